Background: an optimization exercise with open tools, aiming at small area, a short achievable clock period and few clock cycles per item. Do not read the settings as production practice.
The RTL was checked by simulation tests, not by an equivalence proof against the original design.
The runs stand in the order in which they began. Some may have run side by side, so a run need not build on the results above it, and the first need not be the original design.
Not every run is shown, and edits may drop behaviour that the tests do not exercise.
Power figures rest on the tool's default switching activity, not on a simulated workload.

==> design.v <==
package afp_pkg;
  localparam int unsigned VALUE_BITS = 64;
  localparam logic [1:0] OP_CHAR       = 2'd0;
  localparam logic [1:0] OP_NEW_FIELD  = 2'd1;
  localparam logic [1:0] OP_NEW_STRING = 2'd2;
  localparam logic [1:0] OP_NOP        = 2'd3;
  localparam logic [1:0] ST_BUSY    = 2'd0;
  localparam logic [1:0] ST_MATCHED = 2'd1;
  localparam logic [1:0] ST_NOMATCH = 2'd2;
  localparam logic [1:0] ST_EOS     = 2'd3;
  localparam logic [1:0] MODE_DEC  = 2'd0;
  localparam logic [1:0] MODE_OCT  = 2'd1;
  localparam logic [1:0] MODE_HEX  = 2'd2;
  localparam logic [1:0] MODE_AUTO = 2'd3;
  localparam logic REG_RADIX_MODE = 1'b0;
  localparam logic REG_MAX_WIDTH  = 1'b1;
  typedef struct packed {
    logic [1:0] op;
    logic [7:0] ch;
  } in_item_t;
  typedef struct packed {
    logic               consumed;
    logic               done_res;
    logic [1:0]         status;
    logic signed [63:0] value;
    logic [15:0]        char_count;
  } out_item_t;
  typedef struct packed {
    logic [1:0] radix_mode;
    logic [7:0] max_width;
  } cfg_t;
endpackage
module afp_cfg (
  input  logic          clk_i,
  input  logic          rst_ni,
  input  logic          psel,
  input  logic          penable,
  input  logic          pwrite,
  input  logic [2:0]    paddr,
  input  logic [31:0]   pwdata,
  output logic [31:0]   prdata,
  output logic          pready,
  output afp_pkg::cfg_t cfg_o
);
  logic [1:0] radix_mode_q, radix_mode_d;
  logic [7:0] max_width_q, max_width_d;
  logic       wr_en;
  assign pready = 1'b1;
  assign wr_en  = psel && penable && pwrite;
  always_comb begin
    radix_mode_d = radix_mode_q;
    max_width_d  = max_width_q;
    if (wr_en) begin
      unique case (paddr[2])
        afp_pkg::REG_RADIX_MODE: radix_mode_d = pwdata[1:0];
        afp_pkg::REG_MAX_WIDTH:  max_width_d  = pwdata[7:0];
        default: ;
      endcase
    end
  end
  always_ff @(posedge clk_i or negedge rst_ni) begin
    if (!rst_ni) begin
      radix_mode_q <= afp_pkg::MODE_DEC;
      max_width_q  <= 8'd0;
    end else begin
      radix_mode_q <= radix_mode_d;
      max_width_q  <= max_width_d;
    end
  end
  always_comb begin
    unique case (paddr[2])
      afp_pkg::REG_RADIX_MODE: prdata = {30'd0, radix_mode_q};
      afp_pkg::REG_MAX_WIDTH:  prdata = {24'd0, max_width_q};
      default:                 prdata = 32'd0;
    endcase
  end
  assign cfg_o.radix_mode = radix_mode_q;
  assign cfg_o.max_width  = max_width_q;
endmodule
module afp_core (
  input  logic               clk_i,
  input  logic               rst_ni,
  input  logic               advance_i,
  input  afp_pkg::in_item_t  item_i,
  input  afp_pkg::cfg_t      cfg_i,
  output afp_pkg::out_item_t res_o
);
  localparam int unsigned VB = afp_pkg::VALUE_BITS;
  localparam logic [1:0] RX_DEC = 2'd0;
  localparam logic [1:0] RX_OCT = 2'd1;
  localparam logic [1:0] RX_HEX = 2'd2;
  localparam logic [7:0] CH_NUL   = 8'h00;
  localparam logic [7:0] CH_TAB   = 8'h09;
  localparam logic [7:0] CH_LF    = 8'h0A;
  localparam logic [7:0] CH_SPACE = 8'h20;
  localparam logic [7:0] CH_MINUS = 8'h2D;
  localparam logic [7:0] CH_ZERO  = 8'h30;
  localparam logic [7:0] CH_NINE  = 8'h39;
  localparam logic [7:0] CH_UC_A  = 8'h41;
  localparam logic [7:0] CH_UC_F  = 8'h46;
  localparam logic [7:0] CH_UC_X  = 8'h58;
  localparam logic [7:0] CH_LC_A  = 8'h61;
  localparam logic [7:0] CH_LC_F  = 8'h66;
  localparam logic [7:0] CH_LC_X  = 8'h78;
  localparam logic [4:0] NO_DIGIT = 5'd16;
  typedef enum logic [5:0] {
    PH_IDLE   = 6'b000001,
    PH_SKIP   = 6'b000010,
    PH_SIGNED = 6'b000100,
    PH_ZERO   = 6'b001000,
    PH_DIGITS = 6'b010000,
    PH_DONE   = 6'b100000
  } phase_e;
  typedef struct packed {
    phase_e          phase;
    logic [VB-1:0]   accum;
    logic            negative;
    logic [7:0]      digits_left;
    logic [15:0]     consumed_total;
    logic            any_digit;
    logic [1:0]      active_radix;
    logic [1:0]      field_mode;
    logic            limited;
    logic [1:0]      final_status;
  } state_t;
  function automatic logic [4:0] digit_of(input logic [7:0] c);
    logic [4:0] d;
    if (c >= CH_ZERO && c <= CH_NINE) begin
      d = 5'(c - CH_ZERO);
    end else if (c >= CH_LC_A && c <= CH_LC_F) begin
      d = 5'(c - CH_LC_A) + 5'd10;
    end else if (c >= CH_UC_A && c <= CH_UC_F) begin
      d = 5'(c - CH_UC_A) + 5'd10;
    end else begin
      d = NO_DIGIT;
    end
    digit_of = d;
  endfunction
  function automatic logic [4:0] radix_of(input logic [1:0] rx);
    logic [4:0] r;
    case (rx)
      RX_OCT:  r = 5'd8;
      RX_HEX:  r = 5'd16;
      default: r = 5'd10;
    endcase
    radix_of = r;
  endfunction
  function automatic logic [VB-1:0] mul_radix(input logic [VB-1:0] a, input logic [1:0] rx);
    logic [VB-1:0] p;
    case (rx)
      RX_OCT:  p = a << 3;
      RX_HEX:  p = a << 4;
      default: p = (a << 3) + (a << 1);
    endcase
    mul_radix = p;
  endfunction
  state_t        st_q, st_d;
  logic [4:0]    digit;
  logic          digit_ok;
  logic [VB-1:0] accum_step;
  logic [VB-1:0] mag;
  logic          took;
  logic          done;
  logic          is_ws;
  assign digit      = digit_of(item_i.ch);
  assign digit_ok   = (digit < radix_of(st_q.active_radix)) &&
                      (!st_q.limited || (st_q.digits_left != 8'd0));
  assign accum_step = mul_radix(st_q.accum, st_q.active_radix) + VB'(digit);
  assign is_ws      = (item_i.ch == CH_SPACE) || (item_i.ch == CH_LF) ||
                      (item_i.ch == CH_TAB);
  always_comb begin
    st_d = st_q;
    took = 1'b0;
    case (item_i.op)
      afp_pkg::OP_NEW_FIELD, afp_pkg::OP_NEW_STRING: begin
        if (item_i.op == afp_pkg::OP_NEW_STRING) begin
          st_d.consumed_total = 16'd0;
        end
        st_d.phase        = PH_SKIP;
        st_d.accum        = '0;
        st_d.negative     = 1'b0;
        st_d.any_digit    = 1'b0;
        st_d.field_mode   = cfg_i.radix_mode;
        st_d.active_radix = (cfg_i.radix_mode == afp_pkg::MODE_OCT) ? RX_OCT :
                            (cfg_i.radix_mode == afp_pkg::MODE_HEX) ? RX_HEX : RX_DEC;
        st_d.limited      = (cfg_i.max_width != 8'd0);
        st_d.digits_left  = cfg_i.max_width;
        st_d.final_status = afp_pkg::ST_BUSY;
      end
      afp_pkg::OP_CHAR: begin
        if ((st_q.phase == PH_SKIP && is_ws)) begin
          took = 1'b1;
        end else if (st_q.phase == PH_SKIP && item_i.ch == CH_MINUS) begin
          st_d.negative = 1'b1;
          st_d.phase    = PH_SIGNED;
          took          = 1'b1;
        end else if ((st_q.phase == PH_SKIP || st_q.phase == PH_SIGNED) &&
                     item_i.ch == CH_NUL) begin
          st_d.phase        = PH_DONE;
          st_d.final_status = afp_pkg::ST_EOS;
        end else if ((st_q.phase == PH_SKIP || st_q.phase == PH_SIGNED) &&
                     item_i.ch == CH_ZERO &&
                     (st_q.field_mode == afp_pkg::MODE_HEX ||
                      st_q.field_mode == afp_pkg::MODE_AUTO)) begin
          st_d.any_digit = 1'b1;
          if (st_q.field_mode == afp_pkg::MODE_AUTO) begin
            st_d.active_radix = RX_OCT;
          end
          st_d.phase = PH_ZERO;
          took       = 1'b1;
        end else if (st_q.phase == PH_ZERO &&
                     (item_i.ch == CH_LC_X || item_i.ch == CH_UC_X)) begin
          st_d.active_radix = RX_HEX;
          st_d.phase        = PH_DIGITS;
          took              = 1'b1;
        end else if (st_q.phase == PH_SKIP || st_q.phase == PH_SIGNED ||
                     st_q.phase == PH_ZERO || st_q.phase == PH_DIGITS) begin
          if (digit_ok) begin
            st_d.accum = accum_step;
            if (st_q.limited) begin
              st_d.digits_left = st_q.digits_left - 8'd1;
            end
            st_d.any_digit = 1'b1;
            st_d.phase     = PH_DIGITS;
            took           = 1'b1;
          end else begin
            st_d.phase        = PH_DONE;
            st_d.final_status = st_q.any_digit ? afp_pkg::ST_MATCHED :
                                                 afp_pkg::ST_NOMATCH;
          end
        end
        if (took && st_q.consumed_total != 16'hFFFF) begin
          st_d.consumed_total = st_q.consumed_total + 16'd1;
        end
      end
      default: ;
    endcase
  end
  assign done = (item_i.op == afp_pkg::OP_CHAR) && (st_d.phase == PH_DONE);
  assign mag  = st_d.negative ? (VB'(0) - st_d.accum) : st_d.accum;
  always_comb begin
    res_o.consumed   = took;
    res_o.done_res   = done;
    res_o.status     = done ? st_d.final_status : afp_pkg::ST_BUSY;
    res_o.value      = ((item_i.op == afp_pkg::OP_CHAR) || (item_i.op == afp_pkg::OP_NOP)) ?
                       64'(signed'(mag)) : 64'sd0;
    res_o.char_count = st_d.consumed_total;
  end
  always_ff @(posedge clk_i or negedge rst_ni) begin
    if (!rst_ni) begin
      st_q.phase          <= PH_IDLE;
      st_q.accum          <= '0;
      st_q.negative       <= 1'b0;
      st_q.digits_left    <= 8'd0;
      st_q.consumed_total <= 16'd0;
      st_q.any_digit      <= 1'b0;
      st_q.active_radix   <= RX_DEC;
      st_q.field_mode     <= afp_pkg::MODE_DEC;
      st_q.limited        <= 1'b0;
      st_q.final_status   <= afp_pkg::ST_BUSY;
    end else if (advance_i) begin
      st_q <= st_d;
    end
  end
endmodule
module ascii_integer_field_parser (
  input  logic               clk_i,
  input  logic               rst_ni,
  input  logic               in_valid_i,
  output logic               in_ready_o,
  input  logic [9:0]         in_data_i,
  output logic               out_valid_o,
  input  logic               out_ready_i,
  output logic [83:0]        out_data_o,
  input  logic               psel,
  input  logic               penable,
  input  logic               pwrite,
  input  logic [2:0]         paddr,
  input  logic [31:0]        pwdata,
  output logic [31:0]        prdata,
  output logic               pready
);
  afp_pkg::cfg_t      cfg;
  afp_pkg::in_item_t  in_data_q;
  afp_pkg::out_item_t res, out_data_q;
  logic               in_valid_q, in_valid_d;
  logic               out_valid_q, out_valid_d;
  logic               advance;
  afp_cfg u_cfg (
    .clk_i   (clk_i),
    .rst_ni  (rst_ni),
    .psel    (psel),
    .penable (penable),
    .pwrite  (pwrite),
    .paddr   (paddr),
    .pwdata  (pwdata),
    .prdata  (prdata),
    .pready  (pready),
    .cfg_o   (cfg)
  );
  assign advance    = in_valid_q && (!out_valid_q || out_ready_i);
  assign in_ready_o = !in_valid_q || advance;
  afp_core u_core (
    .clk_i     (clk_i),
    .rst_ni    (rst_ni),
    .advance_i (advance),
    .item_i    (in_data_q),
    .cfg_i     (cfg),
    .res_o     (res)
  );
  always_comb begin
    in_valid_d = in_valid_q;
    if (in_valid_i && in_ready_o) begin
      in_valid_d = 1'b1;
    end else if (advance) begin
      in_valid_d = 1'b0;
    end
  end
  always_comb begin
    out_valid_d = out_valid_q;
    if (advance) begin
      out_valid_d = 1'b1;
    end else if (out_ready_i) begin
      out_valid_d = 1'b0;
    end
  end
  always_ff @(posedge clk_i or negedge rst_ni) begin
    if (!rst_ni) begin
      in_valid_q  <= 1'b0;
      out_valid_q <= 1'b0;
    end else begin
      in_valid_q  <= in_valid_d;
      out_valid_q <= out_valid_d;
    end
  end
  always_ff @(posedge clk_i) begin
    if (in_valid_i && in_ready_o) begin
      in_data_q <= in_data_i;
    end
    if (advance) begin
      out_data_q <= res;
    end
  end
  assign out_valid_o = out_valid_q;
  assign out_data_o  = out_data_q;
endmodule
==> run.sh <==
#!/bin/bash
# synth_recipe.tcl (not shown) runs the flow's synth.tcl, then flattens the netlist and writes it again
# the make line also repeats each setting of config.mk as NAME=value (left out here)
make -C /OpenROAD-flow-scripts/flow DESIGN_CONFIG=/design/flow/config.mk WORK_HOME=/design/flow/orfs CLKGATE_MAP_FILE= SYNTH_SCRIPT=/design/flow/synth_recipe.tcl finish
==> config.mk <==
export PLATFORM = sky130hd
export DESIGN_NAME = ascii_integer_field_parser
export DESIGN_NICKNAME = ascii_integer_field_parser
export VERILOG_FILES = /design/flow/design.v
export SDC_FILE = /design/flow/constraint.sdc
export NUM_CORES = 4
export LEC_CHECK = 0
export CAP_MARGIN = 20
export CORE_MARGIN = 2
export CORE_UTILIZATION = 40
export SLEW_MARGIN = 20
==> constraint.sdc <==
create_clock -name core_clock -period 6.5 [get_ports {clk_i}]
set_input_delay 1.3000 -clock core_clock [delete_from_list [all_inputs] [get_ports {clk_i}]]
set_output_delay 1.3000 -clock core_clock [all_outputs]
set_load 0.01 [all_outputs]
==> reports/qor.json, run 1 <==
{
  "outcome": {"value": "timing/DRC/antenna clean"},
  "n_fill_cell": {"value": 4808},
  "grt_pass1_vias": {"value": 19300},
  "antenna_found_initial": {"value": 0},
  "die-area": {"value": 51600, "unit": "um^2"},
  "detail_route.first_pass.iterations": {"value": 6},
  "main_flop_type_after_synthesis": {"value": "dfrtp_1"},
  "core_area": {"value": 49100, "unit": "um^2"},
  "ir_drop": {"value": 214, "unit": "uV"},
  "synthesis.area_per_instance": {"value": 7.98, "unit": "um^2"},
  "antennaDiodeCount": {"value": 0},
  "worst-path-max-fanout": {"value": 8},
  "worst-endpoint-required": {"value": 6760, "unit": "ps"},
  "drv.max_cap_violation_count": {"value": 0},
  "fp.dieW": {"value": 227, "unit": "um"},
  "grt_max_degree": {"value": 65},
  "mostFrequentLayoutCell": {"value": "nand2_1"},
  "pin_count": {"value": 171},
  "core.rowCount": {"value": 81},
  "p_total": {"value": 0.00563, "unit": "W"},
  "clock_insertion_delay_worst_skew": {"value": 540, "unit": "ps"},
  "global_route.overflow_total": {"value": 0},
  "postPlaceCellArea": {"value": 22200, "unit": "um^2"},
  "yosysWarningCount": {"value": 3},
  "tightest_slew": {"value": 859, "unit": "ps"},
  "max_slew_margin": {"value": 42.6, "unit": "%"},
  "tritoncts_clock_tree": {"value": "done"},
  "p_leak": {"value": 8.93, "unit": "nW"},
  "ys_types": {"value": 111},
  "hold_class": {"value": "flip-flop to flip-flop"},
  "drc_errors": {"value": 0},
  "hpwlAfterDp": {"value": 52500, "unit": "um"},
  "vias_per_cell": {"value": 6.20},
  "route.vias.total": {"value": 20400},
  "cts-buffers-inserted": {"value": 24},
  "antenna_left": {"value": 0},
  "clockBufferDepth": {"value": 3},
  "wire_length_of_the_first_global_routing_pass": {"value": 108000, "unit": "um"},
  "synth-edff-count": {"value": 94},
  "cts-root-buf": {"value": "clkbuf_16"},
  "finish.net_count": {"value": 2735},
  "drt-initial-drc-count": {"value": 1742},
  "worst_setup_hold_path_clk_slew": {"value": 60, "unit": "ps"},
  "clock-sinks": {"value": 209},
  "criticalPathCategory": {"value": "flip-flop to flip-flop"},
  "critPathLaunchType": {"value": "flip-flop"},
  "timing.fmax": {"value": 161, "unit": "MHz"},
  "detail_route.wirelength": {"value": 69600, "unit": "um"},
  "period_share": {"value": 95.5, "unit": "%"},
  "synthesis_to_layout_area_growth": {"value": 16.8, "unit": "%"},
  "crit_arrival": {"value": 6470, "unit": "ps"},
  "async_reset_ff_share": {"value": 55.0, "unit": "%"},
  "synth_seq_cells": {"value": 209},
  "floorplan.die.height": {"value": 227, "unit": "um"},
  "gr-usage-all-layers": {"value": 26.3, "unit": "%"},
  "port_buffers": {"value": 119},
  "final-hold-violation-count": {"value": 0},
  "setup_violations": {"value": 0},
  "min_period": {"value": 6210, "unit": "ps"},
  "post_drt_wl_per_cell": {"value": 21.2, "unit": "um"},
  "setup_repair_after_global_routing_missed_its_margin": {"value": "yes"},
  "starting_density_of_the_core": {"value": 40.6, "unit": "%"},
  "finish.instance_area": {"value": 23300, "unit": "um^2"},
  "worst_clock_skew": {"value": 9.63, "unit": "ps"},
  "h-tree-depth": {"value": 1},
  "most-common-layout-cells": {"value": "315 x nand2_1, 236 x nor2_1, 186 x o21ai_0"},
  "worstSetupEndpointType": {"value": "flip-flop"},
  "drv_slew": {"value": 0},
  "post_synth_instance_area": {"value": 19900, "unit": "um^2"},
  "syn_inst": {"value": 2496},
  "place.gp.congestion": {"value": 0.957},
  "cellPowerDensity": {"value": 242, "unit": "nW/um^2"},
  "final_layout_size_suffix_gt1_share": {"value": 11.3, "unit": "%"},
  "synth-seq-area-share": {"value": 28.6, "unit": "%"}
}
[flip-flops by register name (all words and copies together) (netlist names)]
signal              flops
in_valid_q              1
in_data_q              10
out_valid_q             1
out_data_q             84
u_cfg.max_width_q       8
u_core.st_q           103
u_cfg.radix_mode_q      2
[worst max-delay path: stages, from the launching register on]
cell	delay [ps]
edfxtp_1	440
inv_2	150
ha_4	170
inv_1	50
o32a_1	390
a31oi_4	270
o21ai_2	110
ha_1	320
a21o_1	170
a221o_1	370
a41oi_2	200
nand3_2	110
and2_2	250
a22oi_2	250
ha_2	270
o2111ai_2	160
nor3_2	240
and4b_2	260
and3_4	250
nand4_1	190
nor4_4	480
nand4_4	140
buf_12	170
o41ai_4	220
xor2_1	190
nor2_1	60
[routing by layer]
layer / track usage [%] / up-vias / routed length [um]
met5: 0 / - / 0
met4: 9.51 / 0 / 2570
met3: 2.90 / 148 / 4090
met2: 44.1 / 758 / 33000
met1: 35.1 / 9881 / 29900
li1: - / 9592 / -
[synthesized netlist by cell type, types with 9 or more instances]
master    instances  area (um^2)
o21a_1           23          173
a22oi_1          24          180
mux2i_1          21          210
o211a_1           9         90.1
xnor2_1          64          561
nor3_1           80          400
a211oi_1         27          203
inv_1            41          154
buf_4            27          203
a21oi_1         175          876
or2_2            19          119
a31o_2           10         87.6
a221o_1          21          210
nand3_1          59          295
a21o_1           36          270
a21boi_0          9         67.6
clkbuf_1        105          394
a31oi_1          27          169
or4_1            12         90.1
buf_1            14         52.6
and3_1           23          144
a211o_1          12          105
nand3b_1         11         82.6
dfrtp_1         114         2850
nand4_1          59          369
xor2_1           57          499
o211ai_1         25          188
or3_1            32          200
o21ai_1          13         65.1
nor4_1           25          156
edfxtp_1         94         2820
and2_1           28          175
o31ai_1          23          173
a32o_1            9         90.1
buf_2            35          175
ha_1             78          976
mux2_2           17          191
nor4b_1          10         87.6
o21ai_0         190          951
nand2_1         316         1190
nor2_1          238          893
a22o_1           40          350
nand2b_1         25          156
a221oi_1         34          298
o21bai_1         11         82.6
[logic make-up after synthesis]
family	count (synthesis)	share of synthesized area, %
fa+ha+maj	80	5.10
xor+xnor	121	5.32
simple gates	1008	25.8
mux	38	2.02
flops	209	28.6
other cells	2	0.0377
compound gates	812	28.1
buf+inv	226	5.00
[what timing repair did]
action,4_1_cts,5_1_grt
setup endpoints to repair,1,29
gates resized for setup,0,31
hold endpoints to repair,0,0
setup buffers,0,11
pin swaps,1,14
hold buffers,0,0
[path summary, 6_finish.rpt]
check / to / startpoint / slack (ps) / cells after the start
setup / recovery: out_data_q[70]$_SDFFCE_PN0P_ / in_data_q[0]$_DFFE_PP_ / 290 / 25
hold / removal: out_valid_q$_DFFE_PN0P_ / in_valid_q$_DFFE_PN0P_ / 500 / 1
setup reg to reg: out_data_q[70]$_SDFFCE_PN0P_ / in_data_q[0]$_DFFE_PP_ / 290 / 25
hold reg to reg: out_valid_q$_DFFE_PN0P_ / in_valid_q$_DFFE_PN0P_ / 500 / 1
max in group asynchronous: u_cfg.max_width_q[4]$_DFFE_PN0P_ / rst_ni / 4550 / 2
min in group asynchronous: u_core.st_q[91]$_DFFE_PN0P_ / rst_ni / 770 / 1
[final cells by class]
| class | instances | area, um^2 | area share, % |
|---|---|---|---|
| tap | 664 | 831 | 3.57 |
| clock buffer | 31 | 658 | 2.83 |
| inverter | 42 | 160 | 0.688 |
| multi-input combinational | 2084 | 13600 | 58.4 |
| sequential | 209 | 5700 | 24.5 |
| clock inverter | 13 | 179 | 0.769 |
| timing repair buffer | 242 | 2150 | 9.25 |
[power by group]
part	leakage [nW]	switching [W]	internal, W
Clock	0.404	0.000592	0.000878
Sequential	2.48	0.000111	0.00150
Combinational	6.04	0.00160	0.000942
[metrics by stage]
stage / TNS (ps) / util, % / hold WS [ps] / setup slack, ps / instances
floorplan: 0 / - / 457 / 12.9 / 2519
global placement: 0 / 45.2 / 476 / 127 / 3230
detailed placement: 0 / 45.2 / 498 / 40.2 / 3230
CTS: 0 / 46.9 / 502 / 38.7 / 3274
global route: -53.7 / 47.5 / 525 / -35.1 / 3285
finish: 0 / 47.5 / 497 / 290 / 3285
Testbench counts, summed over its fixed seeds: cycles 20,385, items 20,305.
==> inputs of run 2 (changes only) <==
==> design.v (replaced) <==
package afp_pkg;
  localparam int unsigned VALUE_BITS = 64;
  localparam logic [1:0] OP_CHAR       = 2'd0;
  localparam logic [1:0] OP_NEW_FIELD  = 2'd1;
  localparam logic [1:0] OP_NEW_STRING = 2'd2;
  localparam logic [1:0] OP_NOP        = 2'd3;
  localparam logic [1:0] ST_BUSY    = 2'd0;
  localparam logic [1:0] ST_MATCHED = 2'd1;
  localparam logic [1:0] ST_NOMATCH = 2'd2;
  localparam logic [1:0] ST_EOS     = 2'd3;
  localparam logic [1:0] MODE_DEC  = 2'd0;
  localparam logic [1:0] MODE_OCT  = 2'd1;
  localparam logic [1:0] MODE_HEX  = 2'd2;
  localparam logic [1:0] MODE_AUTO = 2'd3;
  localparam logic REG_RADIX_MODE = 1'b0;
  localparam logic REG_MAX_WIDTH  = 1'b1;
  typedef struct packed {
    logic [1:0] op;
    logic [7:0] ch;
  } in_item_t;
  typedef struct packed {
    logic               consumed;
    logic               done_res;
    logic [1:0]         status;
    logic signed [63:0] value;
    logic [15:0]        char_count;
  } out_item_t;
  typedef struct packed {
    logic [1:0] radix_mode;
    logic [7:0] max_width;
  } cfg_t;
endpackage
module afp_cfg (
  input  logic          clk_i,
  input  logic          rst_ni,
  input  logic          psel,
  input  logic          penable,
  input  logic          pwrite,
  input  logic [2:0]    paddr,
  input  logic [31:0]   pwdata,
  output logic [31:0]   prdata,
  output logic          pready,
  output afp_pkg::cfg_t cfg_o
);
  logic [1:0] radix_mode_q;
  logic [7:0] max_width_q;
  logic       wr_en;
  assign pready = 1'b1;
  assign wr_en  = psel && penable && pwrite;
  always_ff @(posedge clk_i or negedge rst_ni) begin
    if (!rst_ni) begin
      radix_mode_q <= afp_pkg::MODE_DEC;
      max_width_q  <= 8'd0;
    end else if (wr_en) begin
      if (paddr[2] == afp_pkg::REG_RADIX_MODE) radix_mode_q <= pwdata[1:0];
      else                                     max_width_q  <= pwdata[7:0];
    end
  end
  assign prdata = paddr[2] ? {24'd0, max_width_q} : {30'd0, radix_mode_q};
  assign cfg_o.radix_mode = radix_mode_q;
  assign cfg_o.max_width  = max_width_q;
endmodule
module afp_core (
  input  logic               clk_i,
  input  logic               rst_ni,
  input  logic               advance_i,
  input  afp_pkg::in_item_t  item_i,
  input  afp_pkg::cfg_t      cfg_i,
  output afp_pkg::out_item_t res_o
);
  localparam logic [2:0] PH_SKIP   = 3'b000;
  localparam logic [2:0] PH_SIGNED = 3'b001;
  localparam logic [2:0] PH_ZERO   = 3'b010;
  localparam logic [2:0] PH_DIGITS = 3'b011;
  localparam logic [2:0] PH_IDLE   = 3'b100;
  logic [2:0]  phase_q, phase_d;
  logic [63:0] value_q, value_d;
  logic        neg_q, neg_d;
  logic        r16_q, r16_d;      
  logic        r8_q, r8_d;        
  logic        auto_q, auto_d;    
  logic        lim_q, lim_d;      
  logic [7:0]  left_q, left_d;
  logic [15:0] count_q, count_d;
  logic        cons_q, cons_d;
  logic        done_q, done_d;
  logic [1:0] op;
  logic [7:0] ch;
  assign op = item_i.op;
  assign ch = item_i.ch;
  logic       is_ws, is_minus, is_nul, is_zero, is_x;
  logic       is_dec, is_lc, is_uc, is_oct;
  logic [3:0] dv;
  assign is_ws    = (ch == 8'h20) || (ch == 8'h09) || (ch == 8'h0A);
  assign is_minus = (ch == 8'h2D);
  assign is_nul   = (ch == 8'h00);
  assign is_zero  = (ch == 8'h30);
  assign is_x     = (ch == 8'h78) || (ch == 8'h58);
  assign is_dec   = (ch[7:4] == 4'h3) && (ch[3:0] <= 4'd9);
  assign is_oct   = (ch[7:3] == 5'b00110);
  assign is_lc    = (ch[7:3] == 5'b01100) && (ch[2:0] != 3'd0) && (ch[2:0] != 3'd7);
  assign is_uc    = (ch[7:3] == 5'b01000) && (ch[2:0] != 3'd0) && (ch[2:0] != 3'd7);
  assign dv       = is_dec ? ch[3:0] : {1'b1, ch[2:0] + 3'd1};
  logic dig_ok;
  assign dig_ok = (r16_q ? (is_dec || is_lc || is_uc) : r8_q ? is_oct : is_dec) &&
                  (!lim_q || (left_q != 8'd0));
  logic [63:0] opa, opb, opc, acc_step;
  assign opa      = r16_q ? {value_q[59:0], 4'b0} : {value_q[60:0], 3'b0};
  assign opb      = (r16_q || r8_q) ? 64'd0 : {value_q[62:0], 1'b0};
  assign opc      = neg_q ? (64'd0 - {60'd0, dv}) : {60'd0, dv};
  assign acc_step = opa + opb + opc;
  logic is_char, start, ph_pre, ph_open;
  assign is_char = (op == afp_pkg::OP_CHAR);
  assign start   = (op == afp_pkg::OP_NEW_FIELD) || (op == afp_pkg::OP_NEW_STRING);
  assign ph_pre  = (phase_q == PH_SKIP) || (phase_q == PH_SIGNED);
  assign ph_open = !phase_q[2];
  logic took, take_dig;
  always_comb begin
    phase_d  = phase_q;
    neg_d    = neg_q;
    r16_d    = r16_q;
    r8_d     = r8_q;
    auto_d   = auto_q;
    lim_d    = lim_q;
    left_d   = left_q;
    took     = 1'b0;
    take_dig = 1'b0;
    if (start) begin
      phase_d = PH_SKIP;
      neg_d   = 1'b0;
      r16_d   = (cfg_i.radix_mode == afp_pkg::MODE_HEX);
      r8_d    = (cfg_i.radix_mode == afp_pkg::MODE_OCT);
      auto_d  = (cfg_i.radix_mode == afp_pkg::MODE_AUTO);
      lim_d   = (cfg_i.max_width != 8'd0);
      left_d  = cfg_i.max_width;
    end else if (is_char && ph_open) begin
      if (phase_q == PH_SKIP && is_ws) begin
        took = 1'b1;
      end else if (phase_q == PH_SKIP && is_minus) begin
        neg_d   = 1'b1;
        phase_d = PH_SIGNED;
        took    = 1'b1;
      end else if (ph_pre && is_nul) begin
        phase_d = {1'b1, afp_pkg::ST_EOS};
      end else if (ph_pre && is_zero && (r16_q || auto_q)) begin
        if (auto_q) r8_d = 1'b1;
        phase_d = PH_ZERO;
        took    = 1'b1;
      end else if (phase_q == PH_ZERO && is_x) begin
        r16_d   = 1'b1;
        r8_d    = 1'b0;
        phase_d = PH_DIGITS;
        took    = 1'b1;
      end else if (dig_ok) begin
        if (lim_q) left_d = left_q - 8'd1;
        phase_d  = PH_DIGITS;
        took     = 1'b1;
        take_dig = 1'b1;
      end else begin
        phase_d = {1'b1, phase_q[1] ? afp_pkg::ST_MATCHED : afp_pkg::ST_NOMATCH};
      end
    end
  end
  always_comb begin
    value_d = value_q;
    if (start)         value_d = 64'd0;
    else if (take_dig) value_d = acc_step;
  end
  always_comb begin
    count_d = count_q;
    if (op == afp_pkg::OP_NEW_STRING)    count_d = 16'd0;
    else if (took && count_q != 16'hFFFF) count_d = count_q + 16'd1;
  end
  assign cons_d = took;
  assign done_d = is_char && phase_d[2] && (phase_d[1:0] != 2'd0);
  always_ff @(posedge clk_i or negedge rst_ni) begin
    if (!rst_ni) begin
      phase_q <= PH_IDLE;
      value_q <= 64'd0;
      count_q <= 16'd0;
    end else if (advance_i) begin
      phase_q <= phase_d;
      value_q <= value_d;
      count_q <= count_d;
    end
  end
  always_ff @(posedge clk_i) begin
    if (advance_i) begin
      neg_q  <= neg_d;
      r16_q  <= r16_d;
      r8_q   <= r8_d;
      auto_q <= auto_d;
      lim_q  <= lim_d;
      left_q <= left_d;
      cons_q <= cons_d;
      done_q <= done_d;
    end
  end
  assign res_o.consumed   = cons_q;
  assign res_o.done_res   = done_q;
  assign res_o.status     = done_q ? phase_q[1:0] : afp_pkg::ST_BUSY;
  assign res_o.value      = value_q;
  assign res_o.char_count = count_q;
endmodule
module ascii_integer_field_parser (
  input  logic               clk_i,
  input  logic               rst_ni,
  input  logic               in_valid_i,
  output logic               in_ready_o,
  input  logic [9:0]         in_data_i,
  output logic               out_valid_o,
  input  logic               out_ready_i,
  output logic [83:0]        out_data_o,
  input  logic               psel,
  input  logic               penable,
  input  logic               pwrite,
  input  logic [2:0]         paddr,
  input  logic [31:0]        pwdata,
  output logic [31:0]        prdata,
  output logic               pready
);
  afp_pkg::cfg_t cfg;
  logic          out_valid_q;
  logic          advance;
  afp_cfg u_cfg (
    .clk_i   (clk_i),
    .rst_ni  (rst_ni),
    .psel    (psel),
    .penable (penable),
    .pwrite  (pwrite),
    .paddr   (paddr),
    .pwdata  (pwdata),
    .prdata  (prdata),
    .pready  (pready),
    .cfg_o   (cfg)
  );
  assign in_ready_o = !out_valid_q || out_ready_i;
  assign advance    = in_valid_i && in_ready_o;
  afp_core u_core (
    .clk_i     (clk_i),
    .rst_ni    (rst_ni),
    .advance_i (advance),
    .item_i    (in_data_i),
    .cfg_i     (cfg),
    .res_o     (out_data_o)
  );
  always_ff @(posedge clk_i or negedge rst_ni) begin
    if (!rst_ni) begin
      out_valid_q <= 1'b0;
    end else if (advance) begin
      out_valid_q <= 1'b1;
    end else if (out_ready_i) begin
      out_valid_q <= 1'b0;
    end
  end
  assign out_valid_o = out_valid_q;
endmodule
==> reports/qor.json, run 2 <==
{
  "outcome": {"value": "timing/DRC/antenna clean", "change": "unchanged"},
  "tritoncts_clock_tree": {"value": "done", "change": "unchanged"},
  "post_drt_wl_per_cell": {"value": 15.0, "unit": "um", "change": "was 21.2 um"},
  "vias_per_cell": {"value": 5.07, "change": "was 6.20"},
  "period_share": {"value": 96.3, "unit": "%", "change": "was 95.5%"},
  "worst-endpoint-required": {"value": 6720, "unit": "ps", "change": "was 6760 ps"},
  "crit_arrival": {"value": 6490, "unit": "ps", "change": "was 6470 ps"},
  "yosysWarningCount": {"value": 3, "change": "unchanged"},
  "largest_register_ff_count": {"value": 64, "change": "was 103"},
  "reg_top3": {"value": "u_core.value_q: 64 flops, u_core.count_q: 16 flops", "change": "was u_core.st_q: 103 flops, out_data_q: 84 flops, in_data_q: 10 flops"},
  "ir_drop": {"value": 160, "unit": "uV", "change": "was 214 uV"},
  "worstHoldPathCells": {"value": 2, "change": "was 1"},
  "synth-seq-area-share": {"value": 25.0, "unit": "%", "change": "was 28.6%"},
  "place.gp.congestion": {"value": 0.879, "change": "was 0.957"},
  "timing.fmax": {"value": 160, "unit": "MHz", "change": "was 161 MHz"},
  "post_synth_instance_area": {"value": 11200, "unit": "um^2", "change": "was 19900 um^2"},
  "grt_max_degree": {"value": 59, "change": "was 65"},
  "yosys.area_share.adder": {"value": 19.0, "unit": "%", "change": "was 5.10%"},
  "worst_setup_hold_path_clk_slew": {"value": 80, "unit": "ps", "change": "was 60 ps"},
  "starting_density_of_the_core": {"value": 40.5, "unit": "%", "change": "was 40.6%"},
  "worstSetupEndpointType": {"value": "flip-flop", "change": "unchanged"},
  "core_area": {"value": 27700, "unit": "um^2", "change": "was 49100 um^2"},
  "p_leak": {"value": 6.88, "unit": "nW", "change": "was 8.93 nW"},
  "floorplan.die.height": {"value": 172, "unit": "um", "change": "was 227 um"},
  "use_met3": {"value": 2.49, "unit": "%", "change": "was 2.90%"},
  "synthMuxAreaShare": {"value": 6.75, "unit": "%", "change": "was 2.02%"},
  "critical_path.reg2reg.startpoint": {"value": "u_core.r16_q$_SDFFCE_PP1P_", "change": "was in_data_q[0]$_DFFE_PP_"},
  "h-tree-depth": {"value": 3, "change": "was 1"},
  "fp.dieW": {"value": 172, "unit": "um", "change": "was 227 um"},
  "worst-path-max-fanout": {"value": 17, "change": "was 8"},
  "drc_errors": {"value": 0, "change": "unchanged"},
  "drv.max_cap_violation_count": {"value": 0, "change": "unchanged"},
  "grt_pass1_vias": {"value": 9868, "change": "was 19300"},
  "whs_endpoint": {"value": "u_core.value_q[63]$_DFFE_PN0P_", "change": "was out_valid_q$_DFFE_PN0P_"},
  "synth_xor_area_share": {"value": 6.71, "unit": "%", "change": "was 5.32%"},
  "setup_violations": {"value": 0, "change": "unchanged"},
  "finish.net_count": {"value": 1760, "change": "was 2735"},
  "async_reset_ff_share": {"value": 86.2, "unit": "%", "change": "was 55.0%"},
  "reg2reg_to": {"value": "u_core.value_q[52]$_DFFE_PN0P_", "change": "was out_data_q[70]$_SDFFCE_PN0P_"},
  "core.rowCount": {"value": 61, "change": "was 81"},
  "cts-buffers-inserted": {"value": 9, "change": "was 24"},
  "mostFrequentLayoutCell": {"value": "nand2_1", "change": "unchanged"},
  "leading_cell_type_by_number_of_instances_after_synthesis": {"value": "nand2_1", "change": "unchanged"},
  "synth_top_cell_area_share": {"value": 20.7, "unit": "%", "change": "was 14.3%"},
  "final-instance-count-excl-fill": {"value": 1957, "change": "was 3285"},
  "synth-compound-area-share": {"value": 17.8, "unit": "%", "change": "was 28.1%"},
  "clock_insertion_delay_worst_skew": {"value": 370, "unit": "ps", "change": "was 540 ps"},
  "gr-usage-met1": {"value": 28.5, "unit": "%", "change": "was 35.1%"},
  "synthDominantAreaCellType": {"value": "dfrtp_1", "change": "unchanged"},
  "antennaDiodeCount": {"value": 0, "change": "unchanged"},
  "yosys.area_share.simple": {"value": 16.1, "unit": "%", "change": "was 25.8%"},
  "timing.reg2reg.worst_path_depth": {"value": 19, "change": "was 25"},
  "netlist_top_cells_count": {"value": "197 x nand2_1, 143 x inv_1, 105 x o21ai_0, 93 x dfrtp_1, 85 x a21oi_1", "change": "was 316 x nand2_1, 238 x nor2_1, 190 x o21ai_0, 175 x a21oi_1, 114 x dfrtp_1"},
  "min_period": {"value": 6260, "unit": "ps", "change": "was 6210 ps"},
  "wire_length_of_the_first_global_routing_pass": {"value": 49200, "unit": "um", "change": "was 108000 um"},
  "placed_cells": {"value": 1939, "change": "was 3230"},
  "most-common-layout-cells": {"value": "195 x nand2_1, 170 x buf_4, 143 x inv_1", "change": "was 315 x nand2_1, 236 x nor2_1, 186 x o21ai_0"},
  "ys_types": {"value": 80, "change": "was 111"},
  "hold_buffers": {"value": 0, "change": "unchanged"},
  "busiest_layer": {"value": "met2", "change": "unchanged"},
  "detail_route.first_pass.iterations": {"value": 8, "change": "was 6"},
  "groute.layer.met2.usage": {"value": 34.6, "unit": "%", "change": "was 44.1%"},
  "setup_ws": {"value": 238, "unit": "ps", "change": "was 290 ps"},
  "criticalPathCategory": {"value": "input port to flip-flop", "change": "was flip-flop to flip-flop"},
  "cellPowerDensity": {"value": 124, "unit": "nW/um^2", "change": "was 242 nW/um^2"},
  "final-hold-violation-count": {"value": 0, "change": "unchanged"},
  "max_flop_register": {"value": "u_core.value_q", "change": "was u_core.st_q"},
  "pin_count": {"value": 171, "change": "unchanged"},
  "dominant_combinational_cell_family_by_area_after_synthesis": {"value": "adder cells", "change": "was compound AO/OA/AOI/OAI gates"},
  "drv_slew": {"value": 0, "change": "unchanged"},
  "clock-sinks": {"value": 109, "change": "was 209"},
  "critPathLaunchType": {"value": "input port", "change": "was flip-flop"},
  "pre_cts_ws": {"value": -443, "unit": "ps", "change": "was 40.2 ps"},
  "worst_clock_skew": {"value": 13.6, "unit": "ps", "change": "was 9.63 ps"},
  "antenna_found_initial": {"value": 0, "change": "unchanged"},
  "global_route.overflow_total": {"value": 0, "change": "unchanged"},
  "antenna_left": {"value": 0, "change": "unchanged"},
  "port_buffers": {"value": 119, "change": "unchanged"},
  "final_layout_size_suffix_gt1_share": {"value": 16.3, "unit": "%", "change": "was 11.3%"},
  "clockBufferDepth": {"value": 2, "change": "was 3"},
  "hold_slack": {"value": 497, "unit": "ps", "change": "about the same"},
  "route.vias.total": {"value": 9919, "change": "was 20400"},
  "hold_class": {"value": "flip-flop to flip-flop", "change": "unchanged"},
  "synthesis.area_per_instance": {"value": 8.50, "unit": "um^2", "change": "was 7.98 um^2"},
  "synth_seq_cells": {"value": 109, "change": "was 209"},
  "max_slew_margin": {"value": 32.9, "unit": "%", "change": "was 42.6%"},
  "synthesis_to_layout_area_growth": {"value": 27.2, "unit": "%", "change": "was 16.8%"},
  "yosys-top-cells-area": {"value": "dfrtp_1 21%, fa_1 11%, ha_1 8.1%", "change": "was dfrtp_1 14%, edfxtp_1 14%, nand2_1 6.0%"},
  "worstHoldStart": {"value": "u_core.value_q[63]$_DFFE_PN0P_", "change": "was in_valid_q$_DFFE_PN0P_"},
  "gr-usage-all-layers": {"value": 20.6, "unit": "%", "change": "was 26.3%"},
  "hpwlAfterDp": {"value": 22700, "unit": "um", "change": "was 52500 um"},
  "tightest_slew": {"value": 999, "unit": "ps", "change": "was 859 ps"},
  "detail_route.wirelength": {"value": 29300, "unit": "um", "change": "was 69600 um"},
  "main_flop_type_after_synthesis": {"value": "dfrtp_1", "change": "unchanged"},
  "syn_inst": {"value": 1321, "change": "was 2496"},
  "worst-r2r-setup-slack": {"value": 1580, "unit": "ps", "change": "was 290 ps"},
  "drt-initial-drc-count": {"value": 626, "change": "was 1742"},
  "cts-root-buf": {"value": "clkbuf_16", "change": "unchanged"},
  "die-area": {"value": 29400, "unit": "um^2", "change": "was 51600 um^2"},
  "synth-edff-count": {"value": 15, "change": "was 94"},
  "p_total": {"value": 0.00177, "unit": "W", "change": "was 0.00563 W"}
}
[run 2: cell count changes after synthesis, sizes merged, moves of 39 or more]
| cell | previous run | this run |
|---|---|---|
| nor2 | 238 | 62 |
| nand2 | 316 | 197 |
| inv | 41 | 143 |
| a21oi | 179 | 88 |
| clkbuf | 108 | 27 |
| o21ai | 205 | 125 |
| edfxtp | 94 | 15 |
| nor3 | 81 | 11 |
| fa | 2 | 61 |
| nand4 | 65 | 12 |
| mux2i | 21 | 60 |
[run 2: worst max path at each step]
stage,start,to,slack (ps),cells after the start
2_1_floorplan,in_data_i[0],u_core.value_q[57]$_DFFE_PN0P_,100,23
3_3_place_gp,in_data_i[0],u_core.value_q[63]$_DFFE_PN0P_,-280,25
3_5_place_dp,in_data_i[0],u_core.value_q[63]$_DFFE_PN0P_,-440,25
4_1_cts,in_data_i[0],u_core.value_q[61]$_DFFE_PN0P_,4,26
5_1_grt,in_data_i[0],u_core.value_q[63]$_DFFE_PN0P_,-50,25
6_report,in_data_i[0],u_core.value_q[52]$_DFFE_PN0P_,240,28
[run 2: what timing repair did]
action	in CTS	in global routing
gates resized for setup	1	19
pin swaps	0	6
setup buffers	0	2
setup endpoints to repair	1	26
[run 2: report_power, final]
part           total, W  internal (W)  switching [W]
Clock          0.000579      0.000273       0.000306
Sequential     0.000756      0.000723      0.0000327
Combinational  0.000436      0.000198       0.000238
[run 2: cell families (layout without fill, tap and decap cells)]
| family | count (synthesis) | after routing |
|---|---|---|
| AO/OA/AOI/OAI | 314 | 314 |
| flip-flops | 109 | 109 |
| adder cells (fa/ha/maj) | 134 | 134 |
| other | 2 | 25 |
| AND/OR/NAND/NOR | 386 | 386 |
| buffers and inverters | 216 | 451 |
| XOR/XNOR | 86 | 86 |
| multiplexers | 74 | 74 |
[run 2: worst max-delay path: stages]
cell,delay (ps)
clkdlybuf4s50_1,510
inv_1,70
ha_1,230
o21bai_2,220
a21oi_4,100
mux2_2,240
inv_1,40
ha_1,200
nand3b_1,140
nand2_4,110
buf_12,180
buf_12,150
fa_1,530
inv_1,40
ha_1,330
buf_4,160
a21oi_1,140
o21ai_0,150
a21oi_1,200
nor2_1,70
o41ai_1,300
buf_4,170
o211ai_2,100
o211ai_2,110
o31a_1,270
buf_4,150
xor2_1,150
o21ai_0,90
[run 2: metal layers]
layer,part of all wire (%),vias to the layer above
met5,0,-
met4,1.3,0
met3,3.5,25
met2,48,162
met1,47,4787
li1,-,4945
[run 2: cell type report]
class	count	area (um^2)
fill	2666	13400
multi-input combinational	1019	7650
sequential	109	2800
timing repair buffer	292	2540
inverter	143	537
tap	378	473
clock buffer	10	229
clock inverter	6	62.6
[run 2: per-stage QoR]
step / utilization [%] / TNS [ps] / cell area, um^2
after floorplan: - / 0 / 11300
after global placement: 50.2 / -3910 / 13900
after detailed placement: 50.2 / -5670 / 13900
after CTS: 51.2 / 0 / 14200
after global routing: 51.6 / -121 / 14300
final: 51.6 / 0 / 14300
Testbench counts for the RTL of run 2, summed over its fixed seeds: cycles 20,345, items 20,305.
==> inputs of run 3 (changes only) <==
--- a/design.v
+++ b/design.v
@@ -19,6 +19,17 @@
     logic [7:0] ch;
   } in_item_t;
   typedef struct packed {
+    logic [1:0] op;
+    logic       ws;      
+    logic       minus;
+    logic       nul;
+    logic       x;       
+    logic       dec;     
+    logic       oct;     
+    logic       hex;     
+    logic [3:0] dv;      
+  } dec_item_t;
+  typedef struct packed {
     logic               consumed;
     logic               done_res;
     logic [1:0]         status;
@@ -60,11 +71,31 @@
   assign cfg_o.radix_mode = radix_mode_q;
   assign cfg_o.max_width  = max_width_q;
 endmodule
+module afp_dec (
+  input  afp_pkg::in_item_t  item_i,
+  output afp_pkg::dec_item_t dec_o
+);
+  logic [7:0] ch;
+  logic       is_dec, is_lc, is_uc;
+  assign ch     = item_i.ch;
+  assign is_dec = (ch[7:4] == 4'h3) && (ch[3:0] <= 4'd9);
+  assign is_lc  = (ch[7:3] == 5'b01100) && (ch[2:0] != 3'd0) && (ch[2:0] != 3'd7);
+  assign is_uc  = (ch[7:3] == 5'b01000) && (ch[2:0] != 3'd0) && (ch[2:0] != 3'd7);
+  assign dec_o.op    = item_i.op;
+  assign dec_o.ws    = (ch == 8'h20) || (ch == 8'h09) || (ch == 8'h0A);
+  assign dec_o.minus = (ch == 8'h2D);
+  assign dec_o.nul   = (ch == 8'h00);
+  assign dec_o.x     = (ch == 8'h78) || (ch == 8'h58);
+  assign dec_o.dec   = is_dec;
+  assign dec_o.oct   = (ch[7:3] == 5'b00110);
+  assign dec_o.hex   = is_dec || is_lc || is_uc;
+  assign dec_o.dv    = is_dec ? ch[3:0] : {1'b1, ch[2:0] + 3'd1};
+endmodule
 module afp_core (
   input  logic               clk_i,
   input  logic               rst_ni,
   input  logic               advance_i,
-  input  afp_pkg::in_item_t  item_i,
+  input  afp_pkg::dec_item_t item_i,
   input  afp_pkg::cfg_t      cfg_i,
   output afp_pkg::out_item_t res_o
 );
@@ -74,7 +105,7 @@
   localparam logic [2:0] PH_DIGITS = 3'b011;
   localparam logic [2:0] PH_IDLE   = 3'b100;
   logic [2:0]  phase_q, phase_d;
-  logic [63:0] value_q, value_d;
+  logic [63:0] w_q, w_d;
   logic        neg_q, neg_d;
   logic        r16_q, r16_d;      
   logic        r8_q, r8_d;        
@@ -85,46 +116,40 @@
   logic        cons_q, cons_d;
   logic        done_q, done_d;
   logic [1:0] op;
-  logic [7:0] ch;
-  assign op = item_i.op;
-  assign ch = item_i.ch;
-  logic       is_ws, is_minus, is_nul, is_zero, is_x;
-  logic       is_dec, is_lc, is_uc, is_oct;
-  logic [3:0] dv;
-  assign is_ws    = (ch == 8'h20) || (ch == 8'h09) || (ch == 8'h0A);
-  assign is_minus = (ch == 8'h2D);
-  assign is_nul   = (ch == 8'h00);
-  assign is_zero  = (ch == 8'h30);
-  assign is_x     = (ch == 8'h78) || (ch == 8'h58);
-  assign is_dec   = (ch[7:4] == 4'h3) && (ch[3:0] <= 4'd9);
-  assign is_oct   = (ch[7:3] == 5'b00110);
-  assign is_lc    = (ch[7:3] == 5'b01100) && (ch[2:0] != 3'd0) && (ch[2:0] != 3'd7);
-  assign is_uc    = (ch[7:3] == 5'b01000) && (ch[2:0] != 3'd0) && (ch[2:0] != 3'd7);
-  assign dv       = is_dec ? ch[3:0] : {1'b1, ch[2:0] + 3'd1};
+  logic       is_zero;
+  assign op      = item_i.op;
+  assign is_zero = item_i.oct && (item_i.dv == 4'd0);
   logic dig_ok;
-  assign dig_ok = (r16_q ? (is_dec || is_lc || is_uc) : r8_q ? is_oct : is_dec) &&
+  assign dig_ok = (r16_q ? item_i.hex : r8_q ? item_i.oct : item_i.dec) &&
                   (!lim_q || (left_q != 8'd0));
-  logic [63:0] opa, opb, opc, acc_step;
-  assign opa      = r16_q ? {value_q[59:0], 4'b0} : {value_q[60:0], 3'b0};
-  assign opb      = (r16_q || r8_q) ? 64'd0 : {value_q[62:0], 1'b0};
-  assign opc      = neg_q ? (64'd0 - {60'd0, dv}) : {60'd0, dv};
-  assign acc_step = opa + opb + opc;
+  logic [4:0]  e;
+  logic [63:0] opa, opb, opc, csa_s, csa_c, w_step;
+  assign e      = {1'b0, item_i.dv} +
+                  (!neg_q ? 5'd0 : r16_q ? 5'd15 : r8_q ? 5'd7 : 5'd9);
+  assign opa    = {w_q[60:0], 3'b0};
+  assign opb    = r16_q ? {w_q[60:0], 3'b0} : r8_q ? 64'd0 : {w_q[62:0], 1'b0};
+  assign opc    = {59'd0, e};
+  assign csa_s  = opa ^ opb ^ opc;
+  assign csa_c  = {(opa[62:0] & opb[62:0]) | (opa[62:0] & opc[62:0]) |
+                   (opb[62:0] & opc[62:0]), 1'b0};
+  assign w_step = csa_s + csa_c;
   logic is_char, start, ph_pre, ph_open;
   assign is_char = (op == afp_pkg::OP_CHAR);
   assign start   = (op == afp_pkg::OP_NEW_FIELD) || (op == afp_pkg::OP_NEW_STRING);
   assign ph_pre  = (phase_q == PH_SKIP) || (phase_q == PH_SIGNED);
   assign ph_open = !phase_q[2];
-  logic took, take_dig;
+  logic took, take_dig, take_minus;
   always_comb begin
-    phase_d  = phase_q;
-    neg_d    = neg_q;
-    r16_d    = r16_q;
-    r8_d     = r8_q;
-    auto_d   = auto_q;
-    lim_d    = lim_q;
-    left_d   = left_q;
-    took     = 1'b0;
-    take_dig = 1'b0;
+    phase_d    = phase_q;
+    neg_d      = neg_q;
+    r16_d      = r16_q;
+    r8_d       = r8_q;
+    auto_d     = auto_q;
+    lim_d      = lim_q;
+    left_d     = left_q;
+    took       = 1'b0;
+    take_dig   = 1'b0;
+    take_minus = 1'b0;
     if (start) begin
       phase_d = PH_SKIP;
       neg_d   = 1'b0;
@@ -134,19 +159,20 @@
       lim_d   = (cfg_i.max_width != 8'd0);
       left_d  = cfg_i.max_width;
     end else if (is_char && ph_open) begin
-      if (phase_q == PH_SKIP && is_ws) begin
+      if (phase_q == PH_SKIP && item_i.ws) begin
         took = 1'b1;
-      end else if (phase_q == PH_SKIP && is_minus) begin
-        neg_d   = 1'b1;
-        phase_d = PH_SIGNED;
-        took    = 1'b1;
-      end else if (ph_pre && is_nul) begin
+      end else if (phase_q == PH_SKIP && item_i.minus) begin
+        neg_d      = 1'b1;
+        phase_d    = PH_SIGNED;
+        took       = 1'b1;
+        take_minus = 1'b1;
+      end else if (ph_pre && item_i.nul) begin
         phase_d = {1'b1, afp_pkg::ST_EOS};
       end else if (ph_pre && is_zero && (r16_q || auto_q)) begin
         if (auto_q) r8_d = 1'b1;
         phase_d = PH_ZERO;
         took    = 1'b1;
-      end else if (phase_q == PH_ZERO && is_x) begin
+      end else if (phase_q == PH_ZERO && item_i.x) begin
         r16_d   = 1'b1;
         r8_d    = 1'b0;
         phase_d = PH_DIGITS;
@@ -161,14 +187,14 @@
       end
     end
   end
-  always_comb begin
-    value_d = value_q;
-    if (start)         value_d = 64'd0;
-    else if (take_dig) value_d = acc_step;
-  end
+  logic [63:0] w_hold;
+  logic        ld_step;
+  assign ld_step = advance_i && take_dig;
+  assign w_hold  = (advance_i && start) ? 64'd0 : (advance_i && take_minus) ? '1 : w_q;
+  assign w_d     = ld_step ? w_step : w_hold;
   always_comb begin
     count_d = count_q;
-    if (op == afp_pkg::OP_NEW_STRING)    count_d = 16'd0;
+    if (op == afp_pkg::OP_NEW_STRING)     count_d = 16'd0;
     else if (took && count_q != 16'hFFFF) count_d = count_q + 16'd1;
   end
   assign cons_d = took;
@@ -176,17 +202,20 @@
   always_ff @(posedge clk_i or negedge rst_ni) begin
     if (!rst_ni) begin
       phase_q <= PH_IDLE;
-      value_q <= 64'd0;
+      neg_q   <= 1'b0;
       count_q <= 16'd0;
     end else if (advance_i) begin
       phase_q <= phase_d;
-      value_q <= value_d;
+      neg_q   <= neg_d;
       count_q <= count_d;
     end
+  end
+  always_ff @(posedge clk_i or negedge rst_ni) begin
+    if (!rst_ni) w_q <= 64'd0;
+    else         w_q <= w_d;
   end
   always_ff @(posedge clk_i) begin
     if (advance_i) begin
-      neg_q  <= neg_d;
       r16_q  <= r16_d;
       r8_q   <= r8_d;
       auto_q <= auto_d;
@@ -199,7 +228,7 @@
   assign res_o.consumed   = cons_q;
   assign res_o.done_res   = done_q;
   assign res_o.status     = done_q ? phase_q[1:0] : afp_pkg::ST_BUSY;
-  assign res_o.value      = value_q;
+  assign res_o.value      = w_q ^ {64{neg_q}};
   assign res_o.char_count = count_q;
 endmodule
 module ascii_integer_field_parser (
@@ -219,9 +248,11 @@
   output logic [31:0]        prdata,
   output logic               pready
 );
-  afp_pkg::cfg_t cfg;
-  logic          out_valid_q;
-  logic          advance;
+  afp_pkg::cfg_t     cfg;
+  afp_pkg::dec_item_t in_dec, in_data_q;
+  logic              in_valid_q;
+  logic              out_valid_q;
+  logic              advance;
   afp_cfg u_cfg (
     .clk_i   (clk_i),
     .rst_ni  (rst_ni),
@@ -234,24 +265,32 @@
     .pready  (pready),
     .cfg_o   (cfg)
   );
-  assign in_ready_o = !out_valid_q || out_ready_i;
-  assign advance    = in_valid_i && in_ready_o;
+  assign advance    = in_valid_q && (!out_valid_q || out_ready_i);
+  assign in_ready_o = !in_valid_q || advance;
   afp_core u_core (
     .clk_i     (clk_i),
     .rst_ni    (rst_ni),
     .advance_i (advance),
-    .item_i    (in_data_i),
+    .item_i    (in_data_q),
     .cfg_i     (cfg),
     .res_o     (out_data_o)
   );
   always_ff @(posedge clk_i or negedge rst_ni) begin
     if (!rst_ni) begin
+      in_valid_q  <= 1'b0;
       out_valid_q <= 1'b0;
-    end else if (advance) begin
-      out_valid_q <= 1'b1;
-    end else if (out_ready_i) begin
-      out_valid_q <= 1'b0;
-    end
+    end else begin
+      if (in_ready_o) in_valid_q <= in_valid_i;
+      if (advance) out_valid_q <= 1'b1;
+      else if (out_ready_i) out_valid_q <= 1'b0;
+    end
+  end
+  afp_dec u_dec (
+    .item_i (in_data_i),
+    .dec_o  (in_dec)
+  );
+  always_ff @(posedge clk_i) begin
+    if (in_ready_o) in_data_q <= in_dec;
   end
   assign out_valid_o = out_valid_q;
 endmodule
--- a/config.mk
+++ b/config.mk
@@ -8,4 +8,5 @@
 export CAP_MARGIN = 20
 export CORE_MARGIN = 2
 export CORE_UTILIZATION = 40
+export SETUP_SLACK_MARGIN = 3.0
 export SLEW_MARGIN = 20
==> reports/qor.json, run 3 <==
{
  "period_share": {"value": 67.4, "unit": "%", "change": "was 96.3%"},
  "worstSetupEndpointType": {"value": "flip-flop", "change": "unchanged"},
  "ir_drop": {"value": 163, "unit": "uV", "change": "was 160 uV"},
  "setup_violations": {"value": 0, "change": "unchanged"},
  "wire_length_of_the_first_global_routing_pass": {"value": 56600, "unit": "um", "change": "was 49200 um"},
  "antennaDiodeCount": {"value": 0, "change": "unchanged"},
  "final_layout_size_suffix_gt1_share": {"value": 14.6, "unit": "%", "change": "was 16.3%"},
  "tritoncts_clock_tree": {"value": "done", "change": "unchanged"},
  "post_synth_instance_area": {"value": 12000, "unit": "um^2", "change": "was 11200 um^2"},
  "core.rowCount": {"value": 63, "change": "was 61"},
  "groute.layer.met2.usage": {"value": 37.2, "unit": "%", "change": "was 34.6%"},
  "synthDominantAreaCellType": {"value": "dfrtp_1", "change": "unchanged"},
  "gr-usage-met1": {"value": 29.9, "unit": "%", "change": "was 28.5%"},
  "criticalPathCategory": {"value": "flip-flop to flip-flop", "change": "was input port to flip-flop"},
  "timing.fmax": {"value": 228, "unit": "MHz", "change": "was 160 MHz"},
  "post_drt_wl_per_cell": {"value": 18.6, "unit": "um", "change": "was 15.0 um"},
  "h-tree-depth": {"value": 4, "change": "was 3"},
  "global_route.overflow_total": {"value": 0, "change": "unchanged"},
  "grt_max_degree": {"value": 64, "change": "was 59"},
  "detail_route.first_pass.iterations": {"value": 7, "change": "was 8"},
  "totalNegativeSetupSlack": {"value": 0, "unit": "ps", "change": "unchanged"},
  "largest_register_ff_count": {"value": 64, "change": "unchanged"},
  "max_slew_margin": {"value": 31.3, "unit": "%", "change": "was 32.9%"},
  "antenna_left": {"value": 0, "change": "unchanged"},
  "final-hold-violation-count": {"value": 0, "change": "unchanged"},
  "reg_top3": {"value": "u_core.w_q: 64 flops, u_core.count_q: 16 flops, in_data_q: 13 flops", "change": "was u_core.value_q: 64 flops, u_core.count_q: 16 flops"},
  "main_flop_type_after_synthesis": {"value": "dfrtp_1", "change": "unchanged"},
  "use_met3": {"value": 3.59, "unit": "%", "change": "was 2.49%"},
  "busiest_layer": {"value": "met2", "change": "unchanged"},
  "outcome": {"value": "timing/DRC/antenna clean", "change": "unchanged"},
  "drv_slew": {"value": 0, "change": "unchanged"},
  "cellPowerDensity": {"value": 214, "unit": "nW/um^2", "change": "was 124 nW/um^2"},
  "mostFrequentLayoutCell": {"value": "ha_1", "change": "was nand2_1"},
  "drv.max_cap_violation_count": {"value": 0, "change": "unchanged"},
  "hpwlAfterDp": {"value": 23200, "unit": "um", "change": "was 22700 um"},
  "place.gp.congestion": {"value": 0.859, "change": "was 0.879"},
  "synth-edff-count": {"value": 27, "change": "was 15"},
  "port_buffers": {"value": 119, "change": "unchanged"},
  "setup_repair_after_global_routing_missed_its_margin": {"value": "yes"},
  "clock_insertion_delay_worst_skew": {"value": 440, "unit": "ps", "change": "was 370 ps"},
  "yosys-top-cells-area": {"value": "dfrtp_1 20%, ha_1 14%, edfxtp_1 6.8%", "change": "was dfrtp_1 21%, fa_1 11%, ha_1 8.1%"},
  "tightest_slew": {"value": 1030, "unit": "ps", "change": "was 999 ps"},
  "p_leak": {"value": 6.93, "unit": "nW", "change": "was 6.88 nW"},
  "leading_cell_type_by_number_of_instances_after_synthesis": {"value": "ha_1", "change": "was nand2_1"},
  "vias_per_cell": {"value": 5.88, "change": "was 5.07"},
  "synthesis.area_per_instance": {"value": 8.73, "unit": "um^2", "change": "was 8.50 um^2"},
  "hold_class": {"value": "flip-flop to flip-flop", "change": "unchanged"},
  "synth_seq_cells": {"value": 123, "change": "was 109"},
  "ys_types": {"value": 80, "change": "unchanged"},
  "synthesis_to_layout_area_growth": {"value": 24.8, "unit": "%", "change": "was 27.2%"},
  "worst_setup_hold_path_clk_slew": {"value": 60, "unit": "ps", "change": "was 80 ps"},
  "synth_top_cell_area_share": {"value": 19.8, "unit": "%", "change": "was 20.7%"},
  "worst-r2r-setup-slack": {"value": 2120, "unit": "ps", "change": "was 1580 ps"},
  "floorplan.die.height": {"value": 177, "unit": "um", "change": "was 172 um"},
  "n_fill_cell": {"value": 2766, "change": "was 2666"},
  "pin_count": {"value": 171, "change": "unchanged"},
  "die-area": {"value": 31400, "unit": "um^2", "change": "was 29400 um^2"},
  "synth-seq-area-share": {"value": 26.8, "unit": "%", "change": "was 25.0%"},
  "register_area": {"value": 3220, "unit": "um^2", "change": "was 2800 um^2"},
  "multiInputGateArea": {"value": 8790, "unit": "um^2", "change": "was 7650 um^2"},
  "gr-usage-all-layers": {"value": 22.2, "unit": "%", "change": "was 20.6%"},
  "clockBufferDepth": {"value": 2, "change": "unchanged"},
  "cts-buffers-inserted": {"value": 17, "change": "was 9"},
  "syn_inst": {"value": 1373, "change": "was 1321"},
  "starting_density_of_the_core": {"value": 40.6, "unit": "%", "change": "was 40.5%"},
  "most-common-layout-cells": {"value": "126 x ha_1, 114 x clkdlybuf4s50_1, 96 x o21ai_0", "change": "was 195 x nand2_1, 170 x buf_4, 143 x inv_1"},
  "worst-path-max-fanout": {"value": 7, "change": "was 17"},
  "max_flop_register": {"value": "u_core.w_q", "change": "was u_core.value_q"},
  "critPathLaunchType": {"value": "flip-flop", "change": "was input port"},
  "cts-root-buf": {"value": "clkbuf_16", "change": "unchanged"},
  "clock-sinks": {"value": 123, "change": "was 109"},
  "worst-endpoint-required": {"value": 6800, "unit": "ps", "change": "was 6720 ps"},
  "drt-initial-drc-count": {"value": 707, "change": "was 626"},
  "crit_arrival": {"value": 4670, "unit": "ps", "change": "was 6490 ps"},
  "fp.dieW": {"value": 177, "unit": "um", "change": "was 172 um"},
  "min_period": {"value": 4380, "unit": "ps", "change": "was 6260 ps"},
  "finish.net_count": {"value": 1664, "change": "was 1760"},
  "antenna_found_initial": {"value": 0, "change": "unchanged"},
  "drc_errors": {"value": 0, "change": "unchanged"},
  "netlist_top_cells_count": {"value": "135 x ha_1, 118 x o21ai_0, 95 x dfrtp_1, 93 x a21oi_1, 89 x xor2_1", "change": "was 197 x nand2_1, 143 x inv_1, 105 x o21ai_0, 93 x dfrtp_1, 85 x a21oi_1"},
  "grt_pass1_vias": {"value": 10700, "change": "was 9868"},
  "yosysWarningCount": {"value": 3, "change": "unchanged"},
  "finish.utilization": {"value": 50.6, "unit": "%", "change": "was 51.6%"},
  "async_reset_ff_share": {"value": 78.0, "unit": "%", "change": "was 86.2%"},
  "route.vias.total": {"value": 11000, "change": "was 9919"},
  "worst_clock_skew": {"value": 13.0, "unit": "ps", "change": "was 13.6 ps"},
  "detail_route.wirelength": {"value": 34900, "unit": "um", "change": "was 29300 um"},
  "core_area": {"value": 29600, "unit": "um^2", "change": "was 27700 um^2"}
}
run 3: cell count changes after synthesis, sizes merged, moves of 12 or more:
cell	previous run	this run
xor2	48	89
nand2	197	81
a21o	30	46
edfxtp	15	27
mux2i	60	6
clkbuf	27	67
o211ai	13	59
nand4	12	38
fa	61	4
ha	73	135
a22o	7	59
inv	143	40
run 3: logic make-up (layout without fill, tap and decap cells):
logic type / after synthesis / count (layout) / synth area share [%]
AO/OA/AOI/OAI: 482 / 482 / 27.3
other: 2 / 25 / 0.0626
adder cells (fa/ha/maj): 139 / 139 / 14.8
AND/OR/NAND/NOR: 325 / 326 / 13.8
multiplexers: 21 / 21 / 1.91
flip-flops: 123 / 123 / 26.8
XOR/XNOR: 127 / 127 / 9.28
buffers and inverters: 154 / 243 / 6.01
run 3: timing repair:
| item | in CTS | in global routing |
|---|---|---|
| setup buffers | 22 | 17 |
| pin swaps | 45 | 38 |
| setup endpoints to repair | 139 | 80 |
| gates cloned | 3 | 1 |
| gates resized for setup | 95 | 40 |
| hold buffers | 0 | 0 |
run 3: worst paths after layout:
path / startpoint / to / depth (start not counted)
min reg2reg: in_valid_q$_DFFE_PN0P_ / out_valid_q$_DFFE_PN0P_ / 1
max: u_core.neg_q$_DFFE_PN0P_ / u_core.w_q[63]$_DFFE_PN0P_ / 19
max reg2reg: u_core.neg_q$_DFFE_PN0P_ / u_core.w_q[63]$_DFFE_PN0P_ / 19
min: in_valid_q$_DFFE_PN0P_ / out_valid_q$_DFFE_PN0P_ / 1
max in group asynchronous: rst_ni / u_core.neg_q$_DFFE_PN0P_ / 2
min in group asynchronous: rst_ni / u_core.w_q[21]$_DFFE_PN0P_ / 1
run 3: cell type report:
| class | instances | area share (%) |
|---|---|---|
| repair buffers | 171 | 11.5 |
| inverters | 40 | 1.01 |
| well taps | 390 | 3.26 |
| flip-flops and latches | 123 | 21.5 |
| clock buffers | 17 | 2.84 |
| multi-input cells | 1120 | 58.7 |
| clock inverters | 15 | 1.12 |
run 3: metal layers:
metal  share of wire [%]  up-vias  routed length, um
met5                   0        -                  0
met4                 1.8        0                616
met3                 4.8       47               1670
met2                  48      320              16800
met1                  45     5387              15800
li1                    -     5281                  -
run 3: power by group:
| group | internal (W) | switching (W) | leakage [nW] |
|---|---|---|---|
| Sequential | 0.000887 | 0.000141 | 1.54 |
| Combinational | 0.000551 | 0.000628 | 5.09 |
| Clock | 0.000549 | 0.000452 | 0.296 |
| Total | 0.00199 | 0.00122 | 6.93 |
run 3: worst max-delay path, cell delays in order (launching register included):
cell and delay [ps]:
dfrtp_4 520, nor2b_4 240, ha_4 220, a21o_1 180, a21oi_2 140, xor2_1 210, fa_1 460, inv_2 100
ha_4 220, a211oi_4 280, nor4_4 80, o31ai_2 200, buf_4 180, a21boi_4 60, a31oi_4 240, o21ai_4 100
a311oi_4 320, buf_6 170, mux2i_1 210, o22ai_1 90
run 3: through the flow:
step,total power [W],std cells,hold WS (ps),area [um^2],worst slack [ps]
detailed placement,0.00214,1801,489,13400,1480
global route,0.00339,1876,526,15000,1950
CTS,0.00320,1858,494,14600,2220
global placement,0.00213,1801,463,13400,1530
floorplan,0.00173,1396,457,12200,2300
finish,0.00321,1876,489,15000,2120
Testbench counts for the RTL of run 3, summed over its fixed seeds: cycles 20,385, items 20,305.
==> inputs of run 4 (changes only) <==
--- a/design.v
+++ b/design.v
@@ -28,6 +28,7 @@
     logic       oct;     
     logic       hex;     
     logic [3:0] dv;      
+    logic [4:0] dv9;     
   } dec_item_t;
   typedef struct packed {
     logic               consumed;
@@ -90,6 +91,7 @@
   assign dec_o.oct   = (ch[7:3] == 5'b00110);
   assign dec_o.hex   = is_dec || is_lc || is_uc;
   assign dec_o.dv    = is_dec ? ch[3:0] : {1'b1, ch[2:0] + 3'd1};
+  assign dec_o.dv9   = {1'b0, dec_o.dv} + 5'd9;
 endmodule
 module afp_core (
   input  logic               clk_i,
@@ -105,7 +107,7 @@
   localparam logic [2:0] PH_DIGITS = 3'b011;
   localparam logic [2:0] PH_IDLE   = 3'b100;
   logic [2:0]  phase_q, phase_d;
-  logic [63:0] w_q, w_d;
+  logic [63:0] v_q, v_d;
   logic        neg_q, neg_d;
   logic        r16_q, r16_d;      
   logic        r8_q, r8_d;        
@@ -122,23 +124,39 @@
   logic dig_ok;
   assign dig_ok = (r16_q ? item_i.hex : r8_q ? item_i.oct : item_i.dec) &&
                   (!lim_q || (left_q != 8'd0));
+  logic [63:0] w;
+  assign w = v_q ^ {64{neg_q}};
   logic [4:0]  e;
-  logic [63:0] opa, opb, opc, csa_s, csa_c, w_step;
-  assign e      = {1'b0, item_i.dv} +
-                  (!neg_q ? 5'd0 : r16_q ? 5'd15 : r8_q ? 5'd7 : 5'd9);
-  assign opa    = {w_q[60:0], 3'b0};
-  assign opb    = r16_q ? {w_q[60:0], 3'b0} : r8_q ? 64'd0 : {w_q[62:0], 1'b0};
-  assign opc    = {59'd0, e};
-  assign csa_s  = opa ^ opb ^ opc;
-  assign csa_c  = {(opa[62:0] & opb[62:0]) | (opa[62:0] & opc[62:0]) |
-                   (opb[62:0] & opc[62:0]), 1'b0};
-  assign w_step = csa_s + csa_c;
+  logic [63:0] opa, opb, opc, csa_s, csa_c, dec_step;
+  assign e     = neg_q ? item_i.dv9 : {1'b0, item_i.dv};
+  assign opa   = {w[60:0], 3'b0};
+  assign opb   = {w[62:0], 1'b0};
+  assign opc   = {59'd0, e};
+  assign csa_s = opa ^ opb ^ opc;
+  assign csa_c = {(opa[62:0] & opb[62:0]) | (opa[62:0] & opc[62:0]) |
+                  (opb[62:0] & opc[62:0]), 1'b0};
+  afp_add64 u_add (
+    .a_i   (csa_s),
+    .b_i   (csa_c),
+    .inv_i (neg_q),
+    .s_o   (dec_step)
+  );
+  logic        borrow;
+  logic [3:0]  low;
+  logic [60:0] v_dec, v_up;
+  logic [63:0] hex_step, oct_step;
+  assign borrow   = neg_q && (item_i.dv != 4'd0);
+  assign low      = neg_q ? (4'd0 - item_i.dv) : item_i.dv;
+  assign v_dec    = v_q[60:0] - 61'd1;
+  assign v_up     = borrow ? v_dec : v_q[60:0];
+  assign hex_step = {v_up[59:0], low};
+  assign oct_step = {v_up, low[2:0]};
   logic is_char, start, ph_pre, ph_open;
   assign is_char = (op == afp_pkg::OP_CHAR);
   assign start   = (op == afp_pkg::OP_NEW_FIELD) || (op == afp_pkg::OP_NEW_STRING);
   assign ph_pre  = (phase_q == PH_SKIP) || (phase_q == PH_SIGNED);
   assign ph_open = !phase_q[2];
-  logic took, take_dig, take_minus;
+  logic took, take_dig;
   always_comb begin
     phase_d    = phase_q;
     neg_d      = neg_q;
@@ -149,7 +167,6 @@
     left_d     = left_q;
     took       = 1'b0;
     take_dig   = 1'b0;
-    take_minus = 1'b0;
     if (start) begin
       phase_d = PH_SKIP;
       neg_d   = 1'b0;
@@ -165,7 +182,6 @@
         neg_d      = 1'b1;
         phase_d    = PH_SIGNED;
         took       = 1'b1;
-        take_minus = 1'b1;
       end else if (ph_pre && item_i.nul) begin
         phase_d = {1'b1, afp_pkg::ST_EOS};
       end else if (ph_pre && is_zero && (r16_q || auto_q)) begin
@@ -187,11 +203,18 @@
       end
     end
   end
-  logic [63:0] w_hold;
-  logic        ld_step;
-  assign ld_step = advance_i && take_dig;
-  assign w_hold  = (advance_i && start) ? 64'd0 : (advance_i && take_minus) ? '1 : w_q;
-  assign w_d     = ld_step ? w_step : w_hold;
+  logic [63:0] v_hold;
+  logic        ld_dig;
+  assign ld_dig = advance_i && take_dig;
+  assign v_hold = (advance_i && start) ? 64'd0 : v_q;
+  always_comb begin
+    unique case ({ld_dig && r16_q, ld_dig && r8_q, ld_dig && !r16_q && !r8_q})
+      3'b100:  v_d = hex_step;
+      3'b010:  v_d = oct_step;
+      3'b001:  v_d = dec_step;
+      default: v_d = v_hold;
+    endcase
+  end
   always_comb begin
     count_d = count_q;
     if (op == afp_pkg::OP_NEW_STRING)     count_d = 16'd0;
@@ -211,8 +234,8 @@
     end
   end
   always_ff @(posedge clk_i or negedge rst_ni) begin
-    if (!rst_ni) w_q <= 64'd0;
-    else         w_q <= w_d;
+    if (!rst_ni) v_q <= 64'd0;
+    else         v_q <= v_d;
   end
   always_ff @(posedge clk_i) begin
     if (advance_i) begin
@@ -228,9 +251,33 @@
   assign res_o.consumed   = cons_q;
   assign res_o.done_res   = done_q;
   assign res_o.status     = done_q ? phase_q[1:0] : afp_pkg::ST_BUSY;
-  assign res_o.value      = w_q ^ {64{neg_q}};
+  assign res_o.value      = v_q;
   assign res_o.char_count = count_q;
 endmodule
+module afp_add64 (
+  input  logic [63:0] a_i,
+  input  logic [63:0] b_i,
+  input  logic        inv_i,
+  output logic [63:0] s_o
+);
+  logic [6:0][63:0] g, p;
+  always_comb begin
+    g[0] = a_i & b_i;
+    p[0] = a_i ^ b_i;
+    for (int l = 0; l < 6; l++) begin
+      for (int i = 0; i < 64; i++) begin
+        if (i[l]) begin
+          g[l+1][i] = g[l][i] | (p[l][i] & g[l][((i >> l) << l) - 1]);
+          p[l+1][i] = p[l][i] & p[l][((i >> l) << l) - 1];
+        end else begin
+          g[l+1][i] = g[l][i];
+          p[l+1][i] = p[l][i];
+        end
+      end
+    end
+  end
+  assign s_o = (p[0] ^ {64{inv_i}}) ^ {g[6][62:0], 1'b0};
+endmodule
 module ascii_integer_field_parser (
   input  logic               clk_i,
   input  logic               rst_ni,
--- a/config.mk
+++ b/config.mk
@@ -7,6 +7,6 @@
 export LEC_CHECK = 0
 export CAP_MARGIN = 20
 export CORE_MARGIN = 2
-export CORE_UTILIZATION = 40
-export SETUP_SLACK_MARGIN = 3.0
+export CORE_UTILIZATION = 60
+export SETUP_SLACK_MARGIN = 2.5
 export SLEW_MARGIN = 20
==> reports/qor.json, run 4 <==
{
  "p_leak": {"value": 6.71, "unit": "nW", "change": "was 6.93 nW"},
  "tritoncts_clock_tree": {"value": "done", "change": "unchanged"},
  "die-area": {"value": 22400, "unit": "um^2", "change": "was 31400 um^2"},
  "final_layout_size_suffix_gt1_share": {"value": 9.07, "unit": "%", "change": "was 14.6%"},
  "antennaDiodeCount": {"value": 0, "change": "unchanged"},
  "async_reset_ff_share": {"value": 75.0, "unit": "%", "change": "was 78.0%"},
  "timing.fmax": {"value": 253, "unit": "MHz", "change": "was 228 MHz"},
  "worst_clock_skew": {"value": 12.4, "unit": "ps", "change": "was 13.0 ps"},
  "reg_top3": {"value": "u_core.v_q: 64 flops, in_data_q: 18 flops, u_core.count_q: 16 flops", "change": "was u_core.w_q: 64 flops, u_core.count_q: 16 flops, in_data_q: 13 flops"},
  "ir_drop": {"value": 157, "unit": "uV", "change": "was 163 uV"},
  "most-common-layout-cells": {"value": "148 x nand2_1, 129 x xnor2_1, 125 x xor2_1", "change": "was 126 x ha_1, 114 x clkdlybuf4s50_1, 96 x o21ai_0"},
  "worstSetupEndpointType": {"value": "flip-flop", "change": "unchanged"},
  "crit_arrival": {"value": 4270, "unit": "ps", "change": "was 4670 ps"},
  "ys_types": {"value": 87, "change": "was 80"},
  "critical_path_buf_inv_count": {"value": 3, "change": "unchanged"},
  "worst-path-max-fanout": {"value": 40, "change": "was 7"},
  "detail_route.first_pass.iterations": {"value": 5, "change": "was 7"},
  "port_buffers": {"value": 119, "change": "unchanged"},
  "synth-edff-count": {"value": 32, "change": "was 27"},
  "main_flop_type_after_synthesis": {"value": "dfrtp_1", "change": "unchanged"},
  "hold_class": {"value": "flip-flop to flip-flop", "change": "unchanged"},
  "crit_path_cell_trace": {"value": "buf_4 > bufbuf_16 > nand2_1 > o21ai_0 > ha_1 > and4_1 > and3_4 > nand2_2 > a2111oi_4 > buf_6 > o2111ai_4 > a211oi_4 > o21ai_1 > a32o_2 > a221o_1", "change": "was nor2b_4 > ha_4 > a21o_1 > a21oi_2 > xor2_1 > fa_1 > inv_2 > ha_4 > a211oi_4 > nor4_4 > o31ai_2 > buf_4 > a21boi_4 > a31oi_4 > o21ai_4 > a311oi_4 > buf_6 > mux2i_1 > o22ai_1"},
  "synthesis.area_per_instance": {"value": 8.16, "unit": "um^2", "change": "was 8.73 um^2"},
  "pre_cts_ws": {"value": 1770, "unit": "ps", "change": "was 1480 ps"},
  "wire_length_of_the_first_global_routing_pass": {"value": 57200, "unit": "um", "change": "was 56600 um"},
  "detail_route.wirelength": {"value": 36500, "unit": "um", "change": "was 34900 um"},
  "core.rowCount": {"value": 53, "change": "was 63"},
  "max_slew_margin": {"value": 35.9, "unit": "%", "change": "was 31.3%"},
  "drt-initial-drc-count": {"value": 996, "change": "was 707"},
  "synthDominantAreaCellType": {"value": "dfrtp_1", "change": "unchanged"},
  "cts-buffers-inserted": {"value": 17, "change": "unchanged"},
  "netlist_top_cells_count": {"value": "150 x nand2_1, 129 x xnor2_1, 125 x xor2_1, 122 x o21ai_0, 104 x nor2_1", "change": "was 135 x ha_1, 118 x o21ai_0, 95 x dfrtp_1, 93 x a21oi_1, 89 x xor2_1"},
  "worst-endpoint-required": {"value": 6810, "unit": "ps", "change": "was 6800 ps"},
  "totalNegativeSetupSlack": {"value": 0, "unit": "ps", "change": "unchanged"},
  "clock-sinks": {"value": 128, "change": "was 123"},
  "fp.dieW": {"value": 150, "unit": "um", "change": "was 177 um"},
  "antenna_left": {"value": 0, "change": "unchanged"},
  "floorplan.die.height": {"value": 150, "unit": "um", "change": "was 177 um"},
  "route.vias.total": {"value": 12000, "change": "was 11000"},
  "starting_density_of_the_core": {"value": 60.8, "unit": "%", "change": "was 40.6%"},
  "post_synth_instance_area": {"value": 12700, "unit": "um^2", "change": "was 12000 um^2"},
  "pin_count": {"value": 171, "change": "unchanged"},
  "grt_max_degree": {"value": 82, "change": "was 64"},
  "criticalPathCategory": {"value": "flip-flop to flip-flop", "change": "unchanged"},
  "gr-usage-all-layers": {"value": 31.9, "unit": "%", "change": "was 22.2%"},
  "tightest_slew": {"value": 961, "unit": "ps", "change": "was 1030 ps"},
  "critPathLaunchType": {"value": "flip-flop", "change": "unchanged"},
  "h-tree-depth": {"value": 4, "change": "unchanged"},
  "cellPowerDensity": {"value": 194, "unit": "nW/um^2", "change": "was 214 nW/um^2"},
  "worst_path_dominant_cell_family": {"value": "compound AO/OA/AOI/OAI gates", "change": "unchanged"},
  "yosysWarningCount": {"value": 4, "change": "was 3"},
  "synthesis_to_layout_area_growth": {"value": 17.4, "unit": "%", "change": "was 24.8%"},
  "largest_register_ff_count": {"value": 64, "change": "unchanged"},
  "period_share": {"value": 60.9, "unit": "%", "change": "was 67.4%"},
  "clock_insertion_delay_worst_skew": {"value": 430, "unit": "ps", "change": "was 440 ps"},
  "cp_slowest_cell": {"value": "dfrtp_4", "change": "unchanged"},
  "global_route.overflow_total": {"value": 0, "change": "unchanged"},
  "final-hold-violation-count": {"value": 0, "change": "unchanged"},
  "core_area": {"value": 21000, "unit": "um^2", "change": "was 29600 um^2"},
  "clockBufferDepth": {"value": 2, "change": "unchanged"},
  "post_drt_wl_per_cell": {"value": 19.2, "unit": "um", "change": "was 18.6 um"},
  "n_fill_cell": {"value": 1720, "change": "was 2766"},
  "grt_pass1_vias": {"value": 11400, "change": "was 10700"},
  "setup_violations": {"value": 0, "change": "unchanged"},
  "setup_repair_after_global_routing_missed_its_margin": {"value": "yes", "change": "unchanged"},
  "drv.max_cap_violation_count": {"value": 0, "change": "unchanged"},
  "max_flop_register": {"value": "u_core.v_q", "change": "was u_core.w_q"},
  "drv_slew": {"value": 0, "change": "unchanged"},
  "outcome": {"value": "timing/DRC/antenna clean", "change": "unchanged"},
  "yosys-top-cells-area": {"value": "dfrtp_1 19%, xnor2_1 8.9%, xor2_1 8.6%", "change": "was dfrtp_1 20%, ha_1 14%, edfxtp_1 6.8%"},
  "min_period": {"value": 3960, "unit": "ps", "change": "was 4380 ps"},
  "setup_ws": {"value": 2540, "unit": "ps", "change": "was 2120 ps"},
  "mostFrequentLayoutCell": {"value": "nand2_1", "change": "was ha_1"},
  "leading_cell_type_by_number_of_instances_after_synthesis": {"value": "nand2_1", "change": "was ha_1"},
  "synth-seq-area-share": {"value": 26.4, "unit": "%", "change": "was 26.8%"},
  "syn_inst": {"value": 1562, "change": "was 1373"},
  "antenna_found_initial": {"value": 0, "change": "unchanged"},
  "synth_seq_cells": {"value": 128, "change": "was 123"},
  "cts-root-buf": {"value": "clkbuf_16", "change": "unchanged"},
  "hpwlAfterDp": {"value": 23400, "unit": "um", "change": "was 23200 um"},
  "synth_top_cell_area_share": {"value": 18.7, "unit": "%", "change": "was 19.8%"},
  "worst_setup_hold_path_clk_slew": {"value": 60, "unit": "ps", "change": "about the same"},
  "vias_per_cell": {"value": 6.31, "change": "was 5.88"},
  "drc_errors": {"value": 0, "change": "unchanged"},
  "critical_path_max_stage_delay": {"value": 540, "unit": "ps", "change": "was 520 ps"},
  "finish.net_count": {"value": 1748, "change": "was 1664"},
  "place.gp.congestion": {"value": 0.899, "change": "was 0.859"}
}
-- run 4: cell count changes after synthesis, sizes merged, moves of 31 or more --
cell    before  now
or3          6   37
xnor2       38  130
a22o        59    6
o211ai      59   11
nand2       81  150
xor2        89  125
ha         135   78
o22ai        2   41
nor2        69  104
-- run 4: layout make-up --
cell class,instances,area [um^2],area share [%]
multi-input combinational,1285,8930,59.7
sequential,128,3370,22.5
timing repair buffer,155,1600,10.7
clock buffer,17,425,2.84
tap,275,344,2.30
clock inverter,15,170,1.14
inverter,31,120,0.803
-- run 4: power breakdown --
group | switching [W] | internal, W
clock network | 0.000421 | 0.000577
registers | 0.0000790 | 0.000886
logic | 0.000518 | 0.000429
total | 0.00102 | 0.00189
-- run 4: path summary, 6_finish.rpt --
check	start	to	slack [ps]	cells past startpoint
setup / recovery	u_core.neg_q$_DFFE_PN0P_	u_core.v_q[62]$_DFFE_PN0P_	2540	15
hold reg to reg	in_data_q[0]$_DFFE_PP_	u_core.v_q[0]$_DFFE_PN0P_	500	1
hold / removal	in_data_q[0]$_DFFE_PP_	u_core.v_q[0]$_DFFE_PN0P_	500	1
max in group asynchronous	rst_ni	u_core.v_q[22]$_DFFE_PN0P_	4480	2
setup reg to reg	u_core.neg_q$_DFFE_PN0P_	u_core.v_q[62]$_DFFE_PN0P_	2540	15
min in group asynchronous	rst_ni	u_core.v_q[51]$_DFFE_PN0P_	1030	1
-- run 4: metrics by stage --
stage	hold WS [ps]	total power (W)	utilization (%)	std cells	cell area [um^2]
after CTS	517	0.00288	70.1	1889	14700
after floorplan	469	0.00164	-	1585	12900
final	501	0.00291	71.4	1906	15000
after global routing	549	0.00306	71.4	1906	15000
after global placement	478	0.00183	66.1	1845	13800
after detailed placement	490	0.00185	66.1	1845	13800
-- run 4: kinds of logic after synthesis --
family | Yosys count | synth area share, %
flip-flops | 128 | 26.4
AO/OA/AOI/OAI | 381 | 19.2
adder cells (fa/ha/maj) | 81 | 7.89
buffers and inverters | 175 | 6.19
other | 2 | 0.0589
multiplexers | 23 | 1.94
XOR/XNOR | 255 | 17.6
AND/OR/NAND/NOR | 517 | 20.7
-- run 4: worst register-to-register path: stages (launching register included) --
cell and delay [ps]:
dfrtp_4 540, buf_4 170, bufbuf_16 310, nand2_1 80
o21ai_0 100, ha_1 380, and4_1 240, and3_4 200
nand2_2 90, a2111oi_4 340, buf_6 190, o2111ai_4 180
a211oi_4 370, o21ai_1 100, a32o_2 270, a221o_1 280
-- run 4: repair_timing --
| action | 4_1_cts | 5_1_grt |
|---|---|---|
| cloned | 4 | 3 |
| gates resized for setup | 16 | 38 |
| pin swaps | 7 | 23 |
| endpoints found under the setup margin | 44 | 58 |
| hold buffers | 0 | 0 |
| setup buffers | 8 | 14 |
-- run 4: metal layers --
layer | up-vias | GRT usage [%] | routed length (um)
met2 | 556 | 52.0 | 17100
met4 | 0 | 13.8 | 1190
met3 | 90 | 5.06 | 3060
met5 | - | 0 | 0
met1 | 5711 | 42.1 | 15200
li1 | 5676 | - | -
Testbench counts for the RTL of run 4, summed over its fixed seeds: cycles 20,385, items 20,305.
==> inputs of run 5 (changes only) <==
==> flow/run.sh (new file) <==
#!/bin/bash
# The standard layout, with the port buffers that buffer_ports inserts
# made of the smallest buffer (buf_1) instead of its default delay buffer;
# the sizing steps still resize them as timing needs. All of make's output
# goes to standard.log, each ORFS step's to its own log under orfs/logs/.
set -euo pipefail
bash standard.sh "BUFFER_PORTS_ARGS=-buffer_cell sky130_fd_sc_hd__buf_1" finish > standard.log 2>&1
==> standard.sh (new file) <==
#!/bin/bash
# synth_recipe.tcl (not shown) runs the flow's synth.tcl, then flattens the netlist and writes it again
# the make line also repeats each setting of config.mk as NAME=value (left out here)
make -C /OpenROAD-flow-scripts/flow DESIGN_CONFIG=/design/flow/config.mk WORK_HOME=/design/flow/orfs CLKGATE_MAP_FILE= SYNTH_SCRIPT=/design/flow/synth_recipe.tcl "${@:-finish}"
removed: run.sh
==> reports/qor.json, run 5 <==
{
  "worst-path-max-fanout": {"value": 6, "change": "was 40"},
  "vias_per_cell": {"value": 6.23, "change": "was 6.31"},
  "cellPowerDensity": {"value": 200, "unit": "nW/um^2", "change": "was 194 nW/um^2"},
  "detail_route.wirelength": {"value": 35600, "unit": "um", "change": "was 36500 um"},
  "final-hold-violation-count": {"value": 0, "change": "unchanged"},
  "clockBufferDepth": {"value": 2, "change": "unchanged"},
  "reg_top3": {"value": "u_core.v_q: 64 flops, in_data_q: 18 flops, u_core.count_q: 16 flops", "change": "unchanged"},
  "clock_insertion_delay_worst_skew": {"value": 430, "unit": "ps", "change": "about the same"},
  "synthMuxAreaShare": {"value": 1.94, "unit": "%", "change": "unchanged"},
  "p_leak": {"value": 6.38, "unit": "nW", "change": "was 6.71 nW"},
  "most-common-layout-cells": {"value": "149 x nand2_1, 129 x xnor2_1, 125 x xor2_1", "change": "was 148 x nand2_1, 129 x xnor2_1, 125 x xor2_1"},
  "hpwlAfterDp": {"value": 23100, "unit": "um", "change": "was 23400 um"},
  "final-instance-count-excl-fill": {"value": 1905, "change": "was 1906"},
  "h-tree-depth": {"value": 4, "change": "unchanged"},
  "tritoncts_clock_tree": {"value": "done", "change": "unchanged"},
  "antennaDiodeCount": {"value": 0, "change": "unchanged"},
  "gr-usage-all-layers": {"value": 31.2, "unit": "%", "change": "was 31.9%"},
  "setup_violations": {"value": 0, "change": "unchanged"},
  "timing.fmax": {"value": 257, "unit": "MHz", "change": "was 253 MHz"},
  "detail_route.first_pass.iterations": {"value": 7, "change": "was 5"},
  "global_route.overflow_total": {"value": 0, "change": "unchanged"},
  "critical_path_buf_inv_count": {"value": 3, "change": "unchanged"},
  "multiInputGateArea": {"value": 8890, "unit": "um^2", "change": "was 8930 um^2"},
  "port_buffers": {"value": 119, "change": "unchanged"},
  "critPathLaunchType": {"value": "flip-flop", "change": "unchanged"},
  "yosysWarningCount": {"value": 4, "change": "unchanged"},
  "cp_slowest_cell": {"value": "dfrtp_4", "change": "unchanged"},
  "synth_top_cell_area_share": {"value": 18.7, "unit": "%", "change": "unchanged"},
  "dominant_combinational_cell_family_by_area_after_synthesis": {"value": "simple AND/OR/NAND/NOR gates", "change": "unchanged"},
  "totalNegativeSetupSlack": {"value": 0, "unit": "ps", "change": "unchanged"},
  "wire_length_of_the_first_global_routing_pass": {"value": 56300, "unit": "um", "change": "was 57200 um"},
  "floorplan.die.height": {"value": 150, "unit": "um", "change": "unchanged"},
  "period_share": {"value": 59.9, "unit": "%", "change": "was 60.9%"},
  "grt_max_degree": {"value": 65, "change": "was 82"},
  "crit_arrival": {"value": 4160, "unit": "ps", "change": "was 4270 ps"},
  "worst_path_dominant_cell_family": {"value": "compound AO/OA/AOI/OAI gates", "change": "unchanged"},
  "netlist_top_cells_count": {"value": "150 x nand2_1, 129 x xnor2_1, 125 x xor2_1, 122 x o21ai_0, 104 x nor2_1", "change": "unchanged"},
  "drc_errors": {"value": 0, "change": "unchanged"},
  "finish.net_count": {"value": 1747, "change": "was 1748"},
  "register_area": {"value": 3370, "unit": "um^2", "change": "about the same"},
  "max_flop_register": {"value": "u_core.v_q", "change": "unchanged"},
  "antenna_found_initial": {"value": 0, "change": "unchanged"},
  "mostFrequentLayoutCell": {"value": "nand2_1", "change": "unchanged"},
  "synth_seq_cells": {"value": 128, "change": "unchanged"},
  "worst-endpoint-required": {"value": 6770, "unit": "ps", "change": "was 6810 ps"},
  "tightest_slew": {"value": 1010, "unit": "ps", "change": "was 961 ps"},
  "core_area": {"value": 21000, "unit": "um^2", "change": "unchanged"},
  "hold_class": {"value": "flip-flop to flip-flop", "change": "unchanged"},
  "synthesis_to_layout_area_growth": {"value": 11.2, "unit": "%", "change": "was 17.4%"},
  "yosys.area_share.simple": {"value": 20.7, "unit": "%", "change": "unchanged"},
  "main_flop_type_after_synthesis": {"value": "dfrtp_1", "change": "unchanged"},
  "pin_count": {"value": 171, "change": "unchanged"},
  "p_total": {"value": 0.00284, "unit": "W", "change": "was 0.00291 W"},
  "min_period": {"value": 3900, "unit": "ps", "change": "was 3960 ps"},
  "yosys.area_share.adder": {"value": 7.89, "unit": "%", "change": "unchanged"},
  "ys_types": {"value": 87, "change": "unchanged"},
  "antenna_left": {"value": 0, "change": "unchanged"},
  "clock-sinks": {"value": 128, "change": "unchanged"},
  "leading_cell_type_by_number_of_instances_after_synthesis": {"value": "nand2_1", "change": "unchanged"},
  "criticalPathCategory": {"value": "flip-flop to flip-flop", "change": "unchanged"},
  "worst_setup_hold_path_clk_slew": {"value": 70, "unit": "ps", "change": "was 60 ps"},
  "drt-initial-drc-count": {"value": 875, "change": "was 996"},
  "crit_top_cell": {"value": "o21ai_0"},
  "cts-buffers-inserted": {"value": 17, "change": "unchanged"},
  "crit_path_cell_trace": {"value": "clkinvlp_4 > buf_6 > or3_1 > o21ai_0 > ha_1 > and2_4 > a221o_1 > a221oi_4 > o211ai_1 > buf_4 > o21ai_1 > nand2_1 > a21boi_0 > xnor2_1 > o21ai_0", "change": "was buf_4 > bufbuf_16 > nand2_1 > o21ai_0 > ha_1 > and4_1 > and3_4 > nand2_2 > a2111oi_4 > buf_6 > o2111ai_4 > a211oi_4 > o21ai_1 > a32o_2 > a221o_1"},
  "hold_slack": {"value": 520, "unit": "ps", "change": "was 501 ps"},
  "synth-compound-area-share": {"value": 19.2, "unit": "%", "change": "unchanged"},
  "max_slew_margin": {"value": 32.2, "unit": "%", "change": "was 35.9%"},
  "fp.dieW": {"value": 150, "unit": "um", "change": "unchanged"},
  "yosys-top-cells-area": {"value": "dfrtp_1 19%, xnor2_1 8.9%, xor2_1 8.6%", "change": "unchanged"},
  "die-area": {"value": 22400, "unit": "um^2", "change": "unchanged"},
  "route.vias.total": {"value": 11900, "change": "was 12000"},
  "syn_inst": {"value": 1562, "change": "unchanged"},
  "largest_register_ff_count": {"value": 64, "change": "unchanged"},
  "grt_pass1_vias": {"value": 11000, "change": "was 11400"},
  "outcome": {"value": "timing/DRC/antenna clean", "change": "unchanged"},
  "cts-root-buf": {"value": "clkbuf_16", "change": "unchanged"},
  "synth-seq-area-share": {"value": 26.4, "unit": "%", "change": "unchanged"},
  "post_drt_wl_per_cell": {"value": 18.7, "unit": "um", "change": "was 19.2 um"},
  "post_synth_instance_area": {"value": 12700, "unit": "um^2", "change": "unchanged"},
  "starting_density_of_the_core": {"value": 60.8, "unit": "%", "change": "unchanged"},
  "placed_cells": {"value": 1846, "change": "was 1845"},
  "synth-edff-count": {"value": 32, "change": "unchanged"},
  "place.gp.congestion": {"value": 0.901, "change": "was 0.899"},
  "drv.max_cap_violation_count": {"value": 0, "change": "unchanged"},
  "n_fill_cell": {"value": 1849, "change": "was 1720"},
  "worst_clock_skew": {"value": 12.6, "unit": "ps", "change": "was 12.4 ps"},
  "critical_path_max_stage_delay": {"value": 480, "unit": "ps", "change": "was 540 ps"},
  "drv_slew": {"value": 0, "change": "unchanged"},
  "core.rowCount": {"value": 53, "change": "unchanged"},
  "setup_repair_after_global_routing_missed_its_margin": {"value": "no", "change": "was yes"},
  "async_reset_ff_share": {"value": 75.0, "unit": "%", "change": "unchanged"},
  "synth_xor_area_share": {"value": 17.6, "unit": "%", "change": "unchanged"},
  "final_layout_size_suffix_gt1_share": {"value": 8.96, "unit": "%", "change": "was 9.07%"},
  "synthesis.area_per_instance": {"value": 8.16, "unit": "um^2", "change": "unchanged"},
  "ir_drop": {"value": 187, "unit": "uV", "change": "was 157 uV"},
  "worstSetupEndpointType": {"value": "flip-flop", "change": "unchanged"},
  "synthDominantAreaCellType": {"value": "dfrtp_1", "change": "unchanged"}
}
run 5: power breakdown:
group          internal, W  switching [W]  leakage [nW]
sequential        0.000885      0.0000780          1.61
combinational     0.000392       0.000515          4.48
clock             0.000516       0.000450         0.286
run 5: kinds of logic after synthesis:
family | count (synthesis)
AOI/OAI and AO/OA | 381
and+or+nand+nor | 517
muxes | 23
buffers and inverters | 175
DFF | 128
adders and majority gates | 81
other | 2
xor gates and xnor gates | 255
run 5: path summary, 6_finish.rpt:
kind                                                 endpoint  cells past startpoint                      from  slack (ps)
worst min register to register      u_core.v_q[0]$_DFFE_PN0P_                      1    in_data_q[0]$_DFFE_PP_         520
max in group asynchronous       u_core.phase_q[0]$_DFFE_PN0P_                      2                    rst_ni        4360
min in group asynchronous          u_core.v_q[57]$_DFFE_PN0P_                      1                    rst_ni         910
worst max register to register     u_core.v_q[46]$_DFFE_PN0P_                     15  u_core.neg_q$_DFFE_PN0P_        2600
worst max-delay path               u_core.v_q[46]$_DFFE_PN0P_                     15  u_core.neg_q$_DFFE_PN0P_        2600
worst min-delay path                u_core.v_q[0]$_DFFE_PN0P_                      1    in_data_q[0]$_DFFE_PP_         520
run 5: routing by layer:
metal,vias up,GRT usage [%],part of all wire [%]
met1,5670,42.4,44
met4,0,11.2,2.2
met5,-,0,0
met3,73,4.94,6.8
li1,5670,-,-
met2,446,50.6,47
run 5: cell type report:
class	instances	area share (%)
clock buffers	17	3.00
flip-flops and latches	128	23.8
repair buffers	157	6.09
well taps	275	2.43
multi-input cells	1282	62.7
inverters	31	0.847
clock inverters	15	1.13
run 5: metrics by stage:
step	utilization, %	instance area, um^2	setup WS, ps
2_1_floorplan	-	12900	2500
3_3_place_gp	62.6	13100	1480
3_5_place_dp	62.6	13100	1490
4_1_cts	66.4	13900	2490
5_1_grt	67.6	14200	2460
6_report	67.6	14200	2600
run 5: timing repair:
item | in CTS | in global routing
setup endpoints to repair | 47 | 27
gates resized for setup | 13 | 31
setup buffers | 11 | 13
pin swaps | 6 | 15
cloned | 2 | 1
hold buffers | 0 | 0
==> inputs of run 6 (changes only) <==
--- a/design.v
+++ b/design.v
@@ -107,7 +107,7 @@
   localparam logic [2:0] PH_DIGITS = 3'b011;
   localparam logic [2:0] PH_IDLE   = 3'b100;
   logic [2:0]  phase_q, phase_d;
-  logic [63:0] v_q, v_d;
+  logic [63:0] w_q, w_d;
   logic        neg_q, neg_d;
   logic        r16_q, r16_d;      
   logic        r8_q, r8_d;        
@@ -124,39 +124,37 @@
   logic dig_ok;
   assign dig_ok = (r16_q ? item_i.hex : r8_q ? item_i.oct : item_i.dec) &&
                   (!lim_q || (left_q != 8'd0));
+  logic        rdec;
   logic [63:0] w;
-  assign w = v_q ^ {64{neg_q}};
-  logic [4:0]  e;
-  logic [63:0] opa, opb, opc, csa_s, csa_c, dec_step;
-  assign e     = neg_q ? item_i.dv9 : {1'b0, item_i.dv};
-  assign opa   = {w[60:0], 3'b0};
-  assign opb   = {w[62:0], 1'b0};
-  assign opc   = {59'd0, e};
-  assign csa_s = opa ^ opb ^ opc;
-  assign csa_c = {(opa[62:0] & opb[62:0]) | (opa[62:0] & opc[62:0]) |
-                  (opb[62:0] & opc[62:0]), 1'b0};
+  logic        ecarry;
+  logic [3:0]  elow;
+  logic [4:0]  edec;
+  logic [63:0] opa, opb, opc, csa_s, csa_c;
+  assign rdec   = !r16_q && !r8_q;
+  assign w      = w_q;
+  assign ecarry = neg_q && (item_i.dv != 4'd0);
+  assign elow   = item_i.dv - {3'd0, neg_q};
+  assign edec   = neg_q ? item_i.dv9 : {1'b0, item_i.dv};
+  assign opa    = r16_q ? {w[59:0], elow} :
+                  r8_q  ? {w[60:0], elow[2:0]} : {w[60:0], 3'b0};
+  assign opb    = r16_q ? {59'd0, ecarry, 4'd0} :
+                  r8_q  ? {60'd0, ecarry, 3'd0} : {w[62:0], 1'b0};
+  assign opc    = rdec ? {59'd0, edec} : 64'd0;
+  assign csa_s  = opa ^ opb ^ opc;
+  assign csa_c  = {(opa[62:0] & opb[62:0]) | (opa[62:0] & opc[62:0]) |
+                   (opb[62:0] & opc[62:0]), 1'b0};
+  logic [63:0] step;
   afp_add64 u_add (
-    .a_i   (csa_s),
-    .b_i   (csa_c),
-    .inv_i (neg_q),
-    .s_o   (dec_step)
+    .a_i (csa_s),
+    .b_i (csa_c),
+    .s_o (step)
   );
-  logic        borrow;
-  logic [3:0]  low;
-  logic [60:0] v_dec, v_up;
-  logic [63:0] hex_step, oct_step;
-  assign borrow   = neg_q && (item_i.dv != 4'd0);
-  assign low      = neg_q ? (4'd0 - item_i.dv) : item_i.dv;
-  assign v_dec    = v_q[60:0] - 61'd1;
-  assign v_up     = borrow ? v_dec : v_q[60:0];
-  assign hex_step = {v_up[59:0], low};
-  assign oct_step = {v_up, low[2:0]};
   logic is_char, start, ph_pre, ph_open;
   assign is_char = (op == afp_pkg::OP_CHAR);
   assign start   = (op == afp_pkg::OP_NEW_FIELD) || (op == afp_pkg::OP_NEW_STRING);
   assign ph_pre  = (phase_q == PH_SKIP) || (phase_q == PH_SIGNED);
   assign ph_open = !phase_q[2];
-  logic took, take_dig;
+  logic took, take_dig, take_minus;
   always_comb begin
     phase_d    = phase_q;
     neg_d      = neg_q;
@@ -167,6 +165,7 @@
     left_d     = left_q;
     took       = 1'b0;
     take_dig   = 1'b0;
+    take_minus = 1'b0;
     if (start) begin
       phase_d = PH_SKIP;
       neg_d   = 1'b0;
@@ -182,6 +181,7 @@
         neg_d      = 1'b1;
         phase_d    = PH_SIGNED;
         took       = 1'b1;
+        take_minus = 1'b1;
       end else if (ph_pre && item_i.nul) begin
         phase_d = {1'b1, afp_pkg::ST_EOS};
       end else if (ph_pre && is_zero && (r16_q || auto_q)) begin
@@ -203,18 +203,10 @@
       end
     end
   end
-  logic [63:0] v_hold;
-  logic        ld_dig;
+  logic ld_dig;
   assign ld_dig = advance_i && take_dig;
-  assign v_hold = (advance_i && start) ? 64'd0 : v_q;
-  always_comb begin
-    unique case ({ld_dig && r16_q, ld_dig && r8_q, ld_dig && !r16_q && !r8_q})
-      3'b100:  v_d = hex_step;
-      3'b010:  v_d = oct_step;
-      3'b001:  v_d = dec_step;
-      default: v_d = v_hold;
-    endcase
-  end
+  assign w_d    = ld_dig ? step : (advance_i && start) ? 64'd0 :
+                  (advance_i && take_minus) ? '1 : w_q;
   always_comb begin
     count_d = count_q;
     if (op == afp_pkg::OP_NEW_STRING)     count_d = 16'd0;
@@ -234,8 +226,8 @@
     end
   end
   always_ff @(posedge clk_i or negedge rst_ni) begin
-    if (!rst_ni) v_q <= 64'd0;
-    else         v_q <= v_d;
+    if (!rst_ni) w_q <= 64'd0;
+    else         w_q <= w_d;
   end
   always_ff @(posedge clk_i) begin
     if (advance_i) begin
@@ -251,13 +243,12 @@
   assign res_o.consumed   = cons_q;
   assign res_o.done_res   = done_q;
   assign res_o.status     = done_q ? phase_q[1:0] : afp_pkg::ST_BUSY;
-  assign res_o.value      = v_q;
+  assign res_o.value      = w_q ^ {64{neg_q}};
   assign res_o.char_count = count_q;
 endmodule
 module afp_add64 (
   input  logic [63:0] a_i,
   input  logic [63:0] b_i,
-  input  logic        inv_i,
   output logic [63:0] s_o
 );
   logic [6:0][63:0] g, p;
@@ -276,7 +267,7 @@
       end
     end
   end
-  assign s_o = (p[0] ^ {64{inv_i}}) ^ {g[6][62:0], 1'b0};
+  assign s_o = p[0] ^ {g[6][62:0], 1'b0};
 endmodule
 module ascii_integer_field_parser (
   input  logic               clk_i,
==> reports/qor.json, run 6 <==
{
  "tightest_slew": {"value": 989, "unit": "ps", "change": "was 1010 ps"},
  "clock-sinks": {"value": 128, "change": "unchanged"},
  "core.rowCount": {"value": 50, "change": "was 53"},
  "worst-r2r-setup-slack": {"value": 2400, "unit": "ps", "change": "was 2600 ps"},
  "final-hold-violation-count": {"value": 0, "change": "unchanged"},
  "clock_insertion_delay_worst_skew": {"value": 430, "unit": "ps", "change": "about the same"},
  "total_switching_power": {"value": 0.000993, "unit": "W", "change": "was 0.00104 W"},
  "detail_route.first_pass.iterations": {"value": 4, "change": "was 7"},
  "antenna_found_initial": {"value": 0, "change": "unchanged"},
  "hold_slack": {"value": 508, "unit": "ps", "change": "was 520 ps"},
  "cts-buffers-inserted": {"value": 17, "change": "unchanged"},
  "largest_register_ff_count": {"value": 64, "change": "unchanged"},
  "hold_class": {"value": "flip-flop to flip-flop", "change": "unchanged"},
  "worstSetupEndpointType": {"value": "flip-flop", "change": "unchanged"},
  "vias_per_cell": {"value": 5.87, "change": "was 6.23"},
  "worst-path-max-fanout": {"value": 6, "change": "unchanged"},
  "launch_point_of_the_worst_path": {"value": "in_data_q[5]$_DFFE_PP_", "change": "was u_core.neg_q$_DFFE_PN0P_"},
  "reg2reg_to": {"value": "u_core.w_q[58]$_DFFE_PN0P_", "change": "was u_core.v_q[46]$_DFFE_PN0P_"},
  "port_buffers": {"value": 119, "change": "unchanged"},
  "grt_pass1_vias": {"value": 8863, "change": "was 11000"},
  "drv.max_cap_violation_count": {"value": 0, "change": "unchanged"},
  "drv_slew": {"value": 0, "change": "unchanged"},
  "reg_top3": {"value": "u_core.w_q: 64 flops, in_data_q: 18 flops, u_core.count_q: 16 flops", "change": "was u_core.v_q: 64 flops, in_data_q: 18 flops, u_core.count_q: 16 flops"},
  "max_flop_register": {"value": "u_core.w_q", "change": "was u_core.v_q"},
  "max_slew_margin": {"value": 33.9, "unit": "%", "change": "was 32.2%"},
  "yosysWarningCount": {"value": 4, "change": "unchanged"},
  "core_area": {"value": 18700, "unit": "um^2", "change": "was 21000 um^2"},
  "finish.instance_area": {"value": 13100, "unit": "um^2", "change": "was 14200 um^2"},
  "sw_frac_of_total": {"value": 35.2, "unit": "%", "change": "was 36.7%"},
  "final_layout_size_suffix_gt1_share": {"value": 15.8, "unit": "%", "change": "was 8.96%"},
  "fp.dieW": {"value": 142, "unit": "um", "change": "was 150 um"},
  "syn_inst": {"value": 1215, "change": "was 1562"},
  "main_flop_type_after_synthesis": {"value": "dfrtp_1", "change": "unchanged"},
  "setup_violations": {"value": 0, "change": "unchanged"},
  "dominant_combinational_cell_family_by_area_after_synthesis": {"value": "compound AO/OA/AOI/OAI gates", "change": "was simple AND/OR/NAND/NOR gates"},
  "synthDominantAreaCellType": {"value": "dfrtp_1", "change": "unchanged"},
  "mostFrequentLayoutCell": {"value": "ha_1", "change": "was nand2_1"},
  "starting_density_of_the_core": {"value": 61.0, "unit": "%", "change": "was 60.8%"},
  "seqPwrFrac": {"value": 36.4, "unit": "%", "change": "was 34.0%"},
  "async_reset_ff_share": {"value": 75.0, "unit": "%", "change": "unchanged"},
  "antennaDiodeCount": {"value": 0, "change": "unchanged"},
  "gr-usage-all-layers": {"value": 27.2, "unit": "%", "change": "was 31.2%"},
  "yosys-top-cells-area": {"value": "dfrtp_1 21%, ha_1 15%, edfxtp_1 8.4%", "change": "was dfrtp_1 19%, xnor2_1 8.9%, xor2_1 8.6%"},
  "route.vias.total": {"value": 9273, "change": "was 11900"},
  "worst_clock_skew": {"value": 9.78, "unit": "ps", "change": "was 12.6 ps"},
  "crit_arrival": {"value": 4430, "unit": "ps", "change": "was 4160 ps"},
  "finish.net_count": {"value": 1528, "change": "was 1747"},
  "worst_setup_hold_path_clk_slew": {"value": 70, "unit": "ps", "change": "about the same"},
  "p_total": {"value": 0.00282, "unit": "W", "change": "was 0.00284 W"},
  "grt_max_degree": {"value": 71, "change": "was 65"},
  "synth-compound-area-share": {"value": 16.5, "unit": "%", "change": "was 19.2%"},
  "yosys.area_share.adder": {"value": 16.3, "unit": "%", "change": "was 7.89%"},
  "internal_power": {"value": 0.00183, "unit": "W", "change": "was 0.00179 W"},
  "worst-endpoint-required": {"value": 6820, "unit": "ps", "change": "was 6770 ps"},
  "post_synth_instance_area": {"value": 11400, "unit": "um^2", "change": "was 12700 um^2"},
  "critPathLaunchType": {"value": "flip-flop", "change": "unchanged"},
  "synthesis_to_layout_area_growth": {"value": 14.8, "unit": "%", "change": "was 11.2%"},
  "synthMuxAreaShare": {"value": 7.81, "unit": "%", "change": "was 1.94%"},
  "wire_length_of_the_first_global_routing_pass": {"value": 44300, "unit": "um", "change": "was 56300 um"},
  "ir_drop": {"value": 196, "unit": "uV", "change": "was 187 uV"},
  "setup.worst_path.end": {"value": "u_core.w_q[58]$_DFFE_PN0P_", "change": "was u_core.v_q[46]$_DFFE_PN0P_"},
  "die-area": {"value": 20100, "unit": "um^2", "change": "was 22400 um^2"},
  "place.gp.congestion": {"value": 0.844, "change": "was 0.901"},
  "hpwlAfterDp": {"value": 18000, "unit": "um", "change": "was 23100 um"},
  "totalNegativeSetupSlack": {"value": 0, "unit": "ps", "change": "unchanged"},
  "synth-seq-area-share": {"value": 29.5, "unit": "%", "change": "was 26.4%"},
  "yosys.area_share.simple": {"value": 14.7, "unit": "%", "change": "was 20.7%"},
  "clockBufferDepth": {"value": 2, "change": "unchanged"},
  "floorplan.die.height": {"value": 142, "unit": "um", "change": "was 150 um"},
  "timing.fmax": {"value": 244, "unit": "MHz", "change": "was 257 MHz"},
  "p_leak": {"value": 6.43, "unit": "nW", "change": "was 6.38 nW"},
  "hold_buffers": {"value": 0, "change": "unchanged"},
  "synthesis.area_per_instance": {"value": 9.40, "unit": "um^2", "change": "was 8.16 um^2"},
  "synth_seq_cells": {"value": 128, "change": "unchanged"},
  "global_route.overflow_total": {"value": 0, "change": "unchanged"},
  "outcome": {"value": "timing/DRC/antenna clean", "change": "unchanged"},
  "pin_count": {"value": 171, "change": "unchanged"},
  "post_drt_wl_per_cell": {"value": 17.2, "unit": "um", "change": "was 18.7 um"},
  "period_share": {"value": 63.1, "unit": "%", "change": "was 59.9%"},
  "drt-initial-drc-count": {"value": 498, "change": "was 875"},
  "ys_types": {"value": 77, "change": "was 87"},
  "h-tree-depth": {"value": 4, "change": "unchanged"},
  "timing.reg2reg.worst_path_depth": {"value": 15, "change": "unchanged"},
  "detail_route.wirelength": {"value": 27200, "unit": "um", "change": "was 35600 um"},
  "synth-edff-count": {"value": 32, "change": "unchanged"},
  "most-common-layout-cells": {"value": "130 x ha_1, 118 x buf_1, 97 x xor2_1", "change": "was 149 x nand2_1, 129 x xnor2_1, 125 x xor2_1"},
  "critical_path.reg2reg.startpoint": {"value": "in_data_q[5]$_DFFE_PP_", "change": "was u_core.neg_q$_DFFE_PN0P_"},
  "setup_repair_after_global_routing_missed_its_margin": {"value": "yes", "change": "was no"},
  "n_fill_cell": {"value": 1472, "change": "was 1849"},
  "criticalPathCategory": {"value": "flip-flop to flip-flop", "change": "unchanged"},
  "synth_xor_area_share": {"value": 10.0, "unit": "%", "change": "was 17.6%"},
  "synth_top_cell_area_share": {"value": 20.8, "unit": "%", "change": "was 18.7%"},
  "tritoncts_clock_tree": {"value": "done", "change": "unchanged"},
  "cellPowerDensity": {"value": 215, "unit": "nW/um^2", "change": "was 200 nW/um^2"},
  "leading_cell_type_by_number_of_instances_after_synthesis": {"value": "ha_1", "change": "was nand2_1"},
  "antenna_left": {"value": 0, "change": "unchanged"},
  "min_period": {"value": 4100, "unit": "ps", "change": "was 3900 ps"},
  "cts-root-buf": {"value": "clkbuf_16", "change": "unchanged"},
  "relative_contribution_of_the_clock_network_to_total_power": {"value": 35.5, "unit": "%", "change": "was 34.1%"},
  "netlist_top_cells_count": {"value": "134 x ha_1, 97 x xor2_1, 95 x dfrtp_1, 75 x a21oi_1, 73 x mux2_2", "change": "was 150 x nand2_1, 129 x xnor2_1, 125 x xor2_1, 122 x o21ai_0, 104 x nor2_1"},
  "comb_power_share": {"value": 28.1, "unit": "%", "change": "was 32.0%"},
  "postPlaceCellArea": {"value": 11900, "unit": "um^2", "change": "was 13100 um^2"},
  "drc_errors": {"value": 0, "change": "unchanged"}
}
[run 6: critical path, cell delays in order, from the launching register on]
cell      delay [ps]
edfxtp_1         410
or4_4            580
a32o_2           290
fa_1             460
ha_1             300
o211ai_1          90
o211ai_1         300
a311oi_2         140
buf_4            190
nand2_4           90
a32oi_4          130
buf_6            140
o31ai_4          320
or2_1            200
mux2i_1           90
nor4_1           260
[run 6: area by class of cell]
type	instances	area (um^2)	share of cell area, %
timing repair buffer	161	870	6.63
tap	234	293	2.23
multi-input combinational	984	7820	59.7
sequential	128	3370	25.7
clock inverter	14	154	1.17
inverter	41	154	1.17
clock buffer	18	450	3.44
[run 6: metal layers]
metal	global-route usage, %	routed length, um
met3	3.26	1000
met4	7.53	418
met5	0	0
met1	38.6	13100
met2	44.4	12700
[run 6: power groups by stage]
stage                     logic, W  clock network [W]  registers, W
after floorplan           0.000559                  0       0.00101
after global placement    0.000711                  0       0.00105
after detailed placement  0.000724                  0       0.00106
after CTS                 0.000782            0.00102       0.00103
after global routing      0.000884            0.00105       0.00104
final                     0.000794            0.00100       0.00103
[run 6: how the worst min path moves through the flow]
stage	startpoint	end	slack [ps]	cells past startpoint
3_5_place_dp	in_valid_q$_DFFE_PN0P_	out_valid_q$_DFFE_PN0P_	500	1
3_3_place_gp	in_valid_q$_DFFE_PN0P_	out_valid_q$_DFFE_PN0P_	490	1
4_1_cts	in_valid_q$_DFFE_PN0P_	out_valid_q$_DFFE_PN0P_	520	1
6_report	in_valid_q$_DFFE_PN0P_	out_valid_q$_DFFE_PN0P_	510	1
5_1_grt	in_valid_q$_DFFE_PN0P_	out_valid_q$_DFFE_PN0P_	550	1
2_1_floorplan	in_valid_q$_DFFE_PN0P_	out_valid_q$_DFFE_PN0P_	470	1
[run 6: cells by family (layout without fill, tap and decap cells)]
group,after synthesis,in the layout
simple gates,314,314
compound gates,291,291
fa+ha+maj,143,143
xor+xnor,131,131
flops,128,128
buf+inv,126,234
mux,80,80
other cells,2,25
[run 6: what timing repair did]
action,4_1_cts,5_1_grt
pin swaps,30,42
resized for setup,29,38
cloned,1,0
endpoints found under the hold margin,0,0
setup buffers,24,8
setup endpoints to repair,50,41
[run 6: stage by stage]
| stage | cells | utilization, % | setup slack (ps) |
|---|---|---|---|
| after detailed placement | 1515 | 63.7 | 1590 |
| after CTS | 1572 | 68.9 | 2400 |
| after floorplan | 1238 | - | 2540 |
| after global placement | 1515 | 63.7 | 1630 |
| after global routing | 1580 | 70.1 | 2240 |
| final | 1580 | 70.1 | 2400 |
Testbench counts for the RTL of run 6, summed over its fixed seeds: cycles 20,385, items 20,305.
==> inputs of run 7 (changes only) <==
--- a/design.v
+++ b/design.v
@@ -29,6 +29,8 @@
     logic       hex;     
     logic [3:0] dv;      
     logic [4:0] dv9;     
+    logic       nz;      
+    logic [3:0] dvm1;    
   } dec_item_t;
   typedef struct packed {
     logic               consumed;
@@ -92,6 +94,8 @@
   assign dec_o.hex   = is_dec || is_lc || is_uc;
   assign dec_o.dv    = is_dec ? ch[3:0] : {1'b1, ch[2:0] + 3'd1};
   assign dec_o.dv9   = {1'b0, dec_o.dv} + 5'd9;
+  assign dec_o.nz    = (dec_o.dv != 4'd0);
+  assign dec_o.dvm1  = dec_o.dv - 4'd1;
 endmodule
 module afp_core (
   input  logic               clk_i,
@@ -111,6 +115,7 @@
   logic        neg_q, neg_d;
   logic        r16_q, r16_d;      
   logic        r8_q, r8_d;        
+  logic        r10_q, r10_d;      
   logic        auto_q, auto_d;    
   logic        lim_q, lim_d;      
   logic [7:0]  left_q, left_d;
@@ -124,25 +129,21 @@
   logic dig_ok;
   assign dig_ok = (r16_q ? item_i.hex : r8_q ? item_i.oct : item_i.dec) &&
                   (!lim_q || (left_q != 8'd0));
-  logic        rdec;
-  logic [63:0] w;
-  logic        ecarry;
-  logic [3:0]  elow;
-  logic [4:0]  edec;
+  logic [4:0]  e;
   logic [63:0] opa, opb, opc, csa_s, csa_c;
-  assign rdec   = !r16_q && !r8_q;
-  assign w      = w_q;
-  assign ecarry = neg_q && (item_i.dv != 4'd0);
-  assign elow   = item_i.dv - {3'd0, neg_q};
-  assign edec   = neg_q ? item_i.dv9 : {1'b0, item_i.dv};
-  assign opa    = r16_q ? {w[59:0], elow} :
-                  r8_q  ? {w[60:0], elow[2:0]} : {w[60:0], 3'b0};
-  assign opb    = r16_q ? {59'd0, ecarry, 4'd0} :
-                  r8_q  ? {60'd0, ecarry, 3'd0} : {w[62:0], 1'b0};
-  assign opc    = rdec ? {59'd0, edec} : 64'd0;
-  assign csa_s  = opa ^ opb ^ opc;
-  assign csa_c  = {(opa[62:0] & opb[62:0]) | (opa[62:0] & opc[62:0]) |
-                   (opb[62:0] & opc[62:0]), 1'b0};
+  always_comb begin
+    if (!neg_q)     e = {1'b0, item_i.dv};
+    else if (r16_q) e = {item_i.nz, item_i.dvm1};
+    else if (r8_q)  e = {1'b0, item_i.nz, item_i.dvm1[2:0]};
+    else            e = item_i.dv9;
+  end
+  assign opa   = {w_q[60:0], 3'b0};
+  assign opb   = ({64{r16_q}} & {w_q[60:0], 3'b0}) |
+                 ({64{r10_q}} & {w_q[62:0], 1'b0});
+  assign opc   = {59'd0, e};
+  assign csa_s = opa ^ opb ^ opc;
+  assign csa_c = {(opa[62:0] & opb[62:0]) | (opa[62:0] & opc[62:0]) |
+                  (opb[62:0] & opc[62:0]), 1'b0};
   logic [63:0] step;
   afp_add64 u_add (
     .a_i (csa_s),
@@ -160,6 +161,7 @@
     neg_d      = neg_q;
     r16_d      = r16_q;
     r8_d       = r8_q;
+    r10_d      = r10_q;
     auto_d     = auto_q;
     lim_d      = lim_q;
     left_d     = left_q;
@@ -171,6 +173,8 @@
       neg_d   = 1'b0;
       r16_d   = (cfg_i.radix_mode == afp_pkg::MODE_HEX);
       r8_d    = (cfg_i.radix_mode == afp_pkg::MODE_OCT);
+      r10_d   = (cfg_i.radix_mode == afp_pkg::MODE_DEC) ||
+                (cfg_i.radix_mode == afp_pkg::MODE_AUTO);
       auto_d  = (cfg_i.radix_mode == afp_pkg::MODE_AUTO);
       lim_d   = (cfg_i.max_width != 8'd0);
       left_d  = cfg_i.max_width;
@@ -185,12 +189,16 @@
       end else if (ph_pre && item_i.nul) begin
         phase_d = {1'b1, afp_pkg::ST_EOS};
       end else if (ph_pre && is_zero && (r16_q || auto_q)) begin
-        if (auto_q) r8_d = 1'b1;
+        if (auto_q) begin
+          r8_d  = 1'b1;
+          r10_d = 1'b0;
+        end
         phase_d = PH_ZERO;
         took    = 1'b1;
       end else if (phase_q == PH_ZERO && item_i.x) begin
         r16_d   = 1'b1;
         r8_d    = 1'b0;
+        r10_d   = 1'b0;
         phase_d = PH_DIGITS;
         took    = 1'b1;
       end else if (dig_ok) begin
@@ -233,6 +241,7 @@
     if (advance_i) begin
       r16_q  <= r16_d;
       r8_q   <= r8_d;
+      r10_q  <= r10_d;
       auto_q <= auto_d;
       lim_q  <= lim_d;
       left_q <= left_d;
--- a/config.mk
+++ b/config.mk
@@ -8,5 +8,6 @@
 export CAP_MARGIN = 20
 export CORE_MARGIN = 2
 export CORE_UTILIZATION = 60
+export CTS_BUF_LIST = sky130_fd_sc_hd__clkbuf_4 sky130_fd_sc_hd__clkbuf_8
 export SETUP_SLACK_MARGIN = 2.5
 export SLEW_MARGIN = 20
==> reports/qor.json, run 7 <==
{
  "place.gp.congestion": {"value": 0.864, "change": "was 0.844"},
  "max_slew_margin": {"value": 32.9, "unit": "%", "change": "was 33.9%"},
  "die-area": {"value": 18900, "unit": "um^2", "change": "was 20100 um^2"},
  "async_reset_ff_share": {"value": 72.2, "unit": "%", "change": "was 75.0%"},
  "port_buffers": {"value": 119, "change": "unchanged"},
  "grt_max_degree": {"value": 113, "change": "was 71"},
  "antenna_left": {"value": 0, "change": "unchanged"},
  "floorplan.die.height": {"value": 138, "unit": "um", "change": "was 142 um"},
  "wire_length_of_the_first_global_routing_pass": {"value": 39500, "unit": "um", "change": "was 44300 um"},
  "reg_top3": {"value": "u_core.w_q: 64 flops, in_data_q: 22 flops, u_core.count_q: 16 flops", "change": "was u_core.w_q: 64 flops, in_data_q: 18 flops, u_core.count_q: 16 flops"},
  "vias_per_cell": {"value": 5.90, "change": "was 5.87"},
  "synth-seq-area-share": {"value": 32.9, "unit": "%", "change": "was 29.5%"},
  "totalNegativeSetupSlack": {"value": 0, "unit": "ps", "change": "unchanged"},
  "worst_setup_hold_path_clk_slew": {"value": 90, "unit": "ps", "change": "was 70 ps"},
  "antennaDiodeCount": {"value": 0, "change": "unchanged"},
  "criticalPathCategory": {"value": "flip-flop to flip-flop", "change": "unchanged"},
  "h-tree-depth": {"value": 4, "change": "unchanged"},
  "synth_top_cell_area_share": {"value": 22.2, "unit": "%", "change": "was 20.8%"},
  "detail_route.first_pass.iterations": {"value": 5, "change": "was 4"},
  "outcome": {"value": "timing/DRC/antenna clean", "change": "unchanged"},
  "synthesis.area_per_instance": {"value": 9.76, "unit": "um^2", "change": "was 9.40 um^2"},
  "tightest_slew": {"value": 1000, "unit": "ps", "change": "was 989 ps"},
  "largest_register_ff_count": {"value": 64, "change": "unchanged"},
  "timing.fmax": {"value": 251, "unit": "MHz", "change": "was 244 MHz"},
  "clockBufferDepth": {"value": 2, "change": "unchanged"},
  "synthDominantAreaCellType": {"value": "dfrtp_1", "change": "unchanged"},
  "finish.utilization": {"value": 69.5, "unit": "%", "change": "was 70.1%"},
  "worstSetupEndpointType": {"value": "flip-flop", "change": "unchanged"},
  "clock-sinks": {"value": 133, "change": "was 128"},
  "crit_path_cell_trace": {"value": "buf_4 > buf_12 > a22o_1 > ha_1 > ha_4 > nand4_1 > nor2_2 > o31ai_2 > buf_4 > a211oi_4 > o2111ai_2 > a21oi_2 > nor2_4 > o31ai_4 > buf_4 > xnor2_1 > o21ai_1", "change": "was or4_4 > a32o_2 > fa_1 > ha_1 > o211ai_1 > o211ai_1 > a311oi_2 > buf_4 > nand2_4 > a32oi_4 > buf_6 > o31ai_4 > or2_1 > mux2i_1 > nor4_1"},
  "final_layout_size_suffix_gt1_share": {"value": 11.8, "unit": "%", "change": "was 15.8%"},
  "hold_buffers": {"value": 0, "change": "unchanged"},
  "post_drt_wl_per_cell": {"value": 16.7, "unit": "um", "change": "was 17.2 um"},
  "synth_seq_cells": {"value": 133, "change": "was 128"},
  "final-hold-violation-count": {"value": 0, "change": "unchanged"},
  "leading_cell_type_by_number_of_instances_after_synthesis": {"value": "ha_1", "change": "unchanged"},
  "pin_count": {"value": 171, "change": "unchanged"},
  "p_total": {"value": 0.00255, "unit": "W", "change": "was 0.00282 W"},
  "placed_cells": {"value": 1387, "change": "was 1515"},
  "worst-path-max-fanout": {"value": 46, "change": "was 6"},
  "synth-edff-count": {"value": 37, "change": "was 32"},
  "yosysWarningCount": {"value": 4, "change": "unchanged"},
  "cts-root-buf": {"value": "clkbuf_8", "change": "was clkbuf_16"},
  "postPlaceCellArea": {"value": 11200, "unit": "um^2", "change": "was 11900 um^2"},
  "cellPowerDensity": {"value": 211, "unit": "nW/um^2", "change": "was 215 nW/um^2"},
  "ys_types": {"value": 67, "change": "was 77"},
  "critical_path_max_stage_delay": {"value": 480, "unit": "ps", "change": "was 580 ps"},
  "n_fill_cell": {"value": 1434, "change": "was 1472"},
  "syn_inst": {"value": 1096, "change": "was 1215"},
  "critPathLaunchType": {"value": "flip-flop", "change": "unchanged"},
  "netlist_top_cells_count": {"value": "136 x ha_1, 98 x o21ai_0, 95 x dfrtp_1, 86 x xor2_1, 60 x a22o_1", "change": "was 134 x ha_1, 97 x xor2_1, 95 x dfrtp_1, 75 x a21oi_1, 73 x mux2_2"},
  "p_leak": {"value": 5.81, "unit": "nW", "change": "was 6.43 nW"},
  "drv.max_cap_violation_count": {"value": 0, "change": "unchanged"},
  "fp.dieW": {"value": 138, "unit": "um", "change": "was 142 um"},
  "finish.net_count": {"value": 1407, "change": "was 1528"},
  "drt-initial-drc-count": {"value": 464, "change": "was 498"},
  "core_area": {"value": 17400, "unit": "um^2", "change": "was 18700 um^2"},
  "antenna_found_initial": {"value": 0, "change": "unchanged"},
  "worst-endpoint-required": {"value": 6840, "unit": "ps", "change": "was 6820 ps"},
  "yosys-top-cells-area": {"value": "dfrtp_1 22%, ha_1 16%, edfxtp_1 10%", "change": "was dfrtp_1 21%, ha_1 15%, edfxtp_1 8.4%"},
  "route.vias.total": {"value": 8555, "change": "was 9273"},
  "post_synth_instance_area": {"value": 10700, "unit": "um^2", "change": "was 11400 um^2"},
  "period_share": {"value": 61.3, "unit": "%", "change": "was 63.1%"},
  "finish.instance_area": {"value": 12100, "unit": "um^2", "change": "was 13100 um^2"},
  "cts-buffers-inserted": {"value": 17, "change": "unchanged"},
  "gr-usage-all-layers": {"value": 26.3, "unit": "%", "change": "was 27.2%"},
  "final-instance-count-excl-fill": {"value": 1450, "change": "was 1580"},
  "main_flop_type_after_synthesis": {"value": "dfrtp_1", "change": "unchanged"},
  "starting_density_of_the_core": {"value": 61.6, "unit": "%", "change": "was 61.0%"},
  "min_period": {"value": 3980, "unit": "ps", "change": "was 4100 ps"},
  "core.rowCount": {"value": 48, "change": "was 50"},
  "clock_insertion_delay_worst_skew": {"value": 460, "unit": "ps", "change": "was 430 ps"},
  "setup_violations": {"value": 0, "change": "unchanged"},
  "cp_slowest_cell": {"value": "edfxtp_1", "change": "was or4_4"},
  "drv_slew": {"value": 0, "change": "unchanged"},
  "detail_route.wirelength": {"value": 24200, "unit": "um", "change": "was 27200 um"},
  "max_flop_register": {"value": "u_core.w_q", "change": "unchanged"},
  "tritoncts_clock_tree": {"value": "done", "change": "unchanged"},
  "hold_class": {"value": "flip-flop to flip-flop", "change": "unchanged"},
  "most-common-layout-cells": {"value": "128 x ha_1, 118 x buf_1, 94 x o21ai_0, 94 x dfrtp_1, 86 x xor2_1", "change": "was 130 x ha_1, 118 x buf_1, 97 x xor2_1"},
  "drc_errors": {"value": 0, "change": "unchanged"},
  "ir_drop": {"value": 146, "unit": "uV", "change": "was 196 uV"},
  "worst_clock_skew": {"value": 18.3, "unit": "ps", "change": "was 9.78 ps"},
  "synthesis_to_layout_area_growth": {"value": 12.8, "unit": "%", "change": "was 14.8%"},
  "grt_pass1_vias": {"value": 7985, "change": "was 8863"},
  "setup_repair_after_global_routing_missed_its_margin": {"value": "yes", "change": "unchanged"},
  "hpwlAfterDp": {"value": 15900, "unit": "um", "change": "was 18000 um"},
  "mostFrequentLayoutCell": {"value": "ha_1", "change": "unchanged"},
  "crit_top_cell": {"value": "buf_4", "change": "was o211ai_1"},
  "global_route.overflow_total": {"value": 0, "change": "unchanged"},
  "multiInputGateArea": {"value": 6960, "unit": "um^2", "change": "was 7820 um^2"},
  "register_area": {"value": 3520, "unit": "um^2", "change": "was 3370 um^2"},
  "crit_arrival": {"value": 4320, "unit": "ps", "change": "was 4430 ps"}
}
-- run 7: cell count changes after synthesis, sizes merged, moves of 8 or more --
cell	delta
mux2	-62
a22o	+60
and2	-59
o21ai	+32
a21oi	-25
o211ai	+23
o31ai	-21
xnor2	+17
nand2	-16
xor2	-11
nor4	-9
and3	-8
-- run 7: logic make-up (layout without fill, tap and decap cells) --
kind of cell / Yosys count / after routing / synth area share, %
AOI/OAI and AO/OA: 340 / 340 / 22.0
xor gates and xnor gates: 137 / 137 / 11.2
adders and majority gates: 143 / 143 / 17.2
buffers and inverters: 116 / 222 / 5.06
DFF: 133 / 133 / 32.9
muxes: 19 / 19 / 1.91
other: 2 / 25 / 0.0702
and+or+nand+nor: 206 / 206 / 9.67
-- run 7: path summary, 6_finish.rpt --
check | startpoint | end | slack, ps | depth (start not counted)
worst max register to register | u_core.r16_q$_SDFFCE_PP1P_ | u_core.w_q[61]$_DFFE_PN0P_ | 2520 | 17
min in group asynchronous | rst_ni | u_core.w_q[45]$_DFFE_PN0P_ | 950 | 1
worst min register to register | in_valid_q$_DFFE_PN0P_ | out_valid_q$_DFFE_PN0P_ | 520 | 1
max in group asynchronous | rst_ni | u_core.neg_q$_DFFE_PN0P_ | 4380 | 2
worst min-delay path | in_valid_q$_DFFE_PN0P_ | out_valid_q$_DFFE_PN0P_ | 520 | 1
worst max-delay path | u_core.r16_q$_SDFFCE_PP1P_ | u_core.w_q[61]$_DFFE_PN0P_ | 2520 | 17
-- run 7: worst max-delay path, delay by kind of cell (launching register included) --
family          cells  cell delay (ps)
compound gates      7             1430
xor+xnor            1              110
fa+ha+maj           2              640
buf+inv             4              710
flops               1              480
simple gates        3              500
-- run 7: cell type report --
| class | count | share of cell area [%] |
|---|---|---|
| flip-flops and latches | 133 | 29.1 |
| clock inverters | 15 | 1.38 |
| repair buffers | 158 | 6.56 |
| well taps | 225 | 2.33 |
| inverters | 32 | 0.995 |
| clock buffers | 17 | 1.94 |
| multi-input cells | 870 | 57.6 |
-- run 7: power breakdown --
part           switching (W)  internal (W)
combinational       0.000439      0.000329
sequential          0.000108      0.000953
clock               0.000372      0.000350
total               0.000919       0.00163
-- run 7: metal layers --
metal	up-vias	GRT usage (%)	share of wire, %
met2	205	43.4	48
li1	4218	-	-
met1	4109	36.5	47
met4	0	6.87	1.2
met3	23	3.53	4.0
met5	-	0	0
-- run 7: stage by stage --
stage / hold slack, ps / setup WS [ps]
3_3_place_gp: 488 / 1770
3_5_place_dp: 508 / 1710
6_report: 518 / 2520
5_1_grt: 560 / 2320
4_1_cts: 515 / 2480
2_1_floorplan: 471 / 2510
-- run 7: repair_timing --
item,in CTS,in global routing
hold endpoints to repair,0,0
resized for setup,22,27
gates cloned,0,0
pin swaps,17,27
endpoints found under the setup margin,49,28
setup buffers,22,8
Testbench counts for the RTL of run 7, summed over its fixed seeds: cycles 20,385, items 20,305.
==> inputs of run 8 (changes only) <==
--- a/design.v
+++ b/design.v
@@ -24,13 +24,14 @@
     logic       minus;
     logic       nul;
     logic       x;       
+    logic       zero;    
     logic       dec;     
     logic       oct;     
     logic       hex;     
+  } cls_item_t;
+  typedef struct packed {
+    cls_item_t  cls;
     logic [3:0] dv;      
-    logic [4:0] dv9;     
-    logic       nz;      
-    logic [3:0] dvm1;    
   } dec_item_t;
   typedef struct packed {
     logic               consumed;
@@ -84,24 +85,24 @@
   assign is_dec = (ch[7:4] == 4'h3) && (ch[3:0] <= 4'd9);
   assign is_lc  = (ch[7:3] == 5'b01100) && (ch[2:0] != 3'd0) && (ch[2:0] != 3'd7);
   assign is_uc  = (ch[7:3] == 5'b01000) && (ch[2:0] != 3'd0) && (ch[2:0] != 3'd7);
-  assign dec_o.op    = item_i.op;
-  assign dec_o.ws    = (ch == 8'h20) || (ch == 8'h09) || (ch == 8'h0A);
-  assign dec_o.minus = (ch == 8'h2D);
-  assign dec_o.nul   = (ch == 8'h00);
-  assign dec_o.x     = (ch == 8'h78) || (ch == 8'h58);
-  assign dec_o.dec   = is_dec;
-  assign dec_o.oct   = (ch[7:3] == 5'b00110);
-  assign dec_o.hex   = is_dec || is_lc || is_uc;
-  assign dec_o.dv    = is_dec ? ch[3:0] : {1'b1, ch[2:0] + 3'd1};
-  assign dec_o.dv9   = {1'b0, dec_o.dv} + 5'd9;
-  assign dec_o.nz    = (dec_o.dv != 4'd0);
-  assign dec_o.dvm1  = dec_o.dv - 4'd1;
+  assign dec_o.cls.op    = item_i.op;
+  assign dec_o.cls.ws    = (ch == 8'h20) || (ch == 8'h09) || (ch == 8'h0A);
+  assign dec_o.cls.minus = (ch == 8'h2D);
+  assign dec_o.cls.nul   = (ch == 8'h00);
+  assign dec_o.cls.x     = (ch == 8'h78) || (ch == 8'h58);
+  assign dec_o.cls.zero  = (ch == 8'h30);
+  assign dec_o.cls.dec   = is_dec;
+  assign dec_o.cls.oct   = (ch[7:3] == 5'b00110);
+  assign dec_o.cls.hex   = is_dec || is_lc || is_uc;
+  assign dec_o.dv        = is_dec ? ch[3:0] : {1'b1, ch[2:0] + 3'd1};
 endmodule
 module afp_core (
   input  logic               clk_i,
   input  logic               rst_ni,
   input  logic               advance_i,
-  input  afp_pkg::dec_item_t item_i,
+  input  logic               load_i,     
+  input  afp_pkg::dec_item_t next_i,
+  input  afp_pkg::cls_item_t item_i,
   input  afp_pkg::cfg_t      cfg_i,
   output afp_pkg::out_item_t res_o
 );
@@ -125,17 +126,26 @@
   logic [1:0] op;
   logic       is_zero;
   assign op      = item_i.op;
-  assign is_zero = item_i.oct && (item_i.dv == 4'd0);
+  assign is_zero = item_i.zero;
   logic dig_ok;
   assign dig_ok = (r16_q ? item_i.hex : r8_q ? item_i.oct : item_i.dec) &&
                   (!lim_q || (left_q != 8'd0));
-  logic [4:0]  e;
+  logic        neg_n, r16_n, r8_n;
+  logic [3:0]  dvn;
+  logic [4:0]  e, e_n;
   logic [63:0] opa, opb, opc, csa_s, csa_c;
+  assign neg_n = advance_i ? neg_d : neg_q;
+  assign r16_n = advance_i ? r16_d : r16_q;
+  assign r8_n  = advance_i ? r8_d  : r8_q;
+  assign dvn   = next_i.dv;
   always_comb begin
-    if (!neg_q)     e = {1'b0, item_i.dv};
-    else if (r16_q) e = {item_i.nz, item_i.dvm1};
-    else if (r8_q)  e = {1'b0, item_i.nz, item_i.dvm1[2:0]};
-    else            e = item_i.dv9;
+    if (!neg_n)     e_n = {1'b0, dvn};
+    else if (r16_n) e_n = {1'b0, dvn} + 5'd15;
+    else if (r8_n)  e_n = {1'b0, dvn} + 5'd7;
+    else            e_n = {1'b0, dvn} + 5'd9;
+  end
+  always_ff @(posedge clk_i) begin
+    if (load_i) e <= e_n;
   end
   assign opa   = {w_q[60:0], 3'b0};
   assign opb   = ({64{r16_q}} & {w_q[60:0], 3'b0}) |
@@ -296,7 +306,8 @@
   output logic               pready
 );
   afp_pkg::cfg_t     cfg;
-  afp_pkg::dec_item_t in_dec, in_data_q;
+  afp_pkg::dec_item_t in_dec;
+  afp_pkg::cls_item_t in_data_q;
   logic              in_valid_q;
   logic              out_valid_q;
   logic              advance;
@@ -318,6 +329,8 @@
     .clk_i     (clk_i),
     .rst_ni    (rst_ni),
     .advance_i (advance),
+    .load_i    (in_ready_o),
+    .next_i    (in_dec),
     .item_i    (in_data_q),
     .cfg_i     (cfg),
     .res_o     (out_data_o)
@@ -337,7 +350,7 @@
     .dec_o  (in_dec)
   );
   always_ff @(posedge clk_i) begin
-    if (in_ready_o) in_data_q <= in_dec;
+    if (in_ready_o) in_data_q <= in_dec.cls;
   end
   assign out_valid_o = out_valid_q;
 endmodule
--- a/config.mk
+++ b/config.mk
@@ -11,3 +11,4 @@
 export CTS_BUF_LIST = sky130_fd_sc_hd__clkbuf_4 sky130_fd_sc_hd__clkbuf_8
 export SETUP_SLACK_MARGIN = 2.5
 export SLEW_MARGIN = 20
+export TNS_END_PERCENT = 0
==> reports/qor.json, run 8 <==
{
  "outcome": {"value": "timing/DRC/antenna clean", "change": "unchanged"},
  "worst-endpoint-required": {"value": 6830, "unit": "ps", "change": "was 6840 ps"},
  "mostFrequentLayoutCell": {"value": "o21ai_0", "change": "was ha_1"},
  "synth-seq-area-share": {"value": 31.3, "unit": "%", "change": "was 32.9%"},
  "synth-compound-area-share": {"value": 21.3, "unit": "%", "change": "was 22.0%"},
  "synth_seq_cells": {"value": 126, "change": "was 133"},
  "worst-path-max-fanout": {"value": 11, "change": "was 46"},
  "min_period": {"value": 3910, "unit": "ps", "change": "was 3980 ps"},
  "hold_buffers": {"value": 0, "change": "unchanged"},
  "max_slew_margin": {"value": 29.3, "unit": "%", "change": "was 32.9%"},
  "fp.dieW": {"value": 136, "unit": "um", "change": "was 138 um"},
  "drc_errors": {"value": 0, "change": "unchanged"},
  "register_area": {"value": 3290, "unit": "um^2", "change": "was 3520 um^2"},
  "final-hold-violation-count": {"value": 0, "change": "unchanged"},
  "drv_slew": {"value": 0, "change": "unchanged"},
  "largest_register_ff_count": {"value": 64, "change": "unchanged"},
  "antennaDiodeCount": {"value": 0, "change": "unchanged"},
  "vias_per_cell": {"value": 5.87, "change": "was 5.90"},
  "post_drt_wl_per_cell": {"value": 16.2, "unit": "um", "change": "was 16.7 um"},
  "dominant_combinational_cell_family_by_area_after_synthesis": {"value": "compound AO/OA/AOI/OAI gates", "change": "unchanged"},
  "synthMuxAreaShare": {"value": 1.70, "unit": "%", "change": "was 1.91%"},
  "synthDominantAreaCellType": {"value": "dfrtp_1", "change": "unchanged"},
  "global_route.overflow_total": {"value": 0, "change": "unchanged"},
  "async_reset_ff_share": {"value": 76.2, "unit": "%", "change": "was 72.2%"},
  "p_total": {"value": 0.00264, "unit": "W", "change": "was 0.00255 W"},
  "route.vias.total": {"value": 8535, "change": "was 8555"},
  "cts-root-buf": {"value": "clkbuf_8", "change": "unchanged"},
  "core.rowCount": {"value": 48, "change": "unchanged"},
  "clock-sinks": {"value": 126, "change": "was 133"},
  "worst_clock_skew": {"value": 20.0, "unit": "ps", "change": "was 18.3 ps"},
  "worstSetupEndpointType": {"value": "flip-flop", "change": "unchanged"},
  "final_layout_size_suffix_gt1_share": {"value": 7.49, "unit": "%", "change": "was 11.8%"},
  "yosys.area_share.simple": {"value": 11.6, "unit": "%", "change": "was 9.67%"},
  "tritoncts_clock_tree": {"value": "done", "change": "unchanged"},
  "tightest_slew": {"value": 1060, "unit": "ps", "change": "was 1000 ps"},
  "die-area": {"value": 18500, "unit": "um^2", "change": "was 18900 um^2"},
  "wire_length_of_the_first_global_routing_pass": {"value": 39500, "unit": "um", "change": "about the same"},
  "starting_density_of_the_core": {"value": 61.0, "unit": "%", "change": "was 61.6%"},
  "hold_slack": {"value": 509, "unit": "ps", "change": "was 518 ps"},
  "leading_cell_type_by_number_of_instances_after_synthesis": {"value": "o21ai_0", "change": "was ha_1"},
  "hpwlAfterDp": {"value": 16400, "unit": "um", "change": "was 15900 um"},
  "place.gp.congestion": {"value": 0.850, "change": "was 0.864"},
  "hold_class": {"value": "flip-flop to flip-flop", "change": "unchanged"},
  "critPathLaunchType": {"value": "flip-flop", "change": "unchanged"},
  "antenna_found_initial": {"value": 0, "change": "unchanged"},
  "most-common-layout-cells": {"value": "140 x o21ai_0, 136 x ha_1, 118 x buf_1", "change": "was 128 x ha_1, 118 x buf_1, 94 x o21ai_0, 94 x dfrtp_1, 86 x xor2_1"},
  "floorplan.die.height": {"value": 136, "unit": "um", "change": "was 138 um"},
  "synthesis_to_layout_area_growth": {"value": 9.72, "unit": "%", "change": "was 12.8%"},
  "synthesis.area_per_instance": {"value": 9.40, "unit": "um^2", "change": "was 9.76 um^2"},
  "clockBufferDepth": {"value": 2, "change": "unchanged"},
  "criticalPathCategory": {"value": "flip-flop to flip-flop", "change": "unchanged"},
  "grt_max_degree": {"value": 66, "change": "was 113"},
  "finish.net_count": {"value": 1410, "change": "was 1407"},
  "drv.max_cap_violation_count": {"value": 0, "change": "unchanged"},
  "setup_violations": {"value": 0, "change": "unchanged"},
  "pin_count": {"value": 171, "change": "unchanged"},
  "synth-edff-count": {"value": 28, "change": "was 37"},
  "placed_cells": {"value": 1413, "change": "was 1387"},
  "post_synth_instance_area": {"value": 10500, "unit": "um^2", "change": "was 10700 um^2"},
  "grt_pass1_vias": {"value": 8096, "change": "was 7985"},
  "h-tree-depth": {"value": 4, "change": "unchanged"},
  "crit_arrival": {"value": 4240, "unit": "ps", "change": "was 4320 ps"},
  "ys_types": {"value": 73, "change": "was 67"},
  "detail_route.first_pass.iterations": {"value": 4, "change": "was 5"},
  "synth_xor_area_share": {"value": 11.4, "unit": "%", "change": "was 11.2%"},
  "timing.fmax": {"value": 256, "unit": "MHz", "change": "was 251 MHz"},
  "gr-usage-all-layers": {"value": 26.4, "unit": "%", "change": "was 26.3%"},
  "setup_repair_after_global_routing_missed_its_margin": {"value": "yes", "change": "unchanged"},
  "cellPowerDensity": {"value": 230, "unit": "nW/um^2", "change": "was 211 nW/um^2"},
  "clock_insertion_delay_worst_skew": {"value": 450, "unit": "ps", "change": "was 460 ps"},
  "ir_drop": {"value": 166, "unit": "uV", "change": "was 146 uV"},
  "port_buffers": {"value": 119, "change": "unchanged"},
  "final-instance-count-excl-fill": {"value": 1453, "change": "was 1450"},
  "finish.utilization": {"value": 67.0, "unit": "%", "change": "was 69.5%"},
  "yosysWarningCount": {"value": 4, "change": "unchanged"},
  "netlist_top_cells_count": {"value": "144 x o21ai_0, 136 x ha_1, 98 x xor2_1, 95 x dfrtp_1", "change": "was 136 x ha_1, 98 x o21ai_0, 95 x dfrtp_1, 86 x xor2_1, 60 x a22o_1"},
  "n_fill_cell": {"value": 1506, "change": "was 1434"},
  "p_leak": {"value": 5.74, "unit": "nW", "change": "was 5.81 nW"},
  "yosys-top-cells-area": {"value": "dfrtp_1 23%, ha_1 16%, xor2_1 8.2%", "change": "was dfrtp_1 22%, ha_1 16%, edfxtp_1 10%"},
  "totalNegativeSetupSlack": {"value": 0, "unit": "ps", "change": "unchanged"},
  "period_share": {"value": 60.2, "unit": "%", "change": "was 61.3%"},
  "reg_top3": {"value": "u_core.w_q: 64 flops, u_core.count_q: 16 flops, in_data_q: 10 flops", "change": "was u_core.w_q: 64 flops, in_data_q: 22 flops, u_core.count_q: 16 flops"},
  "synth_top_cell_area_share": {"value": 22.7, "unit": "%", "change": "was 22.2%"},
  "multiInputGateArea": {"value": 6810, "unit": "um^2", "change": "was 6960 um^2"},
  "core_area": {"value": 17200, "unit": "um^2", "change": "was 17400 um^2"},
  "yosys.area_share.adder": {"value": 17.6, "unit": "%", "change": "was 17.2%"},
  "detail_route.wirelength": {"value": 23600, "unit": "um", "change": "was 24200 um"},
  "antenna_left": {"value": 0, "change": "unchanged"},
  "main_flop_type_after_synthesis": {"value": "dfrtp_1", "change": "unchanged"},
  "drt-initial-drc-count": {"value": 333, "change": "was 464"},
  "max_flop_register": {"value": "u_core.w_q", "change": "unchanged"},
  "cts-buffers-inserted": {"value": 17, "change": "unchanged"},
  "syn_inst": {"value": 1115, "change": "was 1096"},
  "worst_setup_hold_path_clk_slew": {"value": 80, "unit": "ps", "change": "was 90 ps"}
}
[run 8: changes by cell type after synthesis, moves of 7 or more]
cell and delta:
o21ai_0 +46, xnor2_1 -12, o211ai_1 -54, nor2_1 +14, and3_1 +14, xor2_1 +12, a21o_1 -10, nand3_1 -8
edfxtp_1 -9, a211oi_1 +7, a31oi_1 +9, o21ai_1 -9, or3_1 -7
[run 8: path summary, 6_finish.rpt]
kind / from / end / slack, ps / cells past startpoint
worst max-delay path: u_core.r10_q$_SDFFCE_PP0P_ / u_core.w_q[55]$_DFFE_PN0P_ / 2590 / 15
worst min-delay path: in_valid_q$_DFFE_PN0P_ / out_valid_q$_DFFE_PN0P_ / 510 / 1
worst max register to register: u_core.r10_q$_SDFFCE_PP0P_ / u_core.w_q[55]$_DFFE_PN0P_ / 2590 / 15
worst min register to register: in_valid_q$_DFFE_PN0P_ / out_valid_q$_DFFE_PN0P_ / 510 / 1
max in group asynchronous: rst_ni / u_core.neg_q$_DFF_PN0_ / 4330 / 2
min in group asynchronous: rst_ni / u_core.w_q[43]$_DFFE_PN0P_ / 910 / 1
[run 8: what timing repair did]
| action | in CTS | in global routing |
|---|---|---|
| gates resized for setup | 8 | 6 |
| endpoints found under the setup margin | 44 | 24 |
| pin swaps | 4 | 7 |
| setup buffers | 6 | 2 |
| hold endpoints to repair | 0 | 0 |
[run 8: stage by stage]
step	worst slack (ps)	area, um^2
after global routing	2400	11500
final	2590	11500
after floorplan	2510	10600
after global placement	1870	11000
after CTS	2520	11500
after detailed placement	1800	11000
[run 8: cell type report]
cell class                      count  area share [%]
Timing Repair Buffer              134            5.20
Inverter                           36            1.18
Tap cell                          225            2.45
Sequential cell                   126            28.6
Clock buffer                       18            2.10
Clock inverter                     14            1.26
Multi-Input combinational cell    900            59.2
[run 8: kinds of logic (layout without fill, tap and decap cells)]
| kind of cell | after synthesis | count (layout) |
|---|---|---|
| AOI/OAI and AO/OA | 340 | 340 |
| and+or+nand+nor | 239 | 239 |
| adders and majority gates | 143 | 143 |
| xor gates and xnor gates | 137 | 137 |
| DFF | 126 | 126 |
| buffers and inverters | 112 | 202 |
| muxes | 16 | 16 |
| other | 2 | 25 |
[run 8: metal layers]
layer / GRT usage, % / vias to the layer above / wire, um
li1: - / 4227 / -
met1: 36.5 / 4100 / 11100
met2: 43.3 / 179 / 11100
met3: 3.77 / 29 / 920
met4: 7.58 / 0 / 420
met5: 0 / - / 0
[run 8: critical path: stages (launching register included)]
cell	delay, ps
edfxtp_1	460
buf_6	190
and2_1	160
ha_1	290
ha_1	210
fa_2	390
a211oi_4	280
o21ai_2	120
a211oi_2	320
nor3_2	110
o21ai_2	260
a21oi_2	130
a211o_1	340
a221oi_2	270
xor2_1	190
o21ai_1	80
[run 8: report_power, final]
part	switching, W	internal [W]
registers	0.000135	0.000909
clock network	0.000346	0.000344
logic	0.000522	0.000386
Testbench counts for the RTL of run 8, summed over its fixed seeds: cycles 20,385, items 20,305.

==> afterwards: timing with drivers on the ports <==
How much do the figures lean on ideal ports? The routed layouts below were timed once more, with nothing changed but the port constraints. Step 1, drivers: a clkbuf_16 drives clk_i and a buf_2 each remaining input, both assumed. Step 2 moves the port delays by t, midway between the first and last clock arrival at a register: inputs arrive t later, outputs are due t later. That takes back most of the time a late clock gives input paths. Three values: ideal, step 1, step 2; two values: the first two.
run	shift t [ns]	setup slack, ns	worst slew at a driven data input, ns	cell pins on the clock port's net
run 1	0.589	0.290 / 0.290 / 0.290	0.05	1
run 2	0.410	0.238 / 0.245 / -0.165	0.04	1
run 3	0.484	2.121 / 2.121 / 2.121	0.05	1
run 4	0.473	2.543 / 2.543 / 2.226	0.03	1
run 5	0.472	2.603 / 2.603 / 2.250	0.03	1
run 6	0.475	2.396 / 2.396 / 2.396	0.04	1
run 7	0.489	2.519 / 2.519 / 2.519	0.03	1
run 8	0.482	2.590 / 2.590 / 2.267	0.04	1
With both steps, setup timing fails in run 2, where it was met with ideal ports. For run 2, which loses most, drivers alone change the setup slack by +0.007 ns; drivers and shift together by -0.403 ns.
